This is an optimization exercise on Yosys and OpenROAD, whose aim is small area, a short achievable clock period and few clock cycles, not a production implementation. RTL that was checked went through simulation tests only; none was proved equivalent to the original. Runs are listed by start time; runs that overlapped did not see each other's results, and the first one shown may already differ from the original design. The series may have gaps, and a smaller design here may also do less where the tests do not look. Only the layout flow was run in runs 2 to 4, 7 to 10 and 14; the RTL was not checked for function there. Power and IR drop assume default switching activity.

==> flow/design.v <==
package ccl_frame_pkg;
    localparam int img_width  = 16;      
    localparam int img_height = 16;      
    localparam int coord_w = 4;
    typedef logic [coord_w-1:0] coord_t;
endpackage
package ccl_region_pkg;
    localparam int max_labels = 31;      
    localparam int label_w    = 5;
    typedef logic [label_w-1:0] label_t;     
    typedef logic [8:0]  area_t;         
    typedef logic [12:0] sum_t;          
    localparam int frac_bits = 5;
    typedef logic [8:0] centroid_t;
endpackage
`timescale 1ns/1ps
module frame_timing (
    input  logic                  clk,
    input  logic                  reset,
    input  logic                  img_vsync,
    input  logic                  img_href,
    input  logic                  img_bit,
    output logic                  pix_valid,
    output logic                  pix_bit,
    output ccl_frame_pkg::coord_t pix_x,
    output ccl_frame_pkg::coord_t pix_y,
    output logic                  frame_end
);
    logic                  vsync_q;
    logic                  href_q;
    ccl_frame_pkg::coord_t col_cnt;     
    ccl_frame_pkg::coord_t row_cnt;
    always_ff @(posedge clk) begin
        if (reset) begin
            vsync_q   <= 1'b0;
            href_q    <= 1'b0;
            col_cnt   <= '0;
            row_cnt   <= '0;
            pix_valid <= 1'b0;
            frame_end <= 1'b0;
        end else begin
            vsync_q   <= img_vsync;
            href_q    <= img_href;
            pix_valid <= img_vsync & img_href;
            frame_end <= vsync_q & ~img_vsync;      
            if (img_vsync && img_href)
                col_cnt <= col_cnt + 1'b1;
            else
                col_cnt <= '0;
            if (!img_vsync)
                row_cnt <= '0;
            else if (href_q && !img_href)
                row_cnt <= row_cnt + 1'b1;
        end
    end
    always_ff @(posedge clk) begin
        pix_bit <= img_bit;
        pix_x   <= col_cnt;
        pix_y   <= row_cnt;
    end
endmodule
`timescale 1ns/1ps
module line_label_buffer (
    input  logic                   clk,
    input  logic                   wr_en,
    input  ccl_frame_pkg::coord_t  wr_addr,
    input  ccl_frame_pkg::coord_t  rd_addr,
    input  ccl_region_pkg::label_t wr_data,
    output ccl_region_pkg::label_t rd_data
);
    ccl_region_pkg::label_t mem [ccl_frame_pkg::img_width];
    always_ff @(posedge clk) begin
        if (wr_en)
            mem[wr_addr] <= wr_data;
        rd_data <= mem[rd_addr];     
    end
endmodule
`timescale 1ns/1ps
module label_assigner (
    input  logic                   clk,
    input  logic                   reset,
    input  logic                   pix_valid,
    input  logic                   pix_bit,
    input  ccl_frame_pkg::coord_t  pix_x,
    input  ccl_frame_pkg::coord_t  pix_y,
    output logic                   acc_en,
    output ccl_region_pkg::label_t acc_label,
    output ccl_frame_pkg::coord_t  acc_x,
    output ccl_frame_pkg::coord_t  acc_y
);
    ccl_region_pkg::label_t next_label;     
    ccl_region_pkg::label_t avail_label;
    ccl_region_pkg::label_t ur_raw;         
    ccl_region_pkg::label_t up_q;
    ccl_region_pkg::label_t ul_q;
    ccl_region_pkg::label_t col0_q;         
    ccl_region_pkg::label_t up_cur;
    ccl_region_pkg::label_t left_n;
    ccl_region_pkg::label_t ul_n;
    ccl_region_pkg::label_t up_n;
    ccl_region_pkg::label_t ur_n;
    ccl_region_pkg::label_t best;
    ccl_region_pkg::label_t cur_label;
    ccl_frame_pkg::coord_t  next_x;
    ccl_frame_pkg::coord_t  rd_addr;
    logic                   top_row;
    logic                   left_edge;
    logic                   right_edge;
    logic                   need_new;
    function automatic logic [ccl_region_pkg::label_w-1:0] min_nz(
        input ccl_region_pkg::label_t a,
        input ccl_region_pkg::label_t b
    );
        if (a == '0)
            min_nz = b;
        else if (b == '0)
            min_nz = a;
        else
            min_nz = (a < b) ? a : b;
    endfunction
    assign next_x  = pix_valid ? pix_x + 1'b1 : '0;
    assign rd_addr = next_x + 1'b1;
    line_label_buffer line_label_buffer_inst (
        .clk     (clk),
        .wr_en   (pix_valid),
        .wr_addr (pix_x),
        .rd_addr (rd_addr),
        .wr_data (cur_label),
        .rd_data (ur_raw)
    );
    always_comb begin
        top_row    = (pix_y == '0);
        left_edge  = (pix_x == '0);
        right_edge = (pix_x == ccl_frame_pkg::coord_t'(ccl_frame_pkg::img_width - 1));
        up_cur = left_edge ? col0_q : up_q;
        left_n = left_edge ? '0 : acc_label;
        ul_n   = (top_row || left_edge) ? '0 : ul_q;
        up_n   = top_row ? '0 : up_cur;
        ur_n   = (top_row || right_edge) ? '0 : ur_raw;
        best = min_nz(min_nz(left_n, ul_n), min_nz(up_n, ur_n));
        avail_label = (top_row && left_edge) ? ccl_region_pkg::label_t'(1) : next_label;
        need_new    = pix_bit && (best == '0);
        if (!pix_bit)
            cur_label = '0;
        else if (best != '0)
            cur_label = best;
        else
            cur_label = avail_label;
    end
    always_ff @(posedge clk) begin
        if (reset) begin
            acc_en     <= 1'b0;
            next_label <= ccl_region_pkg::label_t'(1);
        end else begin
            acc_en <= pix_valid && (cur_label != '0);
            if (pix_valid) begin
                if (need_new && avail_label != '0) begin
                    if (avail_label == ccl_region_pkg::label_t'(ccl_region_pkg::max_labels))
                        next_label <= '0;                
                    else
                        next_label <= avail_label + 1'b1;
                end else begin
                    next_label <= avail_label;
                end
            end
        end
    end
    always_ff @(posedge clk) begin
        if (pix_valid) begin
            acc_label <= cur_label;      
            acc_x     <= pix_x;
            acc_y     <= pix_y;
            up_q      <= ur_raw;         
            ul_q      <= up_cur;
            if (left_edge)
                col0_q <= cur_label;
        end
    end
endmodule
`timescale 1ns/1ps
module region_accumulator #(
    parameter int width = 8
) (
    input  logic                   clk,
    input  logic                   reset,
    input  logic                   acc_en,
    input  ccl_region_pkg::label_t acc_label,
    input  logic [width-1:0]               increment,
    input  logic                   rd_en,
    input  ccl_region_pkg::label_t rd_addr,
    output logic [width-1:0]               rd_data
);
    logic [width-1:0]                     mem [1:ccl_region_pkg::max_labels];
    logic [ccl_region_pkg::max_labels:1]  occupied;     
    logic                   s1_valid;
    ccl_region_pkg::label_t s1_label;
    logic [width-1:0]               s1_inc;
    logic [width-1:0]               s1_base;
    logic                   new_valid;
    ccl_region_pkg::label_t new_label;
    logic [width-1:0]               new_data;
    logic                   old_valid;
    ccl_region_pkg::label_t old_label;
    logic [width-1:0]               old_data;
    logic [width-1:0] base;
    logic [width-1:0] sum;
    always_comb begin
        if (new_valid && new_label == s1_label)
            base = new_data;
        else if (old_valid && old_label == s1_label)
            base = old_data;
        else
            base = s1_base;
        sum = base + s1_inc;
    end
    always_ff @(posedge clk) begin
        if (reset) begin
            s1_valid  <= 1'b0;
            new_valid <= 1'b0;
            old_valid <= 1'b0;
            occupied  <= '0;
        end else begin
            s1_valid  <= acc_en;
            new_valid <= s1_valid;
            old_valid <= new_valid;
            if (new_valid)
                occupied[new_label] <= 1'b1;
            if (rd_en)
                occupied[rd_addr] <= 1'b0;   
        end
    end
    always_ff @(posedge clk) begin
        s1_label  <= acc_label;
        s1_inc    <= increment;
        if (acc_en)
            s1_base <= occupied[acc_label] ? mem[acc_label] : '0;
        new_label <= s1_label;
        new_data  <= sum;
        old_label <= new_label;
        old_data  <= new_data;
        if (new_valid)
            mem[new_label] <= new_data;
        if (rd_en) begin
            if (new_valid && new_label == rd_addr)
                rd_data <= new_data;             
            else if (occupied[rd_addr])
                rd_data <= mem[rd_addr];
            else
                rd_data <= '0;
        end
    end
endmodule
`timescale 1ns/1ps
module centroid_reporter (
    input  logic                      clk,
    input  logic                      reset,
    input  logic                      frame_end,
    output logic                      rd_en,
    output ccl_region_pkg::label_t    rd_addr,
    input  ccl_region_pkg::area_t     area_in,
    input  ccl_region_pkg::sum_t      sum_x_in,
    input  ccl_region_pkg::sum_t      sum_y_in,
    output logic                      region_valid,
    output ccl_region_pkg::label_t    region_label,
    output ccl_region_pkg::area_t     region_area,
    output ccl_region_pkg::centroid_t centroid_x,
    output ccl_region_pkg::centroid_t centroid_y,
    output logic                      report_done
);
    logic                   start_q;
    logic                   rd_q;        
    logic                   last_q;
    logic                   last_qq;
    ccl_region_pkg::label_t label_q;
    function automatic logic [8:0] scale_div(
        input ccl_region_pkg::sum_t  sum,
        input ccl_region_pkg::area_t area
    );
        logic [13+ccl_region_pkg::frac_bits-1:0] num;    
        num = {sum, {ccl_region_pkg::frac_bits{1'b0}}};
        if (area == '0)
            scale_div = '0;
        else
            scale_div = ccl_region_pkg::centroid_t'(num / area);
    endfunction
    always_ff @(posedge clk) begin
        if (reset) begin
            start_q      <= 1'b0;
            rd_en        <= 1'b0;
            rd_addr      <= '0;
            rd_q         <= 1'b0;
            last_q       <= 1'b0;
            last_qq      <= 1'b0;
            region_valid <= 1'b0;
            report_done  <= 1'b0;
        end else begin
            start_q <= frame_end;
            if (start_q) begin
                rd_en   <= 1'b1;
                rd_addr <= ccl_region_pkg::label_t'(1);
            end else if (rd_en) begin
                if (rd_addr == ccl_region_pkg::label_t'(ccl_region_pkg::max_labels)) begin
                    rd_en   <= 1'b0;
                    rd_addr <= '0;
                end else begin
                    rd_addr <= rd_addr + 1'b1;
                end
            end
            rd_q    <= rd_en;
            last_q  <= rd_en && (rd_addr == ccl_region_pkg::label_t'(ccl_region_pkg::max_labels));
            last_qq <= last_q;
            report_done <= last_qq;
            region_valid <= rd_q && (area_in != '0);    
        end
    end
    always_ff @(posedge clk) begin
        label_q <= rd_addr;
        if (rd_q) begin
            region_label <= label_q;
            region_area  <= area_in;
            centroid_x   <= scale_div(sum_x_in, area_in);
            centroid_y   <= scale_div(sum_y_in, area_in);
        end
    end
endmodule
`timescale 1ns/1ps
module ccl_centroid (
    input  logic                      clk,
    input  logic                      reset,
    input  logic                      img_vsync,
    input  logic                      img_href,
    input  logic                      img_bit,
    output logic                      region_valid,
    output ccl_region_pkg::label_t    region_label,
    output ccl_region_pkg::area_t     region_area,
    output ccl_region_pkg::centroid_t centroid_x,
    output ccl_region_pkg::centroid_t centroid_y,
    output logic                      report_done
);
    logic                   pix_valid;
    logic                   pix_bit;
    ccl_frame_pkg::coord_t  pix_x;
    ccl_frame_pkg::coord_t  pix_y;
    logic                   frame_end;
    logic                   acc_en;
    ccl_region_pkg::label_t acc_label;
    ccl_frame_pkg::coord_t  acc_x;
    ccl_frame_pkg::coord_t  acc_y;
    logic                   rd_en;
    ccl_region_pkg::label_t rd_addr;
    ccl_region_pkg::area_t  area_rd;
    ccl_region_pkg::sum_t   sum_x_rd;
    ccl_region_pkg::sum_t   sum_y_rd;
    frame_timing frame_timing_inst (
        .clk       (clk),
        .reset     (reset),
        .img_vsync (img_vsync),
        .img_href  (img_href),
        .img_bit   (img_bit),
        .pix_valid (pix_valid),
        .pix_bit   (pix_bit),
        .pix_x     (pix_x),
        .pix_y     (pix_y),
        .frame_end (frame_end)
    );
    label_assigner label_assigner_inst (
        .clk       (clk),
        .reset     (reset),
        .pix_valid (pix_valid),
        .pix_bit   (pix_bit),
        .pix_x     (pix_x),
        .pix_y     (pix_y),
        .acc_en    (acc_en),
        .acc_label (acc_label),
        .acc_x     (acc_x),
        .acc_y     (acc_y)
    );
    region_accumulator #(.width(9)) area_acc_inst (
        .clk       (clk),
        .reset     (reset),
        .acc_en    (acc_en),
        .acc_label (acc_label),
        .increment (ccl_region_pkg::area_t'(1)),    
        .rd_en     (rd_en),
        .rd_addr   (rd_addr),
        .rd_data   (area_rd)
    );
    region_accumulator #(.width(13)) sum_x_acc_inst (
        .clk       (clk),
        .reset     (reset),
        .acc_en    (acc_en),
        .acc_label (acc_label),
        .increment (ccl_region_pkg::sum_t'(acc_x)),
        .rd_en     (rd_en),
        .rd_addr   (rd_addr),
        .rd_data   (sum_x_rd)
    );
    region_accumulator #(.width(13)) sum_y_acc_inst (
        .clk       (clk),
        .reset     (reset),
        .acc_en    (acc_en),
        .acc_label (acc_label),
        .increment (ccl_region_pkg::sum_t'(acc_y)),
        .rd_en     (rd_en),
        .rd_addr   (rd_addr),
        .rd_data   (sum_y_rd)
    );
    centroid_reporter centroid_reporter_inst (
        .clk          (clk),
        .reset        (reset),
        .frame_end    (frame_end),
        .rd_en        (rd_en),
        .rd_addr      (rd_addr),
        .area_in      (area_rd),
        .sum_x_in     (sum_x_rd),
        .sum_y_in     (sum_y_rd),
        .region_valid (region_valid),
        .region_label (region_label),
        .region_area  (region_area),
        .centroid_x   (centroid_x),
        .centroid_y   (centroid_y),
        .report_done  (report_done)
    );
endmodule
==> flow/run.sh <==
#!/bin/bash
# synth_recipe.tcl (not shown) runs the flow's synth.tcl, then flattens the netlist and writes it again
# the make line also repeats each setting of config.mk as NAME=value (left out here)
make -C /OpenROAD-flow-scripts/flow DESIGN_CONFIG=/design/flow/config.mk WORK_HOME=/design/flow/orfs CLKGATE_MAP_FILE= SYNTH_SCRIPT=/design/flow/synth_recipe.tcl finish
==> flow/config.mk <==
export PLATFORM = sky130hd
export DESIGN_NAME = ccl_centroid
export DESIGN_NICKNAME = ccl_centroid
export VERILOG_FILES = /design/flow/design.v
export SDC_FILE = /design/flow/constraint.sdc
export NUM_CORES = 4
export LEC_CHECK = 0
export CAP_MARGIN = 20
export CORE_MARGIN = 2
export CORE_UTILIZATION = 40
export SLEW_MARGIN = 20
==> flow/constraint.sdc <==
create_clock -name core_clock -period 34.0 [get_ports {clk}]
set_input_delay 6.8000 -clock core_clock [delete_from_list [all_inputs] [get_ports {clk}]]
set_output_delay 6.8000 -clock core_clock [all_outputs]
set_load 0.01 [all_outputs]
==> metrics.md, run 1 <==
| Metric | Value |
|---|---|
| CTS H-tree depth | `4` |
| TritonRoute pass-1 iters | `6` |
| Crit path launch type | `flop` |
| # IOs | `39` |
| Mapped Area | `82800 um^2` |
| Synth Instances | `5998` |
| Vias in the first global route | `55100` |
| Worst Path Required | `34550 ps` |
| Worst hold stages | `0` |
| Hold/Removal Path Class | `reg -> reg` |
| Most frequent cells in the layout | `1290 x edfxtp_1, 618 x mux4_2, 360 x nand2_1, 344 x nor2_1, 293 x ha_1` |
| Avg Cell Area, Syn | `13.8 um^2` |
| Ys async rst share | `0%` |
| Rel. slew slack | `19.2%` |
| Final hold violation count | `0` |
| DIE WIDTH | `459 um` |
| Port bufs | `38` |
| Reg area | `43500 um^2` |
| Worst Hold Path EP | `sum_x_acc_inst.s1_inc[0]` |
| Status | `timing/DRC/antenna clean` |
| GPL Wtd Cong | `0.887` |
| Slack of the critical path | `1790 ps` |
| Worst hold path startpoint | `label_assigner_inst.acc_x[0]` |
| Die area | `211000 um^2` |
| Tmin final | `32210 ps` |
| Layout Skew | `69.3 ps` |
| Ys Warns | `6` |
| Max Cap Viol | `0` |
| CTS root buf | `clkbuf_16` |
| Footprint of the multi-input gates | `38600 um^2` |
| Crit path DAT | `32770 ps` |
| CTS tree | `done` |
| FF-to-FF setup slack | `1790 ps` |
| Routed length per instance | `27.6 um` |
| Non-filler cells, final | `9003` |
| Slowest stage delay, CP | `580 ps` |
| Endpoints failing setup | `0` |
| Clk slew on worst S/H paths | `70 ps` |
| Sink Count | `1528` |
| Reg-to-reg endpoint | `centroid_reporter_inst.centroid_y[0]` |
| Worst reg2reg path depth | `151` |
| ANT nets after route | `0` |
| Most used cell, CP | `o21a_1` |
| Final Net Count | `6468` |
| DRT iter0 DRCs | `6345` |
| CP Max Fanout | `9` |
| Via count | `56100` |
| Max Clk Rate | `31.0 MHz` |
| Placed Cells | `8625` |
| Pre-CTS setup slack | `-1440 ps` |
| Starting density of the core | `40.1%` |
| Slew @ Worst Pin | `1200 ps` |
| Number of rows in the core area | `167` |
| Synth cell types | `104` |
| WL final | `248000 um` |
| Fillers | `18100` |
| Initial antenna violation count | `14` |
| Max clock buf depth | `3` |
| Critical Path Slowest Stage Cell | `or4_1` |
| Largest net degree at the start of global routing | `100` |
| Most common cell after layout, fill and taps aside | `edfxtp_1` |
| CP endpoint kind | `flop` |
| Post-synth top flop | `edfxtp_1` |
| Chip height | `459 um` |
| Area delta synth->final | `13.6%` |
| Seq/Total Area, Yosys | `52.5%` |
| Slew Limit Fails | `0` |
| Post-synth EDFFs | `1290` |
| Period utilization | `94.7%` |
| Synth Register Bits | `1528` |
| Gr ovfl total | `0` |
| Vias/cell | `6.23` |
| Post-route cell area | `94100 um^2` |
| First-pass GRT wire length | `363000 um` |
| Net Count, Synth | `6307` |
| Worst flop-to-flop path startpoint | `area_acc_inst.rd_data[8]` |
| GRT Total Usage | `23.1%` |
| Clk latency of the worst-skew pair | `840 ps` |
| Fraction of layout cells with a size suffix above 1 | `22.8%` |
| Placed Area | `87200 um^2` |
| Core Area | `206000 um^2` |
| TritonCTS Buffers | `160` |
| Hold-fix buffers at CTS | `0` |
| DR DRC count | `0` |
| Crit Path Category | `reg -> reg` |
| Final HPWL DP | `144000 um` |
-- cells in the mapped netlist, types with 9 or more instances --
master / count / share of area (%)
a21oi_1: 318 / 1.9
a31oi_1: 26 / 0.20
and2_1: 47 / 0.35
o31ai_1: 52 / 0.47
nor4_1: 35 / 0.26
or3_1: 35 / 0.26
nand3_1: 62 / 0.37
o22ai_1: 38 / 0.29
mux4_2: 618 / 17
dfxtp_1: 238 / 5.8
nor2_1: 370 / 1.7
o211ai_1: 37 / 0.34
mux2i_1: 292 / 3.5
a211oi_1: 38 / 0.34
nand2b_1: 48 / 0.36
a221oi_1: 11 / 0.12
nand2_1: 365 / 1.7
a21o_1: 76 / 0.69
o21a_1: 199 / 1.8
o221ai_1: 59 / 0.62
ha_1: 300 / 4.5
xor2_1: 75 / 0.79
nor3b_1: 12 / 0.11
buf_2: 11 / 0.066
nor3_1: 160 / 0.97
a22oi_1: 9 / 0.082
clkbuf_1: 241 / 1.1
edfxtp_1: 1290 / 47
o21ai_0: 234 / 1.4
or2_2: 22 / 0.17
nand3b_1: 15 / 0.14
inv_1: 110 / 0.50
and3_1: 40 / 0.30
o21bai_1: 12 / 0.11
a311oi_1: 10 / 0.11
buf_1: 65 / 0.29
nor2b_1: 44 / 0.33
mux2_2: 60 / 0.82
xnor2_1: 108 / 1.1
nand4_1: 28 / 0.21
a21boi_0: 14 / 0.13
-- per-stage QoR --
stage               TNS [ps]  hold WS (ps)  utilization, %
floorplan                  0           323               -
global placement        -976           327            42.3
detailed placement     -2110           327            42.3
CTS                        0           340            45.0
global route            -297           352            45.6
finish                     0           337            45.6
-- area by class of cell --
type / instances / share of cell area [%]
sequential: 1528 / 46.3
clock buffer: 218 / 4.73
inverter: 114 / 0.458
multi-input combinational: 4042 / 41.1
antenna: 4 / 0.0106
clock inverter: 80 / 1.15
timing repair buffer: 313 / 2.67
tap: 2704 / 3.60
-- cell families (layout without fill, tap and decap cells) --
kind of cell             count (synthesis)  after routing  share of synthesized area [%]
flip-flops                            1528           1528                           52.5
AND/OR/NAND/NOR                       1331           1333                           7.75
AO/OA/AOI/OAI                         1249           1250                           10.0
multiplexers                           971            971                           21.2
buffers and inverters                  431            725                           1.97
adder cells (fa/ha/maj)                304            304                           4.63
XOR/XNOR                               184            184                           1.95
other                                    0              4                              0
-- per-layer routing --
layer  GRT usage, %  vias up  wire length (um)  part of all wire [%]
met5              0        -                20                0.0081
met4           6.68        2              7050                   2.8
met3           4.22      414             22000                   8.9
met2           37.9     2519            119000                    48
met1           31.5    28700            101000                    41
li1               -    24400                 -                     -
-- flip-flops by register name, indices dropped and copies added (netlist names), 31 cells and up --
signal and flops:
area_acc_inst.mem 279, label_assigner_inst.line_label_buffer_inst.mem 80, sum_y_acc_inst.mem 403, sum_y_acc_inst.occupied 31, area_acc_inst.occupied 31, sum_x_acc_inst.occupied 31
sum_x_acc_inst.mem 403
-- what timing repair did --
item,in CTS,in global routing
resized for setup,20,135
gates cloned,1,3
setup buffers,8,63
setup endpoints to repair,2,4
pin swaps,4,40
-- worst max-delay path: cells and delay by family (launching register included) --
kind / cells / cell delay (ps)
buffers and inverters: 13 / 1800
AOI/OAI and AO/OA: 82 / 15950
and+or+nand+nor: 31 / 5830
muxes: 8 / 2640
adders and majority gates: 17 / 5280
DFF: 1 / 370
-- worst max-delay path by stage --
stage	startpoint	end	slack (ps)	depth (start not counted)
after floorplan	area_acc_inst.rd_data[8]	centroid_reporter_inst.centroid_x[0]	60	166
after global placement	area_acc_inst.rd_data[8]	centroid_reporter_inst.centroid_y[0]	-920	146
after detailed placement	area_acc_inst.rd_data[8]	centroid_reporter_inst.centroid_y[0]	-1440	148
after CTS	area_acc_inst.rd_data[8]	centroid_reporter_inst.centroid_x[0]	2	157
after global routing	area_acc_inst.rd_data[8]	centroid_reporter_inst.centroid_x[0]	-160	161
final	area_acc_inst.rd_data[8]	centroid_reporter_inst.centroid_y[0]	1790	151
Testbench counts, summed over its fixed seeds: cycles 59,328.
Power of run 1 is left out: the tool's default activity adds up to more than one toggle a clock period on the data nets, which glitch-free logic cannot reach.
==> run 2: changes to the inputs <==
==> flow/design.v (replaced) <==
package ccl_frame_pkg;
    localparam int img_width  = 16;      
    localparam int img_height = 16;      
    localparam int coord_w = 4;
    typedef logic [coord_w-1:0] coord_t;
endpackage
package ccl_region_pkg;
    localparam int max_labels = 31;      
    localparam int label_w    = 5;
    typedef logic [label_w-1:0] label_t;     
    typedef logic [8:0]  area_t;         
    typedef logic [12:0] sum_t;          
    localparam int frac_bits = 5;
    typedef logic [8:0] centroid_t;
endpackage
`timescale 1ns/1ps
module frame_timing (
    input  logic                  clk,
    input  logic                  reset,
    input  logic                  img_vsync,
    input  logic                  img_href,
    input  logic                  img_bit,
    output logic                  rst_q,
    output logic                  pix_valid,
    output logic                  pix_bit,
    output ccl_frame_pkg::coord_t pix_x,
    output ccl_frame_pkg::coord_t pix_y,
    output logic                  frame_start,
    output logic                  frame_end
);
    logic vsync_q;
    logic vsync_qq;
    logic href_q;
    always_ff @(posedge clk) begin
        rst_q    <= reset;
        vsync_q  <= img_vsync;
        href_q   <= img_href;
        pix_bit  <= img_bit;
        vsync_qq <= vsync_q;
    end
    assign pix_valid   = vsync_q & href_q;
    assign frame_start = vsync_q & ~vsync_qq;
    assign frame_end   = vsync_qq & ~vsync_q;
    always_ff @(posedge clk) begin
        if (pix_valid)
            pix_x <= pix_x + 1'b1;
        else
            pix_x <= '0;
        if (!vsync_q)
            pix_y <= '0;
        else if (pix_valid && pix_x == 4'd15)
            pix_y <= pix_y + 1'b1;
    end
endmodule
`timescale 1ns/1ps
module line_label_buffer (
    input  logic                   clk,
    input  logic                   shift,
    input  ccl_region_pkg::label_t din,
    output ccl_region_pkg::label_t left,
    output ccl_region_pkg::label_t up_right,
    output ccl_region_pkg::label_t up,
    output ccl_region_pkg::label_t up_left
);
    ccl_region_pkg::label_t sr [17];
    always_ff @(posedge clk) begin
        if (shift) begin
            sr[0] <= din;
            for (int i = 1; i < 17; i++)
                sr[i] <= sr[i-1];
        end
    end
    assign left     = sr[0];
    assign up_right = sr[14];
    assign up       = sr[15];
    assign up_left  = sr[16];
endmodule
`timescale 1ns/1ps
module label_assigner (
    input  logic                   clk,
    input  logic                   pix_valid,
    input  logic                   pix_bit,
    input  ccl_frame_pkg::coord_t  pix_x,
    input  ccl_frame_pkg::coord_t  pix_y,
    input  logic                   frame_start,
    output ccl_region_pkg::label_t cur_label,
    output logic                   need_new,    
    output ccl_region_pkg::label_t n_labels     
);
    ccl_region_pkg::label_t left_raw, ur_raw, up_raw, ul_raw;
    ccl_region_pkg::label_t left_n, ul_n, up_n, ur_n;
    ccl_region_pkg::label_t best;
    logic top_row, left_edge, right_edge;
    function automatic logic [4:0] min_nz(input logic [4:0] a, input logic [4:0] b);
        if (a == 5'd0)
            min_nz = b;
        else if (b == 5'd0)
            min_nz = a;
        else
            min_nz = (a < b) ? a : b;
    endfunction
    line_label_buffer line_label_buffer_inst (
        .clk      (clk),
        .shift    (pix_valid),
        .din      (cur_label),
        .left     (left_raw),
        .up_right (ur_raw),
        .up       (up_raw),
        .up_left  (ul_raw)
    );
    always_comb begin
        top_row    = (pix_y == 4'd0);
        left_edge  = (pix_x == 4'd0);
        right_edge = (pix_x == 4'd15);
        left_n = left_edge ? 5'd0 : left_raw;
        ul_n   = (top_row || left_edge) ? 5'd0 : ul_raw;
        up_n   = top_row ? 5'd0 : up_raw;
        ur_n   = (top_row || right_edge) ? 5'd0 : ur_raw;
        best = min_nz(left_n, min_nz(min_nz(ul_n, up_n), ur_n));
        need_new = pix_bit && (best == 5'd0) && (n_labels != 5'd31);
        if (!pix_bit)
            cur_label = 5'd0;
        else if (best != 5'd0)
            cur_label = best;
        else if (n_labels != 5'd31)
            cur_label = n_labels + 1'b1;
        else
            cur_label = 5'd0;            
    end
    always_ff @(posedge clk) begin
        if (frame_start)
            n_labels <= 5'd0;
        else if (pix_valid && need_new)
            n_labels <= n_labels + 1'b1;
    end
endmodule
`timescale 1ns/1ps
module region_accumulator (
    input  logic                   clk,
    input  logic                   acc_en,
    input  logic                   acc_new,     
    input  ccl_region_pkg::label_t addr,
    input  ccl_frame_pkg::coord_t  acc_x,
    input  ccl_frame_pkg::coord_t  acc_y,
    output logic [8:0]             area_rd,
    output logic [10:0]            sum_x_rd,
    output logic [10:0]            sum_y_rd
);
    logic [30:0] mem [1:31];
    logic [30:0] rd;
    logic [30:0] base;
    assign rd = mem[addr];
    assign {area_rd, sum_x_rd, sum_y_rd} = rd;
    always_comb begin
        base = acc_new ? 31'd0 : rd;
    end
    always_ff @(posedge clk) begin
        if (acc_en)
            mem[addr] <= {base[30:22] + 9'd1,
                          base[21:11] + {7'd0, acc_x},
                          base[10:0]  + {7'd0, acc_y}};
    end
endmodule
`timescale 1ns/1ps
module div_stage #(
    parameter int N = 3
) (
    input  logic [7:0] r_in,
    input  logic [8:0] nb_in,       
    input  logic [8:0] q_in,
    input  logic [8:0] a,
    output logic [7:0] r_out,
    output logic [8:0] nb_out,
    output logic [8:0] q_out
);
    logic [8:0] t  [N+1];
    logic [9:0] d  [N+1];
    logic [7:0] r  [N+1];
    logic [8:0] nb [N+1];
    logic [8:0] q  [N+1];
    always_comb begin
        r[0]  = r_in;
        nb[0] = nb_in;
        q[0]  = q_in;
        for (int i = 0; i < N; i++) begin
            t[i]    = {r[i], nb[i][8]};
            d[i]    = {1'b0, t[i]} - {1'b0, a};
            nb[i+1] = {nb[i][7:0], 1'b0};
            if (!d[i][9]) begin
                r[i+1] = d[i][7:0];
                q[i+1] = {q[i][7:0], 1'b1};
            end else begin
                r[i+1] = t[i][7:0];
                q[i+1] = {q[i][7:0], 1'b0};
            end
        end
        r_out  = r[N];
        nb_out = nb[N];
        q_out  = q[N];
    end
endmodule
module centroid_reporter #(
    parameter int K1 = 3,
    parameter int K2 = 3,
    parameter int K3 = 3
) (
    input  logic                      clk,
    input  logic                      rst,
    input  logic                      go,           
    input  logic                      phase,        
    input  logic                      empty_done,   
    input  ccl_region_pkg::label_t    n_labels,
    input  logic [8:0]                area_in,
    input  logic [10:0]               sum_x_in,
    input  logic [10:0]               sum_y_in,
    output logic                      region_valid,
    output ccl_region_pkg::label_t    region_label,
    output ccl_region_pkg::area_t     region_area,
    output ccl_region_pkg::centroid_t centroid_x,
    output ccl_region_pkg::centroid_t centroid_y,
    output logic                      report_done
);
    logic [10:0] s_in;
    logic [7:0]  r0, r1, r2, r3;
    logic [8:0]  nb0, nb1, nb2, nb3;
    logic [8:0]  q1, q2, q3;
    logic [7:0]  r1_q, r2_q;
    logic [8:0]  nb1_q, nb2_q;
    logic [8:0]  q1_q, q2_q;
    logic [8:0]  a1_q, a2_q;
    logic        v1_q, v2_q;
    logic        y1_q, y2_q;
    ccl_region_pkg::label_t next_label;
    assign s_in = phase ? sum_y_in : sum_x_in;
    assign r0  = {1'b0, s_in[10:4]};
    assign nb0 = {s_in[3:0], 5'd0};
    div_stage #(.N(K1)) st1 (.r_in(r0),   .nb_in(nb0),   .q_in(9'd0), .a(area_in),
                             .r_out(r1),  .nb_out(nb1),  .q_out(q1));
    div_stage #(.N(K2)) st2 (.r_in(r1_q), .nb_in(nb1_q), .q_in(q1_q), .a(a1_q),
                             .r_out(r2),  .nb_out(nb2),  .q_out(q2));
    div_stage #(.N(K3)) st3 (.r_in(r2_q), .nb_in(nb2_q), .q_in(q2_q), .a(a2_q),
                             .r_out(r3),  .nb_out(nb3),  .q_out(q3));
    always_ff @(posedge clk) begin
        r1_q  <= r1;
        nb1_q <= nb1;
        q1_q  <= q1;
        a1_q  <= area_in;
        y1_q  <= phase;
        r2_q  <= r2;
        nb2_q <= nb2;
        q2_q  <= q2;
        a2_q  <= a1_q;
        y2_q  <= y1_q;
    end
    assign next_label = region_label + 1'b1;
    always_ff @(posedge clk) begin
        if (rst) begin
            v1_q         <= 1'b0;
            v2_q         <= 1'b0;
            region_valid <= 1'b0;
            report_done  <= 1'b0;
            region_label <= '0;
        end else begin
            v1_q <= go;
            v2_q <= v1_q;
            region_valid <= v2_q && y2_q;
            report_done  <= (v2_q && y2_q && next_label == n_labels) || empty_done;
            if (v2_q && y2_q)
                region_label <= next_label;
            else if (report_done)
                region_label <= '0;
        end
    end
    always_ff @(posedge clk) begin
        if (v2_q && !y2_q)
            centroid_x <= q3;
        if (v2_q && y2_q) begin
            centroid_y  <= q3;
            region_area <= a2_q;
        end
    end
endmodule
`timescale 1ns/1ps
module ccl_centroid (
    input  logic                      clk,
    input  logic                      reset,
    input  logic                      img_vsync,
    input  logic                      img_href,
    input  logic                      img_bit,
    output logic                      region_valid,
    output ccl_region_pkg::label_t    region_label,
    output ccl_region_pkg::area_t     region_area,
    output ccl_region_pkg::centroid_t centroid_x,
    output ccl_region_pkg::centroid_t centroid_y,
    output logic                      report_done
);
    logic                   rst_q;
    logic                   pix_valid;
    logic                   pix_bit;
    ccl_frame_pkg::coord_t  pix_x;
    ccl_frame_pkg::coord_t  pix_y;
    logic                   frame_start;
    logic                   frame_end;
    ccl_region_pkg::label_t cur_label;
    logic                   need_new;
    ccl_region_pkg::label_t n_labels;
    logic                   acc_en;
    logic                   acc_new;
    ccl_frame_pkg::coord_t  acc_x;
    ccl_frame_pkg::coord_t  acc_y;
    ccl_region_pkg::label_t addr;       
    logic                   busy;
    logic                   phase;
    logic                   go;
    logic                   empty_done;
    logic [8:0]             area_rd;
    logic [10:0]            sum_x_rd;
    logic [10:0]            sum_y_rd;
    frame_timing frame_timing_inst (
        .clk         (clk),
        .reset       (reset),
        .img_vsync   (img_vsync),
        .img_href    (img_href),
        .img_bit     (img_bit),
        .rst_q       (rst_q),
        .pix_valid   (pix_valid),
        .pix_bit     (pix_bit),
        .pix_x       (pix_x),
        .pix_y       (pix_y),
        .frame_start (frame_start),
        .frame_end   (frame_end)
    );
    label_assigner label_assigner_inst (
        .clk         (clk),
        .pix_valid   (pix_valid),
        .pix_bit     (pix_bit),
        .pix_x       (pix_x),
        .pix_y       (pix_y),
        .frame_start (frame_start),
        .cur_label   (cur_label),
        .need_new    (need_new),
        .n_labels    (n_labels)
    );
    assign go         = busy || (frame_end && n_labels != 5'd0);
    assign empty_done = frame_end && n_labels == 5'd0;
    always_ff @(posedge clk) begin
        if (rst_q) begin
            busy  <= 1'b0;
            phase <= 1'b0;
        end else if (go) begin
            phase <= ~phase;
            busy  <= ~(phase && addr == n_labels);
        end
    end
    always_ff @(posedge clk) begin
        acc_en  <= pix_valid && cur_label != 5'd0;
        acc_new <= pix_valid && need_new;
        acc_x   <= pix_x;
        acc_y   <= pix_y;
        if (pix_valid)
            addr <= cur_label;
        else if (go)
            addr <= phase ? addr + 1'b1 : addr;
        else
            addr <= 5'd1;
    end
    region_accumulator region_accumulator_inst (
        .clk      (clk),
        .acc_en   (acc_en),
        .acc_new  (acc_new),
        .addr     (addr),
        .acc_x    (acc_x),
        .acc_y    (acc_y),
        .area_rd  (area_rd),
        .sum_x_rd (sum_x_rd),
        .sum_y_rd (sum_y_rd)
    );
    centroid_reporter centroid_reporter_inst (
        .clk          (clk),
        .rst          (rst_q),
        .go           (go),
        .phase        (phase),
        .empty_done   (empty_done),
        .n_labels     (n_labels),
        .area_in      (area_rd),
        .sum_x_in     (sum_x_rd),
        .sum_y_in     (sum_y_rd),
        .region_valid (region_valid),
        .region_label (region_label),
        .region_area  (region_area),
        .centroid_x   (centroid_x),
        .centroid_y   (centroid_y),
        .report_done  (report_done)
    );
endmodule
==> run 2 against run 1 <==
Net effect:
- still clean
- via count down 56%
- worst setup slack gained 21000 ps
- first-iteration DRC count down 62%
- maximum frequency increased to 2.8 times the previous value
- routed wire length down 54%
- area after synthesis shrank 42%
- cell count is 51% lower
- sequential share of layout area up 16 points
- count of clock-buffer cells in the layout decreased by 70
- global-route usage down 4.5 points
- non-clock buffer count decreased by 206
- sequential cell count decreased by 360
==> metrics.md, run 2 <==
| Metric | Value |
|---|---|
| Status | `timing/DRC/antenna clean` |
| Tmin final | `11630 ps` |
| Sink Count | `1168` |
| Worst hold stages | `0` |
| Post-CTS setup buffer count | `0` |
| Reg area | `34200 um^2` |
| CTS H-tree depth | `3` |
| Slack of the critical path | `22370 ps` |
| Period utilization | `34.2%` |
| Hold-fix buffers at CTS | `0` |
| Synth area leaders | `edfxtp_1 67%, mux4_2 13%, dfxtp_1 3.7%` |
| # IOs | `39` |
| Met2 WL | `55900 um` |
| DIE WIDTH | `352 um` |
| Die area | `124000 um^2` |
| Hold/Removal Path Class | `reg -> reg` |
| Gr ovfl total | `0` |
| Post-synth top flop | `edfxtp_1` |
| Post-cts sizing count | `0` |
| First-pass GRT wire length | `168000 um` |
| Power density over the cells | `65.8 nW/um^2` |
| CTS tree | `done` |
| Fillers | `10000` |
| DR top layer | `met4` |
| Final hold violation count | `0` |
| Post-synth top area cell | `edfxtp_1` |
| Max Clk Rate | `86.0 MHz` |
| Mapped Area | `48400 um^2` |
| Port bufs | `38` |
| Clk slew on worst S/H paths | `60 ps` |
| Seq/Total Area, Yosys | `70.6%` |
| Critical Path Slowest Stage Cell | `buf_4` |
| CP Depth | `40` |
| Pleak | `18.2 nW` |
| Slew Limit Fails | `0` |
| Final Net Count | `2855` |
| Slowest stage delay, CP | `880 ps` |
| Crit Path Category | `reg -> reg` |
| Avg Cell Area, Syn | `18.5 um^2` |
| Clk latency of the worst-skew pair | `720 ps` |
| CP Max Fanout | `49` |
| Pre-CTS setup slack | `22390 ps` |
| Synth Register Bits | `1168` |
| WL final | `115000 um` |
| Placed Area | `51100 um^2` |
| Ys Warns | `13` |
| Via count | `24800` |
| Vias in the first global route | `25200` |
| Post-route cell area | `55000 um^2` |
| Fraction of layout cells with a size suffix above 1 | `22.1%` |
| Net Count, Synth | `2735` |
| CP delay by family, top | `compound AO/OA/AOI/OAI gates` |
| RSZ-0062 raised after global routing | `false` |
| Layout Skew | `35.7 ps` |
| Core Area | `120000 um^2` |
| Starting density of the core | `40.3%` |
| Initial antenna violation count | `1` |
| Yosys top cell area share | `66.9%` |
| Worst ir drop on vdd | `0.0440 mV` |
| Final HPWL DP | `61500 um` |
| CTS root buf | `clkbuf_16` |
| Worst reg2reg path depth | `40` |
| Ys async rst share | `0%` |
| DR WL met3 | `6060 um` |
| Post-synth EDFFs | `1078` |
| Setup TNS | `0 ps` |
| TritonRoute pass-1 iters | `5` |
| Worst Path Required | `34570 ps` |
| Most frequent cells in the layout | `1078 x edfxtp_1, 279 x mux4_2, 124 x nor2_1, 121 x clkbuf_16, 106 x ha_1` |
| Crit path DAT | `12200 ps` |
| Vias/cell | `5.58` |
| Rel. slew slack | `31.4%` |
| Synth cell types | `82` |
| DRT iter0 DRCs | `2400` |
| Sum of buffers and inverters on the critical path | `4` |
| TritonCTS Buffers | `118` |
| Slew @ Worst Pin | `1020 ps` |
| GPL Wtd Cong | `0.862` |
| Most common cell in the netlist | `edfxtp_1` |
| Synth cell count leaders | `1078 x edfxtp_1, 279 x mux4_2, 145 x nor2_1, 106 x ha_1, 90 x dfxtp_1` |
| Routed length per instance | `25.8 um` |
| Most used cell, CP | `o21ai_0` |
| Met1 wire length | `50000 um` |
| DR DRC count | `0` |
| ANT nets after route | `0` |
| Largest Register | `region_accumulator_inst.mem` |
| Most common cell after layout, fill and taps aside | `edfxtp_1` |
| Footprint of the multi-input gates | `13800 um^2` |
| Inserted Diodes | `0` |
| GRT Total Usage | `18.6%` |
| Max reg flops | `961` |
| Crit path launch type | `flop` |
| CP endpoint kind | `flop` |
| Largest regs | `region_accumulator_inst.mem (961), label_assigner_inst.line_label_buffer_inst.sr (85)` |
| Largest net degree at the start of global routing | `77` |
| Max clock buf depth | `3` |
| Number of rows in the core area | `127` |
| Final Total Pwr | `3.62 mW` |
| Endpoints failing setup | `0` |
| Synth Instances | `2616` |
| Max Cap Viol | `0` |
| Area delta synth->final | `13.5%` |
| Chip height | `352 um` |
run 2: final cells by class:
cell class / count / share of cell area (%)
sequential: 1168 / 62.2
multi-input combinational: 1254 / 25.1
clock buffer: 148 / 5.71
tap: 1612 / 3.67
timing repair buffer: 107 / 1.63
clock inverter: 70 / 1.09
inverter: 87 / 0.596
run 2: worst paths after layout:
check,start,to,slack (ps)
hold reg to reg,centroid_reporter_inst.q1_q[2],centroid_reporter_inst.q2_q[5],330
setup / recovery,flop,centroid_reporter_inst.r1_q[5],22370
setup reg to reg,flop,centroid_reporter_inst.r1_q[5],22370
hold / removal,centroid_reporter_inst.q1_q[2],centroid_reporter_inst.q2_q[5],330
run 2: through the flow:
stage | utilization [%] | hold WS, ps | std cells
2_1_floorplan | - | 310 | 2616
3_3_place_gp | 42.6 | 316 | 4228
3_5_place_dp | 42.6 | 315 | 4228
4_1_cts | 45.7 | 339 | 4446
5_1_grt | 45.8 | 339 | 4446
6_report | 45.8 | 333 | 4446
run 2: worst reg2reg max path, delay by kind of cell, from the launching register on:
family | cells | cell delay, ps
and+or+nand+nor | 6 | 730
adders and majority gates | 3 | 830
AOI/OAI and AO/OA | 20 | 4330
muxes | 7 | 2850
buffers and inverters | 4 | 1960
DFF | 1 | 780
run 2: kinds of logic (layout without fill, tap and decap cells):
logic type      count (synthesis)  after routing  synth area share (%)
buf+inv                       194            412                  1.65
mux                           397            397                  15.5
flops                        1168           1168                  70.6
simple gates                  402            402                  4.06
xor+xnor                       84             84                  1.52
fa+ha+maj                     114            114                  3.07
compound gates                257            257                  3.59
run 2: layer usage:
| metal | up-vias | GRT usage, % |
|---|---|---|
| met4 | 0 | 5.01 |
| met5 | - | 0 |
| li1 | 10700 | - |
| met2 | 722 | 30.9 |
| met1 | 13200 | 25.6 |
| met3 | 176 | 2.99 |
run 2: power by group:
group          switching (mW)  internal [mW]
clock                   0.538          0.719
combinational           0.376          0.317
sequential             0.0259           1.64
total                   0.940           2.68
==> run 3: changes to the inputs <==
--- a/flow/design.v
+++ b/flow/design.v
@@ -141,3 +141,3 @@
     input  logic                   acc_new,     
-    input  ccl_region_pkg::label_t addr,
+    input  logic [31:1]            sel,         
     input  ccl_frame_pkg::coord_t  acc_x,
@@ -148,15 +148,20 @@
 );
-    logic [30:0] mem [1:31];
-    logic [30:0] rd;
-    logic [30:0] base;
-    assign rd = mem[addr];
-    assign {area_rd, sum_x_rd, sum_y_rd} = rd;
+    logic [31:1][30:0] mem;
+    logic [30:0]       rd;
+    logic [30:0]       base;
+    logic [30:0]       wdata;
     always_comb begin
-        base = acc_new ? 31'd0 : rd;
+        rd = '0;
+        for (int i = 1; i < 32; i++)
+            rd = rd | (mem[i] & {31{sel[i]}});
     end
-    always_ff @(posedge clk) begin
-        if (acc_en)
-            mem[addr] <= {base[30:22] + 9'd1,
-                          base[21:11] + {7'd0, acc_x},
-                          base[10:0]  + {7'd0, acc_y}};
+    assign {area_rd, sum_x_rd, sum_y_rd} = rd;
+    assign base  = acc_new ? 31'd0 : rd;
+    assign wdata = {base[30:22] + 9'd1,
+                    base[21:11] + {7'd0, acc_x},
+                    base[10:0]  + {7'd0, acc_y}};
+    always_ff @(posedge clk) begin
+        for (int i = 1; i < 32; i++)
+            if (acc_en && sel[i])
+                mem[i] <= wdata;
     end
@@ -310,3 +315,4 @@
     ccl_frame_pkg::coord_t  acc_y;
-    ccl_region_pkg::label_t addr;       
+    logic [31:1]            sel;        
+    ccl_region_pkg::label_t rd_label;   
     logic                   busy;
@@ -351,3 +357,3 @@
             phase <= ~phase;
-            busy  <= ~(phase && addr == n_labels);
+            busy  <= ~(phase && rd_label == n_labels);
         end
@@ -355,3 +361,3 @@
     always_ff @(posedge clk) begin
-        acc_en  <= pix_valid && cur_label != 5'd0;
+        acc_en  <= pix_valid;
         acc_new <= pix_valid && need_new;
@@ -359,8 +365,17 @@
         acc_y   <= pix_y;
-        if (pix_valid)
-            addr <= cur_label;
-        else if (go)
-            addr <= phase ? addr + 1'b1 : addr;
-        else
-            addr <= 5'd1;
+        if (pix_valid) begin
+            for (int i = 1; i < 32; i++)
+                sel[i] <= (cur_label == 5'(i));
+        end else if (go) begin
+            if (phase)
+                sel <= {sel[30:1], 1'b0};
+        end else begin
+            sel <= 31'd1;
+        end
+        if (go) begin
+            if (phase)
+                rd_label <= rd_label + 1'b1;
+        end else begin
+            rd_label <= 5'd1;
+        end
     end
@@ -370,3 +385,3 @@
         .acc_new  (acc_new),
-        .addr     (addr),
+        .sel      (sel),
         .acc_x    (acc_x),
==> run 3 against run 2 <==
Net effect:
- cell count increased by 4.4%
- sequential share of layout area up 3.2 points
- non-clock buffer count rose by 40
- first-iteration DRC count up 84%
- core utilization increased by 0.17 points
- sequential power up 16%
- critical path type unchanged
- critical endpoint is now centroid_reporter_inst.r1_q[1]
- largest power group unchanged
==> metrics.md, run 3 <==
| Metric | Value |
|---|---|
| Status | `timing/DRC/antenna clean` |
| CTS H-tree depth | `3` |
| Worst ir drop on vdd | `0.0606 mV` |
| Post-synth top flop | `edfxtp_1` |
| GRT Total Usage | `23.7%` |
| Chip height | `346 um` |
| Critical Path Slowest Stage Cell | `edfxtp_1` |
| Placed Area | `49700 um^2` |
| CP endpoint kind | `flop` |
| Crit path launch type | `flop` |
| Tmin final | `10190 ps` |
| Initial antenna violation count | `3` |
| Fraction of layout cells with a size suffix above 1 | `12.6%` |
| Fin Hold WS | `322 ps` |
| Slowest stage delay, CP | `720 ps` |
| CTS tree | `done` |
| Layout Skew | `73.8 ps` |
| WL final | `146000 um` |
| Vias in the first global route | `28300` |
| Port bufs | `38` |
| CP Max Fanout | `23` |
| Largest net degree at the start of global routing | `86` |
| Synth area leaders | `edfxtp_1 71%, a22oi_1 5.0%, dfxtp_1 3.8%` |
| GPL Wtd Cong | `0.872` |
| Most common cell after layout, fill and taps aside | `edfxtp_1` |
| Final hold violation count | `0` |
| DR DRC count | `0` |
| Final HPWL DP | `82400 um` |
| First-pass GRT wire length | `205000 um` |
| Net Count, Synth | `2997` |
| Fillers | `9828` |
| Largest Register | `region_accumulator_inst.mem` |
| Synth cell count leaders | `1104 x edfxtp_1, 312 x a22oi_1, 116 x nand3_1, 105 x ha_1, 90 x dfxtp_1` |
| Final Total Pwr | `4.52 mW` |
| Core Area | `116000 um^2` |
| Routed length per instance | `31.4 um` |
| Sum of buffers and inverters on the critical path | `2` |
| Sink Count | `1194` |
| Synth Instances | `2879` |
| Crit Path Category | `reg -> reg` |
| Avg Cell Area, Syn | `16.3 um^2` |
| Max Clk Rate | `98.2 MHz` |
| Synth cell types | `94` |
| Largest regs | `region_accumulator_inst.mem (961), label_assigner_inst.line_label_buffer_inst.sr (85), sel (31)` |
| Rel. slew slack | `27.8%` |
| Crit path DAT | `10790 ps` |
| Area delta synth->final | `13.9%` |
| Clk latency of the worst-skew pair | `740 ps` |
| Most frequent cells in the layout | `1104 x edfxtp_1, 312 x a22oi_1, 118 x clkbuf_16, 116 x nand3_1, 109 x buf_4` |
| Pleak | `17.8 nW` |
| Yosys top cell area share | `70.7%` |
| Worst hold path startpoint | `centroid_reporter_inst.y1_q` |
| Hold-fix buffers at CTS | `0` |
| Post-synth top area cell | `edfxtp_1` |
| DRT iter0 DRCs | `4405` |
| Post-CTS setup buffer count | `0` |
| Clk slew on worst S/H paths | `70 ps` |
| Final Net Count | `3142` |
| Slew Limit Fails | `0` |
| Number of rows in the core area | `125` |
| Max clock buf depth | `3` |
| Setup TNS | `0 ps` |
| Most common cell in the netlist | `edfxtp_1` |
| Synth Register Bits | `1194` |
| TritonRoute pass-1 iters | `6` |
| # IOs | `39` |
| RSZ-0062 raised after global routing | `false` |
| Vias/cell | `6.25` |
| Max Cap Viol | `0` |
| Mapped Area | `46900 um^2` |
| Hold/Removal Path Class | `reg -> reg` |
| Inserted Diodes | `0` |
| CP delay by family, top | `compound AO/OA/AOI/OAI gates` |
| Post-cts sizing count | `0` |
| Ys async rst share | `0%` |
| Setup crit start | `sel[21]` |
| CTS root buf | `clkbuf_16` |
| Seq/Total Area, Yosys | `74.5%` |
| Slew @ Worst Pin | `1070 ps` |
| Starting density of the core | `40.4%` |
| TritonCTS Buffers | `116` |
| Worst flop-to-flop path startpoint | `sel[21]` |
| Endpoints failing setup | `0` |
| Worst Path Required | `34600 ps` |
| Via count | `29000` |
| Most used cell, CP | `o21ai_0` |
| Post-synth EDFFs | `1104` |
| Period utilization | `30.0%` |
| Ys Warns | `13` |
| ANT nets after route | `0` |
| Power density over the cells | `84.6 nW/um^2` |
| Post-route cell area | `53400 um^2` |
| Gr ovfl total | `0` |
| DIE WIDTH | `346 um` |
| Die area | `120000 um^2` |
| Max reg flops | `961` |
run 3: cell types whose count changed in the layout (fill, tap and decap cells not counted), sizes merged, moves of 40 or more:
cell and delta:
buf +40, a221oi +62, mux4 -279, a22o +73
nand3 +93, mux2i -69, a22oi +310, nor2 -62
run 3: final cells by class:
| type | count | area [um^2] | area share (%) |
|---|---|---|---|
| inverters | 92 | 347 | 0.649 |
| multi-input cells | 1473 | 11300 | 21.2 |
| clock buffers | 149 | 3090 | 5.78 |
| repair buffers | 147 | 1200 | 2.24 |
| flip-flops and latches | 1194 | 35000 | 65.4 |
| well taps | 1524 | 1910 | 3.57 |
| clock inverters | 64 | 607 | 1.14 |
run 3: report_power, final:
part / total [mW] / switching [mW] / internal, mW
combinational: 1.32 / 0.839 / 0.482
clock: 1.26 / 0.556 / 0.703
sequential: 1.94 / 0.0362 / 1.90
run 3: final timing paths:
kind	endpoint	slack (ps)	depth (start not counted)
worst min register to register	centroid_reporter_inst.y2_q	320	0
worst min-delay path	centroid_reporter_inst.y2_q	320	0
worst max register to register	centroid_reporter_inst.r1_q[1]	23810	38
worst max-delay path	centroid_reporter_inst.r1_q[1]	23810	38
run 3: cells by family (layout without fill, tap and decap cells):
kind of cell | after synthesis | after routing | share of synthesized area, %
DFF | 1194 | 1194 | 74.5
adders and majority gates | 113 | 113 | 3.14
and+or+nand+nor | 507 | 507 | 5.87
AOI/OAI and AO/OA | 721 | 721 | 12.1
muxes | 49 | 49 | 1.14
buffers and inverters | 212 | 452 | 1.73
xor gates and xnor gates | 83 | 83 | 1.55
run 3: layer usage:
layer  track usage [%]  wire [um]  up-vias
met5                 0         47        -
met4              8.72       6060        6
met3              5.65      16600      389
met2              38.1      67700     1981
met1              31.4      55200    14700
li1                  -          -    11900
run 3: per-stage QoR:
step	util, %	setup WS, ps	instances
final	46.0	23810	4643
after global routing	46.0	23230	4643
after CTS	45.9	24020	4643
after detailed placement	42.8	24030	4430
after global placement	42.7	23970	4430
after floorplan	-	25640	2879
==> run 4: changes to the inputs <==
--- a/flow/config.mk
+++ b/flow/config.mk
@@ -9,3 +9,5 @@
 export CORE_MARGIN = 2
-export CORE_UTILIZATION = 40
+export CORE_UTILIZATION = 65
+export CTS_BUF_LIST = sky130_fd_sc_hd__clkbuf_8
+export CTS_CLUSTER_SIZE = 30
 export SLEW_MARGIN = 20
==> run 4 against run 3 <==
Net effect:
- still clean
- critical endpoint is now centroid_reporter_inst.r1_q[5]
- register-to-register slack worse by 100 ps
- sequential power hardly changed
- critical path depth stayed put
- critical path type unchanged
- cell count is 10% lower
- global-route usage is 14 points higher
- first-iteration DRC count is 19% higher
==> metrics.md, run 4 <==
| Metric | Value |
|---|---|
| Status | `timing/DRC/antenna clean` |
| Setup TNS | `0 ps` |
| Power density over the cells | `83.8 nW/um^2` |
| Synth Register Bits | `1194` |
| CTS tree | `done` |
| Endpoints failing setup | `0` |
| Slowest stage delay, CP | `730 ps` |
| WL final | `139000 um` |
| Worst flop-to-flop path startpoint | `sel[22]` |
| Xor/xnor share of the synthesized area | `1.55%` |
| Most frequent cells in the layout | `1104 x edfxtp_1, 312 x a22oi_1, 187 x clkbuf_8, 140 x inv_1, 116 x nand3_1` |
| Yosys top cell area share | `70.7%` |
| Final HPWL DP | `75900 um` |
| Chip height | `273 um` |
| Ys async rst share | `0%` |
| Max reg flops | `961` |
| Crit Path Category | `reg -> reg` |
| Footprint of the multi-input gates | `11400 um^2` |
| Hold-fix buffers at CTS | `0` |
| CTS root buf | `clkbuf_8` |
| Rel. slew slack | `21.4%` |
| Die area | `74300 um^2` |
| Pre-CTS setup slack | `24060 ps` |
| Area delta synth->final | `11.7%` |
| Synth area leaders | `edfxtp_1 71%, a22oi_1 5.0%, dfxtp_1 3.8%` |
| Reg-to-reg endpoint | `centroid_reporter_inst.r1_q[5]` |
| Main combinational cell family by area after synthesis | `compound AO/OA/AOI/OAI gates` |
| Vias in the first global route | `29100` |
| Post-synth EDFFs | `1104` |
| Post-synth top flop | `edfxtp_1` |
| Worst ir drop on vdd | `0.0766 mV` |
| Largest net degree at the start of global routing | `87` |
| Compound-Gate Fraction of Synth Area | `12.1%` |
| Worst reg2reg path depth | `38` |
| Via count | `29700` |
| Ys Warns | `13` |
| Synth Instances | `2879` |
| Worst Hold Path EP | `centroid_reporter_inst.q2_q[3]` |
| Pleak | `17.9 nW` |
| GRT Total Usage | `37.7%` |
| Synth cell count leaders | `1104 x edfxtp_1, 312 x a22oi_1, 116 x nand3_1, 105 x ha_1, 90 x dfxtp_1` |
| GPL Wtd Cong | `0.873` |
| Worst hold path startpoint | `centroid_reporter_inst.q1_q[0]` |
| Slew @ Worst Pin | `1180 ps` |
| Clk slew on worst S/H paths | `60 ps` |
| Worst Path Required | `34690 ps` |
| Sum of buffers and inverters on the critical path | `2` |
| Final Net Count | `3191` |
| Adder-Cell Fraction of Synth Area | `3.14%` |
| Most used cell, CP | `o21ai_0` |
| RSZ-0062 raised after global routing | `false` |
| Net Count, Synth | `2997` |
| Simple logic cell fraction of the synthesized area | `5.87%` |
| Slack of the critical path | `23710 ps` |
| Seq/Total Area, Yosys | `74.5%` |
| Avg Cell Area, Syn | `16.3 um^2` |
| DIE WIDTH | `273 um` |
| Critical Path Slowest Stage Cell | `mux2i_1` |
| CTS H-tree depth | `4` |
| Post-synth top area cell | `edfxtp_1` |
| Gr ovfl total | `0` |
| Final Total Pwr | `4.39 mW` |
| DRT iter0 DRCs | `5242` |
| Starting density of the core | `65.6%` |
| Reg area | `35000 um^2` |
| DR DRC count | `0` |
| Final hold violation count | `0` |
| Fin util | `73.3%` |
| First-pass GRT wire length | `198000 um` |
| Period utilization | `30.3%` |
| # IOs | `39` |
| FF-to-FF setup slack | `23710 ps` |
| Most common cell after layout, fill and taps aside | `edfxtp_1` |
| Routed length per instance | `33.5 um` |
| Core Area | `71500 um^2` |
| Fillers | `4459` |
| TritonCTS Buffers | `181` |
| Initial antenna violation count | `3` |
| ANT nets after route | `0` |
| Sink Count | `1194` |
| Largest Register | `region_accumulator_inst.mem` |
| Fraction of synthesized area in multiplexers | `1.14%` |
| Synth cell types | `94` |
| Clk latency of the worst-skew pair | `860 ps` |
| TritonRoute pass-1 iters | `8` |
| Fraction of layout cells with a size suffix above 1 | `14.2%` |
| Max clock buf depth | `3` |
| Worst hold stages | `0` |
| Vias/cell | `7.13` |
| Tmin final | `10290 ps` |
| Crit path DAT | `10980 ps` |
| Post-cts sizing count | `0` |
| Number of rows in the core area | `98` |
| Max Cap Viol | `0` |
| Layout Skew | `57.5 ps` |
| Max Clk Rate | `97.2 MHz` |
| CP delay by family, top | `compound AO/OA/AOI/OAI gates` |
| CP endpoint kind | `flop` |
| CP Max Fanout | `25` |
| Crit path launch type | `flop` |
| Post-CTS setup buffer count | `0` |
| Slew Limit Fails | `0` |
| Mapped Area | `46900 um^2` |
| Hold/Removal Path Class | `reg -> reg` |
| Most common cell in the netlist | `edfxtp_1` |
| Largest regs | `region_accumulator_inst.mem (961), label_assigner_inst.line_label_buffer_inst.sr (85), sel (31)` |
| Port bufs | `38` |
## run 4: worst max-delay path by stage
| stage | from | to | slack [ps] | cells past startpoint |
|---|---|---|---|---|
| after global routing | sel[22] | centroid_reporter_inst.r1_q[5] | 22970 | 38 |
| after floorplan | sel[22] | centroid_reporter_inst.r1_q[5] | 25640 | 41 |
| after detailed placement | sel[27] | centroid_reporter_inst.r1_q[4] | 24060 | 38 |
| final | sel[22] | centroid_reporter_inst.r1_q[5] | 23710 | 38 |
| after global placement | sel[22] | centroid_reporter_inst.r1_q[4] | 24310 | 38 |
| after CTS | sel[22] | centroid_reporter_inst.r1_q[4] | 23960 | 38 |
## run 4: cell type report
cell class	instances	share of cell area (%)
tap	950	2.27
multi-input combinational	1473	21.7
antenna	1	0.00478
clock buffer	187	4.91
clock inverter	134	1.67
inverter	92	0.661
sequential	1194	66.7
timing repair buffer	131	2.06
## run 4: metal layers
layer,up-vias,track usage (%),wire [um]
li1,12100,-,-
met4,2,15.8,5900
met1,14700,51.7,49600
met3,434,10.9,20600
met5,-,0,10
met2,2501,57.2,63300
## run 4: where the power goes
part           internal, mW  switching [mW]  leakage, nW
sequential             1.90          0.0430         10.6
clock                 0.578           0.563         1.96
combinational         0.478           0.825         5.32
total                  2.96            1.43         17.9
## run 4: logic make-up after synthesis
logic type | after synthesis
simple gates | 507
buf+inv | 212
fa+ha+maj | 113
flops | 1194
xor+xnor | 83
compound gates | 721
mux | 49
## run 4: metrics by stage
stage	hold WS (ps)	instance area, um^2	instances
3_3_place_gp	313	48900	3840
3_5_place_dp	313	48900	3840
4_1_cts	327	52300	4161
2_1_floorplan	310	46900	2879
5_1_grt	334	52400	4162
6_report	327	52400	4162
## run 4: worst reg2reg max path: cells and delay by family, from the launching register on
family                   cells  cell delay (ps)
buffers and inverters        2              530
AND/OR/NAND/NOR              7             1400
flip-flops                   1              600
AO/OA/AOI/OAI               22             4960
multiplexers                 4             1780
adder cells (fa/ha/maj)      3              880
==> run 5: changes to the inputs <==
--- a/flow/design.v
+++ b/flow/design.v
@@ -60,7 +60,7 @@
     output ccl_region_pkg::label_t left,
+    output ccl_region_pkg::label_t up_right2,
     output ccl_region_pkg::label_t up_right,
-    output ccl_region_pkg::label_t up,
-    output ccl_region_pkg::label_t up_left
+    output ccl_region_pkg::label_t up
 );
-    ccl_region_pkg::label_t sr [17];
+    ccl_region_pkg::label_t sr [16];
     always_ff @(posedge clk) begin
@@ -68,3 +68,3 @@
             sr[0] <= din;
-            for (int i = 1; i < 17; i++)
+            for (int i = 1; i < 16; i++)
                 sr[i] <= sr[i-1];
@@ -72,6 +72,6 @@
     end
-    assign left     = sr[0];
-    assign up_right = sr[14];
-    assign up       = sr[15];
-    assign up_left  = sr[16];
+    assign left      = sr[0];
+    assign up_right2 = sr[13];
+    assign up_right  = sr[14];
+    assign up        = sr[15];
 endmodule
@@ -89,6 +89,10 @@
 );
-    ccl_region_pkg::label_t left_raw, ur_raw, up_raw, ul_raw;
-    ccl_region_pkg::label_t left_n, ul_n, up_n, ur_n;
+    ccl_region_pkg::label_t left_raw, ur_raw, up_raw, ur2_raw;
+    ccl_region_pkg::label_t left_n;
+    ccl_region_pkg::label_t above_q;        
+    ccl_region_pkg::label_t above_next;
     ccl_region_pkg::label_t best;
-    logic top_row, left_edge, right_edge;
+    ccl_region_pkg::label_t fresh;          
+    logic                   exhausted;      
+    logic                   last_col, next_ul_out, next_ur_out, next_top;
     function automatic logic [4:0] min_nz(input logic [4:0] a, input logic [4:0] b);
@@ -102,20 +106,30 @@
     line_label_buffer line_label_buffer_inst (
-        .clk      (clk),
-        .shift    (pix_valid),
-        .din      (cur_label),
-        .left     (left_raw),
-        .up_right (ur_raw),
-        .up       (up_raw),
-        .up_left  (ul_raw)
+        .clk       (clk),
+        .shift     (pix_valid),
+        .din       (cur_label),
+        .left      (left_raw),
+        .up_right2 (ur2_raw),
+        .up_right  (ur_raw),
+        .up        (up_raw)
     );
     always_comb begin
-        top_row    = (pix_y == 4'd0);
-        left_edge  = (pix_x == 4'd0);
-        right_edge = (pix_x == 4'd15);
-        left_n = left_edge ? 5'd0 : left_raw;
-        ul_n   = (top_row || left_edge) ? 5'd0 : ul_raw;
-        up_n   = top_row ? 5'd0 : up_raw;
-        ur_n   = (top_row || right_edge) ? 5'd0 : ur_raw;
-        best = min_nz(left_n, min_nz(min_nz(ul_n, up_n), ur_n));
-        need_new = pix_bit && (best == 5'd0) && (n_labels != 5'd31);
+        last_col    = (pix_x == 4'd15);
+        next_ul_out = last_col;                     
+        next_ur_out = (pix_x == 4'd14);             
+        next_top    = (pix_y == 4'd0) && !last_col;
+        above_next  = min_nz(min_nz(next_ul_out ? 5'd0 : up_raw, ur_raw),
+                             next_ur_out ? 5'd0 : ur2_raw);
+        if (next_top)
+            above_next = 5'd0;
+    end
+    always_ff @(posedge clk) begin
+        if (pix_valid)
+            above_q <= above_next;
+        else if (pix_y == 4'd0)
+            above_q <= 5'd0;                        
+    end
+    always_comb begin
+        left_n   = (pix_x == 4'd0) ? 5'd0 : left_raw;
+        best     = min_nz(left_n, above_q);
+        need_new = pix_bit && (best == 5'd0) && !exhausted;
         if (!pix_bit)
@@ -124,4 +138,4 @@
             cur_label = best;
-        else if (n_labels != 5'd31)
-            cur_label = n_labels + 1'b1;
+        else if (!exhausted)
+            cur_label = fresh;
         else
@@ -130,6 +144,11 @@
     always_ff @(posedge clk) begin
-        if (frame_start)
-            n_labels <= 5'd0;
-        else if (pix_valid && need_new)
-            n_labels <= n_labels + 1'b1;
+        if (frame_start) begin
+            n_labels  <= 5'd0;
+            fresh     <= 5'd1;
+            exhausted <= 1'b0;
+        end else if (pix_valid && need_new) begin
+            n_labels  <= fresh;
+            fresh     <= fresh + 1'b1;
+            exhausted <= (fresh == 5'd31);
+        end
     end
@@ -148,6 +167,6 @@
 );
-    logic [31:1][30:0] mem;
-    logic [30:0]       rd;
-    logic [30:0]       base;
-    logic [30:0]       wdata;
+    logic [31:1][29:0] mem;
+    logic [29:0]       rd;
+    logic [29:0]       base;
+    logic [29:0]       wdata;
     always_comb begin
@@ -155,7 +174,9 @@
         for (int i = 1; i < 32; i++)
-            rd = rd | (mem[i] & {31{sel[i]}});
+            rd = rd | (mem[i] & {30{sel[i]}});
     end
-    assign {area_rd, sum_x_rd, sum_y_rd} = rd;
-    assign base  = acc_new ? 31'd0 : rd;
-    assign wdata = {base[30:22] + 9'd1,
+    assign area_rd  = {rd[29:22] == 8'd0, rd[29:22]};
+    assign sum_x_rd = rd[21:11];
+    assign sum_y_rd = rd[10:0];
+    assign base  = acc_new ? 30'd0 : rd;
+    assign wdata = {base[29:22] + 8'd1,
                     base[21:11] + {7'd0, acc_x},
@@ -207,5 +228,6 @@
 module centroid_reporter #(
-    parameter int K1 = 3,
+    parameter int K1 = 1,
     parameter int K2 = 3,
-    parameter int K3 = 3
+    parameter int K3 = 3,
+    parameter int K4 = 2
 ) (
@@ -228,11 +250,12 @@
     logic [10:0] s_in;
-    logic [7:0]  r0, r1, r2, r3;
-    logic [8:0]  nb0, nb1, nb2, nb3;
-    logic [8:0]  q1, q2, q3;
-    logic [7:0]  r1_q, r2_q;
-    logic [8:0]  nb1_q, nb2_q;
-    logic [8:0]  q1_q, q2_q;
-    logic [8:0]  a1_q, a2_q;
-    logic        v1_q, v2_q;
-    logic        y1_q, y2_q;
+    logic [7:0]  r0, r1, r2, r3, r4;
+    logic [8:0]  nb0, nb1, nb2, nb3, nb4;
+    logic [8:0]  q1, q2, q3, q4;
+    logic [7:0]  r1_q, r2_q, r3_q;
+    logic [8:0]  nb1_q, nb2_q, nb3_q;
+    logic [8:0]  q1_q, q2_q, q3_q;
+    logic [8:0]  a1_q, a2_q, a3_q;
+    logic        v1_q, v2_q, v3_q;
+    logic        y1_q, y2_q, y3_q;
+    logic        out_x, out_y;
     ccl_region_pkg::label_t next_label;
@@ -247,2 +270,4 @@
                              .r_out(r3),  .nb_out(nb3),  .q_out(q3));
+    div_stage #(.N(K4)) st4 (.r_in(r3_q), .nb_in(nb3_q), .q_in(q3_q), .a(a3_q),
+                             .r_out(r4),  .nb_out(nb4),  .q_out(q4));
     always_ff @(posedge clk) begin
@@ -258,4 +283,11 @@
         y2_q  <= y1_q;
+        r3_q  <= r3;
+        nb3_q <= nb3;
+        q3_q  <= q3;
+        a3_q  <= a2_q;
+        y3_q  <= y2_q;
     end
     assign next_label = region_label + 1'b1;
+    assign out_x      = v3_q && !y3_q;
+    assign out_y      = v3_q && y3_q;
     always_ff @(posedge clk) begin
@@ -264,2 +296,3 @@
             v2_q         <= 1'b0;
+            v3_q         <= 1'b0;
             region_valid <= 1'b0;
@@ -270,5 +303,6 @@
             v2_q <= v1_q;
-            region_valid <= v2_q && y2_q;
-            report_done  <= (v2_q && y2_q && next_label == n_labels) || empty_done;
-            if (v2_q && y2_q)
+            v3_q <= v2_q;
+            region_valid <= out_y;
+            report_done  <= (out_y && next_label == n_labels) || empty_done;
+            if (out_y)
                 region_label <= next_label;
@@ -279,7 +313,7 @@
     always_ff @(posedge clk) begin
-        if (v2_q && !y2_q)
-            centroid_x <= q3;
-        if (v2_q && y2_q) begin
-            centroid_y  <= q3;
-            region_area <= a2_q;
+        if (out_x)
+            centroid_x <= q4;
+        if (out_y) begin
+            centroid_y  <= q4;
+            region_area <= a3_q;
         end
--- a/flow/config.mk
+++ b/flow/config.mk
@@ -9,5 +9,3 @@
 export CORE_MARGIN = 2
-export CORE_UTILIZATION = 65
-export CTS_BUF_LIST = sky130_fd_sc_hd__clkbuf_8
-export CTS_CLUSTER_SIZE = 30
+export CORE_UTILIZATION = 40
 export SLEW_MARGIN = 20
==> run 5 against run 4 <==
Net effect:
- critical path type is now reg -> out
- sequential power about the same
- die area up 60%
- cell area up 0.79%
- non-clock buffer count down 21
- routed wire length up 1.5%
- largest cell class unchanged
- total power up 9.4%
- synthesized cell count unchanged
- global-route usage down 15 points
==> metrics.md, run 5 <==
| Metric | Value |
|---|---|
| CTS tree | `done` |
| Worst flop-to-flop path startpoint | `centroid_reporter_inst.a1_q[1]` |
| Non-filler cells, final | `4605` |
| Avg Cell Area, Syn | `16.2 um^2` |
| Max clock buf depth | `3` |
| Tmin final | `8550 ps` |
| Clk latency of the worst-skew pair | `740 ps` |
| Yosys top cell area share | `69.3%` |
| Clock share of power | `26.4%` |
| DR DRC count | `0` |
| Logic pwr share | `33.2%` |
| Max Cap Viol | `0` |
| Synth cell count leaders | `1073 x edfxtp_1, 298 x a22oi_1, 120 x dfxtp_1, 104 x ha_1, 96 x inv_1` |
| Largest net degree at the start of global routing | `69` |
| Ys Warns | `25` |
| Power density over the cells | `91.0 nW/um^2` |
| Max Clk Rate | `117 MHz` |
| Most common cell after layout, fill and taps aside | `edfxtp_1` |
| Starting density of the core | `40.2%` |
| Synth area leaders | `edfxtp_1 69%, dfxtp_1 5.2%, a22oi_1 4.8%` |
| ANT nets after route | `0` |
| Synth Instances | `2879` |
| Worst hold stages | `0` |
| GPL Wtd Cong | `0.815` |
| Chip height | `345 um` |
| Endpoints failing setup | `0` |
| DRT iter0 DRCs | `4225` |
| # IOs | `39` |
| Sw frac | `32.3%` |
| Post-synth top flop | `edfxtp_1` |
| Clk slew on worst S/H paths | `60 ps` |
| DIE WIDTH | `345 um` |
| CTS root buf | `clkbuf_16` |
| Via count | `28400` |
| Max reg flops | `930` |
| Sequential share of power | `40.5%` |
| Status | `timing/DRC/antenna clean` |
| Synth Register Bits | `1193` |
| Vias/cell | `6.17` |
| Crit Path Category | `reg -> out` |
| Post-synth EDFFs | `1073` |
| Sw power | `1.55 mW` |
| Post-synth top area cell | `edfxtp_1` |
| Net Count, Synth | `2996` |
| Fin Hold WS | `333 ps` |
| Fraction of layout cells with a size suffix above 1 | `11.5%` |
| Number of rows in the core area | `125` |
| FF-to-FF setup slack | `27250 ps` |
| Setup TNS | `0 ps` |
| Period utilization | `25.1%` |
| Reg-to-reg endpoint | `centroid_reporter_inst.r2_q[6]` |
| Final Net Count | `3100` |
| Vias in the first global route | `27600` |
| TritonCTS Buffers | `116` |
| CP delay by family, top | `buffers and inverters` |
| Worst Hold Path EP | `centroid_reporter_inst.y3_q` |
| Post-cts sizing count | `0` |
| GRT Total Usage | `23.2%` |
| Area delta synth->final | `13.5%` |
| Fin util | `45.6%` |
| Layout Skew | `78.1 ps` |
| Mapped Area | `46500 um^2` |
| Pleak | `17.8 nW` |
| Worst Path Required | `27200 ps` |
| Slew Limit Fails | `0` |
| Largest Register | `region_accumulator_inst.mem` |
| Hold/Removal Path Class | `reg -> reg` |
| Post-CTS setup buffer count | `0` |
| Largest regs | `region_accumulator_inst.mem (930), label_assigner_inst.line_label_buffer_inst.sr (80), sel (31)` |
| Most frequent cells in the layout | `1073 x edfxtp_1, 298 x a22oi_1, 120 x dfxtp_1, 116 x clkbuf_16, 104 x ha_1` |
| CTS H-tree depth | `3` |
| TritonRoute pass-1 iters | `6` |
| Fillers | `9898` |
| Crit path DAT | `1750 ps` |
| Port bufs | `38` |
| Most common cell in the netlist | `edfxtp_1` |
| Crit path cell chain | `clkdlybuf4s50_1` |
| Slowest stage delay, CP | `590 ps` |
| Crit path launch type | `flop` |
| Synth cell types | `87` |
| Rel. slew slack | `30.1%` |
| Sink Count | `1193` |
| Internal Power | `3.25 mW` |
| Gr ovfl total | `0` |
| Sum of buffers and inverters on the critical path | `1` |
| Seq/Total Area, Yosys | `74.4%` |
| Final HPWL DP | `69300 um` |
| Die area | `119000 um^2` |
| CP endpoint kind | `output port` |
| Final hold violation count | `0` |
| Core Area | `116000 um^2` |
| Hold-fix buffers at CTS | `0` |
| Slew @ Worst Pin | `1050 ps` |
| RSZ-0062 raised after global routing | `false` |
| Inserted Diodes | `0` |
| Initial antenna violation count | `1` |
| Placed Cells | `4389` |
| Worst reg2reg path depth | `32` |
| Critical Path Slowest Stage Cell | `clkdlybuf4s50_1` |
| WL final | `142000 um` |
| Worst ir drop on vdd | `0.0629 mV` |
| Routed length per instance | `30.7 um` |
| CP Max Fanout | `6` |
| Ys async rst share | `0%` |
| First-pass GRT wire length | `198000 um` |
| Worst hold path startpoint | `centroid_reporter_inst.y2_q` |
[run 5: per-stage QoR]
| step | setup WS, ps | power, mW | cell area (um^2) |
|---|---|---|---|
| final | 25450 | 4.81 | 52800 |
| after global routing | 25380 | 5.05 | 52800 |
| after CTS | 25400 | 4.80 | 52700 |
| after detailed placement | 26180 | 3.54 | 49000 |
| after global placement | 26230 | 3.47 | 49000 |
| after floorplan | 26770 | 3.12 | 46500 |
[run 5: routing by layer]
layer	up-vias	wire length, um	track usage (%)
met2	1884	66500	38.0
met4	2	5540	8.52
met3	340	16600	4.49
met1	14400	52900	30.7
li1	11800	-	-
met5	-	13	0
[run 5: final cells by class]
class	instances	area [um^2]	share of cell area (%)
repair buffers	110	921	1.74
clock buffers	135	2970	5.63
multi-input cells	1463	11300	21.3
clock inverters	81	766	1.45
flip-flops and latches	1193	34600	65.6
well taps	1524	1910	3.61
inverters	99	373	0.706
[run 5: how the worst max path moves through the flow]
| stage | from | endpoint | slack (ps) | cells after the start |
|---|---|---|---|---|
| 4_1_cts | centroid_reporter_inst.region_label[0] | region_label[0] | 25400 | 1 |
| 6_report | centroid_reporter_inst.region_label[0] | region_label[0] | 25450 | 1 |
| 2_1_floorplan | centroid_reporter_inst.region_label[0] | region_label[0] | 26770 | 0 |
| 5_1_grt | centroid_reporter_inst.region_label[0] | region_label[0] | 25380 | 1 |
| 3_3_place_gp | centroid_reporter_inst.region_label[0] | region_label[0] | 26230 | 1 |
| 3_5_place_dp | centroid_reporter_inst.region_label[0] | region_label[0] | 26180 | 1 |
[run 5: cell families (layout without fill, tap and decap cells)]
group | after synthesis | in the layout | synth area share, %
DFF | 1193 | 1193 | 74.4
AOI/OAI and AO/OA | 717 | 717 | 11.7
and+or+nand+nor | 487 | 487 | 5.78
buffers and inverters | 223 | 425 | 1.83
adders and majority gates | 113 | 113 | 3.16
xor gates and xnor gates | 87 | 87 | 1.64
muxes | 59 | 59 | 1.41
[run 5: worst reg2reg max path: cells and delay by family (launching register included)]
| family | cells | cell delay, ps |
|---|---|---|
| buffers and inverters | 5 | 710 |
| adder cells (fa/ha/maj) | 3 | 770 |
| AO/OA/AOI/OAI | 17 | 3270 |
| multiplexers | 2 | 640 |
| flip-flops | 1 | 380 |
| AND/OR/NAND/NOR | 5 | 900 |
[run 5: power groups by stage]
stage                     Combinational [mW]  Sequential, mW  Clock (mW)
final                                   1.59            1.95        1.27
after global routing                    1.76            1.95        1.33
after CTS                               1.58            1.95        1.28
after detailed placement                1.57            1.98           0
after global placement                  1.50            1.97           0
after floorplan                         1.16            1.96           0
Testbench counts for the RTL of run 5, summed over its fixed seeds: cycles 57,272.
==> run 6: changes to the inputs <==
==> flow/flow/run.sh (new file) <==
#!/bin/bash
# Standard ORFS layout, except that the port buffers are buf_4 cells rather
# than the delay buffers buffer_ports picks by default.
set -euo pipefail
bash standard.sh BUFFER_PORTS_ARGS="-buffer_cell sky130_fd_sc_hd__buf_4" finish > flow_make.log 2>&1
==> flow/standard.sh (new file) <==
#!/bin/bash
# synth_recipe.tcl (not shown) runs the flow's synth.tcl, then flattens the netlist and writes it again
# the make line also repeats each setting of config.mk as NAME=value (left out here)
make -C /OpenROAD-flow-scripts/flow DESIGN_CONFIG=/design/flow/config.mk WORK_HOME=/design/flow/orfs CLKGATE_MAP_FILE= SYNTH_SCRIPT=/design/flow/synth_recipe.tcl "${@:-finish}"
removed: flow/run.sh
==> run 6 against run 5 <==
Net effect:
- global-route usage increased by 0.20 points
- still clean on timing, DRC and antenna
- synthesized cell count unchanged
- routed wire length about the same
- largest power group unchanged
- highest routed layer is now met4
- largest cell class unchanged
- area after synthesis unchanged
- clock skew decreased by 24 ps
- critical endpoint unchanged
==> metrics.md, run 6 <==
| Metric | Value |
|---|---|
| Status | `timing/DRC/antenna clean` |
| Most common cell after layout, fill and taps aside | `edfxtp_1` |
| Worst ir drop on vdd | `0.0743 mV` |
| Ys Warns | `25` |
| CTS root buf | `clkbuf_16` |
| Mapped Area | `46500 um^2` |
| FF-to-FF setup slack | `27240 ps` |
| Largest regs | `region_accumulator_inst.mem (930), label_assigner_inst.line_label_buffer_inst.sr (80), sel (31)` |
| Max Cap Viol | `0` |
| GRT Total Usage | `23.4%` |
| Worst Path Required | `27200 ps` |
| Pleak | `17.8 nW` |
| Slew Limit Fails | `0` |
| Clk slew on worst S/H paths | `60 ps` |
| Number of rows in the core area | `125` |
| Sum of buffers and inverters on the critical path | `1` |
| Seq/Total Area, Yosys | `74.4%` |
| WL final | `142000 um` |
| Via count | `28600` |
| Crit path DAT | `1300 ps` |
| Setup TNS | `0 ps` |
| Yosys top cell area share | `69.3%` |
| CP delay by family, top | `flip-flops` |
| Core Area | `116000 um^2` |
| Post-synth top flop | `edfxtp_1` |
| Most common cell in the netlist | `edfxtp_1` |
| Endpoints failing setup | `0` |
| Avg Cell Area, Syn | `16.2 um^2` |
| Synth Register Bits | `1193` |
| # IOs | `39` |
| Crit path launch type | `flop` |
| CP Max Fanout | `6` |
| First-pass GRT wire length | `201000 um` |
| Hold/Removal Path Class | `reg -> reg` |
| Synth cell count leaders | `1073 x edfxtp_1, 298 x a22oi_1, 120 x dfxtp_1, 104 x ha_1, 96 x inv_1` |
| Max Clk Rate | `124 MHz` |
| Tmin final | `8100 ps` |
| TritonCTS Buffers | `117` |
| Gr ovfl total | `0` |
| Max clock buf depth | `3` |
| Post-synth top area cell | `edfxtp_1` |
| Worst setup path endpoint | `region_label[0]` |
| Largest Register | `region_accumulator_inst.mem` |
| Slowest stage delay, CP | `440 ps` |
| GPL Wtd Cong | `0.804` |
| Die area | `119000 um^2` |
| Routed length per instance | `30.8 um` |
| Max reg flops | `930` |
| Sink Count | `1193` |
| Post-cts sizing count | `0` |
| Ys async rst share | `0%` |
| Non-filler cells, final | `4604` |
| Worst flop-to-flop path startpoint | `centroid_reporter_inst.a1_q[1]` |
| Worst reg2reg path depth | `32` |
| DRT iter0 DRCs | `4187` |
| Fraction of layout cells with a size suffix above 1 | `12.6%` |
| Reg-to-reg endpoint | `centroid_reporter_inst.r2_q[5]` |
| Fin util | `45.6%` |
| Post-route cell area | `52700 um^2` |
| DR DRC count | `0` |
| Starting density of the core | `40.2%` |
| Synth Instances | `2879` |
| Period utilization | `23.8%` |
| Initial antenna violation count | `1` |
| Hold-fix buffers at CTS | `0` |
| Critical Path Slowest Stage Cell | `dfxtp_1` |
| Final Total Pwr | `4.81 mW` |
| Crit path cell chain | `buf_4` |
| DIE WIDTH | `345 um` |
| Vias/cell | `6.20` |
| Final HPWL DP | `69200 um` |
| Post-synth EDFFs | `1073` |
| Setup crit start | `centroid_reporter_inst.region_label[0]` |
| Final Net Count | `3103` |
| Synth cell types | `87` |
| Placed Cells | `4391` |
| Power density over the cells | `91.3 nW/um^2` |
| Chip height | `345 um` |
| CTS tree | `done` |
| ANT nets after route | `0` |
| Placed Area | `48900 um^2` |
| Slew @ Worst Pin | `1030 ps` |
| Final hold violation count | `0` |
| RSZ-0062 raised after global routing | `false` |
| Vias in the first global route | `27800` |
| Net Count, Synth | `2996` |
| Area delta synth->final | `13.3%` |
| Crit Path Category | `reg -> out` |
| CTS H-tree depth | `3` |
| CP endpoint kind | `output port` |
| Clk latency of the worst-skew pair | `730 ps` |
| Layout Skew | `54.0 ps` |
| Inserted Diodes | `0` |
| Post-CTS setup buffer count | `0` |
| Synth area leaders | `edfxtp_1 69%, dfxtp_1 5.2%, a22oi_1 4.8%` |
| Rel. slew slack | `31.0%` |
| Port bufs | `38` |
| Most frequent cells in the layout | `1073 x edfxtp_1, 298 x a22oi_1, 121 x clkbuf_16, 120 x dfxtp_1, 112 x buf_4` |
| TritonRoute pass-1 iters | `8` |
| Largest net degree at the start of global routing | `51` |
| CP Depth | `1` |
==> run 6: changes by cell type in the layout (fill, tap and decap cells not counted), moves of 3 or more <==
cell	previous run	this run
buf_4	72	112
clkdlybuf4s50_1	38	0
clkbuf_1	19	24
clkbuf_16	116	121
clkinv_1	29	25
and2_2	14	17
and2_4	17	14
clkinv_2	27	24
==> run 6: worst min-delay path by stage <==
stage,start,to,slack (ps),cells after the start
after floorplan,centroid_reporter_inst.q1_q[0],centroid_reporter_inst.q2_q[3],310,0
after global placement,centroid_reporter_inst.y1_q,centroid_reporter_inst.y2_q,310,0
after detailed placement,centroid_reporter_inst.y1_q,centroid_reporter_inst.y2_q,310,0
after CTS,centroid_reporter_inst.y1_q,centroid_reporter_inst.y2_q,330,0
after global routing,centroid_reporter_inst.y1_q,centroid_reporter_inst.y2_q,330,0
final,centroid_reporter_inst.y1_q,centroid_reporter_inst.y2_q,330,0
==> run 6: metrics by stage <==
| step | worst slack [ps] | hold WS [ps] |
|---|---|---|
| 3_3_place_gp | 26650 | 312 |
| 3_5_place_dp | 26610 | 312 |
| 6_report | 25900 | 325 |
| 2_1_floorplan | 26770 | 310 |
| 5_1_grt | 25790 | 328 |
| 4_1_cts | 25850 | 327 |
==> run 6: per-layer routing <==
metal	GRT usage [%]	wire [um]	share of wire (%)	vias to the layer above
li1	-	-	-	11800
met1	31.7	53600	38	14500
met2	37.9	65600	46	1945
met3	4.68	17600	12	312
met4	7.29	4810	3.4	0
met5	0	0	0	-
==> run 6: cell families after synthesis <==
| kind of cell | synth area share (%) |
|---|---|
| flip-flops | 74.4 |
| AO/OA/AOI/OAI | 11.7 |
| AND/OR/NAND/NOR | 5.78 |
| buffers and inverters | 1.83 |
| adder cells (fa/ha/maj) | 3.16 |
| XOR/XNOR | 1.64 |
| multiplexers | 1.41 |
==> run 6: layout make-up <==
type	count	area, um^2
sequential	1193	34600
clock buffer	146	3130
clock inverter	67	606
tap	1524	1910
timing repair buffer	112	841
multi-input combinational	1463	11200
fill	9866	63000
inverter	99	373
==> run 6: where the power goes <==
group,internal (mW),total (mW),switching (mW)
clock network,0.719,1.27,0.551
registers,1.90,1.95,0.0426
logic,0.641,1.60,0.958
total,3.26,4.81,1.55
==> run 7: changes to the inputs <==
--- a/flow/design.v
+++ b/flow/design.v
@@ -315,6 +315,4 @@
             centroid_x <= q4;
-        if (out_y) begin
-            centroid_y  <= q4;
-            region_area <= a3_q;
-        end
+        centroid_y  <= q4;
+        region_area <= a3_q;
     end
@@ -349,4 +347,4 @@
     ccl_frame_pkg::coord_t  acc_y;
+    ccl_region_pkg::label_t addr;       
     logic [31:1]            sel;        
-    ccl_region_pkg::label_t rd_label;   
     logic                   busy;
@@ -391,3 +389,3 @@
             phase <= ~phase;
-            busy  <= ~(phase && rd_label == n_labels);
+            busy  <= ~(phase && addr == n_labels);
         end
@@ -399,17 +397,12 @@
         acc_y   <= pix_y;
-        if (pix_valid) begin
-            for (int i = 1; i < 32; i++)
-                sel[i] <= (cur_label == 5'(i));
-        end else if (go) begin
-            if (phase)
-                sel <= {sel[30:1], 1'b0};
-        end else begin
-            sel <= 31'd1;
-        end
-        if (go) begin
-            if (phase)
-                rd_label <= rd_label + 1'b1;
-        end else begin
-            rd_label <= 5'd1;
-        end
+        if (pix_valid)
+            addr <= cur_label;
+        else if (go)
+            addr <= phase ? addr + 1'b1 : addr;
+        else
+            addr <= 5'd1;
+    end
+    always_comb begin
+        for (int i = 1; i < 32; i++)
+            sel[i] = (addr == 5'(i));
     end
--- a/flow/config.mk
+++ b/flow/config.mk
@@ -7,2 +7,3 @@
 export LEC_CHECK = 0
+export ABC_AREA = 1
 export CAP_MARGIN = 20
==> run 7 against run 6 <==
Net effect:
- still clean
- worst hold slack worse by 25 ps
- maximum frequency down 0.64%
- non-clock buffer count up 20
- via count up 6.0%
- count of clock-buffer cells in the layout down 4
- critical path depth unchanged
- sequential cell count down 31
- area after synthesis up 0.90%
- critical endpoint unchanged
- largest power group is now combinational cells
- highest routed layer unchanged
==> metrics.md, run 7 <==
| Metric | Value |
|---|---|
| Max clock buf depth | `3` |
| Starting density of the core | `40.3%` |
| Worst flop-to-flop path startpoint | `addr[1]` |
| Synth Register Bits | `1162` |
| Via count | `30300` |
| CTS H-tree depth | `3` |
| Post-cts sizing count | `0` |
| CP Max Fanout | `7` |
| Gr ovfl total | `0` |
| Power density over the cells | `105 nW/um^2` |
| Period utilization | `24.0%` |
| Final HPWL DP | `80100 um` |
| Final hold violation count | `0` |
| Status | `timing/DRC/antenna clean` |
| Net Count, Synth | `3864` |
| Worst hold stages | `0` |
| Largest net degree at the start of global routing | `74` |
| Most common cell after layout, fill and taps aside | `edfxtp_1` |
| Worst Path Required | `27200 ps` |
| Most frequent cells in the layout | `1029 x edfxtp_1, 991 x nand2_1, 261 x inv_1, 222 x nor2_1, 159 x nand3_1` |
| Endpoints failing setup | `0` |
| DR DRC count | `0` |
| Most common cell in the netlist | `edfxtp_1` |
| Seq/Total Area, Yosys | `71.5%` |
| Crit path launch type | `flop` |
| Slowest stage delay, CP | `450 ps` |
| Critical Path Slowest Stage Cell | `dfxtp_1` |
| CP Depth | `1` |
| RSZ-0062 raised after global routing | `false` |
| Inserted Diodes | `0` |
| Initial antenna violation count | `1` |
| Fin Hold WS | `300 ps` |
| Footprint of the multi-input gates | `12300 um^2` |
| First-pass GRT wire length | `199000 um` |
| Worst Hold Path EP | `centroid_reporter_inst.q2_q[3]` |
| Port bufs | `38` |
| WL final | `140000 um` |
| Hold-fix buffers at CTS | `0` |
| Worst ir drop on vdd | `0.133 mV` |
| Post-synth top flop | `edfxtp_1` |
| Reg-to-reg endpoint | `region_accumulator_inst.mem[860]` |
| Layout Skew | `51.8 ps` |
| Synth Instances | `3743` |
| Die area | `120000 um^2` |
| Sink Count | `1162` |
| Chip height | `347 um` |
| Reg area | `33600 um^2` |
| Sum of buffers and inverters on the critical path | `1` |
| FF-to-FF setup slack | `27470 ps` |
| Post-synth EDFFs | `1029` |
| # IOs | `39` |
| CP delay by family, top | `flip-flops` |
| Crit Path Category | `reg -> out` |
| Yosys top cell area share | `65.8%` |
| TritonCTS Buffers | `119` |
| Pleak | `19.8 nW` |
| Ys Warns | `25` |
| Fraction of layout cells with a size suffix above 1 | `10.8%` |
| Post-route cell area | `53500 um^2` |
| Fillers | `10300` |
| Max reg flops | `930` |
| Area delta synth->final | `14.0%` |
| Setup TNS | `0 ps` |
| GRT Total Usage | `23.0%` |
| Ys async rst share | `0%` |
| Final Total Pwr | `5.60 mW` |
| Largest Register | `region_accumulator_inst.mem` |
| Post-synth top area cell | `edfxtp_1` |
| Vias/cell | `5.50` |
| Worst hold path startpoint | `centroid_reporter_inst.q1_q[0]` |
| GPL Wtd Cong | `0.873` |
| CTS tree | `done` |
| CTS root buf | `clkbuf_16` |
| Clk slew on worst S/H paths | `60 ps` |
| Mapped Area | `46900 um^2` |
| Synth cell count leaders | `1029 x edfxtp_1, 991 x nand2_1, 265 x inv_1, 251 x nor2_1, 159 x nand3_1` |
| Worst reg2reg path depth | `21` |
| Largest regs | `region_accumulator_inst.mem (930), label_assigner_inst.line_label_buffer_inst.sr (80)` |
| Synth cell types | `60` |
| ANT nets after route | `0` |
| Routed length per instance | `25.4 um` |
| Placed Area | `49700 um^2` |
| Vias in the first global route | `28200` |
| DRT iter0 DRCs | `4058` |
| Clk latency of the worst-skew pair | `730 ps` |
| Core Area | `116000 um^2` |
| Crit path cell chain | `buf_4` |
| Crit path DAT | `1350 ps` |
| Max Clk Rate | `123 MHz` |
| TritonRoute pass-1 iters | `6` |
| Post-CTS setup buffer count | `0` |
| DIE WIDTH | `347 um` |
| Slew @ Worst Pin | `1090 ps` |
| Final Net Count | `4015` |
| Avg Cell Area, Syn | `12.5 um^2` |
| Synth area leaders | `edfxtp_1 66%, nand2_1 7.9%, dfxtp_1 5.7%` |
| Slew Limit Fails | `0` |
| Max Cap Viol | `0` |
| Number of rows in the core area | `125` |
| Tmin final | `8150 ps` |
| Rel. slew slack | `27.1%` |
| CP endpoint kind | `output port` |
| Hold/Removal Path Class | `reg -> reg` |
[run 7: power breakdown]
group          internal (mW)  total, mW  leakage, nW  switching [mW]
combinational          0.748       2.28         7.51            1.53
sequential              2.01       2.06         10.5          0.0425
clock                  0.710       1.26         1.82           0.550
[run 7: metal layers]
metal  track usage (%)  vias up  part of all wire [%]
met5                 0        -                     0
met4              8.37        0                   3.9
met3              3.77      284                   9.8
met2              36.6     1589                    46
met1              31.8    14900                    41
li1                  -    13500                     -
[run 7: final cells by class]
type / count / area share (%)
Clock buffer: 142 / 5.81
Multi-Input combinational cell: 2203 / 22.9
Inverter: 276 / 1.96
Sequential cell: 1162 / 62.7
Timing Repair Buffer: 132 / 1.88
Tap cell: 1524 / 3.56
Clock inverter: 69 / 1.15
[run 7: through the flow]
stage                     worst slack (ps)  cells  util [%]
final                                25850   5508      46.0
after global routing                 25790   5508      46.0
after CTS                            25820   5508      45.9
after detailed placement             26620   5297      42.7
after global placement               26630   5295      42.7
after floorplan                      26780   3743         -
[run 7: logic make-up after synthesis]
group           Yosys count  synth area share [%]
buf+inv                 378                  3.56
simple gates           1585                  14.4
compound gates          430                  6.02
flops                  1162                  71.5
xor+xnor                 71                  1.32
fa+ha+maj               116                  3.20
mux                       1                0.0240
[run 7: worst max path at each step]
stage / to / slack [ps] / start
6_report: region_label[0] / 25850 / centroid_reporter_inst.region_label[0]
4_1_cts: region_label[0] / 25820 / centroid_reporter_inst.region_label[0]
5_1_grt: region_label[0] / 25790 / centroid_reporter_inst.region_label[0]
2_1_floorplan: region_label[0] / 26780 / centroid_reporter_inst.region_label[0]
3_3_place_gp: region_label[0] / 26630 / centroid_reporter_inst.region_label[0]
3_5_place_dp: region_label[0] / 26620 / centroid_reporter_inst.region_label[0]
==> run 8: changes to the inputs <==
--- a/flow/config.mk
+++ b/flow/config.mk
@@ -7,3 +7,2 @@
 export LEC_CHECK = 0
-export ABC_AREA = 1
 export CAP_MARGIN = 20
==> run 8 against run 7 <==
Net effect:
- cell count down 15%
- global-route usage up 0.50 points
- worst setup slack better by 41 ps
- sequential power down 11%
- area after synthesis down 1.8%
- non-clock buffer count up 4
- via count down 6.4%
- count of clock-buffer cells in the layout up 14
- clock power down 4%
- routed wire length up 0.19%
- sequential cell count unchanged
- largest cell class unchanged
==> metrics.md, run 8 <==
| Metric | Value |
|---|---|
| CP Max Fanout | `6` |
| GRT Total Usage | `23.5%` |
| Hold/Removal Path Class | `reg -> reg` |
| Crit path launch type | `flop` |
| Main combinational cell family by area after synthesis | `compound AO/OA/AOI/OAI gates` |
| First-pass GRT wire length | `197000 um` |
| Synth Instances | `2963` |
| Ys Warns | `25` |
| DIE WIDTH | `343 um` |
| Setup TNS | `0 ps` |
| Fillers | `9808` |
| Worst ir drop on vdd | `0.0935 mV` |
| Via count | `28300` |
| Most common cell in the netlist | `edfxtp_1` |
| Adder-Cell Fraction of Synth Area | `3.29%` |
| RSZ-0062 raised after global routing | `false` |
| Chip height | `343 um` |
| Tmin final | `8110 ps` |
| Fin Hold WS | `325 ps` |
| Fin util | `45.7%` |
| Post-synth EDFFs | `1029` |
| Synth cell count leaders | `1029 x edfxtp_1, 230 x a22oi_1, 133 x dfxtp_1, 123 x nor2_1, 109 x ha_1` |
| Period utilization | `23.8%` |
| Simple logic cell fraction of the synthesized area | `6.92%` |
| Reg area | `33600 um^2` |
| CTS tree | `done` |
| Largest net degree at the start of global routing | `88` |
| Rel. slew slack | `23.6%` |
| Initial antenna violation count | `6` |
| Hold-fix buffers at CTS | `0` |
| Post-synth top flop | `edfxtp_1` |
| Slew Limit Fails | `0` |
| Max Cap Viol | `0` |
| Area delta synth->final | `13.4%` |
| Slack of the critical path | `25890 ps` |
| CP endpoint kind | `output port` |
| Largest regs | `region_accumulator_inst.mem (930), label_assigner_inst.line_label_buffer_inst.sr (80)` |
| Largest Register | `region_accumulator_inst.mem` |
| FF-to-FF setup slack | `26710 ps` |
| Number of rows in the core area | `124` |
| Final Net Count | `3190` |
| TritonRoute pass-1 iters | `6` |
| Slowest stage delay, CP | `440 ps` |
| Final HPWL DP | `77800 um` |
| Synth area leaders | `edfxtp_1 67%, dfxtp_1 5.8%, a22oi_1 3.7%` |
| Vias/cell | `6.06` |
| Mapped Area | `46100 um^2` |
| Pleak | `17.8 nW` |
| Vias in the first global route | `26900` |
| Post-synth top area cell | `edfxtp_1` |
| Clk slew on worst S/H paths | `60 ps` |
| Sink Count | `1162` |
| Port bufs | `38` |
| Synth cell types | `87` |
| Max Clk Rate | `123 MHz` |
| WL final | `140000 um` |
| Power density over the cells | `91.4 nW/um^2` |
| Sum of buffers and inverters on the critical path | `1` |
| Final hold violation count | `0` |
| Worst Path Required | `27200 ps` |
| Layout Skew | `59.6 ps` |
| Max reg flops | `930` |
| Crit path cell chain | `buf_4` |
| Core Area | `114000 um^2` |
| Starting density of the core | `40.3%` |
| Clk latency of the worst-skew pair | `720 ps` |
| Xor/xnor share of the synthesized area | `1.52%` |
| Crit path DAT | `1310 ps` |
| DR DRC count | `0` |
| Endpoints failing setup | `0` |
| Pre-CTS setup slack | `26600 ps` |
| Slew @ Worst Pin | `1130 ps` |
| Avg Cell Area, Syn | `15.6 um^2` |
| CTS H-tree depth | `3` |
| Gr ovfl total | `0` |
| GPL Wtd Cong | `0.836` |
| Compound-Gate Fraction of Synth Area | `10.9%` |
| Seq/Total Area, Yosys | `72.8%` |
| Synth Register Bits | `1162` |
| Status | `timing/DRC/antenna clean` |
| Die area | `118000 um^2` |
| CTS root buf | `clkbuf_16` |
| Fraction of synthesized area in multiplexers | `2.21%` |
| Post-CTS setup buffer count | `0` |
| Crit Path Category | `reg -> out` |
| Most common cell after layout, fill and taps aside | `edfxtp_1` |
| Net Count, Synth | `3084` |
| DRT iter0 DRCs | `3986` |
| Max clock buf depth | `3` |
| Routed length per instance | `30.0 um` |
| Fraction of layout cells with a size suffix above 1 | `13.4%` |
| Most frequent cells in the layout | `1029 x edfxtp_1, 230 x a22oi_1, 135 x buf_4, 133 x dfxtp_1, 123 x nor2_1` |
| # IOs | `39` |
| ANT nets after route | `0` |
| Critical Path Slowest Stage Cell | `dfxtp_1` |
| Footprint of the multi-input gates | `11800 um^2` |
| Yosys top cell area share | `67.1%` |
| TritonCTS Buffers | `114` |
| Ys async rst share | `0%` |
| CP delay by family, top | `flip-flops` |
| Post-cts sizing count | `0` |
-- run 8: layout make-up --
| class | instances | share of cell area (%) |
|---|---|---|
| inverters | 109 | 0.785 |
| well taps | 1512 | 3.62 |
| clock inverters | 58 | 0.809 |
| repair buffers | 136 | 1.98 |
| diodes | 1 | 0.00479 |
| clock buffers | 156 | 5.99 |
| flip-flops and latches | 1162 | 64.2 |
| multi-input cells | 1546 | 22.6 |
-- run 8: layer usage --
metal | track usage [%] | vias up | share of wire [%]
met1 | 31.4 | 14300 | 39
met3 | 5.81 | 332 | 11
met4 | 8.32 | 2 | 3.8
met5 | 0 | - | 0.0093
li1 | - | 12000 | -
met2 | 37.3 | 1737 | 46
-- run 8: power breakdown --
group | internal, mW | leakage (nW) | switching [mW]
Combinational | 0.718 | 5.57 | 1.01
Clock | 0.668 | 1.74 | 0.540
Sequential | 1.80 | 10.5 | 0.0369
-- run 8: kinds of logic (layout without fill, tap and decap cells) --
| logic type | count (synthesis) | in the layout |
|---|---|---|
| adders and majority gates | 117 | 117 |
| AOI/OAI and AO/OA | 674 | 674 |
| muxes | 96 | 96 |
| DFF | 1162 | 1162 |
| and+or+nand+nor | 579 | 579 |
| xor gates and xnor gates | 80 | 80 |
| other | 0 | 1 |
| buffers and inverters | 255 | 459 |
-- run 8: final timing paths --
| check | start | end | depth (start not counted) |
|---|---|---|---|
| setup / recovery | centroid_reporter_inst.region_label[0] | region_label[0] | 1 |
| hold / removal | centroid_reporter_inst.q2_q[3] | centroid_reporter_inst.q3_q[6] | 0 |
| setup reg to reg | centroid_reporter_inst.a1_q[1] | centroid_reporter_inst.r2_q[3] | 36 |
| hold reg to reg | centroid_reporter_inst.q2_q[3] | centroid_reporter_inst.q3_q[6] | 0 |
-- run 8: through the flow --
step           std cells  total power [mW]  area [um^2]
6_report            4680              4.78        52300
5_1_grt             4679              5.06        52300
4_1_cts             4679              4.78        52200
3_5_place_dp        4465              3.58        48600
3_3_place_gp        4465              3.56        48600
2_1_floorplan       2963              3.14        46100
==> run 9: changes to the inputs <==
--- a/flow/config.mk
+++ b/flow/config.mk
@@ -10,2 +10,4 @@
 export CORE_UTILIZATION = 40
+export CTS_CLUSTER_DIAMETER = 150
+export CTS_CLUSTER_SIZE = 24
 export SLEW_MARGIN = 20
==> run 9 against run 8 <==
Net effect:
- die area unchanged
- cell area decreased by 3.9%
- register-to-register slack about the same
- cell count decreased by 3.0%
- combinational power about the same
- synthesized cell count unchanged
- core utilization decreased by 1.8 points
- largest cell class unchanged
- routed wire length decreased by 1.1%
- sequential cell count unchanged
- sequential share of layout area increased by 2.6 points
- sequential power about the same
- first-iteration DRC count increased by 0.55%
==> metrics.md, run 9 <==
| Metric | Value |
|---|---|
| Status | `timing/DRC/antenna clean` |
| Sequential share of power | `42.8%` |
| Yosys top cell area share | `67.1%` |
| Rel. slew slack | `22.4%` |
| Xor/xnor share of the synthesized area | `1.52%` |
| Starting density of the core | `40.3%` |
| Synth cell types | `87` |
| Most common cell in the netlist | `edfxtp_1` |
| Slew Limit Fails | `0` |
| Worst Path Required | `27200 ps` |
| Sink Count | `1162` |
| Final Net Count | `3130` |
| Crit path cell chain | `buf_4` |
| Simple logic cell fraction of the synthesized area | `6.92%` |
| Placed Cells | `4465` |
| Pleak | `16.8 nW` |
| Largest net degree at the start of global routing | `88` |
| Max clock buf depth | `3` |
| Clk latency of the worst-skew pair | `710 ps` |
| Logic pwr share | `40.1%` |
| CP delay by family, top | `flip-flops` |
| Post-cts sizing count | `0` |
| Ys async rst share | `0%` |
| Post-synth top area cell | `edfxtp_1` |
| GRT Total Usage | `23.1%` |
| Core Area | `114000 um^2` |
| Crit path DAT | `1300 ps` |
| CP Max Fanout | `6` |
| Period utilization | `23.8%` |
| Chip height | `343 um` |
| GPL Wtd Cong | `0.836` |
| Net Count, Synth | `3084` |
| Worst ir drop on vdd | `0.0913 mV` |
| Largest regs | `region_accumulator_inst.mem (930), label_assigner_inst.line_label_buffer_inst.sr (80)` |
| Crit path launch type | `flop` |
| Crit Path Category | `reg -> out` |
| Via count | `27900` |
| TritonCTS Buffers | `54` |
| Most frequent cells in the layout | `1029 x edfxtp_1, 230 x a22oi_1, 135 x buf_4, 133 x dfxtp_1, 123 x nor2_1` |
| Post-synth top flop | `edfxtp_1` |
| Max Cap Viol | `0` |
| Number of rows in the core area | `124` |
| CTS H-tree depth | `2` |
| Setup TNS | `0 ps` |
| First-pass GRT wire length | `194000 um` |
| DIE WIDTH | `343 um` |
| Max Clk Rate | `123 MHz` |
| Power density over the cells | `85.5 nW/um^2` |
| Slowest stage delay, CP | `460 ps` |
| Sum of buffers and inverters on the critical path | `1` |
| Main combinational cell family by area after synthesis | `compound AO/OA/AOI/OAI gates` |
| Footprint of the multi-input gates | `11800 um^2` |
| CP endpoint kind | `output port` |
| Gr ovfl total | `0` |
| Tmin final | `8100 ps` |
| Hold-fix buffers at CTS | `0` |
| Die area | `118000 um^2` |
| Fillers | `9972` |
| Area delta synth->final | `8.94%` |
| Critical Path Slowest Stage Cell | `dfxtp_1` |
| Non-filler cells, final | `4541` |
| Clock share of power | `17.1%` |
| Sw power | `1.48 mW` |
| Internal Power | `2.81 mW` |
| ANT nets after route | `0` |
| Compound-Gate Fraction of Synth Area | `10.9%` |
| RSZ-0062 raised after global routing | `false` |
| Fraction of layout cells with a size suffix above 1 | `10.8%` |
| CTS tree | `done` |
| Ys Warns | `25` |
| # IOs | `39` |
| Sw frac | `34.4%` |
| WL final | `139000 um` |
| Final hold violation count | `0` |
| Post-synth EDFFs | `1029` |
| Avg Cell Area, Syn | `15.6 um^2` |
| TritonRoute pass-1 iters | `8` |
| CTS root buf | `clkbuf_16` |
| Layout Skew | `82.8 ps` |
| Seq/Total Area, Yosys | `72.8%` |
| Adder-Cell Fraction of Synth Area | `3.29%` |
| Endpoints failing setup | `0` |
| Fraction of synthesized area in multiplexers | `2.21%` |
| Synth area leaders | `edfxtp_1 67%, dfxtp_1 5.8%, a22oi_1 3.7%` |
| Post-CTS setup buffer count | `0` |
| Synth Instances | `2963` |
| Most common cell after layout, fill and taps aside | `edfxtp_1` |
| Synth cell count leaders | `1029 x edfxtp_1, 230 x a22oi_1, 133 x dfxtp_1, 123 x nor2_1, 109 x ha_1` |
| Largest Register | `region_accumulator_inst.mem` |
| Hold/Removal Path Class | `reg -> reg` |
| Initial antenna violation count | `6` |
| Clk slew on worst S/H paths | `100 ps` |
| Vias in the first global route | `26200` |
| Vias/cell | `6.14` |
| Reg area | `33600 um^2` |
| Final HPWL DP | `77800 um` |
| DRT iter0 DRCs | `4008` |
| DR DRC count | `0` |
| Port bufs | `38` |
| Slew @ Worst Pin | `1150 ps` |
| Mapped Area | `46100 um^2` |
| Max reg flops | `930` |
| Routed length per instance | `30.6 um` |
| Synth Register Bits | `1162` |
run 9: cell counts after synthesis:
No cell type changed its count.
run 9: area by class of cell:
type	instances	share of cell area, %
clock inverter	4	0.169
sequential	1162	66.8
inverter	109	0.817
clock buffer	71	2.82
multi-input combinational	1546	23.5
antenna	1	0.00498
timing repair buffer	136	2.06
tap	1512	3.77
run 9: per-layer routing:
layer | track usage (%) | part of all wire [%] | vias to the layer above
li1 | - | - | 11700
met1 | 31.5 | 40 | 14200
met2 | 37.0 | 46 | 1636
met3 | 4.76 | 11 | 268
met4 | 7.50 | 3.3 | 2
met5 | 0 | 0.0094 | -
run 9: logic make-up after synthesis:
| family | after synthesis |
|---|---|
| muxes | 96 |
| adders and majority gates | 117 |
| AOI/OAI and AO/OA | 674 |
| and+or+nand+nor | 579 |
| buffers and inverters | 255 |
| DFF | 1162 |
| xor gates and xnor gates | 80 |
run 9: power groups by stage:
| stage | combinational (mW) | sequential, mW | clock, mW |
|---|---|---|---|
| 6_report | 1.72 | 1.84 | 0.732 |
| 5_1_grt | 1.93 | 1.85 | 0.787 |
| 3_3_place_gp | 1.69 | 1.87 | 0 |
| 3_5_place_dp | 1.71 | 1.87 | 0 |
| 2_1_floorplan | 1.27 | 1.86 | 0 |
| 4_1_cts | 1.72 | 1.84 | 0.742 |
run 9: through the flow:
stage               total power, mW  hold slack, ps  area [um^2]  setup slack, ps  utilization [%]
floorplan                      3.14             310        46100            26770                -
global placement               3.56             312        48600            26630             42.5
detailed placement             3.58             312        48600            26600             42.5
CTS                            4.30             329        50100            25850             43.9
global route                   4.57             326        50200            25820             43.9
finish                         4.29             324        50200            25900             43.9
run 9: path summary, 6_finish.rpt:
| path | startpoint | end | slack, ps | cells past startpoint |
|---|---|---|---|---|
| worst max-delay path | centroid_reporter_inst.region_label[0] | region_label[0] | 25900 | 1 |
| worst min-delay path | centroid_reporter_inst.q3_q[3] | centroid_reporter_inst.centroid_y[5] | 320 | 0 |
| worst max register to register | centroid_reporter_inst.a1_q[1] | centroid_reporter_inst.r2_q[3] | 26700 | 36 |
| worst min register to register | centroid_reporter_inst.q3_q[3] | centroid_reporter_inst.centroid_y[5] | 320 | 0 |
==> run 10: changes to the inputs <==
--- a/flow/config.mk
+++ b/flow/config.mk
@@ -9,5 +9,5 @@
 export CORE_MARGIN = 2
-export CORE_UTILIZATION = 40
-export CTS_CLUSTER_DIAMETER = 150
-export CTS_CLUSTER_SIZE = 24
+export CORE_UTILIZATION = 55
+export CTS_CLUSTER_DIAMETER = 100
+export CTS_CLUSTER_SIZE = 20
 export SLEW_MARGIN = 20
==> run 10 against run 9 <==
Net effect:
- core utilization is 16 points higher
- sequential power hardly changed
- sequential cell count stayed put
- register-to-register slack got worse by 460 ps
- total power rose by 2.6%
- cell area is essentially flat
- clock power up 14%
- critical path depth unchanged
- area after synthesis unchanged
- via count increased by 1.7%
- highest routed layer is now met4
==> metrics.md, run 10 <==
| Metric | Value |
|---|---|
| Crit path cell chain | `buf_4` |
| Number of rows in the core area | `106` |
| Gr ovfl total | `0` |
| Synth area leaders | `edfxtp_1 67%, dfxtp_1 5.8%, a22oi_1 3.7%` |
| Area delta synth->final | `8.87%` |
| Endpoints failing setup | `0` |
| Logic pwr share | `39.2%` |
| CP delay by family, top | `flip-flops` |
| Routed length per instance | `34.3 um` |
| Synth cell types | `87` |
| Reg area | `33600 um^2` |
| Crit path DAT | `1240 ps` |
| Initial antenna violation count | `4` |
| Yosys top cell area share | `67.1%` |
| Ys Warns | `25` |
| WL final | `142000 um` |
| Post-synth EDFFs | `1029` |
| Hold/Removal Path Class | `reg -> reg` |
| Worst Path Required | `27200 ps` |
| CP endpoint kind | `output port` |
| Most common cell in the netlist | `edfxtp_1` |
| Status | `timing/DRC/antenna clean` |
| Post-CTS setup buffer count | `0` |
| Core Area | `83300 um^2` |
| Slew @ Worst Pin | `1120 ps` |
| TritonCTS Buffers | `68` |
| Compound-Gate Fraction of Synth Area | `10.9%` |
| Final hold violation count | `0` |
| Hold-fix buffers at CTS | `0` |
| DR DRC count | `0` |
| Post-synth top flop | `edfxtp_1` |
| Die area | `86100 um^2` |
| Seq/Total Area, Yosys | `72.8%` |
| Largest Register | `region_accumulator_inst.mem` |
| Via count | `28300` |
| Fraction of synthesized area in multiplexers | `2.21%` |
| Fin util | `60.2%` |
| Final Net Count | `3146` |
| Largest regs | `region_accumulator_inst.mem (930), label_assigner_inst.line_label_buffer_inst.sr (80)` |
| Sequential share of power | `41.8%` |
| DIE WIDTH | `293 um` |
| Synth Instances | `2963` |
| Post-synth top area cell | `edfxtp_1` |
| Ys async rst share | `0%` |
| Power density over the cells | `87.7 nW/um^2` |
| Main combinational cell family by area after synthesis | `compound AO/OA/AOI/OAI gates` |
| Fraction of layout cells with a size suffix above 1 | `11.4%` |
| Tmin final | `8040 ps` |
| Port bufs | `38` |
| Mapped Area | `46100 um^2` |
| Clk slew on worst S/H paths | `80 ps` |
| Crit Path Category | `reg -> out` |
| Footprint of the multi-input gates | `11900 um^2` |
| Setup TNS | `0 ps` |
| CP Max Fanout | `6` |
| Max Clk Rate | `124 MHz` |
| Avg Cell Area, Syn | `15.6 um^2` |
| Final HPWL DP | `79600 um` |
| Slowest stage delay, CP | `440 ps` |
| CTS H-tree depth | `3` |
| Max clock buf depth | `3` |
| First-pass GRT wire length | `198000 um` |
| GRT Total Usage | `32.8%` |
| TritonRoute pass-1 iters | `7` |
| RSZ-0062 raised after global routing | `false` |
| Clk latency of the worst-skew pair | `670 ps` |
| Sink Count | `1162` |
| Max Cap Viol | `0` |
| Sw power | `1.51 mW` |
| Net Count, Synth | `3084` |
| Starting density of the core | `55.3%` |
| Sw frac | `34.2%` |
| Post-cts sizing count | `0` |
| Max reg flops | `930` |
| Most common cell after layout, fill and taps aside | `edfxtp_1` |
| Period utilization | `23.7%` |
| Sum of buffers and inverters on the critical path | `1` |
| Synth Register Bits | `1162` |
| Slew Limit Fails | `0` |
| Chip height | `293 um` |
| Vias in the first global route | `27100` |
| Internal Power | `2.90 mW` |
| Pleak | `17.0 nW` |
| Layout Skew | `34.5 ps` |
| Fillers | `6229` |
| Critical Path Slowest Stage Cell | `dfxtp_1` |
| ANT nets after route | `0` |
| Vias/cell | `6.85` |
| Most frequent cells in the layout | `1029 x edfxtp_1, 230 x a22oi_1, 138 x buf_4, 132 x dfxtp_1, 123 x nor2_1` |
| Adder-Cell Fraction of Synth Area | `3.29%` |
| Worst ir drop on vdd | `0.141 mV` |
| Largest net degree at the start of global routing | `86` |
| GPL Wtd Cong | `0.854` |
| Clock share of power | `19.0%` |
| Crit path launch type | `flop` |
| Xor/xnor share of the synthesized area | `1.52%` |
| CTS tree | `done` |
| # IOs | `39` |
| Rel. slew slack | `24.3%` |
| Synth cell count leaders | `1029 x edfxtp_1, 230 x a22oi_1, 133 x dfxtp_1, 123 x nor2_1, 109 x ha_1` |
| CTS root buf | `clkbuf_16` |
| Simple logic cell fraction of the synthesized area | `6.92%` |
| DRT iter0 DRCs | `4337` |
[run 10: layer usage]
layer | routed length (um) | global-route usage, % | vias up
li1 | - | - | 11800
met1 | 54800 | 45.1 | 14400
met2 | 66600 | 52.6 | 1884
met3 | 15400 | 6.32 | 312
met4 | 5110 | 11.3 | 0
met5 | 0 | 0 | -
[run 10: final cells by class]
type | count | area share [%]
Sequential cell | 1162 | 66.9
Antenna cell | 4 | 0.0200
Timing Repair Buffer | 138 | 2.06
Inverter | 109 | 0.818
Clock inverter | 7 | 0.247
Tap cell | 1080 | 2.69
Clock buffer | 89 | 3.61
Multi-Input combinational cell | 1546 | 23.6
[run 10: stage by stage]
| step | std cells | worst slack (ps) | hold slack (ps) | total power [mW] | area [um^2] |
|---|---|---|---|---|---|
| 2_1_floorplan | 2963 | 26770 | 310 | 3.14 | 46100 |
| 3_3_place_gp | 4035 | 26510 | 311 | 3.51 | 48100 |
| 3_5_place_dp | 4035 | 26270 | 312 | 3.57 | 48100 |
| 4_1_cts | 4131 | 25910 | 331 | 4.39 | 50000 |
| 5_1_grt | 4131 | 25470 | 342 | 4.67 | 50200 |
| 6_report | 4135 | 25960 | 330 | 4.40 | 50200 |
[run 10: kinds of logic after synthesis]
| family | after synthesis |
|---|---|
| AOI/OAI and AO/OA | 674 |
| xor gates and xnor gates | 80 |
| adders and majority gates | 117 |
| buffers and inverters | 255 |
| DFF | 1162 |
| muxes | 96 |
| and+or+nand+nor | 579 |
[run 10: path summary, 6_finish.rpt]
check,to,slack (ps),cells after the start,startpoint
worst min register to register,centroid_reporter_inst.y3_q,330,0,centroid_reporter_inst.y2_q
worst max register to register,centroid_reporter_inst.r2_q[3],26240,35,centroid_reporter_inst.a1_q[1]
worst min-delay path,centroid_reporter_inst.y3_q,330,0,centroid_reporter_inst.y2_q
worst max-delay path,region_label[0],25960,1,centroid_reporter_inst.region_label[0]
[run 10: power groups by stage]
stage / clock network [mW] / logic, mW / registers, mW
global route: 0.894 / 1.92 / 1.85
finish: 0.838 / 1.72 / 1.84
detailed placement: 0 / 1.69 / 1.87
CTS: 0.846 / 1.70 / 1.84
global placement: 0 / 1.63 / 1.87
floorplan: 0 / 1.27 / 1.86
==> run 11: changes to the inputs <==
--- a/flow/design.v
+++ b/flow/design.v
@@ -237,2 +237,3 @@
     input  logic                      phase,        
+    input  logic                      single,       
     input  logic                      empty_done,   
@@ -258,3 +259,4 @@
     logic        v1_q, v2_q, v3_q;
-    logic        y1_q, y2_q, y3_q;
+    logic        y1_q, y2_q, y3_q;          
+    logic        b1_q, b2_q, b3_q;          
     logic        out_x, out_y;
@@ -276,4 +278,7 @@
         q1_q  <= q1;
-        a1_q  <= area_in;
-        y1_q  <= phase;
+        a1_q  <= single ? {1'b0, sum_x_in[3:0], sum_y_in[3:0]} : area_in;
+        y1_q  <= phase || single;
+        b1_q  <= single;
+        b2_q  <= b1_q;
+        b3_q  <= b2_q;
         r2_q  <= r2;
@@ -290,3 +295,3 @@
     assign next_label = region_label + 1'b1;
-    assign out_x      = v3_q && !y3_q;
+    assign out_x      = (v3_q && !y3_q) || b3_q;
     assign out_y      = v3_q && y3_q;
@@ -314,5 +319,5 @@
         if (out_x)
-            centroid_x <= q4;
-        centroid_y  <= q4;
-        region_area <= a3_q;
+            centroid_x <= b3_q ? {a3_q[7:4], 5'd0} : q4;
+        centroid_y  <= b3_q ? {a3_q[3:0], 5'd0} : q4;
+        region_area <= b3_q ? 9'd1 : a3_q;
     end
@@ -352,2 +357,4 @@
     logic                   go;
+    logic                   single;     
+    logic                   advance;    
     logic                   empty_done;
@@ -382,2 +389,4 @@
     assign go         = busy || (frame_end && n_labels != 5'd0);
+    assign single     = !phase && area_rd == 9'd1;
+    assign advance    = phase || single;
     assign empty_done = frame_end && n_labels == 5'd0;
@@ -388,4 +397,4 @@
         end else if (go) begin
-            phase <= ~phase;
-            busy  <= ~(phase && addr == n_labels);
+            phase <= ~advance;
+            busy  <= ~(advance && addr == n_labels);
         end
@@ -400,3 +409,3 @@
         else if (go)
-            addr <= phase ? addr + 1'b1 : addr;
+            addr <= advance ? addr + 1'b1 : addr;
         else
@@ -424,2 +433,3 @@
         .phase        (phase),
+        .single       (single),
         .empty_done   (empty_done),
--- a/flow/config.mk
+++ b/flow/config.mk
@@ -9,5 +9,5 @@
 export CORE_MARGIN = 2
-export CORE_UTILIZATION = 55
-export CTS_CLUSTER_DIAMETER = 100
-export CTS_CLUSTER_SIZE = 20
+export CORE_UTILIZATION = 60
+export CTS_CLUSTER_DIAMETER = 120
+export CTS_CLUSTER_SIZE = 28
 export SLEW_MARGIN = 20
==> run 11 against run 10 <==
Net effect:
- sequential share of layout area is 0.36 points higher
- core utilization rose by 4.6 points
- cell area decreased by 0.36%
- register-to-register slack lost 50 ps
- critical path depth stayed put
- still clean
- sequential cell count rose by 3
- synthesized cell count increased by 1.8%
- count of clock-buffer cells in the layout decreased by 27
- via count rose by 0.90%
- area after synthesis increased by 1.0%
- total power rose by 2.2%
- global-route usage is 1.8 points higher
==> metrics.md, run 11 <==
| Metric | Value |
|---|---|
| Final Net Count | `3176` |
| Status | `timing/DRC/antenna clean` |
| Synth Instances | `3017` |
| Slowest stage delay, CP | `450 ps` |
| Xor/xnor share of the synthesized area | `1.45%` |
| Max Clk Rate | `124 MHz` |
| Worst Path Required | `27200 ps` |
| Setup crit start | `centroid_reporter_inst.region_label[0]` |
| CP delay by family, top | `flip-flops` |
| Die area | `79800 um^2` |
| Fraction of layout cells with a size suffix above 1 | `10.9%` |
| Sequential share of power | `41.4%` |
| Initial antenna violation count | `2` |
| Rel. slew slack | `22.0%` |
| TritonCTS Buffers | `47` |
| WL final | `138000 um` |
| Port bufs | `38` |
| Worst Hold Path EP | `centroid_reporter_inst.b2_q` |
| Number of rows in the core area | `102` |
| Routed length per instance | `33.5 um` |
| Worst hold path startpoint | `centroid_reporter_inst.b1_q` |
| DRT iter0 DRCs | `4265` |
| Net Count, Synth | `3139` |
| Sink Count | `1165` |
| First-pass GRT wire length | `194000 um` |
| Main combinational cell family by area after synthesis | `compound AO/OA/AOI/OAI gates` |
| Synth Register Bits | `1165` |
| Crit path DAT | `1260 ps` |
| Hold/Removal Path Class | `reg -> reg` |
| Seq/Total Area, Yosys | `72.2%` |
| Power density over the cells | `90.0 nW/um^2` |
| Crit path cell chain | `buf_4` |
| Most frequent cells in the layout | `1029 x edfxtp_1, 189 x a22oi_1, 135 x dfxtp_1, 132 x buf_4, 125 x nand2_1` |
| Post-synth top flop | `edfxtp_1` |
| Adder-Cell Fraction of Synth Area | `3.30%` |
| Fraction of synthesized area in multiplexers | `2.72%` |
| Worst ir drop on vdd | `0.147 mV` |
| Vias/cell | `6.95` |
| Max clock buf depth | `3` |
| Most common cell in the netlist | `edfxtp_1` |
| TritonRoute pass-1 iters | `9` |
| Avg Cell Area, Syn | `15.4 um^2` |
| Area delta synth->final | `7.36%` |
| Critical Path Slowest Stage Cell | `dfxtp_1` |
| Endpoints failing setup | `0` |
| Largest Register | `region_accumulator_inst.mem` |
| Ys async rst share | `0%` |
| DR DRC count | `0` |
| Most common cell after layout, fill and taps aside | `edfxtp_1` |
| Clk slew on worst S/H paths | `100 ps` |
| Synth area leaders | `edfxtp_1 66%, dfxtp_1 5.8%, a22oi_1 3.0%` |
| Sw power | `1.60 mW` |
| Crit path launch type | `flop` |
| GPL Wtd Cong | `0.837` |
| Synth cell types | `85` |
| Slew @ Worst Pin | `1170 ps` |
| FF-to-FF setup slack | `26190 ps` |
| Layout Skew | `40.3 ps` |
| Reg-to-reg endpoint | `centroid_reporter_inst.r2_q[6]` |
| Non-filler cells, final | `4111` |
| Largest net degree at the start of global routing | `94` |
| Period utilization | `23.7%` |
| Logic pwr share | `43.5%` |
| GRT Total Usage | `34.6%` |
| Max Cap Viol | `0` |
| CTS H-tree depth | `2` |
| Final HPWL DP | `78800 um` |
| Post-CTS setup buffer count | `0` |
| CTS root buf | `clkbuf_16` |
| Clk latency of the worst-skew pair | `670 ps` |
| Setup TNS | `0 ps` |
| Clock share of power | `15.0%` |
| Compound-Gate Fraction of Synth Area | `11.0%` |
| Crit Path Category | `reg -> out` |
| Max reg flops | `930` |
| RSZ-0062 raised after global routing | `false` |
| Worst reg2reg path depth | `31` |
| Placed Cells | `4045` |
| Worst hold stages | `0` |
| Post-cts sizing count | `0` |
| Ys Warns | `25` |
| Core Area | `77100 um^2` |
| Synth cell count leaders | `1029 x edfxtp_1, 189 x a22oi_1, 136 x dfxtp_1, 125 x nand2_1, 114 x nor2_1` |
| Hold-fix buffers at CTS | `0` |
| Worst flop-to-flop path startpoint | `centroid_reporter_inst.a1_q[1]` |
| Largest regs | `region_accumulator_inst.mem (930), label_assigner_inst.line_label_buffer_inst.sr (80)` |
| Tmin final | `8060 ps` |
| Final hold violation count | `0` |
| Slew Limit Fails | `0` |
| CTS tree | `done` |
| Yosys top cell area share | `66.4%` |
| Chip height | `283 um` |
| Starting density of the core | `60.4%` |
| CP Max Fanout | `6` |
| Mapped Area | `46600 um^2` |
| Internal Power | `2.90 mW` |
| Post-synth EDFFs | `1029` |
| Post-synth top area cell | `edfxtp_1` |
| Sw frac | `35.6%` |
| Simple logic cell fraction of the synthesized area | `7.04%` |
| Vias in the first global route | `27000` |
| Gr ovfl total | `0` |
| Pleak | `16.9 nW` |
| Via count | `28600` |
| CP endpoint kind | `output port` |
| # IOs | `39` |
| Sum of buffers and inverters on the critical path | `1` |
| ANT nets after route | `0` |
| DIE WIDTH | `283 um` |
-- run 11: cell types whose count changed after synthesis, moves of 9 or more --
cell	change
nor2_1	-9
or4_1	-9
nand2_1	+35
a22oi_1	-41
a21oi_1	-9
nand4_1	+13
nand3_1	-23
a221oi_1	+26
mux2_2	+10
-- run 11: stage by stage --
stage	setup WS (ps)	total power [mW]	hold slack, ps	util, %	area, um^2
floorplan	26770	3.32	310	-	46600
global placement	26650	3.76	315	63.0	48600
detailed placement	26410	3.82	312	63.1	48600
CTS	25920	4.48	337	64.7	49900
global route	25530	4.77	350	64.8	50000
finish	25940	4.50	338	64.9	50000
-- run 11: area by class of cell --
cell class              instances  area (um^2)
diodes                          1         2.50
repair buffers                135         1040
clock inverters                 3         48.8
inverters                     108          407
flip-flops and latches       1165        33600
well taps                    1040         1300
multi-input cells            1597        12300
fillers                      5514        27100
clock buffers                  62         1230
-- run 11: kinds of logic (layout without fill, tap and decap cells) --
group           count (synthesis)  in the layout
flops                        1165           1165
compound gates                680            680
simple gates                  606            606
buf+inv                       255            308
fa+ha+maj                     118            118
mux                           116            116
xor+xnor                       77             77
other cells                     0              1
-- run 11: worst max path at each step --
| stage | end | depth (start not counted) |
|---|---|---|
| after detailed placement | centroid_reporter_inst.r2_q[6] | 31 |
| after CTS | region_label[0] | 1 |
| final | region_label[0] | 1 |
| after global routing | centroid_reporter_inst.r2_q[6] | 28 |
| after floorplan | region_label[0] | 0 |
| after global placement | region_label[0] | 1 |
-- run 11: power by group through the flow --
stage	combinational (mW)	sequential (mW)	clock, mW
CTS	1.93	1.87	0.679
finish	1.96	1.86	0.676
global route	2.18	1.87	0.724
detailed placement	1.92	1.90	0
global placement	1.86	1.90	0
floorplan	1.44	1.88	0
-- run 11: layer usage --
layer | vias to the layer above | GRT usage [%] | wire length (um)
li1 | 12000 | - | -
met1 | 14400 | 47.1 | 51000
met2 | 1861 | 54.5 | 64100
met3 | 335 | 7.57 | 16500
met4 | 2 | 14.4 | 6140
met5 | - | 0 | 14
-- run 11: worst register-to-register path: cells and delay by family (launching register included) --
family	cells	cell delay (ps)
and+or+nand+nor	5	1240
buffers and inverters	3	460
AOI/OAI and AO/OA	20	4690
DFF	1	400
adders and majority gates	3	900
Testbench counts for the RTL of run 11, summed over its fixed seeds: cycles 56,369.
==> run 12: changes to the inputs <==
--- a/flow/config.mk
+++ b/flow/config.mk
@@ -9,5 +9,5 @@
 export CORE_MARGIN = 2
-export CORE_UTILIZATION = 60
-export CTS_CLUSTER_DIAMETER = 120
-export CTS_CLUSTER_SIZE = 28
+export CORE_UTILIZATION = 40
+export CTS_CLUSTER_DIAMETER = 150
+export CTS_CLUSTER_SIZE = 24
 export SLEW_MARGIN = 20
==> run 12 against run 11 <==
Net effect:
- highest routed layer is now met4
- worst hold slack worse by 3.2 ps
- area after synthesis unchanged
- sequential cell count is the same
- via count shrank 1.1%
- critical path depth stayed put
- total power rose by 1.4%
- global-route usage down 11 points
- critical path type unchanged
- combinational power about the same
- sequential share of layout area down 1.1 points
- first-iteration DRC count fell by 7.3%
- cell area grew 1.7%
==> metrics.md, run 12 <==
| Metric | Value |
|---|---|
| Fraction of layout cells with a size suffix above 1 | `11.1%` |
| Chip height | `345 um` |
| Rel. slew slack | `19.0%` |
| TritonCTS Buffers | `54` |
| Gr ovfl total | `0` |
| CP Max Fanout | `6` |
| Power density over the cells | `89.8 nW/um^2` |
| Crit path DAT | `1300 ps` |
| Avg Cell Area, Syn | `15.4 um^2` |
| Synth Instances | `3017` |
| Starting density of the core | `40.2%` |
| Critical Path Slowest Stage Cell | `dfxtp_1` |
| Slew Limit Fails | `0` |
| Layout Skew | `58.6 ps` |
| Ys Warns | `25` |
| RSZ-0062 raised after global routing | `false` |
| Net Count, Synth | `3139` |
| Core Area | `116000 um^2` |
| Yosys top cell area share | `66.4%` |
| Synth cell count leaders | `1029 x edfxtp_1, 189 x a22oi_1, 136 x dfxtp_1, 125 x nand2_1, 114 x nor2_1` |
| Crit path cell chain | `buf_4` |
| ANT nets after route | `0` |
| CP delay by family, top | `flip-flops` |
| Placed Cells | `4526` |
| Initial antenna violation count | `0` |
| GPL Wtd Cong | `0.835` |
| Worst ir drop on vdd | `0.114 mV` |
| Crit Path Category | `reg -> out` |
| Ys async rst share | `0%` |
| DR DRC count | `0` |
| Clk slew on worst S/H paths | `100 ps` |
| Max clock buf depth | `3` |
| Via count | `28300` |
| Final HPWL DP | `80000 um` |
| Status | `timing/DRC/antenna clean` |
| Period utilization | `23.8%` |
| Non-filler cells, final | `4601` |
| Post-synth EDFFs | `1029` |
| Most common cell after layout, fill and taps aside | `edfxtp_1` |
| Pleak | `17.0 nW` |
| Post-cts sizing count | `0` |
| GRT Total Usage | `23.1%` |
| Vias in the first global route | `26500` |
| Hold/Removal Path Class | `reg -> reg` |
| DRT iter0 DRCs | `3953` |
| First-pass GRT wire length | `200000 um` |
| Hold-fix buffers at CTS | `0` |
| Synth Register Bits | `1165` |
| Pre-CTS setup slack | `26610 ps` |
| DIE WIDTH | `345 um` |
| Max reg flops | `930` |
| Most frequent cells in the layout | `1029 x edfxtp_1, 189 x a22oi_1, 135 x dfxtp_1, 130 x buf_4, 125 x nand2_1` |
| Tmin final | `8100 ps` |
| Die area | `119000 um^2` |
| CTS root buf | `clkbuf_16` |
| Sum of buffers and inverters on the critical path | `1` |
| Clk latency of the worst-skew pair | `730 ps` |
| Endpoints failing setup | `0` |
| Post-synth top flop | `edfxtp_1` |
| Sink Count | `1165` |
| TritonRoute pass-1 iters | `6` |
| Synth area leaders | `edfxtp_1 66%, dfxtp_1 5.8%, a22oi_1 3.0%` |
| Final Net Count | `3180` |
| Largest net degree at the start of global routing | `98` |
| Post-synth top area cell | `edfxtp_1` |
| Synth cell types | `85` |
| Largest Register | `region_accumulator_inst.mem` |
| Fin util | `43.9%` |
| CTS H-tree depth | `2` |
| CTS tree | `done` |
| Max Cap Viol | `0` |
| Most common cell in the netlist | `edfxtp_1` |
| # IOs | `39` |
| Largest regs | `region_accumulator_inst.mem (930), label_assigner_inst.line_label_buffer_inst.sr (80)` |
| WL final | `142000 um` |
| Slack of the critical path | `25900 ps` |
| Mapped Area | `46600 um^2` |
| Final hold violation count | `0` |
| Worst Path Required | `27200 ps` |
| Max Clk Rate | `123 MHz` |
| CP endpoint kind | `output port` |
| Post-CTS setup buffer count | `0` |
| Inserted Diodes | `0` |
| Slew @ Worst Pin | `1220 ps` |
| Setup TNS | `0 ps` |
| Port bufs | `38` |
| Seq/Total Area, Yosys | `72.2%` |
| Number of rows in the core area | `125` |
| Crit path launch type | `flop` |
| Routed length per instance | `30.8 um` |
| Vias/cell | `6.14` |
| Area delta synth->final | `9.15%` |
| Slowest stage delay, CP | `450 ps` |
## run 12: layer usage
metal / share of wire (%) / vias to the layer above / global-route usage, %
li1: - / 12000 / -
met1: 40 / 14500 / 31.7
met2: 47 / 1553 / 38.3
met3: 9.7 / 245 / 4.02
met4: 2.7 / 0 / 5.50
met5: 0 / - / 0
## run 12: path summary, 6_finish.rpt
kind / start / end / slack, ps / cells past startpoint
min: centroid_reporter_inst.y1_q / centroid_reporter_inst.y2_q / 330 / 0
min reg2reg: centroid_reporter_inst.y1_q / centroid_reporter_inst.y2_q / 330 / 0
max: centroid_reporter_inst.region_label[0] / region_label[0] / 25900 / 1
max reg2reg: centroid_reporter_inst.a1_q[1] / centroid_reporter_inst.r2_q[3] / 26470 / 31
## run 12: cells by family after synthesis
group,Yosys count,synth area share (%)
simple gates,606,7.04
mux,116,2.72
compound gates,680,11.0
fa+ha+maj,118,3.30
buf+inv,255,2.25
xor+xnor,77,1.45
flops,1165,72.2
## run 12: worst reg2reg max path: cells and delay by family (launching register included)
kind | cells | cell delay, ps
AOI/OAI and AO/OA | 20 | 4560
buffers and inverters | 3 | 460
adders and majority gates | 3 | 880
and+or+nand+nor | 5 | 1150
DFF | 1 | 390
## run 12: final cells by class
type / count / area (um^2)
clock buffer: 70 / 1410
clock inverter: 5 / 108
fill: 10100 / 65100
inverter: 108 / 407
multi-input combinational: 1597 / 12300
sequential: 1165 / 33600
tap: 1524 / 1910
timing repair buffer: 132 / 1020
## run 12: power by group
part           switching (mW)  internal [mW]
clock                   0.445          0.303
sequential             0.0452           1.82
combinational            1.13          0.817
## run 12: metrics by stage
step | hold slack [ps] | area (um^2) | power, mW
final | 335 | 50800 | 4.56
after CTS | 338 | 50800 | 4.56
after floorplan | 310 | 46600 | 3.32
after global placement | 311 | 49200 | 3.79
after global routing | 342 | 50800 | 4.83
after detailed placement | 314 | 49200 | 3.82
==> run 13: changes to the inputs <==
==> flow/run.sh (new file) <==
#!/bin/bash
# synth_recipe.tcl (not shown) runs the flow's synth.tcl, then flattens the netlist and writes it again
# the make line also repeats each setting of config.mk as NAME=value (left out here)
make -C /OpenROAD-flow-scripts/flow DESIGN_CONFIG=/design/flow/config.mk WORK_HOME=/design/flow/orfs CLKGATE_MAP_FILE= SYNTH_SCRIPT=/design/flow/synth_recipe.tcl finish
removed: flow/flow/run.sh
removed: flow/standard.sh
==> run 13 against run 12 <==
Net effect:
- still clean on timing, DRC and antenna
- clock power down 1%
- critical path depth unchanged
- critical endpoint unchanged
- area after synthesis unchanged
- sequential share of layout area down 0.11 points
- via count down 0.35%
- core utilization up 0.070 points
- first-iteration DRC count down 0.38%
- register-to-register slack worse by 90 ps
==> metrics.md, run 13 <==
| Metric | Value |
|---|---|
| Status | `timing/DRC/antenna clean` |
| Die area | `119000 um^2` |
| Met2 GRT Util | `36.8%` |
| Post-synth top flop | `edfxtp_1` |
| CP delay by family, top | `buffers and inverters` |
| Fraction of synthesized area in multiplexers | `2.72%` |
| Port bufs | `38` |
| Max Cap Viol | `0` |
| DRT iter0 DRCs | `3938` |
| Synth Instances | `3017` |
| Synth cell count leaders | `1029 x edfxtp_1, 189 x a22oi_1, 136 x dfxtp_1, 125 x nand2_1, 114 x nor2_1` |
| Most common cell after layout, fill and taps aside | `edfxtp_1` |
| Worst ir drop on vdd | `0.118 mV` |
| Largest Register | `region_accumulator_inst.mem` |
| Crit path launch type | `flop` |
| Max reg flops | `930` |
| Endpoints failing setup | `0` |
| Mapped Area | `46600 um^2` |
| Crit Path Category | `reg -> out` |
| Adder-Cell Fraction of Synth Area | `3.30%` |
| Ys async rst share | `0%` |
| Simple logic cell fraction of the synthesized area | `7.04%` |
| Clk slew on worst S/H paths | `100 ps` |
| WL final | `141000 um` |
| Slew @ Worst Pin | `1240 ps` |
| Main combinational cell family by area after synthesis | `compound AO/OA/AOI/OAI gates` |
| Compound-Gate Fraction of Synth Area | `11.0%` |
| Worst reg2reg path depth | `31` |
| DR DRC count | `0` |
| Post-synth top area cell | `edfxtp_1` |
| Number of rows in the core area | `125` |
| Synth area leaders | `edfxtp_1 66%, dfxtp_1 5.8%, a22oi_1 3.0%` |
| Hold-fix buffers at CTS | `0` |
| TritonRoute pass-1 iters | `6` |
| Met1 capacity usage during global routing | `31.2%` |
| Synth cell types | `85` |
| Worst Hold Path EP | `centroid_reporter_inst.q3_q[5]` |
| CP Max Fanout | `6` |
| Yosys top cell area share | `66.4%` |
| Hold/Removal Path Class | `reg -> reg` |
| First-pass GRT wire length | `199000 um` |
| Most frequent cells in the layout | `1029 x edfxtp_1, 189 x a22oi_1, 135 x dfxtp_1, 125 x nand2_1, 111 x nor2_1` |
| Final Net Count | `3184` |
| Net Count, Synth | `3139` |
| Crit path DAT | `1710 ps` |
| Critical Path Slowest Stage Cell | `clkdlybuf4s50_1` |
| Vias/cell | `6.12` |
| Sum of buffers and inverters on the critical path | `1` |
| Chip height | `345 um` |
| Core Area | `116000 um^2` |
| TritonCTS Buffers | `54` |
| Worst Path Required | `27200 ps` |
| Avg Cell Area, Syn | `15.4 um^2` |
| Fraction of layout cells with a size suffix above 1 | `9.94%` |
| Setup TNS | `0 ps` |
| Non-filler cells, final | `4604` |
| Post-cts sizing count | `0` |
| CTS tree | `done` |
| Most Crowded Layer GR | `met2` |
| Final HPWL DP | `79900 um` |
| Largest net degree at the start of global routing | `94` |
| Pleak | `16.9 nW` |
| Slowest stage delay, CP | `580 ps` |
| Area delta synth->final | `9.32%` |
| GPL Wtd Cong | `0.832` |
| Post-synth EDFFs | `1029` |
| Max Clk Rate | `118 MHz` |
| Period utilization | `25.0%` |
| Ys Warns | `25` |
| Power density over the cells | `89.7 nW/um^2` |
| CP endpoint kind | `output port` |
| Worst hold path startpoint | `centroid_reporter_inst.q2_q[2]` |
| Layout Skew | `72.7 ps` |
| Vias in the first global route | `26800` |
| Tmin final | `8510 ps` |
| Largest regs | `region_accumulator_inst.mem (930), label_assigner_inst.line_label_buffer_inst.sr (80)` |
| Post-CTS setup buffer count | `0` |
| Crit path cell chain | `clkdlybuf4s50_1` |
| Initial antenna violation count | `2` |
| Worst hold stages | `0` |
| Sink Count | `1165` |
| Clk latency of the worst-skew pair | `730 ps` |
| Rel. slew slack | `17.2%` |
| FF-to-FF setup slack | `26380 ps` |
| Fin Hold WS | `337 ps` |
| DIE WIDTH | `345 um` |
| CTS root buf | `clkbuf_16` |
| Routed length per instance | `30.7 um` |
| Gr ovfl total | `0` |
| Via count | `28200` |
| # IOs | `39` |
| Worst flop-to-flop path startpoint | `centroid_reporter_inst.a1_q[1]` |
| Final hold violation count | `0` |
| Xor/xnor share of the synthesized area | `1.45%` |
| ANT nets after route | `0` |
| Max clock buf depth | `3` |
| RSZ-0062 raised after global routing | `false` |
| Slew Limit Fails | `0` |
| Seq/Total Area, Yosys | `72.2%` |
| Starting density of the core | `40.2%` |
| Most common cell in the netlist | `edfxtp_1` |
| Fin util | `43.9%` |
| Placed Cells | `4530` |
| Synth Register Bits | `1165` |
| Reg-to-reg endpoint | `centroid_reporter_inst.r2_q[7]` |
| CTS H-tree depth | `2` |
| Routing usage on met3 | `5.79%` |
| GRT Total Usage | `23.2%` |
[run 13: cells by family after synthesis]
family | Yosys count
XOR/XNOR | 77
AND/OR/NAND/NOR | 606
flip-flops | 1165
AO/OA/AOI/OAI | 680
adder cells (fa/ha/maj) | 118
multiplexers | 116
buffers and inverters | 255
[run 13: cell type report]
| class | instances | area [um^2] |
|---|---|---|
| Tap cell | 1524 | 1910 |
| Fill cell | 10200 | 65000 |
| Inverter | 108 | 407 |
| Clock inverter | 4 | 80.1 |
| Sequential cell | 1165 | 33600 |
| Timing Repair Buffer | 136 | 1130 |
| Antenna cell | 1 | 2.50 |
| Clock buffer | 69 | 1410 |
| Multi-Input combinational cell | 1597 | 12300 |
[run 13: stage by stage]
stage / instance area, um^2 / power, mW / worst slack, ps
6_report: 50900 / 4.57 / 25490
5_1_grt: 50900 / 4.85 / 25410
4_1_cts: 50800 / 4.56 / 25440
3_5_place_dp: 49300 / 3.83 / 26210
3_3_place_gp: 49300 / 3.80 / 26220
2_1_floorplan: 46600 / 3.32 / 26770
[run 13: metal layers]
layer	share of wire (%)	vias up	wire length (um)
li1	-	12000	-
met1	39	14300	55800
met2	46	1577	65000
met3	11	268	15600
met4	3.6	4	5040
met5	0.021	-	30
[run 13: how the worst max path moves through the flow]
stage,start,to,slack (ps),depth (start not counted)
2_1_floorplan,centroid_reporter_inst.region_label[0],region_label[0],26770,0
3_3_place_gp,centroid_reporter_inst.region_label[0],region_label[0],26220,1
3_5_place_dp,centroid_reporter_inst.region_label[0],region_label[0],26210,1
4_1_cts,centroid_reporter_inst.region_label[0],region_label[0],25440,1
5_1_grt,centroid_reporter_inst.region_label[0],region_label[0],25410,1
6_report,centroid_reporter_inst.region_label[0],region_label[0],25490,1
[run 13: power by group]
| part | switching, mW | total (mW) | leakage (nW) | internal, mW |
|---|---|---|---|---|
| combinational | 1.14 | 1.96 | 5.68 | 0.823 |
| sequential | 0.0440 | 1.86 | 10.5 | 1.82 |
| clock | 0.444 | 0.739 | 0.717 | 0.295 |
| total | 1.63 | 4.57 | 16.9 | 2.94 |
==> run 14: changes to the inputs <==
--- a/flow/design.v
+++ b/flow/design.v
@@ -31,14 +31,9 @@
     logic vsync_q;
-    logic vsync_qq;
-    logic href_q;
-    always_ff @(posedge clk) begin
-        rst_q    <= reset;
-        vsync_q  <= img_vsync;
-        href_q   <= img_href;
-        pix_bit  <= img_bit;
-        vsync_qq <= vsync_q;
-    end
-    assign pix_valid   = vsync_q & href_q;
-    assign frame_start = vsync_q & ~vsync_qq;
-    assign frame_end   = vsync_qq & ~vsync_q;
+    always_ff @(posedge clk)
+        vsync_q <= img_vsync;
+    assign rst_q       = reset;
+    assign pix_bit     = img_bit;
+    assign pix_valid   = img_vsync & img_href;
+    assign frame_start = img_vsync & ~vsync_q;
+    assign frame_end   = vsync_q & ~img_vsync;
     always_ff @(posedge clk) begin
@@ -48,3 +43,3 @@
             pix_x <= '0;
-        if (!vsync_q)
+        if (!img_vsync)
             pix_y <= '0;
@@ -238,2 +233,3 @@
     input  logic                      single,       
+    input  logic                      frame_end,
     input  logic                      empty_done,   
@@ -262,2 +258,3 @@
     logic        out_x, out_y;
+    ccl_region_pkg::label_t n_done;         
     ccl_region_pkg::label_t next_label;
@@ -294,3 +291,3 @@
     end
-    assign next_label = region_label + 1'b1;
+    assign next_label = n_done + 1'b1;
     assign out_x      = (v3_q && !y3_q) || b3_q;
@@ -304,3 +301,3 @@
             report_done  <= 1'b0;
-            region_label <= '0;
+            n_done       <= '0;
         end else begin
@@ -312,5 +309,5 @@
             if (out_y)
-                region_label <= next_label;
-            else if (report_done)
-                region_label <= '0;
+                n_done <= next_label;
+            else if (frame_end)
+                n_done <= '0;
         end
@@ -322,2 +319,3 @@
         region_area <= b3_q ? 9'd1 : a3_q;
+        region_label <= next_label;
     end
@@ -434,2 +432,3 @@
         .single       (single),
+        .frame_end    (frame_end),
         .empty_done   (empty_done),
==> flow/flow/run.sh (new file) <==
#!/bin/bash
# Standard ORFS layout, except that the port buffers are buf_4 cells rather
# than the delay buffers buffer_ports picks by default.
set -euo pipefail
bash standard.sh BUFFER_PORTS_ARGS="-buffer_cell sky130_fd_sc_hd__buf_4" finish > flow_make.log 2>&1
==> flow/standard.sh (new file) <==
#!/bin/bash
# synth_recipe.tcl (not shown) runs the flow's synth.tcl, then flattens the netlist and writes it again
# the make line also repeats each setting of config.mk as NAME=value (left out here)
make -C /OpenROAD-flow-scripts/flow DESIGN_CONFIG=/design/flow/config.mk WORK_HOME=/design/flow/orfs CLKGATE_MAP_FILE= SYNTH_SCRIPT=/design/flow/synth_recipe.tcl "${@:-finish}"
removed: flow/run.sh
==> run 14 against run 13 <==
Net effect:
- sequential power barely moved
- largest cell class unchanged
- maximum frequency fell by 0.61%
- clock power about the same
- largest power group is now sequential cells
- still clean
- sequential cell count rose by 1
- area after synthesis grew 1.3%
- clock skew decreased by 21 ps
- cell count is 0.87% higher
- highest routed layer is now met4
- critical endpoint is now label_assigner_inst.above_q[0]
==> metrics.md, run 14 <==
| Metric | Value |
|---|---|
| Synth cell count leaders | `1029 x edfxtp_1, 216 x a22oi_1, 137 x dfxtp_1, 131 x nand2_1, 109 x ha_1` |
| Largest Register | `region_accumulator_inst.mem` |
| Ys async rst share | `0%` |
| Internal Power | `2.86 mW` |
| Adder-Cell Fraction of Synth Area | `3.26%` |
| Number of rows in the core area | `125` |
| Vias/cell | `6.10` |
| Fraction of layout cells with a size suffix above 1 | `11.4%` |
| Worst hold path startpoint | `centroid_reporter_inst.b2_q` |
| Final HPWL DP | `80500 um` |
| TritonCTS Buffers | `54` |
| Simple logic cell fraction of the synthesized area | `7.99%` |
| Sw power | `1.52 mW` |
| CP endpoint kind | `flop` |
| Post-cts sizing count | `0` |
| Worst hold stages | `0` |
| Starting density of the core | `40.5%` |
| Max clock buf depth | `3` |
| Post-route cell area | `51200 um^2` |
| DIE WIDTH | `347 um` |
| Sink Count | `1166` |
| Routed length per instance | `30.2 um` |
| Ys Warns | `25` |
| Synth Instances | `3061` |
| Inserted Diodes | `0` |
| Slack of the critical path | `25440 ps` |
| Most common cell in the netlist | `edfxtp_1` |
| Largest net degree at the start of global routing | `118` |
| Fillers | `10300` |
| Pre-CTS setup slack | `24760 ps` |
| Synth Register Bits | `1166` |
| Layout Skew | `51.9 ps` |
| Slew @ Worst Pin | `1160 ps` |
| Synth cell types | `94` |
| Logic pwr share | `41.2%` |
| Crit path launch type | `input pin` |
| Largest regs | `region_accumulator_inst.mem (930), label_assigner_inst.line_label_buffer_inst.sr (80)` |
| Worst Path Required | `34530 ps` |
| Core Area | `117000 um^2` |
| Die area | `121000 um^2` |
| Area delta synth->final | `8.51%` |
| Fraction of synthesized area in multiplexers | `3.04%` |
| Setup TNS | `0 ps` |
| Slowest stage delay, CP | `600 ps` |
| Fin Hold WS | `334 ps` |
| Tmin final | `8560 ps` |
| Worst ir drop on vdd | `0.116 mV` |
| Via count | `28300` |
| Sw frac | `34.7%` |
| Seq/Total Area, Yosys | `71.3%` |
| DRT iter0 DRCs | `3863` |
| Slew Limit Fails | `0` |
| Sum of buffers and inverters on the critical path | `3` |
| Max reg flops | `930` |
| Yosys top cell area share | `65.5%` |
| Port bufs | `38` |
| Most frequent cells in the layout | `1029 x edfxtp_1, 216 x a22oi_1, 136 x dfxtp_1, 131 x nand2_1, 126 x buf_4` |
| Sequential share of power | `42.0%` |
| Pleak | `17.1 nW` |
| Xor/xnor share of the synthesized area | `1.47%` |
| Vias in the first global route | `26800` |
| Worst flop-to-flop path startpoint | `centroid_reporter_inst.a1_q[1]` |
| CTS H-tree depth | `2` |
| Endpoints failing setup | `0` |
| Chip height | `347 um` |
| Hold-fix buffers at CTS | `0` |
| First-pass GRT wire length | `197000 um` |
| Most common cell after layout, fill and taps aside | `edfxtp_1` |
| Status | `timing/DRC/antenna clean` |
| Synth area leaders | `edfxtp_1 66%, dfxtp_1 5.8%, a22oi_1 3.4%` |
| Rel. slew slack | `22.6%` |
| Mapped Area | `47200 um^2` |
| DR DRC count | `0` |
| Critical Path Slowest Stage Cell | `buf_4` |
| Period utilization | `25.2%` |
| Compound-Gate Fraction of Synth Area | `10.6%` |
| ANT nets after route | `0` |
| Post-CTS setup buffer count | `0` |
| CTS root buf | `clkbuf_16` |
| Crit Path Category | `in -> reg` |
| Worst Hold Path EP | `centroid_reporter_inst.b3_q` |
| CP Max Fanout | `52` |
| Post-synth top area cell | `edfxtp_1` |
| Final Net Count | `3224` |
| TritonRoute pass-1 iters | `6` |
| Clk latency of the worst-skew pair | `700 ps` |
| # IOs | `39` |
| CTS tree | `done` |
| Initial antenna violation count | `2` |
| Main combinational cell family by area after synthesis | `compound AO/OA/AOI/OAI gates` |
| Hold/Removal Path Class | `reg -> reg` |
| Final hold violation count | `0` |
| GRT Total Usage | `22.7%` |
| Max Cap Viol | `0` |
| Crit path cell chain | `buf_4 -> nand2_1 -> clkinv_2 -> buf_4 -> o21ai_1 -> or2_2 -> mux2i_1` |
| Placed Area | `49600 um^2` |
| Worst reg2reg path depth | `29` |
| Clock share of power | `16.8%` |
| Most used cell, CP | `buf_4` |
| Net Count, Synth | `3183` |
| Gr ovfl total | `0` |
| Post-synth EDFFs | `1029` |
| WL final | `140000 um` |
| Avg Cell Area, Syn | `15.4 um^2` |
| Post-synth top flop | `edfxtp_1` |
| RSZ-0062 raised after global routing | `false` |
| Max Clk Rate | `117 MHz` |
| Crit path DAT | `9090 ps` |
| CP delay by family, top | `buffers and inverters` |
| Power density over the cells | `85.7 nW/um^2` |
| FF-to-FF setup slack | `26480 ps` |
| Clk slew on worst S/H paths | `90 ps` |
| GPL Wtd Cong | `0.827` |
| Reg-to-reg endpoint | `centroid_reporter_inst.r2_q[7]` |
==> run 14: cell types whose count changed in the layout (fill, tap and decap cells not counted), moves of 9 or more <==
cell,before,now
a221oi_1,75,46
nand3_1,68,83
buf_4,97,126
mux2i_1,59,47
a22oi_1,189,216
o21ai_0,61,75
nor2_1,111,102
mux2_1,2,11
clkdlybuf4s50_1,38,0
and3_1,9,18
==> run 14: worst reg2reg max path: cells and delay by family, from the launching register on <==
kind / cells / cell delay [ps]
AOI/OAI and AO/OA: 19 / 4690
adders and majority gates: 3 / 910
buffers and inverters: 2 / 350
and+or+nand+nor: 4 / 730
muxes: 1 / 350
DFF: 1 / 390
==> run 14: cell families after synthesis <==
group	after synthesis
AND/OR/NAND/NOR	653
flip-flops	1166
multiplexers	125
XOR/XNOR	79
AO/OA/AOI/OAI	672
adder cells (fa/ha/maj)	118
buffers and inverters	248
==> run 14: cell type report <==
class,instances,area (um^2),share of cell area [%]
Clock inverter,3,61.3,0.120
Timing Repair Buffer,128,986,1.93
Tap cell,1524,1910,3.73
Multi-Input combinational cell,1647,12700,24.9
Clock buffer,71,1440,2.81
Sequential cell,1166,33600,65.8
Inverter,105,395,0.773
==> run 14: worst max path at each step <==
stage / startpoint / endpoint / slack [ps] / depth (start not counted)
2_1_floorplan: img_vsync / label_assigner_inst.above_q[0] / 24220 / 5
3_3_place_gp: img_vsync / label_assigner_inst.above_q[0] / 24820 / 7
3_5_place_dp: img_vsync / label_assigner_inst.above_q[4] / 24760 / 7
4_1_cts: img_vsync / label_assigner_inst.above_q[0] / 25490 / 7
5_1_grt: img_vsync / label_assigner_inst.above_q[0] / 25230 / 7
6_report: img_vsync / label_assigner_inst.above_q[0] / 25440 / 7
==> run 14: power by group through the flow <==
stage	Combinational [mW]	Sequential, mW	Clock, mW
after floorplan	1.35	1.87	0
after global placement	1.77	1.88	0
after detailed placement	1.79	1.88	0
after CTS	1.80	1.84	0.749
after global routing	2.03	1.85	0.790
final	1.81	1.84	0.738
==> run 14: stage by stage <==
step                util [%]  cells  power, mW
global route            43.9   4644       4.67
CTS                     43.9   4644       4.40
detailed placement      42.6   4570       3.67
global placement        42.6   4570       3.65
floorplan                  -   3061       3.22
finish                  43.9   4644       4.39
==> run 14: routing by layer <==
layer	part of all wire, %	GRT usage [%]	vias up
met5	0	0	-
met1	40	31.8	14400
met4	3.1	6.29	0
li1	-	-	12100
met2	46	36.5	1634
met3	10	3.86	258
==> run 15: changes to the inputs <==
--- a/flow/design.v
+++ b/flow/design.v
@@ -31,9 +31,14 @@
     logic vsync_q;
-    always_ff @(posedge clk)
-        vsync_q <= img_vsync;
-    assign rst_q       = reset;
-    assign pix_bit     = img_bit;
-    assign pix_valid   = img_vsync & img_href;
-    assign frame_start = img_vsync & ~vsync_q;
-    assign frame_end   = vsync_q & ~img_vsync;
+    logic vsync_qq;
+    logic href_q;
+    always_ff @(posedge clk) begin
+        rst_q    <= reset;
+        vsync_q  <= img_vsync;
+        href_q   <= img_href;
+        pix_bit  <= img_bit;
+        vsync_qq <= vsync_q;
+    end
+    assign pix_valid   = vsync_q & href_q;
+    assign frame_start = vsync_q & ~vsync_qq;
+    assign frame_end   = vsync_qq & ~vsync_q;
     always_ff @(posedge clk) begin
@@ -43,3 +48,3 @@
             pix_x <= '0;
-        if (!img_vsync)
+        if (!vsync_q)
             pix_y <= '0;
@@ -233,3 +238,2 @@
     input  logic                      single,       
-    input  logic                      frame_end,
     input  logic                      empty_done,   
@@ -310,3 +314,3 @@
                 n_done <= next_label;
-            else if (frame_end)
+            else if (report_done)
                 n_done <= '0;
@@ -432,3 +436,2 @@
         .single       (single),
-        .frame_end    (frame_end),
         .empty_done   (empty_done),
==> run 15 against run 14 <==
Net effect:
- first-iteration DRC count grew 13%
- largest cell class unchanged
- die area shrank 0.63%
- global-route usage grew 1.2 points
- clock power grew 0.5%
- still clean on timing, DRC and antenna
- total power grew 5.1%
- sequential cell count grew 4
- non-clock buffer count grew 20
- synthesized cell count grew 0.23%
- core utilization grew 0.16 points
==> metrics.md, run 15 <==
| Metric | Value |
|---|---|
| Status | `timing/DRC/antenna clean` |
| Synth area leaders | `edfxtp_1 66%, dfxtp_1 6.0%, a22oi_1 3.2%` |
| Avg Cell Area, Syn | `15.3 um^2` |
| Final hold violation count | `0` |
| Placed Cells | `4599` |
| First-pass GRT wire length | `206000 um` |
| Logic pwr share | `43.2%` |
| Post-route cell area | `51200 um^2` |
| Period utilization | `23.6%` |
| Slew Limit Fails | `0` |
| DRT iter0 DRCs | `4371` |
| Largest net degree at the start of global routing | `115` |
| Most frequent cells in the layout | `1029 x edfxtp_1, 201 x a22oi_1, 145 x buf_4, 141 x dfxtp_1, 137 x nand2_1` |
| Layout Skew | `40.1 ps` |
| Area delta synth->final | `9.30%` |
| Endpoints failing setup | `0` |
| Synth Instances | `3068` |
| DIE WIDTH | `346 um` |
| Sw power | `1.66 mW` |
| CTS root buf | `clkbuf_16` |
| Fraction of layout cells with a size suffix above 1 | `11.2%` |
| TritonCTS Buffers | `54` |
| GRT Total Usage | `23.9%` |
| Sink Count | `1170` |
| CP Max Fanout | `5` |
| Clock share of power | `16.1%` |
| Power density over the cells | `90.0 nW/um^2` |
| Die area | `120000 um^2` |
| Crit path DAT | `1220 ps` |
| TritonRoute pass-1 iters | `7` |
| Final HPWL DP | `85300 um` |
| Worst reg2reg path depth | `31` |
| Ys Warns | `25` |
| Sw frac | `36.1%` |
| CP delay by family, top | `flip-flops` |
| Compound-Gate Fraction of Synth Area | `11.2%` |
| Final Net Count | `3254` |
| Hold/Removal Path Class | `reg -> reg` |
| Post-CTS setup buffer count | `0` |
| Clk latency of the worst-skew pair | `700 ps` |
| Worst ir drop on vdd | `0.112 mV` |
| Worst hold stages | `0` |
| Placed Area | `49600 um^2` |
| Post-synth EDFFs | `1029` |
| Most common cell in the netlist | `edfxtp_1` |
| WL final | `146000 um` |
| Final Total Pwr | `4.61 mW` |
| Core Area | `116000 um^2` |
| Number of rows in the core area | `125` |
| Crit path launch type | `flop` |
| RSZ-0062 raised after global routing | `false` |
| Largest regs | `region_accumulator_inst.mem (930), label_assigner_inst.line_label_buffer_inst.sr (80)` |
| Post-synth top area cell | `edfxtp_1` |
| Crit path cell chain | `buf_4` |
| Hold-fix buffers at CTS | `0` |
| Tmin final | `8020 ps` |
| Net Count, Synth | `3190` |
| Routed length per instance | `31.3 um` |
| Largest Register | `region_accumulator_inst.mem` |
| CP endpoint kind | `output port` |
| Max reg flops | `930` |
| Synth cell count leaders | `1029 x edfxtp_1, 201 x a22oi_1, 141 x dfxtp_1, 137 x nand2_1, 115 x nor2_1` |
| Non-filler cells, final | `4676` |
| Post-cts sizing count | `0` |
| Initial antenna violation count | `2` |
| CTS tree | `done` |
| GPL Wtd Cong | `0.880` |
| Reg-to-reg endpoint | `centroid_reporter_inst.r2_q[3]` |
| CTS H-tree depth | `2` |
| Seq/Total Area, Yosys | `72.0%` |
| Clk slew on worst S/H paths | `90 ps` |
| Vias in the first global route | `27300` |
| Synth Register Bits | `1170` |
| ANT nets after route | `0` |
| Worst flop-to-flop path startpoint | `centroid_reporter_inst.a1_q[1]` |
| Rel. slew slack | `25.6%` |
| Yosys top cell area share | `66.0%` |
| Port bufs | `38` |
| Main combinational cell family by area after synthesis | `compound AO/OA/AOI/OAI gates` |
| Chip height | `346 um` |
| Max Cap Viol | `0` |
| Slowest stage delay, CP | `410 ps` |
| Sequential share of power | `40.7%` |
| Fraction of synthesized area in multiplexers | `2.36%` |
| Vias/cell | `6.19` |
| Worst Path Required | `27200 ps` |
| Crit Path Category | `reg -> out` |
| Starting density of the core | `40.3%` |
| Most common cell after layout, fill and taps aside | `edfxtp_1` |
| DR DRC count | `0` |
| FF-to-FF setup slack | `26580 ps` |
| Ys async rst share | `0%` |
| Gr ovfl total | `0` |
| Worst hold path startpoint | `centroid_reporter_inst.b2_q` |
| Simple logic cell fraction of the synthesized area | `7.54%` |
| Worst Hold Path EP | `centroid_reporter_inst.b3_q` |
| Post-synth top flop | `edfxtp_1` |
| Synth cell types | `92` |
| Xor/xnor share of the synthesized area | `1.50%` |
| Critical Path Slowest Stage Cell | `dfxtp_1` |
| Setup TNS | `0 ps` |
| Adder-Cell Fraction of Synth Area | `3.28%` |
| Max Clk Rate | `125 MHz` |
| Internal Power | `2.95 mW` |
| Slew @ Worst Pin | `1120 ps` |
| # IOs | `39` |
| Mapped Area | `46900 um^2` |
| Sum of buffers and inverters on the critical path | `1` |
| Max clock buf depth | `3` |
| Pleak | `17.1 nW` |
| Via count | `29000` |
==> run 15: changes by cell type after synthesis, sizes merged, moves of 13 or more <==
cell    before  now
a21o        26   39
mux2        73   42
a22oi      217  201
buf         62   45
clkbuf      81   95
==> run 15: layout make-up <==
type                    count  area, um^2
fillers                 10200       65000
flip-flops and latches   1170       33700
multi-input cells        1654       12500
well taps                1524        1910
clock buffers              72        1440
repair buffers            148        1130
inverters                 104         392
clock inverters             3        68.8
diodes                      1        2.50
==> run 15: worst max path at each step <==
stage                                               startpoint                              to  depth (start not counted)
after global placement    centroid_reporter_inst.centroid_x[7]                   centroid_x[7]                          1
final                       centroid_reporter_inst.report_done                     report_done                          1
after global routing            centroid_reporter_inst.a1_q[1]  centroid_reporter_inst.r2_q[3]                         31
after CTS                   centroid_reporter_inst.report_done                     report_done                          1
after detailed placement    centroid_reporter_inst.report_done                     report_done                          1
after floorplan           centroid_reporter_inst.centroid_x[0]                   centroid_x[0]                          0
==> run 15: metrics by stage <==
step	hold WS (ps)	util, %	setup WS, ps
3_5_place_dp	312	42.7	26680
6_report	335	44.1	25980
5_1_grt	350	44.1	25710
4_1_cts	335	44.0	25940
2_1_floorplan	310	-	26810
3_3_place_gp	312	42.7	26690
==> run 15: cell families after synthesis <==
| logic type | after synthesis |
|---|---|
| adders and majority gates | 118 |
| buffers and inverters | 244 |
| muxes | 100 |
| and+or+nand+nor | 650 |
| DFF | 1170 |
| AOI/OAI and AO/OA | 706 |
| xor gates and xnor gates | 80 |
==> run 15: power by group through the flow <==
stage / Clock [mW] / Combinational (mW) / Sequential [mW]
final: 0.742 / 1.99 / 1.87
after global routing: 0.796 / 2.21 / 1.88
after CTS: 0.751 / 1.98 / 1.88
after detailed placement: 0 / 1.97 / 1.91
after global placement: 0 / 1.95 / 1.91
after floorplan: 0 / 1.44 / 1.89
==> run 15: layer usage <==
metal / track usage (%) / wire length (um) / part of all wire (%)
met1: 33.3 / 57900 / 40
met2: 37.9 / 66800 / 46
met5: 0 / 0 / 0
met4: 7.78 / 5410 / 3.7
met3: 4.47 / 16300 / 11
Testbench counts for the RTL of run 15, summed over its fixed seeds: cycles 56,369.
==> run 16: changes to the inputs <==
--- a/flow/design.v
+++ b/flow/design.v
@@ -31,14 +31,9 @@
     logic vsync_q;
-    logic vsync_qq;
-    logic href_q;
-    always_ff @(posedge clk) begin
-        rst_q    <= reset;
-        vsync_q  <= img_vsync;
-        href_q   <= img_href;
-        pix_bit  <= img_bit;
-        vsync_qq <= vsync_q;
-    end
-    assign pix_valid   = vsync_q & href_q;
-    assign frame_start = vsync_q & ~vsync_qq;
-    assign frame_end   = vsync_qq & ~vsync_q;
+    always_ff @(posedge clk)
+        vsync_q <= img_vsync;
+    assign rst_q       = reset;
+    assign pix_bit     = img_bit;
+    assign pix_valid   = img_vsync & img_href;
+    assign frame_start = img_vsync & ~vsync_q;
+    assign frame_end   = vsync_q & ~img_vsync;
     always_ff @(posedge clk) begin
@@ -48,3 +43,3 @@
             pix_x <= '0;
-        if (!vsync_q)
+        if (!img_vsync)
             pix_y <= '0;
==> run 16 against run 15 <==
Net effect:
- sequential power about the same
- non-clock buffer count decreased by 9
- sequential share of layout area decreased by 0.13 points
- synthesized cell count decreased by 0.26%
- die area increased by 0.32%
- critical path depth unchanged
- worst setup slack got worse by 24 ps
- routed wire length decreased by 3.4%
- critical path type unchanged
- largest cell class unchanged
- highest routed layer unchanged
==> metrics.md, run 16 <==
| Metric | Value |
|---|---|
| Fraction of layout cells with a size suffix above 1 | `11.3%` |
| First-pass GRT wire length | `199000 um` |
| Synth Instances | `3060` |
| Setup TNS | `0 ps` |
| Synth Register Bits | `1166` |
| Slew @ Worst Pin | `1120 ps` |
| Max Cap Viol | `0` |
| Tmin final | `8050 ps` |
| Adder-Cell Fraction of Synth Area | `3.26%` |
| Max clock buf depth | `3` |
| Pre-CTS setup slack | `25410 ps` |
| ANT nets after route | `0` |
| Layout Skew | `44.9 ps` |
| Slack of the critical path | `25950 ps` |
| Largest regs | `region_accumulator_inst.mem (930), label_assigner_inst.line_label_buffer_inst.sr (80)` |
| Compound-Gate Fraction of Synth Area | `11.4%` |
| Post-CTS setup buffer count | `0` |
| Status | `timing/DRC/antenna clean` |
| Yosys top cell area share | `65.7%` |
| Most frequent cells in the layout | `1029 x edfxtp_1, 203 x a22oi_1, 137 x nand2_1, 137 x dfxtp_1, 133 x buf_4` |
| Period utilization | `23.7%` |
| Die area | `120000 um^2` |
| Mapped Area | `47000 um^2` |
| Sink Count | `1166` |
| Simple logic cell fraction of the synthesized area | `7.76%` |
| Synth area leaders | `edfxtp_1 66%, dfxtp_1 5.8%, a22oi_1 3.2%` |
| # IOs | `39` |
| Worst flop-to-flop path startpoint | `centroid_reporter_inst.a1_q[1]` |
| Power density over the cells | `89.9 nW/um^2` |
| WL final | `141000 um` |
| GPL Wtd Cong | `0.819` |
| Largest Register | `region_accumulator_inst.mem` |
| Synth cell types | `97` |
| Seq/Total Area, Yosys | `71.6%` |
| Crit path cell chain | `buf_4` |
| Net Count, Synth | `3182` |
| Port bufs | `38` |
| Initial antenna violation count | `0` |
| TritonRoute pass-1 iters | `6` |
| Endpoints failing setup | `0` |
| Clk latency of the worst-skew pair | `700 ps` |
| Area delta synth->final | `8.90%` |
| Max reg flops | `930` |
| Most common cell after layout, fill and taps aside | `edfxtp_1` |
| Starting density of the core | `40.4%` |
| CTS H-tree depth | `2` |
| Sum of buffers and inverters on the critical path | `1` |
| Setup crit start | `centroid_reporter_inst.report_done` |
| Worst hold path startpoint | `centroid_reporter_inst.y2_q` |
| GRT Total Usage | `22.8%` |
| Crit Path Category | `reg -> out` |
| CP Max Fanout | `5` |
| Vias in the first global route | `26900` |
| Chip height | `347 um` |
| Crit path DAT | `1250 ps` |
| Main combinational cell family by area after synthesis | `compound AO/OA/AOI/OAI gates` |
| Slew Limit Fails | `0` |
| DIE WIDTH | `347 um` |
| Max Clk Rate | `124 MHz` |
| DR DRC count | `0` |
| Routed length per instance | `30.4 um` |
| Crit path launch type | `flop` |
| Number of rows in the core area | `125` |
| Clk slew on worst S/H paths | `100 ps` |
| Slowest stage delay, CP | `410 ps` |
| Most common cell in the netlist | `edfxtp_1` |
| Post-cts sizing count | `0` |
| Worst Path Required | `27200 ps` |
| Gr ovfl total | `0` |
| Post-synth top area cell | `edfxtp_1` |
| Hold/Removal Path Class | `reg -> reg` |
| RSZ-0062 raised after global routing | `false` |
| Placed Cells | `4578` |
| Fraction of synthesized area in multiplexers | `2.24%` |
| Synth cell count leaders | `1029 x edfxtp_1, 203 x a22oi_1, 137 x dfxtp_1, 137 x nand2_1, 112 x inv_1` |
| Final hold violation count | `0` |
| Avg Cell Area, Syn | `15.4 um^2` |
| CP delay by family, top | `flip-flops` |
| Via count | `28700` |
| Post-synth top flop | `edfxtp_1` |
| Critical Path Slowest Stage Cell | `dfxtp_1` |
| Final HPWL DP | `80200 um` |
| Non-filler cells, final | `4657` |
| Core Area | `116000 um^2` |
| Final Net Count | `3232` |
| CP endpoint kind | `output port` |
| Fin util | `44.0%` |
| Post-synth EDFFs | `1029` |
| TritonCTS Buffers | `54` |
| CTS tree | `done` |
| Ys async rst share | `0%` |
| Worst ir drop on vdd | `0.113 mV` |
| Largest net degree at the start of global routing | `125` |
| Rel. slew slack | `25.2%` |
| Hold-fix buffers at CTS | `0` |
| Vias/cell | `6.17` |
| Xor/xnor share of the synthesized area | `1.42%` |
| CTS root buf | `clkbuf_16` |
| Pleak | `17.2 nW` |
| DRT iter0 DRCs | `3924` |
| Ys Warns | `25` |
==> run 16: routing by layer <==
| metal | wire (um) | vias to the layer above | global-route usage [%] | share of wire [%] |
|---|---|---|---|---|
| met2 | 65300 | 1700 | 36.8 | 46 |
| met4 | 4350 | 0 | 6.31 | 3.1 |
| met3 | 14900 | 268 | 3.82 | 11 |
| met1 | 56900 | 14600 | 32.0 | 40 |
| met5 | 0 | - | 0 | 0 |
| li1 | - | 12100 | - | - |
==> run 16: power by group <==
| group | switching, mW | internal, mW |
|---|---|---|
| Sequential | 0.0391 | 1.83 |
| Clock | 0.442 | 0.297 |
| Combinational | 1.17 | 0.826 |
| Total | 1.65 | 2.95 |
==> run 16: final cells by class <==
class / instances / area, um^2
fill: 10300 / 65200
tap: 1524 / 1910
inverter: 113 / 425
clock inverter: 4 / 70.1
multi-input combinational: 1636 / 12600
timing repair buffer: 139 / 1100
sequential: 1166 / 33600
antenna: 2 / 5.00
clock buffer: 73 / 1420
==> run 16: cells by family (layout without fill, tap and decap cells) <==
group | count (synthesis) | in the layout
XOR/XNOR | 76 | 76
other | 0 | 2
adder cells (fa/ha/maj) | 118 | 118
flip-flops | 1166 | 1166
multiplexers | 91 | 91
buffers and inverters | 258 | 329
AO/OA/AOI/OAI | 711 | 711
AND/OR/NAND/NOR | 640 | 640
==> run 16: worst paths after layout <==
check	endpoint	slack (ps)	cells after the start
worst max-delay path	report_done	25950	1
worst min-delay path	centroid_reporter_inst.y3_q	330	0
worst max register to register	centroid_reporter_inst.r2_q[3]	26370	31
worst min register to register	centroid_reporter_inst.y3_q	330	0
==> run 16: metrics by stage <==
step	hold WS, ps	total power, mW	cell area, um^2
2_1_floorplan	310	3.36	47000
3_3_place_gp	312	3.85	49600
3_5_place_dp	312	3.88	49700
4_1_cts	334	4.61	51100
5_1_grt	339	4.88	51200
6_report	334	4.60	51200
Testbench counts for the RTL of run 16, summed over its fixed seeds: cycles 56,177.
==> run 17: changes to the inputs <==
--- a/flow/config.mk
+++ b/flow/config.mk
@@ -10,4 +10,4 @@
 export CORE_UTILIZATION = 40
-export CTS_CLUSTER_DIAMETER = 150
-export CTS_CLUSTER_SIZE = 24
+export CTS_CLUSTER_DIAMETER = 130
+export CTS_CLUSTER_SIZE = 28
 export SLEW_MARGIN = 20
==> run 17 against run 16 <==
Net effect:
- still clean on timing, DRC and antenna
- worst hold slack improved by 3.1 ps
- cell count decreased by 0.28%
- sequential cell count unchanged
- clock power decreased by 6.0%
- maximum frequency increased by 0.24%
- sequential power about the same
- critical path depth unchanged
- synthesized cell count unchanged
- routed wire length decreased by 0.18%
- first-iteration DRC count decreased by 1.4%
- core utilization decreased by 0.15 points
- via count decreased by 0.84%
- critical path type unchanged
==> metrics.md, run 17 <==
| Metric | Value |
|---|---|
| Status | `timing/DRC/antenna clean` |
| Simple logic cell fraction of the synthesized area | `7.76%` |
| Synth cell count leaders | `1029 x edfxtp_1, 203 x a22oi_1, 137 x dfxtp_1, 137 x nand2_1, 112 x inv_1` |
| TritonCTS Buffers | `47` |
| Final Net Count | `3225` |
| Gr ovfl total | `0` |
| Final HPWL DP | `80200 um` |
| Slowest stage delay, CP | `420 ps` |
| Worst reg2reg path depth | `31` |
| Via count | `28500` |
| Main combinational cell family by area after synthesis | `compound AO/OA/AOI/OAI gates` |
| Hold/Removal Path Class | `reg -> reg` |
| Routed length per instance | `30.4 um` |
| Vias in the first global route | `26900` |
| Max reg flops | `930` |
| Max Cap Viol | `0` |
| Hold-fix buffers at CTS | `0` |
| Largest regs | `region_accumulator_inst.mem (930), label_assigner_inst.line_label_buffer_inst.sr (80)` |
| Xor/xnor share of the synthesized area | `1.42%` |
| CTS H-tree depth | `2` |
| TritonRoute pass-1 iters | `8` |
| ANT nets after route | `0` |
| DRT iter0 DRCs | `3868` |
| Post-synth EDFFs | `1029` |
| Power density over the cells | `89.4 nW/um^2` |
| CP delay by family, top | `flip-flops` |
| Avg Cell Area, Syn | `15.4 um^2` |
| Internal Power | `2.92 mW` |
| Clk slew on worst S/H paths | `110 ps` |
| Net Count, Synth | `3182` |
| Sum of buffers and inverters on the critical path | `1` |
| # IOs | `39` |
| Die area | `120000 um^2` |
| Mapped Area | `47000 um^2` |
| Logic pwr share | `43.8%` |
| Met1 wire length | `57300 um` |
| Initial antenna violation count | `2` |
| CP endpoint kind | `output port` |
| Compound-Gate Fraction of Synth Area | `11.4%` |
| Rel. slew slack | `24.4%` |
| Seq/Total Area, Yosys | `71.6%` |
| Setup TNS | `0 ps` |
| Max Clk Rate | `125 MHz` |
| DR top layer | `met4` |
| Synth cell types | `97` |
| Post-synth top flop | `edfxtp_1` |
| Post-synth top area cell | `edfxtp_1` |
| Setup crit start | `centroid_reporter_inst.report_done` |
| Worst flop-to-flop path startpoint | `centroid_reporter_inst.a1_q[1]` |
| Ys async rst share | `0%` |
| Ys Warns | `25` |
| Met2 WL | `65300 um` |
| Clock share of power | `15.3%` |
| RSZ-0062 raised after global routing | `false` |
| Final hold violation count | `0` |
| Port bufs | `38` |
| CTS tree | `done` |
| WL final | `141000 um` |
| Largest net degree at the start of global routing | `125` |
| Endpoints failing setup | `0` |
| FF-to-FF setup slack | `26430 ps` |
| Worst ir drop on vdd | `0.113 mV` |
| Pre-CTS setup slack | `25410 ps` |
| Number of rows in the core area | `125` |
| Core Area | `116000 um^2` |
| Reg-to-reg endpoint | `centroid_reporter_inst.r2_q[3]` |
| DR WL met3 | `14200 um` |
| Critical Path Slowest Stage Cell | `dfxtp_1` |
| First-pass GRT wire length | `198000 um` |
| Crit path DAT | `1230 ps` |
| Fraction of synthesized area in multiplexers | `2.24%` |
| Fillers | `10300` |
| Most common cell after layout, fill and taps aside | `edfxtp_1` |
| DIE WIDTH | `347 um` |
| Area delta synth->final | `8.52%` |
| CP Depth | `1` |
| Fraction of layout cells with a size suffix above 1 | `11.1%` |
| GPL Wtd Cong | `0.819` |
| Slew Limit Fails | `0` |
| Sink Count | `1166` |
| Crit path launch type | `flop` |
| CTS root buf | `clkbuf_16` |
| Post-CTS setup buffer count | `0` |
| Pleak | `17.1 nW` |
| GRT Total Usage | `22.8%` |
| Layout Skew | `51.8 ps` |
| Tmin final | `8030 ps` |
| Sw frac | `36.0%` |
| Synth Register Bits | `1166` |
| Slack of the critical path | `25970 ps` |
| Post-cts sizing count | `0` |
| Crit path cell chain | `buf_4` |
| Most common cell in the netlist | `edfxtp_1` |
| Slew @ Worst Pin | `1130 ps` |
| Starting density of the core | `40.4%` |
| Max clock buf depth | `3` |
| Chip height | `347 um` |
| DR DRC count | `0` |
| Synth area leaders | `edfxtp_1 66%, dfxtp_1 5.8%, a22oi_1 3.2%` |
| Worst Path Required | `27200 ps` |
| Worst setup path endpoint | `report_done` |
| Largest Register | `region_accumulator_inst.mem` |
| Synth Instances | `3060` |
| Crit Path Category | `reg -> out` |
| CP Max Fanout | `5` |
| Clk latency of the worst-skew pair | `700 ps` |
| Most frequent cells in the layout | `1029 x edfxtp_1, 203 x a22oi_1, 137 x nand2_1, 137 x dfxtp_1, 133 x buf_4` |
| Inserted Diodes | `0` |
| Yosys top cell area share | `65.7%` |
| Vias/cell | `6.13` |
| Sw power | `1.64 mW` |
| Period utilization | `23.6%` |
| Sequential share of power | `40.9%` |
| Adder-Cell Fraction of Synth Area | `3.26%` |
[run 17: cell counts after synthesis]
Identical to the previous run, type by type.
[run 17: power by group through the flow]
stage / Combinational, mW / Sequential [mW] / Clock [mW]
finish: 2.00 / 1.87 / 0.695
global route: 2.22 / 1.87 / 0.745
CTS: 1.99 / 1.87 / 0.703
detailed placement: 1.98 / 1.90 / 0
global placement: 1.95 / 1.90 / 0
floorplan: 1.47 / 1.89 / 0
[run 17: kinds of logic (layout without fill, tap and decap cells)]
| family | after synthesis | count (layout) |
|---|---|---|
| and+or+nand+nor | 640 | 640 |
| xor gates and xnor gates | 76 | 76 |
| buffers and inverters | 258 | 318 |
| AOI/OAI and AO/OA | 711 | 711 |
| DFF | 1166 | 1166 |
| adders and majority gates | 118 | 118 |
| muxes | 91 | 91 |
[run 17: worst min path at each step]
stage	start	end	slack, ps	cells after the start
6_report	centroid_reporter_inst.q1_q[0]	centroid_reporter_inst.q2_q[3]	340	0
5_1_grt	centroid_reporter_inst.q2_q[1]	centroid_reporter_inst.q3_q[4]	340	0
4_1_cts	centroid_reporter_inst.q1_q[0]	centroid_reporter_inst.q2_q[3]	340	0
3_5_place_dp	centroid_reporter_inst.q1_q[0]	centroid_reporter_inst.q2_q[3]	310	0
3_3_place_gp	centroid_reporter_inst.q1_q[0]	centroid_reporter_inst.q2_q[3]	310	0
2_1_floorplan	centroid_reporter_inst.b1_q	centroid_reporter_inst.b2_q	310	0
[run 17: metal layers]
layer	track usage [%]	vias to the layer above
met5	0	-
met4	6.27	0
met3	4.10	270
met2	36.7	1566
met1	31.6	14500
li1	-	12100
[run 17: cell type report]
type                            count  area [um^2]  area share (%)
Sequential cell                  1166        33600            66.0
Multi-Input combinational cell   1636        12600            24.7
Tap cell                         1524         1910            3.74
Clock buffer                       63         1260            2.47
Timing Repair Buffer              139         1100            2.16
Inverter                          113          425           0.834
Clock inverter                      3         61.3           0.120
[run 17: metrics by stage]
| step | power [mW] | utilization [%] | hold WS (ps) | area [um^2] | cells |
|---|---|---|---|---|---|
| after floorplan | 3.36 | - | 310 | 47000 | 3060 |
| after global placement | 3.85 | 42.6 | 312 | 49600 | 4575 |
| after detailed placement | 3.88 | 42.7 | 312 | 49700 | 4578 |
| after CTS | 4.56 | 43.8 | 337 | 51000 | 4644 |
| after global routing | 4.83 | 43.8 | 343 | 51000 | 4644 |
| final | 4.56 | 43.8 | 337 | 51000 | 4644 |

## static timing again, ports no longer ideal
Ports are ideal in the flow. The routed layouts listed here were re-timed in OpenROAD. Step 1 sets driving cells, clkbuf_16 on the clock port and buf_2 on the other inputs (assumed; they add their load-dependent delay and slew). Step 2 adds t to the input delays and takes it off the output delays; t is the mean of the earliest and latest rising clock arrival at the registers after step 1. Input paths then give back, and output paths get back, about the clock's delay inside the block. Slacks: ideal / step 1 / step 2; pairs: ideal / step 1.
run | t (ns) | slack for setup (ns) | worst setup path at the end | clock arrival spread, ns
run 1 | 0.897 | 1.786 / 1.786 / 1.786 | register to register | 0.085 / 0.086
run 2 | 0.772 | 22.371 / 22.371 / 22.371 | register to register | 0.037 / 0.037
run 3 | 0.773 | 23.814 / 23.814 / 23.814 | register to register | 0.076 / 0.076
run 4 | 0.897 | 23.714 / 23.714 / 23.714 | register to register | 0.058 / 0.058
run 5 | 0.776 | 25.449 / 25.376 / 26.152 | register to output | 0.081 / 0.082
run 6 | 0.774 | 25.904 / 25.828 / 26.602 | register to output | 0.058 / 0.058
run 7 | 0.776 | 25.852 / 25.782 / 26.558 | register to output | 0.054 / 0.054
run 8 | 0.764 | 25.893 / 25.819 / 26.584 | register to output | 0.061 / 0.061
run 9 | 0.741 | 25.900 / 25.828 / 26.569 | register to output | 0.089 / 0.090
run 10 | 0.720 | 25.957 / 25.886 / 26.243 | register to register | 0.036 / 0.036
run 11 | 0.717 | 25.941 / 25.872 / 26.193 | register to register | 0.041 / 0.040
run 12 | 0.770 | 25.902 / 25.833 / 26.471 | register to register | 0.061 / 0.062
run 13 | 0.760 | 25.491 / 25.427 / 26.188 | register to output | 0.075 / 0.075
run 14 | 0.744 | 25.439 / 25.483 / 24.739 | input to register | 0.056 / 0.055
run 15 | 0.754 | 25.977 / 25.902 / 26.583 | register to register | 0.043 / 0.043
run 16 | 0.746 | 25.953 / 25.884 / 25.483 | input to register | 0.054 / 0.053
run 17 | 0.734 | 25.972 / 25.905 / 25.443 | input to register | 0.057 / 0.057
After both steps every run listed still meets setup and hold. The setup slack of run 14, which loses most, moves by +0.044 ns with the drivers and by -0.700 ns with both steps.
